This is an optimization exercise on Yosys and OpenROAD, whose aim is small area, a short achievable clock period and few clock cycles per item, not a production implementation.
Only simulation tests tie the RTL to the original design; equivalence was not proved.
The runs stand in the order in which they began. Some may have run side by side, so a run need not build on the results above it, and the first need not be the original design.
Some runs may be left out. An edit can pass the tests and still lose a function that they never use.
Power and IR drop assume default switching activity.

===== flow/run.sh =====
#!/bin/bash
# synth_recipe.tcl (not shown) runs the flow's synth.tcl, then flattens the netlist and writes it again
# the make line also repeats each setting of config.mk as NAME=value (left out here)
make -C /OpenROAD-flow-scripts/flow DESIGN_CONFIG=/design/flow/config.mk WORK_HOME=/design/flow/orfs CLKGATE_MAP_FILE= SYNTH_SCRIPT=/design/flow/synth_recipe.tcl finish

===== flow/config.mk =====
export PLATFORM = sky130hd
export DESIGN_NAME = modem_top
export DESIGN_NICKNAME = modem_top
export VERILOG_FILES = /design/flow/design.v
export SDC_FILE = /design/flow/constraint.sdc
export NUM_CORES = 4
export LEC_CHECK = 0
export CAP_MARGIN = 20
export CORE_MARGIN = 2
export CORE_UTILIZATION = 40
export SLEW_MARGIN = 20

===== flow/constraint.sdc =====
create_clock -name core_clock -period 7.0 [get_ports {clk}]
set_input_delay 1.4000 -clock core_clock [delete_from_list [all_inputs] [get_ports {clk}]]
set_output_delay 1.4000 -clock core_clock [all_outputs]
set_load 0.01 [all_outputs]

===== flow/design.v =====
`default_nettype none
package modem_pkg;
	localparam int sample_w = 16;  
	localparam int cordic_iter = 16;  
	localparam int cordic_ext = 2;  
	localparam int fifo_depth = 16;
	localparam int dly_w = 4;  
	typedef enum logic [2:0] {
		port_x = 3'd0,  
		port_y = 3'd1,  
		port_cfg = 3'd2,
		port_status = 3'd3,  
		port_cmd = 3'd7  
	} port_addr_t;
	typedef enum logic [1:0] {
		idle,
		run,
		done  
	} cordic_state_t;
endpackage
`default_nettype wire
`timescale 1ns/10ps
`default_nettype none
module modem_ports(
	input wire clk,
	input wire rst,
	input wire iocs,  
	input wire [2:0] ioaddr,
	input wire [modem_pkg::sample_w-1:0] din,
	input wire iowr,
	input wire iord,
	input wire [modem_pkg::sample_w-1:0] fifo_x,  
	input wire [modem_pkg::sample_w-1:0] fifo_y,
	input wire fifo_empty,
	input wire fifo_full,
	output logic [modem_pkg::sample_w-1:0] dout,  
	output logic xmt,  
	output logic ptt,
	output logic fm,  
	output logic [modem_pkg::dly_w-1:0] dly,
	output logic [modem_pkg::sample_w-1:0] tx_x,  
	output logic [modem_pkg::sample_w-1:0] tx_y,
	output logic tx_wr,
	output logic fifo_flush,
	output logic cpu_pop
);
	modem_pkg::port_addr_t addr;
	logic wr;
	logic rd;
	logic wr_x;
	logic wr_y;
	logic wr_cfg;
	logic wr_cmd;
	assign addr = modem_pkg::port_addr_t'(ioaddr);
	assign wr = iocs & iowr;
	assign rd = iocs & iord;
	assign wr_x = wr & (addr == modem_pkg::port_x);
	assign wr_y = wr & (addr == modem_pkg::port_y);
	assign wr_cfg = wr & (addr == modem_pkg::port_cfg);
	assign wr_cmd = wr & (addr == modem_pkg::port_cmd);
	assign fifo_flush = wr_cmd & din[1];  
	assign cpu_pop = rd & (addr == modem_pkg::port_y);  
	always_ff @(posedge clk)
	begin
		if (rst)
		begin
			fm <= 1'b0;
			dly <= '0;
			xmt <= 1'b0;  
			ptt <= 1'b0;  
			tx_y <= '0;  
			tx_wr <= 1'b0;
			dout <= '0;
		end
		else
		begin
			if (wr_cfg)
			begin
				fm <= din[0];
				dly <= din[7:4];
			end
			if (wr_cmd)
			begin
				xmt <= din[0];
				ptt <= din[3];
			end
			if (wr_y)
				tx_y <= din + (fm ? tx_y : '0);
			tx_wr <= wr_y & xmt;  
			if (rd)
			begin
				case (addr)
				modem_pkg::port_x: dout <= fifo_x;
				modem_pkg::port_y: dout <= fifo_y;
				modem_pkg::port_cfg: dout <= {8'h00, dly, 3'b000, fm};
				modem_pkg::port_status: dout <= {fifo_empty, fifo_full, 14'h0000};
				default: dout <= '0;
				endcase
			end
		end
	end
	always_ff @(posedge clk)
	begin
		if (wr_x)
			tx_x <= din;
	end
endmodule
`default_nettype wire
`timescale 1ns/10ps
`default_nettype none
module cordic_serial(
	input wire clk,
	input wire rst,
	input wire [modem_pkg::sample_w-1:0] xi,
	input wire [modem_pkg::sample_w-1:0] yi,
	input wire [modem_pkg::sample_w-1:0] zi,  
	input wire rotate,  
	input wire load,  
	output logic [modem_pkg::sample_w-1:0] xo,
	output logic [modem_pkg::sample_w-1:0] yo,
	output logic [modem_pkg::sample_w-1:0] zo,
	output logic rdy,
	output logic busy
);
	modem_pkg::cordic_state_t state;
	logic [$clog2(modem_pkg::cordic_iter)-1:0] cnt;  
	logic mode;  
	logic last;
	logic signed [modem_pkg::sample_w+modem_pkg::cordic_ext-1:0] x;
	logic signed [modem_pkg::sample_w+modem_pkg::cordic_ext-1:0] y;
	logic [modem_pkg::sample_w-1:0] z;
	logic signed [modem_pkg::sample_w+modem_pkg::cordic_ext-1:0] xe;
	logic signed [modem_pkg::sample_w+modem_pkg::cordic_ext-1:0] ye;
	logic flip;
	logic signed [modem_pkg::sample_w+modem_pkg::cordic_ext-1:0] xs;
	logic signed [modem_pkg::sample_w+modem_pkg::cordic_ext-1:0] ys;
	logic dpos;
	logic signed [modem_pkg::sample_w+modem_pkg::cordic_ext-1:0] x_nxt;
	logic signed [modem_pkg::sample_w+modem_pkg::cordic_ext-1:0] y_nxt;
	logic [modem_pkg::sample_w-1:0] z_nxt;
	logic [modem_pkg::sample_w-1:0] atan;
	assign busy = (state != modem_pkg::idle);
	assign last = (int'(cnt) == modem_pkg::cordic_iter - 1);
	always_comb
	begin
		xe = {{modem_pkg::cordic_ext{xi[modem_pkg::sample_w-1]}}, xi};
		ye = {{modem_pkg::cordic_ext{yi[modem_pkg::sample_w-1]}}, yi};
		flip = rotate ? (zi[modem_pkg::sample_w-1] ^ zi[modem_pkg::sample_w-2]) : xi[modem_pkg::sample_w-1];
	end
	always_comb
	begin
		case (cnt)
		4'd0: atan = 16'd8192;
		4'd1: atan = 16'd4836;
		4'd2: atan = 16'd2555;
		4'd3: atan = 16'd1297;
		4'd4: atan = 16'd651;
		4'd5: atan = 16'd326;
		4'd6: atan = 16'd163;
		4'd7: atan = 16'd81;
		4'd8: atan = 16'd41;
		4'd9: atan = 16'd20;
		4'd10: atan = 16'd10;
		4'd11: atan = 16'd5;
		4'd12: atan = 16'd3;
		4'd13: atan = 16'd1;
		4'd14: atan = 16'd1;
		4'd15: atan = 16'd0;
		default: atan = '0;
		endcase
	end
	always_comb
	begin
		xs = x >>> cnt;
		ys = y >>> cnt;
		dpos = mode ? ~z[modem_pkg::sample_w-1] : y[modem_pkg::sample_w+modem_pkg::cordic_ext-1];
		if (dpos)
		begin
			x_nxt = x - ys;
			y_nxt = y + xs;
			z_nxt = z - atan;
		end
		else
		begin
			x_nxt = x + ys;
			y_nxt = y - xs;
			z_nxt = z + atan;
		end
	end
	always_ff @(posedge clk)
	begin
		if (rst)
		begin
			state <= modem_pkg::idle;
			cnt <= '0;
			rdy <= 1'b0;
		end
		else
		begin
			rdy <= 1'b0;
			case (state)
			modem_pkg::idle:
				if (load)
				begin
					cnt <= '0;
					state <= modem_pkg::run;
				end
			modem_pkg::run:
			begin
				cnt <= cnt + 1'b1;
				if (last)
				begin
					state <= modem_pkg::done;
					rdy <= 1'b1;  
				end
			end
			default: state <= modem_pkg::idle;  
			endcase
		end
	end
	always_ff @(posedge clk)
	begin
		if (state == modem_pkg::idle && load)
		begin
			x <= flip ? -xe : xe;
			y <= flip ? -ye : ye;
			z <= flip ? {~zi[modem_pkg::sample_w-1], zi[modem_pkg::sample_w-2:0]} : zi;  
			mode <= rotate;
		end
		else if (state == modem_pkg::run)
		begin
			x <= x_nxt;
			y <= y_nxt;
			z <= z_nxt;
		end
		if (state == modem_pkg::run && last)
		begin
			xo <= x_nxt[modem_pkg::sample_w+modem_pkg::cordic_ext-1:modem_pkg::cordic_ext];  
			yo <= y_nxt[modem_pkg::sample_w+modem_pkg::cordic_ext-1:modem_pkg::cordic_ext];
			zo <= z_nxt;
		end
	end
endmodule
`default_nettype wire
`timescale 1ns/10ps
`default_nettype none
module fm_discrim(
	input wire clk,
	input wire rst,
	input wire [modem_pkg::sample_w-1:0] mag,
	input wire [modem_pkg::sample_w-1:0] phs,
	input wire iv,
	input wire fm,  
	input wire [modem_pkg::dly_w-1:0] dly,  
	output logic [modem_pkg::sample_w-1:0] mag_out,
	output logic [modem_pkg::sample_w-1:0] frq_out,  
	output logic ov
);
	logic [modem_pkg::sample_w-1:0] dline [2**modem_pkg::dly_w];  
	always_ff @(posedge clk)
	begin
		if (rst)
		begin
			for (int i = 0; i < 2**modem_pkg::dly_w; i++)
				dline[i] <= '0;
			ov <= 1'b0;
		end
		else
		begin
			ov <= iv;
			if (iv)
			begin
				dline[0] <= phs;
				for (int i = 1; i < 2**modem_pkg::dly_w; i++)
					dline[i] <= dline[i-1];
			end
		end
	end
	always_ff @(posedge clk)
	begin
		if (iv)
		begin
			mag_out <= mag;
			frq_out <= phs - (fm ? dline[dly] : '0);  
		end
	end
endmodule
`default_nettype wire
`timescale 1ns/10ps
`default_nettype none
module sample_fifo(
	input wire clk,
	input wire rst,
	input wire flush,  
	input wire wr,
	input wire [2*modem_pkg::sample_w-1:0] wdata,  
	input wire rd,
	output logic [2*modem_pkg::sample_w-1:0] rdata,  
	output logic empty,
	output logic full
);
	logic [2*modem_pkg::sample_w-1:0] mem [modem_pkg::fifo_depth];
	logic [$clog2(modem_pkg::fifo_depth)-1:0] wp;
	logic [$clog2(modem_pkg::fifo_depth)-1:0] rp;
	logic [$clog2(modem_pkg::fifo_depth):0] count;  
	logic do_wr;
	logic do_rd;
	assign empty = (count == '0);
	assign full = (int'(count) == modem_pkg::fifo_depth);
	assign do_wr = wr & ~full;  
	assign do_rd = rd & ~empty;
	assign rdata = mem[rp];
	always_ff @(posedge clk)
	begin
		if (rst || flush)
		begin
			wp <= '0;
			rp <= '0;
			count <= '0;
		end
		else
		begin
			if (do_wr)
				wp <= wp + 1'b1;  
			if (do_rd)
				rp <= rp + 1'b1;
			if (do_wr && !do_rd)
				count <= count + 1'b1;
			else if (do_rd && !do_wr)
				count <= count - 1'b1;
		end
	end
	always_ff @(posedge clk)
	begin
		if (do_wr)
			mem[wp] <= wdata;
	end
endmodule
`default_nettype wire
`timescale 1ns/10ps
`default_nettype none
module modem_top(
	input wire clk,
	input wire rst,
	input wire iocs,
	input wire [2:0] ioaddr,
	input wire [modem_pkg::sample_w-1:0] din,
	input wire iowr,
	input wire iord,
	input wire [modem_pkg::sample_w-1:0] rdix,  
	input wire [modem_pkg::sample_w-1:0] rdiy,  
	input wire riv,
	input wire toe,  
	output logic [modem_pkg::sample_w-1:0] dout,
	output logic [modem_pkg::sample_w-1:0] tdox,
	output logic [modem_pkg::sample_w-1:0] tdoy,
	output logic tov,
	output logic xmtout,
	output logic pttout
);
	logic xmt;
	logic ptt;
	logic fm;
	logic [modem_pkg::dly_w-1:0] dly;
	logic [modem_pkg::sample_w-1:0] tx_x;
	logic [modem_pkg::sample_w-1:0] tx_y;
	logic tx_wr;
	logic fifo_flush;
	logic cpu_pop;
	logic tx_pop;
	logic fifo_rd;
	logic fifo_empty;
	logic fifo_full;
	logic [modem_pkg::sample_w-1:0] fifo_x;
	logic [modem_pkg::sample_w-1:0] fifo_y;
	logic f_wr;
	logic [2*modem_pkg::sample_w-1:0] f_data;
	logic [modem_pkg::sample_w-1:0] c_x;
	logic [modem_pkg::sample_w-1:0] c_y;
	logic [modem_pkg::sample_w-1:0] c_z;
	logic c_load;
	logic c_rot;
	logic [modem_pkg::sample_w-1:0] c_xo;
	logic [modem_pkg::sample_w-1:0] c_yo;
	logic [modem_pkg::sample_w-1:0] c_zo;
	logic c_rdy;
	logic c_busy;
	logic [modem_pkg::sample_w-1:0] mag_out;
	logic [modem_pkg::sample_w-1:0] frq_out;
	logic fd_ov;
	assign tx_pop = xmt & toe & ~fifo_empty & ~c_busy & ~c_load;
	assign fifo_rd = xmt ? tx_pop : cpu_pop;
	always_ff @(posedge clk)
	begin
		if (rst)
		begin
			c_load <= 1'b0;
			c_rot <= 1'b0;
		end
		else
		begin
			c_load <= xmt ? tx_pop : riv;
			c_rot <= xmt;  
		end
	end
	always_ff @(posedge clk)
	begin
		c_x <= xmt ? fifo_x : rdix;  
		c_y <= xmt ? '0 : rdiy;
		c_z <= xmt ? fifo_y : '0;  
	end
	always_ff @(posedge clk)
	begin
		if (rst)
			f_wr <= 1'b0;
		else
			f_wr <= xmt ? tx_wr : fd_ov;
	end
	always_ff @(posedge clk)
	begin
		f_data <= xmt ? {tx_x, tx_y} : {mag_out, frq_out};
	end
	modem_ports u_ports (
		.clk(clk),
		.rst(rst),
		.iocs(iocs),
		.ioaddr(ioaddr),
		.din(din),
		.iowr(iowr),
		.iord(iord),
		.fifo_x(fifo_x),
		.fifo_y(fifo_y),
		.fifo_empty(fifo_empty),
		.fifo_full(fifo_full),
		.dout(dout),
		.xmt(xmt),
		.ptt(ptt),
		.fm(fm),
		.dly(dly),
		.tx_x(tx_x),
		.tx_y(tx_y),
		.tx_wr(tx_wr),
		.fifo_flush(fifo_flush),
		.cpu_pop(cpu_pop)
	);
	cordic_serial u_cordic (
		.clk(clk),
		.rst(rst),
		.xi(c_x),
		.yi(c_y),
		.zi(c_z),
		.rotate(c_rot),
		.load(c_load),
		.xo(c_xo),
		.yo(c_yo),
		.zo(c_zo),
		.rdy(c_rdy),
		.busy(c_busy)
	);
	fm_discrim u_discrim (
		.clk(clk),
		.rst(rst),
		.mag(c_xo),
		.phs(c_zo),
		.iv(c_rdy & ~c_rot),
		.fm(fm),
		.dly(dly),
		.mag_out(mag_out),
		.frq_out(frq_out),
		.ov(fd_ov)
	);
	sample_fifo u_fifo (
		.clk(clk),
		.rst(rst),
		.flush(fifo_flush),
		.wr(f_wr),
		.wdata(f_data),
		.rd(fifo_rd),
		.rdata({fifo_x, fifo_y}),
		.empty(fifo_empty),
		.full(fifo_full)
	);
	assign tdox = c_xo;  
	assign tdoy = c_yo;
	assign tov = c_rdy & c_rot;
	assign xmtout = xmt;
	assign pttout = ptt;
endmodule
`default_nettype wire

==> results.tsv, run 1 <==
metric	value	unit
result of the run	timing/DRC/antenna clean	
Tmin final	5.35	ns
Final HPWL DP	77800	um
height of the die	348	um
clock latency on the worst-skew pair	0.73	ns
Critical Path RT	7.44	ns
Max Transition Viols Final	0	
die width	348	um
Placement Rows	126	
Max transition margin	0.268	
final-report setup violation count	0	
CTS tree	done	
Clock Tree Buf Depth	3	
clock skew	0.0643	ns
Post-Place Worst Slack	1.67	ns
endpoint class of the critical path	register	
starting density of the core	0.402	
placed insts	5331	
final core occ	0.459	
clk root buf	clkbuf_16	
final WL	126000	um
power per standard cell area	335	nW/um^2
IO Pins	109	
Peak VDD IR	0.214	mV
Max Clk Rate	187	MHz
largest net degree at the start of global routing	207	
HP Class	reg -> reg	
CP startpoint kind	register	
WS Path Type	reg -> reg	
hold_buf cts	0	
die area	121000	um^2
GRT Util Overall	0.206	
share of layout cells above drive strength 1	0.141	
max-cap check violation count	0	
initial antenna violation count	15	
Clock transition at path regs	0.06	ns
drt pass-1 iters	6	
Iteration-0 DRC Markers	3381	
wire per inst	22.8	um
Seq/Total Area, Yosys	0.597	
first-pass GRT wire length	189000	um
Post-synth EDFFs	661	
Critical Path AT	5.78	ns
Post-synth ARST share	0	
final RePlAce weighted congestion	0.878	
CP Max Fanout	37	
Sum Neg Setup Slack	0	ns
CTS H-tree depth	3	
vias	31200	
drt drc	0	
cts repair resizes	0	
Placeable Area	118000	um^2
port buffer count	108	
Synth cell types	76	
register bit total from synthesis	1079	
synthesized net count	4008	
pin slew with the least headroom to its limit	1.10	ns
post-CTS setup buffer count	0	
total CTS buffers	110	
Post-DRT Antenna Nets	0	
Sink Count	1079	
routed vias/inst	5.63	
Final Hold Vio Count	0	
Syn-to-layout area delta	14.2	%
final worst slack	1.65	ns
PnR Total Power	18.1	mW
Non-Filler Instances	5540	
post-synthesis cell count	3844	
vias in the first global route	29500	
fin crit share	0.764	
RSZ-0062 raised after global routing	no	
total congestion overflow	0	
NumNets Final	4071	
Leak Pwr	17.6	nW
Synth Flop Type	edfxtp_1	
Yosys Warn Count	6	
synthesized cell area	47300	um^2
Avg Inst Size Synth	12.3	um^2
[kinds of logic (layout without fill, tap and decap cells)]
family          after synthesis  count (layout)  share of synthesized area
simple gates               1138            1138                      0.104
flops                      1079            1079                      0.597
compound gates              775             775                     0.0996
mux                         321             321                      0.120
buf+inv                     279             437                     0.0232
xor+xnor                    146             146                     0.0271
fa+ha+maj                   106             106                     0.0290
other cells                   0               2                          0
[cells in the mapped netlist (6+ instances only)]
master,instances,share of area
or3_1,16,0.0021
buf_1,27,0.0021
inv_1,56,0.0044
edfxtp_1,661,0.42
fa_1,6,0.0025
o221ai_1,17,0.0032
ha_1,100,0.026
nand3_1,35,0.0037
a31oi_1,18,0.0024
a211oi_1,13,0.0021
a221oi_1,11,0.0020
nand2b_1,23,0.0030
a21oi_1,374,0.040
o21ai_1,7,0.00074
clkbuf_1,175,0.014
nand4_1,28,0.0037
nand2_1,665,0.053
o21ai_0,102,0.011
a22o_1,12,0.0022
dfxtp_1,418,0.18
nor2_1,199,0.016
and2_1,41,0.0054
mux2i_1,54,0.011
o31ai_1,6,0.00095
a21o_1,21,0.0033
or2_2,8,0.0011
o41ai_1,7,0.0013
buf_2,11,0.0012
o21a_1,21,0.0033
xnor2_1,93,0.017
nor2b_1,36,0.0048
nor3_1,53,0.0056
a22oi_1,113,0.018
nor4_1,10,0.0013
xor2_1,53,0.0098
mux2_2,77,0.018
mux4_2,184,0.088
[flip-flops by register name, summed over array words and instances, names as in the netlist, 5 cells and up, named ones only]
signal / cells
c_z: 16
u_discrim.frq_out: 16
u_ports.dout: 16
f_data: 32
u_fifo.count: 5
u_cordic.zo: 16
u_ports.tx_y: 16
u_cordic.yo: 16
u_fifo.mem: 512
u_ports.tx_x: 16
c_y: 16
u_discrim.mag_out: 16
u_discrim.dline: 256
u_cordic.z: 16
u_cordic.xo: 16
u_cordic.y: 18
u_cordic.atan: 14
u_cordic.x: 18
c_x: 16
[path summary, 6_finish.rpt]
kind                                              from                     end  cells after the start  slack (ns)
worst min-delay path            u_discrim.dline[12][5]  u_discrim.dline[13][5]                      2        0.44
worst min register to register  u_discrim.dline[12][5]  u_discrim.dline[13][5]                      2        0.44
worst max-delay path                   u_cordic.cnt[1]          u_cordic.y[15]                     17        1.65
worst max register to register         u_cordic.cnt[1]          u_cordic.y[15]                     17        1.65
[cell type report]
cell class,instances,area (um^2)
multi-input cells,2486,18100
clock buffers,155,3170
clock inverters,52,696
repair buffers,170,1590
well taps,1536,1920
flip-flops and latches,1079,28200
fillers,10600,63600
diodes,2,5.00
inverters,60,233
[worst max-delay path, stage by stage, from the launching register on]
cell      delay [ns]
dfxtp_2         0.92
mux4_2          0.62
mux2i_1         0.31
nand2_1         0.08
o21ai_0         0.14
ha_1            0.28
nand2_1         0.05
o21ai_0         0.16
ha_1            0.36
a21oi_1         0.20
o211ai_1        0.16
o41ai_1         0.60
o21ai_0         0.37
a21boi_0        0.35
o21ai_0         0.14
xor2_1          0.17
nand2_1         0.07
o21ai_0         0.07
[metal layers]
metal  vias to the layer above  wire (um)  track usage
met4                         2       3460       0.0626
met3                       192       8880       0.0323
met2                      1091      56600        0.312
met1                     15600      57300        0.304
met5                         -         13            0
li1                      14300          -            -
[power by group]
| part | internal [mW] | switching [mW] |
|---|---|---|
| Clock | 3.62 | 2.56 |
| Combinational | 1.89 | 2.47 |
| Sequential | 7.27 | 0.295 |
| Total | 12.8 | 5.33 |
[stage by stage]
| stage | hold WS [ns] | cell area, um^2 |
|---|---|---|
| finish | 0.435 | 54000 |
| global route | 0.453 | 54000 |
| CTS | 0.432 | 54000 |
| detailed placement | 0.446 | 50100 |
| global placement | 0.443 | 50100 |
| floorplan | 0.436 | 47300 |
[cells in the final DEF (no fill, tap or decap), types with 11 or more instances in the layout]
master and count:
nor2_1 185, or3_1 16, o221ai_1 17, o21a_1 21, buf_4 59, nor2_4 13
and2_1 41, clkinv_2 23, a211oi_1 13, nor3_1 43, bufinv_16 12, mux2i_1 54
xnor2_1 93, inv_1 55, a21oi_1 374, clkbuf_1 24, clkdlybuf4s50_1 107, mux4_2 184
ha_1 100, nand4_1 28, dfxtp_1 411, xor2_1 53, o21ai_0 101, a21o_1 21
a22o_1 12, mux2_2 77, nand3_1 35, clkbuf_16 113, a22oi_1 113, edfxtp_1 661
a31oi_1 18, nand2_1 664, clkbuf_8 18, nand2b_1 22, nor2b_1 36, a221oi_1 11
Testbench counts, summed over its fixed seeds: cycles 9,752, items 512.
==> run 2, diff against run 1 <==
==> flow/design.v (replaced) <==
`default_nettype none
package modem_pkg;
	localparam int sample_w = 16;  
	localparam int cordic_iter = 16;  
	localparam int cordic_ext = 2;  
	localparam int fifo_depth = 16;
	localparam int dly_w = 4;  
endpackage
`default_nettype wire
`timescale 1ns/10ps
`default_nettype none
module modem_ports(
	input wire clk,
	input wire rst,
	input wire iocs,
	input wire [2:0] ioaddr,
	input wire [15:0] din,
	input wire iowr,
	input wire iord,
	input wire [31:0] fifo_head,  
	input wire fifo_empty,
	input wire fifo_full,
	output logic [15:0] dout,  
	output logic xmt,  
	output logic ptt,
	output logic fm,  
	output logic [3:0] dly,
	output logic [15:0] tx_x,
	output logic [15:0] tx_y_nxt,  
	output logic tx_new,  
	output logic fifo_flush,
	output logic cpu_pop
);
	logic wr;
	logic rd;
	logic wr_x;
	logic wr_y;
	logic wr_cfg;
	logic wr_cmd;
	logic [15:0] tx_y;
	logic [15:0] din_r;  
	logic yw_r;
	assign wr = iocs & iowr;
	assign rd = iocs & iord;
	assign wr_x = wr & (ioaddr == 3'd0);
	assign wr_y = wr & (ioaddr == 3'd1);
	assign wr_cfg = wr & (ioaddr == 3'd2);
	assign wr_cmd = wr & (ioaddr == 3'd7);
	assign fifo_flush = wr_cmd & din[1];
	assign cpu_pop = rd & (ioaddr == 3'd1) & ~xmt;
	assign tx_y_nxt = din_r + (fm ? tx_y : 16'd0);
	assign tx_new = yw_r & xmt;
	always_ff @(posedge clk)
	begin
		if (rst)
		begin
			fm <= 1'b0;
			dly <= '0;
			xmt <= 1'b0;
			ptt <= 1'b0;
			tx_y <= '0;
			yw_r <= 1'b0;
			dout <= '0;
		end
		else
		begin
			if (wr_cfg)
			begin
				fm <= din[0];
				dly <= din[7:4];
			end
			if (wr_cmd)
			begin
				xmt <= din[0];
				ptt <= din[3];
			end
			yw_r <= wr_y;
			if (yw_r)
				tx_y <= tx_y_nxt;
			if (rd)
			begin
				case (ioaddr)
				3'd0: dout <= fifo_head[31:16];
				3'd1: dout <= fifo_head[15:0];
				3'd2: dout <= {8'h00, dly, 3'b000, fm};
				3'd3: dout <= {fifo_empty, fifo_full, 14'h0000};
				default: dout <= '0;
				endcase
			end
		end
	end
	always_ff @(posedge clk)
	begin
		if (wr_x)
			tx_x <= din;
		if (wr_y)
			din_r <= din;
	end
endmodule
`default_nettype wire
`timescale 1ns/10ps
`default_nettype none
module cordic_serial(
	input wire clk,
	input wire rst,
	input wire rotate,  
	input wire load,  
	input wire [15:0] xi,  
	input wire [15:0] yi,  
	input wire [15:0] zi,  
	output logic accept,  
	output logic [15:0] xo,
	output logic [15:0] yo,  
	output logic fin  
);
	localparam int W = 18;
	localparam logic [16*16-1:0] ATAN = {16'd0, 16'd1, 16'd1, 16'd3, 16'd5, 16'd10, 16'd20, 16'd41,
		16'd81, 16'd163, 16'd326, 16'd651, 16'd1297, 16'd2555, 16'd4836, 16'd8192};
	logic [7:0][W-1:0] x;
	logic [7:0][W-1:0] y;
	logic [7:0][15:0] z;
	logic [7:0][W-1:0] xn;  
	logic [7:0][W-1:0] yn;
	logic [7:0][15:0] zn;
	logic [7:0] b;  
	logic [7:0] c;  
	logic pre0;
	logic it00;
	assign accept = ~b[0];
	assign fin = c[7];
	logic d0;
	logic s0;
	logic [W-1:0] xa0;
	logic [W-1:0] xb0;
	logic [W-1:0] ya0;
	logic [W-1:0] yb0;
	logic xsub0;
	logic ysub0;
	logic [15:0] za0;
	logic [15:0] zb0;
	logic zsub0;
	always_comb
	begin
		d0 = rotate ? ~z[0][15] : y[0][W-1];
		s0 = rotate ? (z[0][15] ^ z[0][14]) : x[0][15];
		if (pre0)
		begin
			xa0 = '0;
			xb0 = x[0];
			xsub0 = s0;
			ya0 = '0;
			yb0 = rotate ? x[0] : y[0];
			ysub0 = rotate ? z[0][15] : s0;
			za0 = rotate ? {z[0][14], z[0][14:0]} : {s0, 15'd0};
			zb0 = rotate ? ATAN[15:0] : 16'd0;
			zsub0 = ~z[0][14];
		end
		else
		begin
			xa0 = x[0];
			xb0 = it00 ? y[0] : {y[0][W-1], y[0][W-1:1]};
			xsub0 = d0;
			ya0 = y[0];
			yb0 = it00 ? x[0] : {x[0][W-1], x[0][W-1:1]};
			ysub0 = ~d0;
			za0 = z[0];
			zb0 = it00 ? ATAN[15:0] : ATAN[31:16];
			zsub0 = d0;
		end
	end
	assign xn[0] = xsub0 ? xa0 - xb0 : xa0 + xb0;
	assign yn[0] = ysub0 ? ya0 - yb0 : ya0 + yb0;
	assign zn[0] = zsub0 ? za0 - zb0 : za0 + zb0;
	for (genvar s = 1; s < 8; s++)
	begin : g_unit
		wire d = rotate ? ~z[s][15] : y[s][W-1];
		wire signed [W-1:0] xv = x[s];
		wire signed [W-1:0] yv = y[s];
		wire [W-1:0] xs = b[s] ? xv >>> (2*s) : xv >>> (2*s+1);
		wire [W-1:0] ys = b[s] ? yv >>> (2*s) : yv >>> (2*s+1);
		wire [15:0] a = b[s] ? ATAN[32*s +: 16] : ATAN[32*s+16 +: 16];
		assign xn[s] = d ? x[s] - ys : x[s] + ys;
		assign yn[s] = d ? y[s] + xs : y[s] - xs;
		assign zn[s] = d ? z[s] - a : z[s] + a;
	end
	always_ff @(posedge clk)
	begin
		if (rst)
		begin
			b <= '0;
			c <= '0;
			pre0 <= 1'b0;
			it00 <= 1'b0;
		end
		else
		begin
			if (b[0])
			begin
				pre0 <= 1'b0;
				it00 <= pre0 & ~rotate;
				b[0] <= pre0 & ~rotate;
				c[0] <= ~(pre0 & ~rotate);
			end
			else
			begin
				pre0 <= load;
				it00 <= 1'b0;
				b[0] <= load;
				c[0] <= 1'b0;
			end
			for (int s = 1; s < 8; s++)
			begin
				b[s] <= ~b[s] & c[s-1];
				c[s] <= b[s];
			end
		end
	end
	always_ff @(posedge clk)
	begin
		if (b[0])
		begin
			x[0] <= xn[0];
			y[0] <= yn[0];
			z[0] <= zn[0];
		end
		else
		begin
			x[0] <= {{2{xi[15]}}, xi};
			y[0] <= {{2{yi[15]}}, yi};
			z[0] <= zi;
		end
		for (int s = 1; s < 8; s++)
		begin
			if (b[s])
			begin
				x[s] <= xn[s];
				y[s] <= yn[s];
				z[s] <= zn[s];
			end
			else
			begin
				x[s] <= xn[s-1];
				y[s] <= yn[s-1];
				z[s] <= zn[s-1];
			end
		end
		xo <= xn[7][W-1:2];
		yo <= rotate ? yn[7][W-1:2] : z[7];  
	end
endmodule
`default_nettype wire
`timescale 1ns/10ps
`default_nettype none
module fm_discrim(
	input wire clk,
	input wire rst,
	input wire [15:0] mag,
	input wire [15:0] phs,
	input wire iv,
	input wire fm,  
	input wire [3:0] dly,  
	output logic [31:0] res,  
	output logic ov
);
	logic [15:0] dline [16];  
	logic [4:0] hist;  
	logic [15:0] p;
	assign p = (fm && ({1'b0, dly} < hist)) ? dline[dly] : 16'd0;
	assign res = {mag, phs - p};  
	assign ov = iv;
	always_ff @(posedge clk)
	begin
		if (rst)
			hist <= '0;
		else if (iv && !hist[4])
			hist <= hist + 1'b1;
	end
	always_ff @(posedge clk)
	begin
		if (iv)
		begin
			dline[0] <= phs;
			for (int i = 1; i < 16; i++)
				dline[i] <= dline[i-1];
		end
	end
endmodule
`default_nettype wire
`timescale 1ns/10ps
`default_nettype none
module sample_fifo(
	input wire clk,
	input wire rst,
	input wire flush,  
	input wire wr,
	input wire [31:0] wdata,  
	input wire rd,
	output logic [31:0] rdata,  
	output logic empty,
	output logic full
);
	logic [31:0] mem [16];
	logic [3:0] wp;
	logic [3:0] rp;
	logic [4:0] count;
	logic do_wr;
	logic do_rd;
	assign empty = (count == 5'd0);
	assign full = count[4];
	assign do_wr = wr & ~full;  
	assign do_rd = rd & ~empty;
	assign rdata = mem[rp];
	always_ff @(posedge clk)
	begin
		if (rst || flush)
		begin
			wp <= '0;
			rp <= '0;
			count <= '0;
		end
		else
		begin
			if (do_wr)
				wp <= wp + 1'b1;
			if (do_rd)
				rp <= rp + 1'b1;
			if (do_wr && !do_rd)
				count <= count + 1'b1;
			else if (do_rd && !do_wr)
				count <= count - 1'b1;
		end
	end
	always_ff @(posedge clk)
	begin
		if (do_wr)
			mem[wp] <= wdata;
	end
endmodule
`default_nettype wire
`timescale 1ns/10ps
`default_nettype none
module modem_top(
	input wire clk,
	input wire rst,
	input wire iocs,
	input wire [2:0] ioaddr,
	input wire [15:0] din,
	input wire iowr,
	input wire iord,
	input wire [15:0] rdix,  
	input wire [15:0] rdiy,  
	input wire riv,
	input wire toe,  
	output logic [15:0] dout,
	output logic [15:0] tdox,
	output logic [15:0] tdoy,
	output logic tov,
	output logic xmtout,
	output logic pttout
);
	logic xmt;
	logic ptt;
	logic fm;
	logic [3:0] dly;
	logic [15:0] tx_x;
	logic [15:0] tx_y_nxt;
	logic tx_new;
	logic fifo_flush;
	logic cpu_pop;
	logic fifo_empty;
	logic fifo_full;
	logic [31:0] fifo_head;
	logic f_wr;
	logic f_rd;
	logic [31:0] f_data;
	logic c_accept;
	logic c_load;
	logic tx_load;
	logic [15:0] c_xi;
	logic [15:0] c_yi;
	logic [15:0] c_zi;
	logic [15:0] c_xo;
	logic [15:0] c_yo;
	logic c_rdy;
	logic rx_done;
	logic [31:0] rx_res;
	logic rx_ov;
	assign tx_load = xmt & toe & c_accept & (~fifo_empty | tx_new);
	assign c_load = xmt ? tx_load : riv;
	assign c_xi = xmt ? (fifo_empty ? tx_x : fifo_head[31:16]) : rdix;
	assign c_yi = xmt ? 16'd0 : rdiy;
	assign c_zi = xmt ? (fifo_empty ? tx_y_nxt : fifo_head[15:0]) : 16'd0;
	assign f_rd = xmt ? (tx_load & ~fifo_empty) : cpu_pop;
	assign f_wr = xmt ? (tx_new & ~(tx_load & fifo_empty)) : rx_ov;
	assign f_data = xmt ? {tx_x, tx_y_nxt} : rx_res;
	always_ff @(posedge clk)
	begin
		if (rst)
		begin
			tov <= 1'b0;
			rx_done <= 1'b0;
		end
		else
		begin
			tov <= c_rdy & xmt;
			rx_done <= c_rdy & ~xmt;
		end
	end
	modem_ports u_ports (
		.clk(clk),
		.rst(rst),
		.iocs(iocs),
		.ioaddr(ioaddr),
		.din(din),
		.iowr(iowr),
		.iord(iord),
		.fifo_head(fifo_head),
		.fifo_empty(fifo_empty),
		.fifo_full(fifo_full),
		.dout(dout),
		.xmt(xmt),
		.ptt(ptt),
		.fm(fm),
		.dly(dly),
		.tx_x(tx_x),
		.tx_y_nxt(tx_y_nxt),
		.tx_new(tx_new),
		.fifo_flush(fifo_flush),
		.cpu_pop(cpu_pop)
	);
	cordic_serial u_cordic (
		.clk(clk),
		.rst(rst),
		.rotate(xmt),
		.load(c_load),
		.xi(c_xi),
		.yi(c_yi),
		.zi(c_zi),
		.accept(c_accept),
		.xo(c_xo),
		.yo(c_yo),
		.fin(c_rdy)
	);
	fm_discrim u_discrim (
		.clk(clk),
		.rst(rst),
		.mag(tdox),
		.phs(tdoy),
		.iv(rx_done),
		.fm(fm),
		.dly(dly),
		.res(rx_res),
		.ov(rx_ov)
	);
	sample_fifo u_fifo (
		.clk(clk),
		.rst(rst),
		.flush(fifo_flush),
		.wr(f_wr),
		.wdata(f_data),
		.rd(f_rd),
		.rdata(fifo_head),
		.empty(fifo_empty),
		.full(fifo_full)
	);
	assign tdox = c_xo;
	assign tdoy = c_yo;
	assign xmtout = xmt;
	assign pttout = ptt;
endmodule
`default_nettype wire
==> results.tsv, run 2 <==
metric	value	unit	change
Clock Tree Buf Depth	3		unchanged
Clock transition at path regs	0.06	ns	about the same
Sum Neg Setup Slack	0	ns	unchanged
CP peak stage delay	0.75	ns	-0.17 ns
Max Transition Viols Final	0		unchanged
wire per inst	22.8	um	-0.11%
commonest cells in the netlist	800 x edfxtp_1, 537 x nor2_1, 530 x dfxtp_1		
Placeable Area	183000	um^2	+56%
largest reg by FF count	u_fifo.mem		
drt pass-1 iters	8		+2
IO Pins	109		unchanged
post-CTS setup buffer count	0		unchanged
crit-path cells	inv_2 > mux2_2 > inv_1 > buf_4 > a21oi_1 > ha_1 > a211o_1 > a2111oi_0 > o21ai_0 > o31ai_1 > o21ai_1 > a221o_1 > a21oi_1 > xnor2_1 > mux2i_1		
vias	54300		+74%
hold_buf cts	0		unchanged
clock skew	0.0444	ns	-0.0199 ns
Iteration-0 DRC Markers	5233		+55%
Sink Count	1330		+23%
starting density of the core	0.403		+0.00138
most common cell after layout, fill and taps aside	edfxtp_1		
Post-synth ARST share	0		unchanged
vias in the first global route	52100		+77%
clock latency on the worst-skew pair	0.81	ns	+0.08 ns
final-report setup violation count	0		unchanged
Post-DRT Antenna Nets	0		unchanged
Avg Inst Size Synth	10.9	um^2	-12%
Final HPWL DP	153000	um	+97%
Largest register FFs	512		unchanged
endpoint class of the critical path	register		
synthesized net count	7357		+84%
die width	434	um	+25%
Synth area leaders	edfxtp_1 33%, dfxtp_1 14%, ha_1 7.9%		
GRT Util Overall	0.225		+0.0190
port buffer count	108		unchanged
max-cap check violation count	0		unchanged
Hold WS	0.442	ns	+0.00649 ns
WS Path Type	reg -> reg		
total congestion overflow	0		unchanged
NumNets Final	7429		+82%
Max transition margin	0.160		-0.108
post-synthesis cell count	6804		+77%
initial antenna violation count	11		-4
Critical Path AT	6.54	ns	+0.76 ns
area share of the leading cell type in the synthesized netlist	0.325		-0.0949
final WL	215000	um	+71%
final RePlAce weighted congestion	0.941		+7.2%
largest net degree at the start of global routing	129		-38%
most frequent cells in the layout	800 x edfxtp_1, 528 x nand2_1, 525 x nor2_1, 514 x dfxtp_1, 497 x a21oi_1		
share of layout cells above drive strength 1	0.108		-0.0326
Tmin final	5.93	ns	+0.580 ns
Critical Path RT	7.62	ns	+0.18 ns
Placement Rows	157		+25%
count leader, synth	edfxtp_1		
fin crit share	0.847		+0.0829
cts repair resizes	0		unchanged
CP Max Fanout	31		-16%
largest area contributor in the netlist	edfxtp_1		
routed vias/inst	5.74		+2.0%
clk root buf	clkbuf_16		
Synth cell types	83		+9.2%
CP Buf/Inv Count	3		+3
Crit path max-delay family	compound AO/OA/AOI/OAI gates		
register bit total from synthesis	1330		+23%
Post-synth EDFFs	800		+21%
CTS H-tree depth	4		+1
cell mode on critical path	a21oi_1		
worst-path cell with the longest stage delay	a2111oi_0		
synthesized cell area	73900	um^2	+56%
total CTS buffers	147		+34%
result of the run	timing/DRC/antenna clean		
Post-Place Worst Slack	0.907	ns	-0.767 ns
Synth Flop Type	edfxtp_1		
drt drc	0		unchanged
Largest regs	u_fifo.mem: 512 flops, u_discrim.dline: 256 flops		
RSZ-0062 raised after global routing	no		
first-pass GRT wire length	323000	um	+71%
Seq/Total Area, Yosys	0.469		-0.128
CTS tree	done		
Yosys Warn Count	6		unchanged
die area	188000	um^2	+56%
height of the die	434	um	+25%
Final Hold Vio Count	0		unchanged
final worst slack	1.07	ns	-0.580 ns
HP Class	reg -> reg		
flop2flop setup slack	1.07	ns	-0.58 ns
Max Clk Rate	169	MHz	-9.8%
pin slew with the least headroom to its limit	1.25	ns	+0.154 ns
CP startpoint kind	register		
Syn-to-layout area delta	12.5	%	
==> run 2: changes by cell type after synthesis, sizes merged, moves of 114 or more <==
cell,before,now
a21oi,374,503
edfxtp,661,800
nor2,199,537
o21ai,109,434
nand2,666,529
xnor2,93,291
inv,58,172
xor2,53,192
mux2i,54,241
ha,100,469
==> run 2: cells by family (layout without fill, tap and decap cells) <==
logic type               count (synthesis)  in the layout  synth area share
AO/OA/AOI/OAI                         1742           1742             0.149
AND/OR/NAND/NOR                       1721           1721             0.108
flip-flops                            1330           1330             0.469
multiplexers                           574            574             0.108
adder cells (fa/ha/maj)                495            495            0.0864
XOR/XNOR                               483            483            0.0572
buffers and inverters                  459            649            0.0235
other                                    0              5                 0
==> run 2: cell type report <==
class / count / area [um^2]
Antenna cell: 5 / 12.5
Clock buffer: 207 / 4240
Inverter: 178 / 668
Fill cell: 16900 / 100000
Multi-Input combinational cell: 5015 / 37800
Tap cell: 2464 / 3080
Timing Repair Buffer: 204 / 1850
Clock inverter: 60 / 838
Sequential cell: 1330 / 34700
==> run 2: stage by stage <==
step	instances	util	area [um^2]
4_1_cts	9458	0.453	83100
3_3_place_gp	9191	0.426	78000
6_report	9463	0.453	83100
2_1_floorplan	6804	-	73900
5_1_grt	9460	0.453	83100
3_5_place_dp	9191	0.426	78000
==> run 2: path summary, 6_finish.rpt <==
| kind | startpoint | end | cells after the start |
|---|---|---|---|
| setup / recovery | u_ports.xmt | u_cordic.y[107] | 15 |
| hold / removal | u_discrim.dline[0][3] | u_discrim.dline[1][3] | 0 |
| setup reg to reg | u_ports.xmt | u_cordic.y[107] | 15 |
| hold reg to reg | u_discrim.dline[0][3] | u_discrim.dline[1][3] | 0 |
==> run 2: layer usage <==
layer / track usage / up-vias / share of wire
met1: 0.312 / 26700 / 0.45
met3: 0.0340 / 306 / 0.064
met2: 0.360 / 1706 / 0.46
met5: 0 / - / 0.000060
met4: 0.0726 / 2 / 0.032
li1: - / 25600 / -
Testbench counts for the RTL of run 2, summed over its fixed seeds: cycles 1,160, items 512.
Power of run 2 is not shown: the default activity estimate is doubtful for this run.
==> run 3, diff against run 2 <==
--- a/flow/design.v
+++ b/flow/design.v
@@ -117,7 +117,8 @@
 	localparam logic [16*16-1:0] ATAN = {16'd0, 16'd1, 16'd1, 16'd3, 16'd5, 16'd10, 16'd20, 16'd41,
 		16'd81, 16'd163, 16'd326, 16'd651, 16'd1297, 16'd2555, 16'd4836, 16'd8192};
+	localparam logic [8*5-1:0] ZW = {5'd2, 5'd4, 5'd6, 5'd8, 5'd10, 5'd12, 5'd14, 5'd16};
 	logic [7:0][W-1:0] x;
 	logic [7:0][W-1:0] y;
-	logic [7:0][15:0] z;
+	logic [7:0][15:0] z;  
 	logic [7:0][W-1:0] xn;  
 	logic [7:0][W-1:0] yn;
@@ -125,9 +126,11 @@
 	logic [7:0] b;  
 	logic [7:0] c;  
-	logic pre0;
-	logic it00;
+	logic [7:0] dr;  
+	logic [7:0] dn;  
+	logic [15:0] zacc;  
+	logic pre0;  
+	logic it00;  
 	assign accept = ~b[0];
 	assign fin = c[7];
-	logic d0;
 	logic s0;
 	logic [W-1:0] xa0;
@@ -142,5 +145,4 @@
 	always_comb
 	begin
-		d0 = rotate ? ~z[0][15] : y[0][W-1];
 		s0 = rotate ? (z[0][15] ^ z[0][14]) : x[0][15];
 		if (pre0)
@@ -152,6 +154,6 @@
 			yb0 = rotate ? x[0] : y[0];
 			ysub0 = rotate ? z[0][15] : s0;
-			za0 = rotate ? {z[0][14], z[0][14:0]} : {s0, 15'd0};
-			zb0 = rotate ? ATAN[15:0] : 16'd0;
+			za0 = {z[0][14], z[0][14:0]};
+			zb0 = ATAN[15:0];
 			zsub0 = ~z[0][14];
 		end
@@ -160,28 +162,72 @@
 			xa0 = x[0];
 			xb0 = it00 ? y[0] : {y[0][W-1], y[0][W-1:1]};
-			xsub0 = d0;
+			xsub0 = dr[0];
 			ya0 = y[0];
 			yb0 = it00 ? x[0] : {x[0][W-1], x[0][W-1:1]};
-			ysub0 = ~d0;
+			ysub0 = ~dr[0];
 			za0 = z[0];
-			zb0 = it00 ? ATAN[15:0] : ATAN[31:16];
-			zsub0 = d0;
+			zb0 = ATAN[31:16];
+			zsub0 = dr[0];
 		end
 	end
-	assign xn[0] = xsub0 ? xa0 - xb0 : xa0 + xb0;
-	assign yn[0] = ysub0 ? ya0 - yb0 : ya0 + yb0;
-	assign zn[0] = zsub0 ? za0 - zb0 : za0 + zb0;
+	logic [W:0] xt0;
+	logic [W:0] yt0;
+	logic [16:0] zt0;
+	assign xt0 = {xa0, 1'b1} + {xb0 ^ {W{xsub0}}, xsub0};
+	assign yt0 = {ya0, 1'b1} + {yb0 ^ {W{ysub0}}, ysub0};
+	assign zt0 = {za0, 1'b1} + {zb0 ^ {16{zsub0}}, zsub0};
+	assign xn[0] = xt0[W:1];
+	assign yn[0] = yt0[W:1];
+	assign zn[0] = zt0[16:1];
+	assign dn[0] = rotate ? ~zn[0][13] : yn[0][W-1];  
 	for (genvar s = 1; s < 8; s++)
 	begin : g_unit
-		wire d = rotate ? ~z[s][15] : y[s][W-1];
+		localparam int WZ = ZW[5*s +: 5];
+		wire d = dr[s];
 		wire signed [W-1:0] xv = x[s];
 		wire signed [W-1:0] yv = y[s];
 		wire [W-1:0] xs = b[s] ? xv >>> (2*s) : xv >>> (2*s+1);
 		wire [W-1:0] ys = b[s] ? yv >>> (2*s) : yv >>> (2*s+1);
-		wire [15:0] a = b[s] ? ATAN[32*s +: 16] : ATAN[32*s+16 +: 16];
-		assign xn[s] = d ? x[s] - ys : x[s] + ys;
-		assign yn[s] = d ? y[s] + xs : y[s] - xs;
-		assign zn[s] = d ? z[s] - a : z[s] + a;
+		wire [WZ-1:0] a = b[s] ? ATAN[32*s +: WZ] : ATAN[32*s+16 +: WZ];
+		wire [W:0] xt = {x[s], 1'b1} + {ys ^ {W{d}}, d};
+		wire [W:0] yt = {y[s], 1'b1} + {xs ^ {W{~d}}, ~d};
+		wire [WZ:0] zt = {z[s][WZ-1:0], 1'b1} + {a ^ {WZ{d}}, d};
+		assign xn[s] = xt[W:1];
+		assign yn[s] = yt[W:1];
+		assign zn[s] = {{(16-WZ){zt[WZ]}}, zt[WZ:1]};
+		assign dn[s] = rotate ? ~zt[WZ] : yt[W];
 	end
+	logic [15:0] za;
+	logic zd;
+	always_comb
+	begin
+		za = '0;
+		zd = 1'b0;
+		if (it00)
+		begin
+			za = za | ATAN[15:0];
+			zd = zd | dr[0];
+		end
+		if (c[0])
+		begin
+			za = za | ATAN[31:16];
+			zd = zd | dr[0];
+		end
+		for (int s = 1; s < 8; s++)
+		begin
+			if (b[s])
+			begin
+				za = za | ATAN[32*s +: 16];
+				zd = zd | dr[s];
+			end
+			if (c[s])
+			begin
+				za = za | ATAN[32*s+16 +: 16];
+				zd = zd | dr[s];
+			end
+		end
+	end
+	logic [16:0] zat;
+	assign zat = {zacc, 1'b1} + {za ^ {16{zd}}, zd};
 	always_ff @(posedge clk)
 	begin
@@ -230,6 +276,8 @@
 			z[0] <= zi;
 		end
+		dr[0] <= dn[0];  
 		for (int s = 1; s < 8; s++)
 		begin
+			dr[s] <= b[s] ? dn[s] : dn[s-1];
 			if (b[s])
 			begin
@@ -245,6 +293,13 @@
 			end
 		end
-		xo <= xn[7][W-1:2];
-		yo <= rotate ? yn[7][W-1:2] : z[7];  
+		if (pre0)
+			zacc <= {x[0][15], 15'd0};  
+		else
+			zacc <= zat[16:1];
+		if (c[7])
+		begin
+			xo <= xn[7][W-1:2];
+			yo <= rotate ? yn[7][W-1:2] : zacc;  
+		end
 	end
 endmodule
@@ -255,5 +310,5 @@
 	input wire clk,
 	input wire rst,
-	input wire [15:0] mag,
+	input wire [15:0] mag,  
 	input wire [15:0] phs,
 	input wire iv,
@@ -263,25 +318,55 @@
 	output logic ov
 );
-	logic [15:0] dline [16];  
+	logic [15:0] ring [16];
+	logic [3:0] ph;  
+	logic [3:0] wp;  
+	logic [3:0] rs;  
 	logic [4:0] hist;  
+	logic pr;  
+	logic pw;  
+	logic do_rd;
+	logic do_wr;
 	logic [15:0] p;
-	assign p = (fm && ({1'b0, dly} < hist)) ? dline[dly] : 16'd0;
+	assign do_rd = pr & (ph == rs);
+	assign do_wr = pw & (ph == wp);
+	assign p = (fm && ({1'b0, dly} < hist)) ? ring[0] : 16'd0;
 	assign res = {mag, phs - p};  
-	assign ov = iv;
+	assign ov = do_rd;
 	always_ff @(posedge clk)
 	begin
 		if (rst)
+		begin
+			ph <= '0;
+			wp <= '0;
 			hist <= '0;
-		else if (iv && !hist[4])
-			hist <= hist + 1'b1;
+			pr <= 1'b0;
+			pw <= 1'b0;
+		end
+		else
+		begin
+			ph <= ph + 1'b1;
+			if (iv)
+			begin
+				rs <= wp - dly;
+				wp <= wp + 1'b1;
+				pr <= 1'b1;
+				pw <= 1'b1;
+			end
+			else
+			begin
+				if (do_rd)
+					pr <= 1'b0;
+				if (do_wr)
+					pw <= 1'b0;
+			end
+			if (do_rd && !hist[4])
+				hist <= hist + 1'b1;
+		end
 	end
 	always_ff @(posedge clk)
 	begin
-		if (iv)
-		begin
-			dline[0] <= phs;
-			for (int i = 1; i < 16; i++)
-				dline[i] <= dline[i-1];
-		end
+		for (int i = 0; i < 15; i++)
+			ring[i] <= ring[i+1];
+		ring[15] <= do_wr ? phs : ring[0];
 	end
 endmodule
@@ -293,5 +378,6 @@
 	input wire rst,
 	input wire flush,  
-	input wire wr,
+	input wire we,  
+	input wire wr,  
 	input wire [31:0] wdata,  
 	input wire rd,
@@ -333,6 +419,6 @@
 	always_ff @(posedge clk)
 	begin
-		if (do_wr)
-			mem[wp] <= wdata;
+		if (we && !full)
+			mem[wp] <= wdata;  
 	end
 endmodule
@@ -372,4 +458,5 @@
 	logic [31:0] fifo_head;
 	logic f_wr;
+	logic f_we;
 	logic f_rd;
 	logic [31:0] f_data;
@@ -384,4 +471,5 @@
 	logic c_rdy;
 	logic rx_done;
+	assign rx_done = c_rdy & ~xmt;  
 	logic [31:0] rx_res;
 	logic rx_ov;
@@ -393,17 +481,12 @@
 	assign f_rd = xmt ? (tx_load & ~fifo_empty) : cpu_pop;
 	assign f_wr = xmt ? (tx_new & ~(tx_load & fifo_empty)) : rx_ov;
+	assign f_we = xmt ? tx_new : rx_ov;
 	assign f_data = xmt ? {tx_x, tx_y_nxt} : rx_res;
 	always_ff @(posedge clk)
 	begin
 		if (rst)
-		begin
 			tov <= 1'b0;
-			rx_done <= 1'b0;
-		end
 		else
-		begin
 			tov <= c_rdy & xmt;
-			rx_done <= c_rdy & ~xmt;
-		end
 	end
 	modem_ports u_ports (
@@ -457,4 +540,5 @@
 		.rst(rst),
 		.flush(fifo_flush),
+		.we(f_we),
 		.wr(f_wr),
 		.wdata(f_data),
--- a/flow/config.mk
+++ b/flow/config.mk
@@ -9,3 +9,5 @@
 export CORE_MARGIN = 2
 export CORE_UTILIZATION = 40
+export SETUP_SLACK_MARGIN = 3.0
 export SLEW_MARGIN = 20
+export TNS_END_PERCENT = 10
==> results.tsv, run 3 <==
metric	value	unit	change
Avg Inst Size Synth	11.6	um^2	+7.0%
vias	43500		-20%
Iteration-0 DRC Markers	3407		-35%
total CTS buffers	141		-4.1%
CP peak stage delay	0.52	ns	-0.23 ns
max-cap check violation count	0		unchanged
largest area contributor in the netlist	edfxtp_1		
first-pass GRT wire length	263000	um	-18%
Final Hold Vio Count	0		unchanged
register area	32100	um^2	-7.4%
initial antenna violation count	15		+4
Synth area leaders	edfxtp_1 27%, dfxtp_1 23%, ha_1 7.8%		
Max Transition Viols Final	0		unchanged
Post-synth ARST share	0		unchanged
Post-synth EDFFs	580		-28%
CTS tree	done		
Placement Rows	147		-6.4%
largest net degree at the start of global routing	60		-53%
crit-path cells	buf_6 > mux2i_1 > xor2_1 > ha_1 > a21o_1 > o31a_1 > o41a_1 > a211oi_2 > o31ai_1 > a21oi_1 > xnor2_2 > mux4_2		
wire per inst	22.1	um	-2.7%
die area	165000	um^2	-12%
RSZ-0062 raised after global routing	yes		
Clock Tree Buf Depth	3		unchanged
NumNets Final	6168		-17%
drt drc	0		unchanged
area share of the leading cell type in the synthesized netlist	0.269		-0.0560
Synth Flop Type	dfxtp_1		
# fillers	14600		-13%
CP startpoint kind	register		
most frequent cells in the layout	708 x dfxtp_1, 580 x edfxtp_1, 402 x ha_1, 368 x nand2_1, 366 x xnor2_1		
final RePlAce weighted congestion	0.892		-5.2%
Max Clk Rate	251	MHz	+49%
Critical Path AT	4.64	ns	-1.90 ns
CTS H-tree depth	4		unchanged
most common cell after layout, fill and taps aside	dfxtp_1		
clk root buf	clkbuf_16		
total congestion overflow	0		unchanged
final-report setup violation count	0		unchanged
drt pass-1 iters	5		-3
vias in the first global route	41900		-20%
multi-input logic area	31800	um^2	-16%
Clock transition at path regs	0.06	ns	about the same
die width	406	um	-6.3%
Syn-to-layout area delta	14.1	%	
CP Max Fanout	37		+19%
final WL	177000	um	-18%
worst-path cell with the longest stage delay	mux4_2		
GRT Util Overall	0.212		-0.0134
height of the die	406	um	-6.3%
Seq/Total Area, Yosys	0.495		+0.0265
Tmin final	3.98	ns	-1.95 ns
HP Class	reg -> reg		
Yosys Warn Count	6		unchanged
Sink Count	1311		-1.4%
fin crit share	0.568		-0.278
WS Path Type	reg -> reg		
Placeable Area	161000	um^2	-12%
IO Pins	109		unchanged
synthesized cell area	64700	um^2	-12%
Critical Path RT	7.66	ns	+0.04 ns
clock skew	0.0472	ns	+0.00275 ns
Largest register FFs	512		unchanged
Max transition margin	0.179		+0.0192
pin slew with the least headroom to its limit	1.22	ns	-0.0285 ns
register bit total from synthesis	1311		-1.4%
Sum Neg Setup Slack	0	ns	unchanged
post-synthesis cell count	5569		-18%
port buffer count	108		unchanged
Largest regs	u_fifo.mem: 512 flops, u_discrim.ring: 256 flops		
synthesized net count	6033		-18%
CP Buf/Inv Count	1		-2
Final HPWL DP	124000	um	-19%
endpoint class of the critical path	register		
flop2flop setup slack	3.02	ns	+1.95 ns
largest reg by FF count	u_fifo.mem		
starting density of the core	0.403		about the same
routed vias/inst	5.45		-5.0%
count leader, synth	dfxtp_1		
Crit path max-delay family	compound AO/OA/AOI/OAI gates		
result of the run	timing/DRC/antenna clean		
commonest cells in the netlist	731 x dfxtp_1, 580 x edfxtp_1, 402 x ha_1		
clock latency on the worst-skew pair	0.81	ns	about the same
share of layout cells above drive strength 1	0.128		+0.0200
Synth cell types	85		+2.4%
Post-DRT Antenna Nets	0		unchanged
run 3: cell count changes after synthesis, sizes merged, moves of 73 or more:
cell / delta
nor2: -170
mux2i: +89
nand2: -159
o21ai: -165
a21oi: -223
edfxtp: -220
xnor2: +78
dfxtp: +201
a22oi: -73
run 3: worst register-to-register path: stages (launching register included):
cell and delay, ns:
dfxtp_2 0.38, buf_6 0.35, mux2i_1 0.30, xor2_1 0.17, ha_1 0.28, a21o_1 0.20, o31a_1 0.29, o41a_1 0.40
a211oi_2 0.35, o31ai_1 0.12, a21oi_1 0.24, xnor2_2 0.23, mux4_2 0.53
run 3: area by class of cell:
type | count | share of cell area
sequential | 1311 | 0.434
multi-input combinational | 3920 | 0.431
clock buffer | 183 | 0.0528
tap | 2160 | 0.0366
timing repair buffer | 198 | 0.0258
clock inverter | 73 | 0.0124
inverter | 132 | 0.00679
antenna | 7 | 0.000237
run 3: metrics by stage:
| step | instances | setup slack [ns] | utilization | cell area (um^2) | hold WS (ns) |
|---|---|---|---|---|---|
| after floorplan | 5569 | 2.79 | - | 64700 | 0.310 |
| after global placement | 7700 | 1.73 | 0.426 | 68400 | 0.310 |
| after detailed placement | 7701 | 1.66 | 0.426 | 68500 | 0.312 |
| after CTS | 7966 | 2.81 | 0.458 | 73500 | 0.320 |
| after global routing | 7977 | 2.83 | 0.460 | 73900 | 0.323 |
| final | 7984 | 3.02 | 0.460 | 73900 | 0.319 |
run 3: cells by family after synthesis:
kind of cell	count (synthesis)	share of synthesized area
buffers and inverters	339	0.0198
AOI/OAI and AO/OA	1045	0.103
adders and majority gates	406	0.0789
and+or+nand+nor	1222	0.0874
xor gates and xnor gates	600	0.0812
DFF	1311	0.495
muxes	646	0.134
run 3: worst paths after layout:
| path | startpoint | to | cells after the start |
|---|---|---|---|
| worst max register to register | u_cordic.b[4] | u_cordic.dr[5] | 12 |
| worst max-delay path | u_cordic.b[4] | u_cordic.dr[5] | 12 |
| worst min register to register | u_discrim.ring[14][1] | u_discrim.ring[13][1] | 0 |
| worst min-delay path | u_discrim.ring[14][1] | u_discrim.ring[13][1] | 0 |
run 3: timing repair:
item / in CTS / in global routing
setup endpoints to repair: 292 / 286
resized for setup: 26 / 62
setup buffers: 8 / 11
hold buffers: 0 / 0
pin swaps: 1 / 8
gates cloned: 1 / 0
run 3: per-layer routing:
metal | vias to the layer above | GRT usage | wire [um]
met2 | 1263 | 0.328 | 79200
met3 | 258 | 0.0346 | 10900
li1 | 20700 | - | -
met4 | 0 | 0.0683 | 5330
met5 | - | 0 | 0
met1 | 21300 | 0.301 | 81300
Testbench counts for the RTL of run 3, summed over its fixed seeds: cycles 1,160, items 512.
Power of run 3 is not shown: default switching activity piles up to over one toggle a cycle in this logic, so the estimate is an artifact.
==> run 4, diff against run 3 <==
--- a/flow/config.mk
+++ b/flow/config.mk
@@ -9,5 +9,5 @@
 export CORE_MARGIN = 2
 export CORE_UTILIZATION = 40
-export SETUP_SLACK_MARGIN = 3.0
+export SETUP_SLACK_MARGIN = 4.2
 export SLEW_MARGIN = 20
 export TNS_END_PERCENT = 10
==> results.tsv, run 4 <==
metric	value	unit	change
most frequent cells in the layout	704 x dfxtp_1, 580 x edfxtp_1, 374 x ha_1, 360 x nand2_1, 343 x nor2_1		
Post-synth EDFFs	580		unchanged
total CTS buffers	141		unchanged
share of layout cells above drive strength 1	0.231		+0.103
largest family of logic cells by synthesized area	multiplexers		
CTS H-tree depth	4		unchanged
Sum Neg Setup Slack	0	ns	unchanged
Final HPWL DP	127000	um	+2.7%
Tmin final	3.69	ns	-0.289 ns
most common cell after layout, fill and taps aside	dfxtp_1		
count leader, synth	dfxtp_1		
HP Class	reg -> reg		
Max Clk Rate	271	MHz	+7.8%
drt drc	0		unchanged
Largest register FFs	512		unchanged
die area	165000	um^2	unchanged
drt pass-1 iters	6		+1
result of the run	timing/DRC/antenna clean		
synthesized cell area	64700	um^2	unchanged
CTS tree	done		
register bit total from synthesis	1311		unchanged
Clock transition at path regs	0.06	ns	about the same
Seq/Total Area, Yosys	0.495		unchanged
fin crit share	0.527		-0.0413
routed vias/inst	5.49		+0.58%
Hold WS	0.315	ns	-0.00313 ns
RSZ-0062 raised after global routing	yes		
first-pass GRT wire length	272000	um	+3.3%
Synth Flop Type	dfxtp_1		
worst r2r src	u_discrim.hist[2]		
Synth area leaders	edfxtp_1 27%, dfxtp_1 23%, ha_1 7.8%		
Max Transition Viols Final	0		unchanged
Iteration-0 DRC Markers	3673		+7.8%
reg2reg end	u_fifo.mem[1][14]		
commonest cells in the netlist	731 x dfxtp_1, 580 x edfxtp_1, 402 x ha_1		
post-synthesis cell count	5569		unchanged
endpoint class of the critical path	register		
largest net degree at the start of global routing	66		+10%
Max transition margin	0.323		+0.144
Placeable Area	161000	um^2	unchanged
CP startpoint kind	register		
Yosys Warn Count	6		unchanged
Avg Inst Size Synth	11.6	um^2	unchanged
Post-Place Worst Slack	2.44	ns	+0.779 ns
IO Pins	109		unchanged
wire per inst	22.9	um	+3.3%
Largest regs	u_fifo.mem: 512 flops, u_discrim.ring: 256 flops		
Post-DRT Antenna Nets	0		unchanged
final worst slack	3.31	ns	+0.289 ns
final-report setup violation count	0		unchanged
flop2flop setup slack	3.31	ns	+0.29 ns
starting density of the core	0.403		unchanged
Critical Path AT	4.35	ns	-0.29 ns
final WL	189000	um	+7.1%
GRT Util Overall	0.220		+0.00834
simple-gate portion of the synthesized area	0.0874		unchanged
hold path startpoint	u_discrim.ring[5][6]		
area share of the leading cell type in the synthesized netlist	0.269		unchanged
CP Max Fanout	8		-78%
Placement Rows	147		unchanged
height of the die	406	um	unchanged
WS Path Type	reg -> reg		
proportion of synthesized area in mux cells	0.134		unchanged
largest reg by FF count	u_fifo.mem		
Post-synth ARST share	0		unchanged
synthesized net count	6033		unchanged
Final Hold Vio Count	0		unchanged
Clock Tree Buf Depth	3		unchanged
vias	45400		+4.3%
port buffer count	108		unchanged
Critical Path RT	7.66	ns	about the same
pin slew with the least headroom to its limit	1.02	ns	-0.208 ns
Hold Path Depth	0		unchanged
clk root buf	clkbuf_16		
vias in the first global route	43100		+3.0%
clock skew	0.0386	ns	-0.00859 ns
Synth cell types	85		unchanged
Compound-Gate Fraction of Synth Area	0.103		unchanged
max-cap check violation count	0		unchanged
die width	406	um	unchanged
r2r worst-path depth	19		+7
xor/xnor share of the synthesized area	0.0812		unchanged
NumNets Final	6457		+4.7%
Syn-to-layout area delta	23.2	%	
Non-Filler Instances	8275		+3.6%
hold path endpoint	u_discrim.ring[4][6]		
placed insts	7701		unchanged
final RePlAce weighted congestion	0.904		+1.4%
register area	32100	um^2	about the same
Sink Count	1311		unchanged
total congestion overflow	0		unchanged
synthesized-area fraction occupied by adder cells	0.0789		unchanged
initial antenna violation count	14		-1
clock latency on the worst-skew pair	0.81	ns	about the same
multi-input logic area	34600	um^2	+8.6%
largest area contributor in the netlist	edfxtp_1		
# fillers	14000		-4.4%
run 4: per-stage QoR:
step                instance area [um^2]  utilization
finish                             79800        0.497
global route                       79700        0.497
CTS                                75400        0.469
detailed placement                 68700        0.428
global placement                   68700        0.428
floorplan                          65100            -
run 4: worst max-delay path by stage:
stage	start	end	slack, ns	depth (start not counted)
3_5_place_dp	ioaddr[2]	u_fifo.count[4]	2.44	13
4_1_cts	u_cordic.b[5]	u_cordic.dr[5]	3.30	10
5_1_grt	u_discrim.hist[1]	u_fifo.mem[7][15]	3.14	20
3_3_place_gp	ioaddr[2]	u_fifo.count[3]	2.38	14
2_1_floorplan	u_discrim.hist[1]	u_fifo.mem[0][14]	3.47	19
6_report	u_discrim.hist[2]	u_fifo.mem[1][14]	3.31	19
run 4: routing by layer:
metal | GRT usage | vias to the layer above | share of wire
met3 | 0.0377 | 304 | 0.063
met2 | 0.348 | 1318 | 0.46
met4 | 0.0718 | 0 | 0.034
met5 | 0 | - | 0
li1 | - | 21300 | -
met1 | 0.305 | 22500 | 0.45
run 4: repair_timing:
item,4_1_cts,5_1_grt
hold buffers,0,0
pin swaps,46,230
setup buffers,80,212
resized for setup,168,490
gates cloned,8,9
endpoints found under the setup margin,1470,1139
run 4: kinds of logic (layout without fill, tap and decap cells):
family | Yosys count | in the layout
multiplexers | 646 | 646
adder cells (fa/ha/maj) | 406 | 406
AO/OA/AOI/OAI | 1045 | 1045
XOR/XNOR | 600 | 600
AND/OR/NAND/NOR | 1222 | 1223
buffers and inverters | 339 | 877
flip-flops | 1311 | 1311
other | 0 | 7
run 4: worst max-delay path: stages, from the launching register on:
cell and delay (ns):
dfxtp_1 0.37, inv_1 0.08, ha_1 0.28, a21o_1 0.13, a21oi_2 0.05, o21a_2 0.23
and2_4 0.15, ha_4 0.16, fa_2 0.36, nor2b_1 0.12, o21ai_1 0.10, a21boi_2 0.19
o21ai_2 0.09, a21boi_2 0.20, o2111ai_2 0.14, nand3_2 0.11, a41oi_2 0.14, xor2_2 0.19
o21ai_4 0.28, buf_12 0.17
run 4: final cells by class:
type / count / area share
inverter: 132 / 0.00642
clock inverter: 74 / 0.0109
multi-input combinational: 3920 / 0.434
tap: 2160 / 0.0339
sequential: 1311 / 0.403
timing repair buffer: 487 / 0.0628
antenna: 7 / 0.000220
clock buffer: 184 / 0.0492
Power of run 4 is left out for the same reason.
==> run 5, diff against run 4 <==
--- a/flow/design.v
+++ b/flow/design.v
@@ -23,8 +23,10 @@
 	output logic [15:0] dout,  
 	output logic xmt,  
+	output logic xmt_o,  
 	output logic ptt,
 	output logic fm,  
 	output logic [3:0] dly,
-	output logic [15:0] tx_x,
+	output logic [15:0] tx_x,  
+	output logic [15:0] tx_y,  
 	output logic [15:0] tx_y_nxt,  
 	output logic tx_new,  
@@ -38,6 +40,6 @@
 	logic wr_cfg;
 	logic wr_cmd;
-	logic [15:0] tx_y;
 	logic [15:0] din_r;  
+	logic xw_r;
 	logic yw_r;
 	assign wr = iocs & iowr;
@@ -91,8 +93,11 @@
 	end
 	always_ff @(posedge clk)
+		xmt_o <= rst ? 1'b0 : (wr_cmd ? din[0] : xmt);
+	always_ff @(posedge clk)
 	begin
-		if (wr_x)
-			tx_x <= din;
-		if (wr_y)
+		xw_r <= wr_x;
+		if (xw_r)
+			tx_x <= din_r;
+		if (wr_x || wr_y)
 			din_r <= din;
 	end
@@ -131,4 +136,5 @@
 	logic pre0;  
 	logic it00;  
+	logic npre0;  
 	assign accept = ~b[0];
 	assign fin = c[7];
@@ -151,4 +157,13 @@
 			xb0 = x[0];
 			xsub0 = s0;
+		end
+		else
+		begin
+			xa0 = x[0];
+			xb0 = it00 ? y[0] : {y[0][W-1], y[0][W-1:1]};
+			xsub0 = dr[0];
+		end
+		if (!npre0)
+		begin
 			ya0 = '0;
 			yb0 = rotate ? x[0] : y[0];
@@ -160,7 +175,4 @@
 		else
 		begin
-			xa0 = x[0];
-			xb0 = it00 ? y[0] : {y[0][W-1], y[0][W-1:1]};
-			xsub0 = dr[0];
 			ya0 = y[0];
 			yb0 = it00 ? x[0] : {x[0][W-1], x[0][W-1:1]};
@@ -187,7 +199,7 @@
 		wire signed [W-1:0] xv = x[s];
 		wire signed [W-1:0] yv = y[s];
-		wire [W-1:0] xs = b[s] ? xv >>> (2*s) : xv >>> (2*s+1);
-		wire [W-1:0] ys = b[s] ? yv >>> (2*s) : yv >>> (2*s+1);
-		wire [WZ-1:0] a = b[s] ? ATAN[32*s +: WZ] : ATAN[32*s+16 +: WZ];
+		wire [W-1:0] xs = c[s] ? xv >>> (2*s+1) : xv >>> (2*s);
+		wire [W-1:0] ys = c[s] ? yv >>> (2*s+1) : yv >>> (2*s);
+		wire [WZ-1:0] a = c[s] ? ATAN[32*s+16 +: WZ] : ATAN[32*s +: WZ];
 		wire [W:0] xt = {x[s], 1'b1} + {ys ^ {W{d}}, d};
 		wire [W:0] yt = {y[s], 1'b1} + {xs ^ {W{~d}}, ~d};
@@ -237,4 +249,5 @@
 			c <= '0;
 			pre0 <= 1'b0;
+			npre0 <= 1'b1;
 			it00 <= 1'b0;
 		end
@@ -244,4 +257,5 @@
 			begin
 				pre0 <= 1'b0;
+				npre0 <= 1'b1;
 				it00 <= pre0 & ~rotate;
 				b[0] <= pre0 & ~rotate;
@@ -251,4 +265,5 @@
 			begin
 				pre0 <= load;
+				npre0 <= ~load;
 				it00 <= 1'b0;
 				b[0] <= load;
@@ -331,6 +346,6 @@
 	assign do_wr = pw & (ph == wp);
 	assign p = (fm && ({1'b0, dly} < hist)) ? ring[0] : 16'd0;
-	assign res = {mag, phs - p};  
-	assign ov = do_rd;
+	logic [15:0] frq;  
+	assign res = {mag, frq};
 	always_ff @(posedge clk)
 	begin
@@ -342,7 +357,9 @@
 			pr <= 1'b0;
 			pw <= 1'b0;
+			ov <= 1'b0;
 		end
 		else
 		begin
+			ov <= do_rd;
 			ph <= ph + 1'b1;
 			if (iv)
@@ -366,4 +383,5 @@
 	always_ff @(posedge clk)
 	begin
+		frq <= phs - p;  
 		for (int i = 0; i < 15; i++)
 			ring[i] <= ring[i+1];
@@ -446,4 +464,7 @@
 );
 	logic xmt;
+	logic xmt_o;
+	logic [15:0] tx_y;
+	logic tx_pend;  
 	logic ptt;
 	logic fm;
@@ -474,13 +495,20 @@
 	logic [31:0] rx_res;
 	logic rx_ov;
-	assign tx_load = xmt & toe & c_accept & (~fifo_empty | tx_new);
+	assign tx_load = xmt & toe & c_accept & (~fifo_empty | (tx_new & ~tx_pend));
 	assign c_load = xmt ? tx_load : riv;
 	assign c_xi = xmt ? (fifo_empty ? tx_x : fifo_head[31:16]) : rdix;
 	assign c_yi = xmt ? 16'd0 : rdiy;
-	assign c_zi = xmt ? (fifo_empty ? tx_y_nxt : fifo_head[15:0]) : 16'd0;
+	assign c_zi = (xmt & fifo_empty) ? tx_y_nxt : (xmt ? fifo_head[15:0] : 16'd0);
 	assign f_rd = xmt ? (tx_load & ~fifo_empty) : cpu_pop;
-	assign f_wr = xmt ? (tx_new & ~(tx_load & fifo_empty)) : rx_ov;
-	assign f_we = xmt ? tx_new : rx_ov;
-	assign f_data = xmt ? {tx_x, tx_y_nxt} : rx_res;
+	assign f_wr = xmt ? tx_pend : rx_ov;
+	assign f_we = f_wr;
+	assign f_data = xmt ? {tx_x, tx_y} : rx_res;
+	always_ff @(posedge clk)
+	begin
+		if (rst)
+			tx_pend <= 1'b0;
+		else
+			tx_pend <= tx_new & ~(tx_load & fifo_empty);
+	end
 	always_ff @(posedge clk)
 	begin
@@ -503,8 +531,10 @@
 		.dout(dout),
 		.xmt(xmt),
+		.xmt_o(xmt_o),
 		.ptt(ptt),
 		.fm(fm),
 		.dly(dly),
 		.tx_x(tx_x),
+		.tx_y(tx_y),
 		.tx_y_nxt(tx_y_nxt),
 		.tx_new(tx_new),
@@ -550,5 +580,5 @@
 	assign tdox = c_xo;
 	assign tdoy = c_yo;
-	assign xmtout = xmt;
+	assign xmtout = xmt_o;
 	assign pttout = ptt;
 endmodule
--- a/flow/config.mk
+++ b/flow/config.mk
@@ -9,5 +9,5 @@
 export CORE_MARGIN = 2
 export CORE_UTILIZATION = 40
-export SETUP_SLACK_MARGIN = 4.2
+export SETUP_SLACK_MARGIN = 3.8
 export SLEW_MARGIN = 20
 export TNS_END_PERCENT = 10
==> results.tsv, run 5 <==
metric	value	unit	change
Max transition margin	0.333		+0.00994
crit-path cells	buf_6 > buf_12 > mux2i_4 > a21oi_4 > xor2_2 > ha_1 > nand4_1 > or2_4 > nor2_4 > o21ai_4 > a311o_1 > and3_4 > a21oi_4 > xnor2_2 > mux4_2		
Critical Path AT	4.23	ns	-0.12 ns
HP Class	reg -> reg		
Hold Path Depth	0		unchanged
clock skew	0.0541	ns	+0.0156 ns
largest reg by FF count	u_fifo.mem		
pin slew with the least headroom to its limit	0.999	ns	-0.0163 ns
Synth cell types	89		+4.7%
Crit path max-delay family	multiplexers		
total CTS buffers	144		+2.1%
Tmin final	3.57	ns	-0.117 ns
Placeable Area	164000	um^2	+2.4%
Max Clk Rate	280	MHz	+3.3%
endpoint class of the critical path	register		
NumNets Final	6480		+0.36%
area share of the leading cell type in the synthesized netlist	0.264		-0.00504
flop2flop setup slack	3.43	ns	+0.12 ns
synthesized cell area	66000	um^2	+1.9%
largest net degree at the start of global routing	83		+26%
final WL	189000	um	about the same
max-cap check violation count	0		unchanged
placed insts	7827		+1.6%
CTS tree	done		
Final HPWL DP	129000	um	+1.5%
hold path endpoint	u_discrim.ring[10][13]		
starting density of the core	0.401		-0.00196
most frequent cells in the layout	716 x dfxtp_1, 580 x edfxtp_1, 377 x ha_1, 359 x nor2_1, 354 x xnor2_1		
r2r worst-path depth	15		-4
vias	45800		+0.92%
Largest register FFs	512		unchanged
reg2reg end	u_cordic.dr[1]		
clk root buf	clkbuf_16		
cell mode on critical path	a21oi_4		
result of the run	timing/DRC/antenna clean		
Max Transition Viols Final	0		unchanged
final RePlAce weighted congestion	0.888		-1.8%
Post-synth EDFFs	580		unchanged
largest area contributor in the netlist	edfxtp_1		
Post-synth ARST share	0		unchanged
Non-Filler Instances	8326		+0.62%
Placement Rows	149		+1.4%
Avg Inst Size Synth	11.6	um^2	-0.24%
post-synthesis cell count	5689		+2.2%
Seq/Total Area, Yosys	0.492		-0.00320
grt met1 use	0.293		-0.0126
met2 usage	0.357		+0.00849
Iteration-0 DRC Markers	3427		-6.7%
Sum Neg Setup Slack	0	ns	unchanged
Largest regs	u_fifo.mem: 512 flops, u_discrim.ring: 256 flops		
initial antenna violation count	8		-6
drt pass-1 iters	5		-1
RSZ-0062 raised after global routing	yes		
die area	168000	um^2	+1.9%
IO Pins	109		unchanged
hold_buf cts	0		unchanged
first-pass GRT wire length	277000	um	+1.8%
CP Buf/Inv Count	2		unchanged
Sink Count	1331		+1.5%
vias in the first global route	44400		+2.9%
die width	410	um	+0.94%
height of the die	410	um	+0.94%
# fillers	14600		+4.3%
Post-DRT Antenna Nets	0		unchanged
final-report setup violation count	0		unchanged
Syn-to-layout area delta	19.7	%	
most common cell after layout, fill and taps aside	dfxtp_1		
Top Usage Layer GRT	met2		
CP peak stage delay	0.46	ns	+0.09 ns
Synth Flop Type	dfxtp_1		
drt drc	0		unchanged
Clock transition at path regs	0.06	ns	about the same
clock latency on the worst-skew pair	0.81	ns	about the same
CP Max Fanout	5		-3
register bit total from synthesis	1331		+1.5%
met3 usage	0.0301		-0.00765
Final Hold Vio Count	0		unchanged
fin crit share	0.510		-0.0167
Synth area leaders	edfxtp_1 26%, dfxtp_1 23%, ha_1 7.6%		
Yosys Warn Count	6		unchanged
total congestion overflow	0		unchanged
synthesized net count	6153		+2.0%
CTS H-tree depth	4		unchanged
CP startpoint kind	register		
routed vias/inst	5.50		+0.30%
GRT Util Overall	0.217		-0.00291
count leader, synth	dfxtp_1		
hold path startpoint	u_discrim.ring[11][13]		
commonest cells in the netlist	751 x dfxtp_1, 580 x edfxtp_1, 402 x ha_1		
Critical Path RT	7.66	ns	about the same
Clock Tree Buf Depth	3		unchanged
WS Path Type	reg -> reg		
share of layout cells above drive strength 1	0.202		-0.0294
worst r2r src	u_ports.xmt_o		
port buffer count	108		unchanged
worst-path cell with the longest stage delay	mux4_2		
wire per inst	22.7	um	-0.65%
[run 5: cell count changes after synthesis, sizes merged, moves of 13 or more]
cell / before / now
and3: 30 / 51
nand4: 13 / 26
xor2: 231 / 214
dfxtp: 731 / 751
nand2: 370 / 345
a31oi: 34 / 52
mux2: 154 / 195
a211oi: 34 / 51
clkbuf: 136 / 115
mux2i: 330 / 302
buf: 71 / 106
[run 5: final cells by class]
type	count	area, um^2	area share
repair buffers	400	4000	0.0507
diodes	2	5.00	0.0000634
flip-flops and latches	1331	32500	0.412
clock inverters	67	963	0.0122
inverters	141	553	0.00700
multi-input cells	3997	34100	0.431
repair inverters	1	8.76	0.000111
well taps	2189	2740	0.0347
clock buffers	198	4100	0.0520
[run 5: cell families after synthesis]
logic type,share of synthesized area
compound gates,0.105
flops,0.492
xor+xnor,0.0786
simple gates,0.0907
fa+ha+maj,0.0775
mux,0.135
buf+inv,0.0219
[run 5: how the worst max path moves through the flow]
stage	from	to	slack [ns]	depth (start not counted)
after floorplan	u_ports.xmt_o	u_fifo.mem[0][0]	3.20	5
after global placement	u_ports.xmt_o	u_cordic.x[34]	1.88	13
after detailed placement	u_ports.xmt_o	u_cordic.x[34]	1.79	13
after CTS	u_ports.xmt_o	u_cordic.dr[1]	3.44	15
after global routing	u_cordic.dr[2]	u_cordic.y[52]	3.29	14
final	u_ports.xmt_o	u_cordic.dr[1]	3.43	15
[run 5: stage by stage]
stage / worst slack (ns) / util / cell area, um^2 / hold WS, ns
after detailed placement: 1.79 / 0.424 / 69700 / 0.312
after floorplan: 3.20 / - / 66300 / 0.310
final: 3.43 / 0.480 / 79000 / 0.308
after global placement: 1.88 / 0.424 / 69700 / 0.310
after global routing: 3.29 / 0.480 / 79000 / 0.299
after CTS: 3.44 / 0.466 / 76700 / 0.313
[run 5: repair_timing]
item / 4_1_cts / 5_1_grt
pin swaps: 70 / 115
setup buffers: 105 / 114
resized for setup: 194 / 266
cloned: 6 / 7
setup endpoints to repair: 876 / 265
[run 5: layer usage]
metal,share of wire,routed length (um)
met2,0.47,89900
met1,0.44,83800
met5,0,0
met3,0.047,8970
met4,0.035,6600
Testbench counts for the RTL of run 5, summed over its fixed seeds: cycles 1,160, items 512.
Power of run 5 is left out for the same reason.
==> run 6, diff against run 5 <==
--- a/flow/design.v
+++ b/flow/design.v
@@ -122,91 +122,101 @@
 	localparam logic [16*16-1:0] ATAN = {16'd0, 16'd1, 16'd1, 16'd3, 16'd5, 16'd10, 16'd20, 16'd41,
 		16'd81, 16'd163, 16'd326, 16'd651, 16'd1297, 16'd2555, 16'd4836, 16'd8192};
-	localparam logic [8*5-1:0] ZW = {5'd2, 5'd4, 5'd6, 5'd8, 5'd10, 5'd12, 5'd14, 5'd16};
-	logic [7:0][W-1:0] x;
-	logic [7:0][W-1:0] y;
-	logic [7:0][15:0] z;  
-	logic [7:0][W-1:0] xn;  
-	logic [7:0][W-1:0] yn;
-	logic [7:0][15:0] zn;
-	logic [7:0] b;  
-	logic [7:0] c;  
-	logic [7:0] dr;  
-	logic [7:0] dn;  
+	localparam logic [9*5-1:0] ZW = {5'd1, 5'd3, 5'd5, 5'd7, 5'd9, 5'd11, 5'd13, 5'd14, 5'd16};
+	logic [8:0][W-1:0] x;
+	logic [8:0][W-1:0] y;
+	logic [8:0][15:0] z;  
+	logic [8:0] dr;  
+	logic [8:0] h;  
+	logic [8:0] f;  
 	logic [15:0] zacc;  
-	logic pre0;  
-	logic it00;  
-	logic npre0;  
-	assign accept = ~b[0];
-	assign fin = c[7];
-	logic s0;
-	logic [W-1:0] xa0;
-	logic [W-1:0] xb0;
-	logic [W-1:0] ya0;
-	logic [W-1:0] yb0;
-	logic xsub0;
-	logic ysub0;
-	logic [15:0] za0;
-	logic [15:0] zb0;
-	logic zsub0;
+	logic v0;  
+	logic it0;  
+	logic [8:0] ua;  
+	logic [8:0] ua2;  
+	assign accept = ~v0;
+	assign fin = h[8];
+	logic s1;
+	logic [W-1:0] xa1;
+	logic [W-1:0] xb1;
+	logic [W-1:0] ya1;
+	logic [W-1:0] yb1;
+	logic xsub1;
+	logic ysub1;
+	logic [13:0] za1;
+	logic [13:0] zb1;
+	logic zsub1;
+	logic [W:0] xt1;
+	logic [W:0] yt1;
+	logic [14:0] zt1;
 	always_comb
 	begin
-		s0 = rotate ? (z[0][15] ^ z[0][14]) : x[0][15];
-		if (pre0)
+		s1 = rotate ? (z[0][15] ^ z[0][14]) : x[0][15];
+		if (ua[1])
 		begin
-			xa0 = '0;
-			xb0 = x[0];
-			xsub0 = s0;
+			xa1 = '0;
+			xb1 = x[0];
+			xsub1 = s1;
 		end
 		else
 		begin
-			xa0 = x[0];
-			xb0 = it00 ? y[0] : {y[0][W-1], y[0][W-1:1]};
-			xsub0 = dr[0];
-		end
-		if (!npre0)
-		begin
-			ya0 = '0;
-			yb0 = rotate ? x[0] : y[0];
-			ysub0 = rotate ? z[0][15] : s0;
-			za0 = {z[0][14], z[0][14:0]};
-			zb0 = ATAN[15:0];
-			zsub0 = ~z[0][14];
+			xa1 = x[1];
+			xb1 = it0 ? y[1] : {y[1][W-1], y[1][W-1:1]};
+			xsub1 = dr[1];
+		end
+		if (ua2[1])
+		begin
+			ya1 = '0;
+			yb1 = rotate ? x[0] : y[0];
+			ysub1 = rotate ? z[0][15] : s1;
+			za1 = z[0][13:0];
+			zb1 = ATAN[13:0];
+			zsub1 = ~z[0][14];
 		end
 		else
 		begin
-			ya0 = y[0];
-			yb0 = it00 ? x[0] : {x[0][W-1], x[0][W-1:1]};
-			ysub0 = ~dr[0];
-			za0 = z[0];
-			zb0 = ATAN[31:16];
-			zsub0 = dr[0];
-		end
-	end
-	logic [W:0] xt0;
-	logic [W:0] yt0;
-	logic [16:0] zt0;
-	assign xt0 = {xa0, 1'b1} + {xb0 ^ {W{xsub0}}, xsub0};
-	assign yt0 = {ya0, 1'b1} + {yb0 ^ {W{ysub0}}, ysub0};
-	assign zt0 = {za0, 1'b1} + {zb0 ^ {16{zsub0}}, zsub0};
-	assign xn[0] = xt0[W:1];
-	assign yn[0] = yt0[W:1];
-	assign zn[0] = zt0[16:1];
-	assign dn[0] = rotate ? ~zn[0][13] : yn[0][W-1];  
-	for (genvar s = 1; s < 8; s++)
+			ya1 = y[1];
+			yb1 = it0 ? x[1] : {x[1][W-1], x[1][W-1:1]};
+			ysub1 = ~dr[1];
+			za1 = z[1][13:0];
+			zb1 = ATAN[29:16];
+			zsub1 = dr[1];
+		end
+	end
+	assign xt1 = {xa1, 1'b1} + {xb1 ^ {W{xsub1}}, xsub1};
+	assign yt1 = {ya1, 1'b1} + {yb1 ^ {W{ysub1}}, ysub1};
+	assign zt1 = {za1, 1'b1} + {zb1 ^ {14{zsub1}}, zsub1};
+	always_ff @(posedge clk)
+	begin
+		x[1] <= xt1[W:1];
+		y[1] <= yt1[W:1];
+		z[1] <= {{2{zt1[14]}}, zt1[14:1]};
+		dr[1] <= rotate ? ~zt1[14] : yt1[W];
+	end
+	for (genvar s = 2; s < 9; s++)
 	begin : g_unit
-		localparam int WZ = ZW[5*s +: 5];
-		wire d = dr[s];
-		wire signed [W-1:0] xv = x[s];
-		wire signed [W-1:0] yv = y[s];
-		wire [W-1:0] xs = c[s] ? xv >>> (2*s+1) : xv >>> (2*s);
-		wire [W-1:0] ys = c[s] ? yv >>> (2*s+1) : yv >>> (2*s);
-		wire [WZ-1:0] a = c[s] ? ATAN[32*s+16 +: WZ] : ATAN[32*s +: WZ];
-		wire [W:0] xt = {x[s], 1'b1} + {ys ^ {W{d}}, d};
-		wire [W:0] yt = {y[s], 1'b1} + {xs ^ {W{~d}}, ~d};
-		wire [WZ:0] zt = {z[s][WZ-1:0], 1'b1} + {a ^ {WZ{d}}, d};
-		assign xn[s] = xt[W:1];
-		assign yn[s] = yt[W:1];
-		assign zn[s] = {{(16-WZ){zt[WZ]}}, zt[WZ:1]};
-		assign dn[s] = rotate ? ~zt[WZ] : yt[W];
+		localparam int WI = ZW[5*(s-1) +: 5];  
+		localparam int WO = ZW[5*s +: 5];  
+		localparam int I = 2*s-2;
+		wire d = ua[s] ? dr[s-1] : dr[s];
+		wire signed [W-1:0] xp = x[s-1];
+		wire signed [W-1:0] yp = y[s-1];
+		wire signed [W-1:0] xq = x[s];
+		wire signed [W-1:0] yq = y[s];
+		wire [W-1:0] xa = ua[s] ? x[s-1] : x[s];
+		wire [W-1:0] ya = ua2[s] ? y[s-1] : y[s];
+		wire [W-1:0] ys = ua[s] ? yp >>> I : yq >>> (I+1);
+		wire [W-1:0] xs = ua2[s] ? xp >>> I : xq >>> (I+1);
+		wire [WI-1:0] za = ua[s] ? z[s-1][WI-1:0] : {{(WI-WO){z[s][WO-1]}}, z[s][WO-1:0]};
+		wire [WI-1:0] a = ua[s] ? ATAN[16*I +: WI] : ATAN[16*(I+1) +: WI];
+		wire [W:0] xt = {xa, 1'b1} + {ys ^ {W{d}}, d};
+		wire [W:0] yt = {ya, 1'b1} + {xs ^ {W{~d}}, ~d};
+		wire [WI:0] zt = {za, 1'b1} + {a ^ {WI{d}}, d};
+		always_ff @(posedge clk)
+		begin
+			x[s] <= xt[W:1];
+			y[s] <= yt[W:1];
+			z[s] <= {{(16-WI){zt[WI]}}, zt[WI:1]};
+			dr[s] <= rotate ? ~zt[WO] : yt[W];  
+		end
 	end
 	logic [15:0] za;
@@ -216,24 +226,19 @@
 		za = '0;
 		zd = 1'b0;
-		if (it00)
-		begin
-			za = za | ATAN[15:0];
-			zd = zd | dr[0];
-		end
-		if (c[0])
+		if (h[1])
 		begin
-			za = za | ATAN[31:16];
-			zd = zd | dr[0];
+			za = za | (it0 ? ATAN[15:0] : ATAN[31:16]);
+			zd = zd | dr[1];
 		end
-		for (int s = 1; s < 8; s++)
+		for (int s = 2; s < 9; s++)
 		begin
-			if (b[s])
+			if (f[s-1])
 			begin
-				za = za | ATAN[32*s +: 16];
-				zd = zd | dr[s];
+				za = za | ATAN[16*(2*s-2) +: 16];
+				zd = zd | dr[s-1];
 			end
-			if (c[s])
+			if (h[s])
 			begin
-				za = za | ATAN[32*s+16 +: 16];
+				za = za | ATAN[16*(2*s-1) +: 16];
 				zd = zd | dr[s];
 			end
@@ -242,78 +247,52 @@
 	logic [16:0] zat;
 	assign zat = {zacc, 1'b1} + {za ^ {16{zd}}, zd};
-	always_ff @(posedge clk)
+	always_comb
 	begin
-		if (rst)
+		ua[0] = 1'b0;
+		ua2[0] = 1'b0;
+		ua[1] = v0;
+		ua2[1] = v0;
+		for (int s = 2; s < 9; s++)
 		begin
-			b <= '0;
-			c <= '0;
-			pre0 <= 1'b0;
-			npre0 <= 1'b1;
-			it00 <= 1'b0;
-		end
-		else
-		begin
-			if (b[0])
-			begin
-				pre0 <= 1'b0;
-				npre0 <= 1'b1;
-				it00 <= pre0 & ~rotate;
-				b[0] <= pre0 & ~rotate;
-				c[0] <= ~(pre0 & ~rotate);
-			end
-			else
-			begin
-				pre0 <= load;
-				npre0 <= ~load;
-				it00 <= 1'b0;
-				b[0] <= load;
-				c[0] <= 1'b0;
-			end
-			for (int s = 1; s < 8; s++)
-			begin
-				b[s] <= ~b[s] & c[s-1];
-				c[s] <= b[s];
-			end
+			ua[s] = f[s-1];
+			ua2[s] = f[s-1];
 		end
 	end
 	always_ff @(posedge clk)
 	begin
-		if (b[0])
+		if (rst)
 		begin
-			x[0] <= xn[0];
-			y[0] <= yn[0];
-			z[0] <= zn[0];
+			v0 <= 1'b0;
+			it0 <= 1'b0;
+			h <= '0;
+			f <= '0;
 		end
 		else
 		begin
-			x[0] <= {{2{xi[15]}}, xi};
-			y[0] <= {{2{yi[15]}}, yi};
-			z[0] <= zi;
-		end
-		dr[0] <= dn[0];  
-		for (int s = 1; s < 8; s++)
-		begin
-			dr[s] <= b[s] ? dn[s] : dn[s-1];
-			if (b[s])
-			begin
-				x[s] <= xn[s];
-				y[s] <= yn[s];
-				z[s] <= zn[s];
-			end
-			else
+			v0 <= ~v0 & load;
+			it0 <= v0 & ~rotate;
+			h[1] <= v0 | it0;
+			f[1] <= h[1] & ~it0;
+			for (int s = 2; s < 9; s++)
 			begin
-				x[s] <= xn[s-1];
-				y[s] <= yn[s-1];
-				z[s] <= zn[s-1];
+				h[s] <= f[s-1];
+				f[s] <= h[s];
 			end
 		end
-		if (pre0)
+	end
+	always_ff @(posedge clk)
+	begin
+		x[0] <= {{2{xi[15]}}, xi};
+		y[0] <= {{2{yi[15]}}, yi};
+		z[0] <= zi;
+		dr[0] <= 1'b0;
+		if (v0)
 			zacc <= {x[0][15], 15'd0};  
 		else
 			zacc <= zat[16:1];
-		if (c[7])
+		if (h[8])
 		begin
-			xo <= xn[7][W-1:2];
-			yo <= rotate ? yn[7][W-1:2] : zacc;  
+			xo <= g_unit[8].xt[W:3];
+			yo <= rotate ? g_unit[8].yt[W:3] : zacc;  
 		end
 	end
--- a/flow/config.mk
+++ b/flow/config.mk
@@ -9,5 +9,5 @@
 export CORE_MARGIN = 2
 export CORE_UTILIZATION = 40
-export SETUP_SLACK_MARGIN = 3.8
+export SETUP_SLACK_MARGIN = 3.6
 export SLEW_MARGIN = 20
 export TNS_END_PERCENT = 10
==> results.tsv, run 6 <==
metric	value	unit	change
worst-path cell with the longest stage delay	edfxtp_1		
synthesized net count	5854		-4.9%
WS Path Type	reg -> out		
final RePlAce weighted congestion	0.863		-2.8%
Seq/Total Area, Yosys	0.508		+0.0163
Tmin final	3.55	ns	-0.0225 ns
Critical Path AT	2.15	ns	-2.08 ns
hold path startpoint	u_discrim.ring[13][7]		
most common cell after layout, fill and taps aside	dfxtp_1		
HP Class	reg -> reg		
multi-input logic area	32400	um^2	-5.1%
CTS tree	done		
CP Max Fanout	3		-2
wire per inst	22.7	um	about the same
largest net degree at the start of global routing	72		-13%
endpoint class of the critical path	primary output		
CP Buf/Inv Count	1		-1
final WL	183000	um	-3.2%
Largest regs	u_fifo.mem: 512 flops, u_discrim.ring: 256 flops		
Clock Tree Buf Depth	3		unchanged
commonest cells in the netlist	784 x dfxtp_1, 584 x edfxtp_1, 402 x xnor2_1		
Synth Flop Type	dfxtp_1		
Hold Path Depth	0		unchanged
routed vias/inst	5.42		-1.5%
most frequent cells in the layout	756 x dfxtp_1, 584 x edfxtp_1, 388 x xnor2_1, 375 x ha_1, 368 x mux2_2		
flop2flop setup slack	3.53	ns	+0.10 ns
Synth cell types	79		-11%
Sum Neg Setup Slack	0	ns	unchanged
hold_buf cts	0		unchanged
CTS H-tree depth	4		unchanged
synthesized cell area	65400	um^2	-0.87%
area share of the leading cell type in the synthesized netlist	0.268		+0.00417
final-report setup violation count	0		unchanged
Sink Count	1368		+2.8%
post-synthesis cell count	5402		-5.0%
pin slew with the least headroom to its limit	1.18	ns	+0.184 ns
starting density of the core	0.402		+0.00100
NumNets Final	6209		-4.2%
GRT Util Overall	0.213		-0.00443
Non-Filler Instances	8061		-3.2%
max-cap check violation count	0		unchanged
Synth area leaders	edfxtp_1 27%, dfxtp_1 24%, ha_1 7.5%		
Placement Rows	148		-0.67%
initial antenna violation count	4		-4
register area	33300	um^2	+2.3%
Placeable Area	163000	um^2	-1.1%
register bit total from synthesis	1368		+2.8%
drt drc	0		unchanged
r2r worst-path depth	16		+1
vias in the first global route	42200		-4.8%
hold path endpoint	u_discrim.ring[12][7]		
RSZ-0062 raised after global routing	yes		
result of the run	timing/DRC/antenna clean		
Max Transition Viols Final	0		unchanged
Syn-to-layout area delta	19.1	%	
Post-synth EDFFs	584		+0.69%
die width	408	um	-0.43%
Clock transition at path regs	0.06	ns	about the same
Crit path depth	1		-14
IO Pins	109		unchanged
Post-synth ARST share	0		unchanged
Yosys Warn Count	6		unchanged
drt pass-1 iters	5		unchanged
Post-DRT Antenna Nets	0		unchanged
Max Clk Rate	282	MHz	+0.64%
# fillers	14400		-1.1%
die area	167000	um^2	-0.87%
Max transition margin	0.210		-0.123
Post-Place Worst Slack	1.79	ns	-0.00573 ns
clock skew	0.0457	ns	-0.00845 ns
clk root buf	clkbuf_16		
Final HPWL DP	121000	um	-6.6%
share of layout cells above drive strength 1	0.228		+0.0260
CP peak stage delay	0.72	ns	+0.26 ns
worst r2r src	u_cordic.f[7]		
count leader, synth	dfxtp_1		
reg2reg end	u_cordic.xo[15]		
Final Hold Vio Count	0		unchanged
total congestion overflow	0		unchanged
CP startpoint kind	register		
Avg Inst Size Synth	12.1	um^2	+4.4%
crit-path cells	clkdlybuf4s50_1		
Crit path max-delay family	flip-flops		
total CTS buffers	149		+3.5%
final worst slack	3.45	ns	+0.0225 ns
fin crit share	0.507		-0.00322
Largest register FFs	512		unchanged
largest area contributor in the netlist	edfxtp_1		
port buffer count	108		unchanged
clock latency on the worst-skew pair	0.79	ns	-0.02 ns
height of the die	408	um	-0.43%
Iteration-0 DRC Markers	3366		-1.8%
placed insts	7546		-3.6%
Critical Path RT	5.60	ns	-2.06 ns
first-pass GRT wire length	269000	um	-2.8%
vias	43700		-4.6%
largest reg by FF count	u_fifo.mem		
==> run 6: cell families after synthesis <==
group | Yosys count | share of synthesized area
buffers and inverters | 324 | 0.0199
xor gates and xnor gates | 567 | 0.0759
DFF | 1368 | 0.508
and+or+nand+nor | 1071 | 0.0783
adders and majority gates | 394 | 0.0758
muxes | 738 | 0.151
AOI/OAI and AO/OA | 940 | 0.0909
==> run 6: worst max-delay path by stage <==
| stage | from | endpoint | slack (ns) |
|---|---|---|---|
| detailed placement | ioaddr[1] | u_fifo.count[4] | 1.79 |
| global route | u_cordic.f[5] | u_cordic.zacc[15] | 3.38 |
| finish | u_cordic.xo[2] | tdox[2] | 3.45 |
| global placement | iocs | u_fifo.count[4] | 1.75 |
| CTS | u_ports.fm | u_ports.tx_y[14] | 3.35 |
| floorplan | u_ports.xmt_o | u_fifo.mem[0][0] | 2.83 |
==> run 6: cell type report <==
type,instances,area share
clock inverter,71,0.0108
timing repair buffer,397,0.0518
multi-input combinational,3713,0.415
clock buffer,206,0.0528
antenna,3,0.0000964
sequential,1368,0.428
inverter,128,0.00659
tap,2175,0.0349
==> run 6: timing repair <==
action	in CTS	in global routing
setup buffers	128	94
cloned	9	4
setup endpoints to repair	403	228
pin swaps	60	101
gates resized for setup	206	174
==> run 6: metal layers <==
| metal | track usage | share of wire | vias up |
|---|---|---|---|
| met3 | 0.0329 | 0.057 | 258 |
| met1 | 0.298 | 0.45 | 21600 |
| met4 | 0.0623 | 0.031 | 2 |
| met2 | 0.339 | 0.46 | 1229 |
| li1 | - | - | 20600 |
| met5 | 0 | 0.000044 | - |
==> run 6: through the flow <==
step                       util  hold WS (ns)  area (um^2)
final                     0.479         0.299        77900
after global routing      0.479         0.304        77900
after CTS                 0.469         0.292        76200
after detailed placement  0.424         0.312        69000
after global placement    0.424         0.310        69000
after floorplan               -         0.310        65400
Testbench counts for the RTL of run 6, summed over its fixed seeds: cycles 1,160, items 512.
Power of run 6 is not shown: the default activity estimate is doubtful for this run.
==> run 7, diff against run 6 <==
--- a/flow/design.v
+++ b/flow/design.v
@@ -59,9 +59,7 @@
 			fm <= 1'b0;
 			dly <= '0;
-			xmt <= 1'b0;
 			ptt <= 1'b0;
 			tx_y <= '0;
 			yw_r <= 1'b0;
-			dout <= '0;
 		end
 		else
@@ -74,5 +72,4 @@
 			if (wr_cmd)
 			begin
-				xmt <= din[0];
 				ptt <= din[3];
 			end
@@ -80,18 +77,31 @@
 			if (yw_r)
 				tx_y <= tx_y_nxt;
-			if (rd)
-			begin
-				case (ioaddr)
-				3'd0: dout <= fifo_head[31:16];
-				3'd1: dout <= fifo_head[15:0];
-				3'd2: dout <= {8'h00, dly, 3'b000, fm};
-				3'd3: dout <= {fifo_empty, fifo_full, 14'h0000};
-				default: dout <= '0;
-				endcase
-			end
+		end
+	end
+	logic xmt_n;
+	assign xmt = ~xmt_n;
+	always_ff @(posedge clk)
+	begin
+		if (rst)
+		begin
+			xmt_o <= 1'b0;
+			xmt_n <= 1'b1;
+		end
+		else if (wr_cmd)
+		begin
+			xmt_o <= din[0];
+			xmt_n <= ~din[0];
 		end
 	end
 	always_ff @(posedge clk)
-		xmt_o <= rst ? 1'b0 : (wr_cmd ? din[0] : xmt);
+	begin
+		case (ioaddr)
+		3'd0: dout <= fifo_head[31:16];
+		3'd1: dout <= fifo_head[15:0];
+		3'd2: dout <= {8'h00, dly, 3'b000, fm};
+		3'd3: dout <= {fifo_empty, fifo_full, 14'h0000};
+		default: dout <= '0;
+		endcase
+	end
 	always_ff @(posedge clk)
 	begin
@@ -129,4 +139,5 @@
 	logic [8:0] h;  
 	logic [8:0] f;  
+	logic [8:0] fn;  
 	logic [15:0] zacc;  
 	logic v0;  
@@ -136,5 +147,6 @@
 	assign accept = ~v0;
 	assign fin = h[8];
-	logic s1;
+	logic s0;  
+	logic ny0;  
 	logic [W-1:0] xa1;
 	logic [W-1:0] xb1;
@@ -151,10 +163,9 @@
 	always_comb
 	begin
-		s1 = rotate ? (z[0][15] ^ z[0][14]) : x[0][15];
 		if (ua[1])
 		begin
 			xa1 = '0;
 			xb1 = x[0];
-			xsub1 = s1;
+			xsub1 = s0;
 		end
 		else
@@ -167,6 +178,6 @@
 		begin
 			ya1 = '0;
-			yb1 = rotate ? x[0] : y[0];
-			ysub1 = rotate ? z[0][15] : s1;
+			yb1 = y[0];
+			ysub1 = ny0;
 			za1 = z[0][13:0];
 			zb1 = ATAN[13:0];
@@ -256,5 +267,5 @@
 		begin
 			ua[s] = f[s-1];
-			ua2[s] = f[s-1];
+			ua2[s] = ~fn[s-1];
 		end
 	end
@@ -267,4 +278,5 @@
 			h <= '0;
 			f <= '0;
+			fn <= '1;
 		end
 		else
@@ -274,8 +286,10 @@
 			h[1] <= v0 | it0;
 			f[1] <= h[1] & ~it0;
+			fn[1] <= ~(h[1] & ~it0);
 			for (int s = 2; s < 9; s++)
 			begin
 				h[s] <= f[s-1];
 				f[s] <= h[s];
+				fn[s] <= ~h[s];
 			end
 		end
@@ -287,4 +301,6 @@
 		z[0] <= zi;
 		dr[0] <= 1'b0;
+		s0 <= rotate ? (zi[15] ^ zi[14]) : xi[15];
+		ny0 <= rotate ? zi[15] : xi[15];
 		if (v0)
 			zacc <= {x[0][15], 15'd0};  
@@ -326,5 +342,6 @@
 	assign p = (fm && ({1'b0, dly} < hist)) ? ring[0] : 16'd0;
 	logic [15:0] frq;  
-	assign res = {mag, frq};
+	logic [15:0] mag_r;  
+	assign res = {mag_r, frq};
 	always_ff @(posedge clk)
 	begin
@@ -363,4 +380,5 @@
 	begin
 		frq <= phs - p;  
+		mag_r <= mag;
 		for (int i = 0; i < 15; i++)
 			ring[i] <= ring[i+1];
@@ -408,8 +426,8 @@
 			if (do_rd)
 				rp <= rp + 1'b1;
-			if (do_wr && !do_rd)
-				count <= count + 1'b1;
-			else if (do_rd && !do_wr)
-				count <= count - 1'b1;
+			if (do_rd)
+				count <= do_wr ? count : count - 1'b1;
+			else
+				count <= do_wr ? count + 1'b1 : count;
 		end
 	end
@@ -477,5 +495,5 @@
 	assign c_load = xmt ? tx_load : riv;
 	assign c_xi = xmt ? (fifo_empty ? tx_x : fifo_head[31:16]) : rdix;
-	assign c_yi = xmt ? 16'd0 : rdiy;
+	assign c_yi = xmt ? c_xi : rdiy;  
 	assign c_zi = (xmt & fifo_empty) ? tx_y_nxt : (xmt ? fifo_head[15:0] : 16'd0);
 	assign f_rd = xmt ? (tx_load & ~fifo_empty) : cpu_pop;
--- a/flow/config.mk
+++ b/flow/config.mk
@@ -8,5 +8,8 @@
 export CAP_MARGIN = 20
 export CORE_MARGIN = 2
-export CORE_UTILIZATION = 40
+export CORE_UTILIZATION = 55
+export CTS_CLUSTER_DIAMETER = 100
+export CTS_CLUSTER_SIZE = 20
+export PLACE_DENSITY = 0.68
 export SETUP_SLACK_MARGIN = 3.6
 export SLEW_MARGIN = 20
==> results.tsv, run 7 <==
metric	value	unit	change
CP startpoint kind	register		
largest area contributor in the netlist	edfxtp_1		
final RePlAce weighted congestion	0.901		+4.5%
worst r2r src	u_ports.dly[2]		
count leader, synth	dfxtp_1		
starting density of the core	0.554		+0.151
Sink Count	1393		+1.8%
wire per inst	23.4	um	+3.1%
routed vias/inst	5.87		+8.2%
most frequent cells in the layout	785 x dfxtp_1, 584 x edfxtp_1, 433 x xnor2_1, 375 x ha_1, 368 x mux2_2		
endpoint class of the critical path	register		
reg2reg end	u_discrim.frq[14]		
synthesized cell area	66200	um^2	+1.3%
first-pass GRT wire length	253000	um	-5.9%
Max Clk Rate	287	MHz	+1.8%
clk root buf	clkbuf_16		
hold path startpoint	u_discrim.ring[13][11]		
vias	42900		-1.8%
Largest regs	u_fifo.mem: 512 flops, u_discrim.ring: 256 flops		
IO Pins	109		unchanged
Critical Path AT	4.12	ns	+1.97 ns
Seq/Total Area, Yosys	0.509		+0.00102
largest reg by FF count	u_fifo.mem		
drt pass-1 iters	8		+3
CP peak stage delay	0.56	ns	-0.16 ns
height of the die	351	um	-14%
vias in the first global route	41500		-1.8%
Post-synth ARST share	0		unchanged
result of the run	timing/DRC/antenna clean		
Placement Rows	127		-14%
Iteration-0 DRC Markers	3499		+4.0%
clock skew	0.0303	ns	-0.0154 ns
most common cell after layout, fill and taps aside	dfxtp_1		
Yosys Warn Count	6		unchanged
commonest cells in the netlist	809 x dfxtp_1, 584 x edfxtp_1, 442 x xnor2_1		
flop2flop setup slack	3.51	ns	-0.02 ns
Synth Flop Type	dfxtp_1		
area share of the leading cell type in the synthesized netlist	0.265		-0.00345
final WL	171000	um	-6.4%
Largest register FFs	512		unchanged
total congestion overflow	0		unchanged
final-report setup violation count	0		unchanged
Max Transition Viols Final	0		unchanged
Final Hold Vio Count	0		unchanged
Hold Path Depth	0		unchanged
Tmin final	3.49	ns	-0.0640 ns
Syn-to-layout area delta	11.7	%	
Synth area leaders	edfxtp_1 26%, dfxtp_1 24%, ha_1 7.3%		
NumNets Final	6100		-1.8%
die width	351	um	-14%
GRT Util Overall	0.274		+0.0612
WS Path Type	reg -> reg		
synthesized net count	5904		+0.85%
Final HPWL DP	118000	um	-2.4%
Sum Neg Setup Slack	0	ns	unchanged
fin crit share	0.498		-0.00914
share of layout cells above drive strength 1	0.179		-0.0485
post-synthesis cell count	5453		+0.94%
Clock Tree Buf Depth	3		unchanged
r2r worst-path depth	16		unchanged
worst-path cell with the longest stage delay	or4b_4		
Max transition margin	0.317		+0.107
hold path endpoint	u_discrim.ring[12][11]		
crit-path cells	ha_1 > a21o_1 > a21oi_2 > o21a_4 > and2_4 > ha_4 > fa_2 > nor2b_4 > o21ai_2 > a21boi_2 > o21ai_2 > a21boi_2 > o2111ai_2 > a31oi_4 > or4b_4 > nand3_2		
die area	123000	um^2	-26%
HP Class	reg -> reg		
drt drc	0		unchanged
largest net degree at the start of global routing	68		-5.6%
hold_buf cts	0		unchanged
Critical Path RT	7.63	ns	+2.03 ns
total CTS buffers	81		-46%
max-cap check violation count	0		unchanged
Post-synth EDFFs	584		unchanged
register bit total from synthesis	1393		+1.8%
initial antenna violation count	11		+7
port buffer count	108		unchanged
CTS tree	done		
clock latency on the worst-skew pair	0.70	ns	-0.09 ns
CTS H-tree depth	3		-1
Avg Inst Size Synth	12.1	um^2	+0.36%
RSZ-0062 raised after global routing	yes		
Clock transition at path regs	0.09	ns	+0.03 ns
Placeable Area	120000	um^2	-26%
Synth cell types	84		+6.3%
pin slew with the least headroom to its limit	1.02	ns	-0.162 ns
Post-DRT Antenna Nets	0		unchanged
CP Max Fanout	4		+1
-- run 7: layer usage --
metal / GRT usage / vias to the layer above / wire, um
li1: - / 20400 / -
met1: 0.366 / 21200 / 74600
met2: 0.444 / 1089 / 80200
met3: 0.0453 / 280 / 9340
met4: 0.112 / 2 / 7200
met5: 0 / - / 18
-- run 7: worst max path at each step --
stage / start / to / slack [ns]
5_1_grt: u_discrim.hist[1] / u_discrim.frq[14] / 3.36
2_1_floorplan: u_cordic.f[2] / u_cordic.dr[3] / 3.32
3_5_place_dp: u_cordic.f[3] / u_cordic.dr[4] / 2.45
3_3_place_gp: ioaddr[2] / u_fifo.count[4] / 2.44
4_1_cts: register / u_cordic.x[4] / 3.53
6_report: u_ports.dly[2] / u_discrim.frq[14] / 3.51
-- run 7: worst max-delay path: cells and delay by family, from the launching register on --
| family | cells | cell delay (ns) |
|---|---|---|
| adders and majority gates | 3 | 0.65 |
| AOI/OAI and AO/OA | 9 | 1.46 |
| DFF | 1 | 0.48 |
| and+or+nand+nor | 4 | 0.85 |
-- run 7: cell type report --
class,count,area [um^2]
inverters,161,646
flip-flops and latches,1393,33800
multi-input cells,3722,32200
repair buffers,289,2920
diodes,6,15.0
repair inverters,1,8.76
well taps,1612,2020
fillers,9427,45700
clock buffers,120,2170
clock inverters,14,244
-- run 7: what timing repair did --
| item | 4_1_cts | 5_1_grt |
|---|---|---|
| endpoints found under the hold margin | 0 | 0 |
| setup buffers | 72 | 38 |
| resized for setup | 113 | 101 |
| gates cloned | 13 | 4 |
| endpoints found under the setup margin | 271 | 114 |
| pin swaps | 20 | 43 |
-- run 7: through the flow --
| stage | instances | util | worst slack, ns | hold slack, ns | cell area [um^2] |
|---|---|---|---|---|---|
| 2_1_floorplan | 5453 | - | 3.32 | 0.310 | 66400 |
| 3_3_place_gp | 7050 | 0.579 | 2.44 | 0.310 | 69300 |
| 3_5_place_dp | 7051 | 0.579 | 2.45 | 0.312 | 69300 |
| 4_1_cts | 7270 | 0.611 | 3.53 | 0.321 | 73200 |
| 5_1_grt | 7312 | 0.618 | 3.36 | 0.323 | 74000 |
| 6_report | 7318 | 0.618 | 3.51 | 0.324 | 74000 |
-- run 7: cells by family (layout without fill, tap and decap cells) --
logic type / after synthesis / after routing / share of synthesized area
DFF: 1393 / 1393 / 0.509
adders and majority gates: 393 / 393 / 0.0747
and+or+nand+nor: 982 / 983 / 0.0706
muxes: 771 / 776 / 0.154
AOI/OAI and AO/OA: 998 / 998 / 0.0956
other: 0 / 6 / 0
xor gates and xnor gates: 572 / 572 / 0.0756
buffers and inverters: 344 / 585 / 0.0201
Testbench counts for the RTL of run 7, summed over its fixed seeds: cycles 1,160, items 512.
Power of run 7 is not shown: the default activity estimate is doubtful for this run.
==> run 8, diff against run 7 <==
--- a/flow/config.mk
+++ b/flow/config.mk
@@ -8,9 +8,7 @@
 export CAP_MARGIN = 20
 export CORE_MARGIN = 2
-export CORE_UTILIZATION = 55
-export CTS_CLUSTER_DIAMETER = 100
-export CTS_CLUSTER_SIZE = 20
-export PLACE_DENSITY = 0.68
-export SETUP_SLACK_MARGIN = 3.6
+export CORE_UTILIZATION = 60
+export PLACE_DENSITY = 0.72
+export SETUP_SLACK_MARGIN = 3.7
 export SLEW_MARGIN = 20
 export TNS_END_PERCENT = 10
==> results.tsv, run 8 <==
metric	value	unit	change
result of the run	timing/DRC/antenna clean		
synthesized net count	5904		unchanged
area share of the leading cell type in the synthesized netlist	0.265		unchanged
CP Buf/Inv Count	3		+3
starting density of the core	0.607		+0.0532
CP startpoint kind	register		
largest reg by FF count	u_fifo.mem		
register bit total from synthesis	1393		unchanged
Syn-to-layout area delta	16.7	%	
share of layout cells above drive strength 1	0.214		+0.0350
clock latency on the worst-skew pair	0.78	ns	+0.08 ns
largest net degree at the start of global routing	71		+4.4%
Synth area leaders	edfxtp_1 26%, dfxtp_1 24%, ha_1 7.3%		
hold_buf cts	0		unchanged
drt drc	0		unchanged
die area	113000	um^2	-8.2%
Max Clk Rate	292	MHz	+2.0%
Post-DRT Antenna Nets	0		unchanged
WS Path Type	reg -> reg		
Post-Place Worst Slack	2.61	ns	+0.168 ns
commonest cells in the netlist	809 x dfxtp_1, 584 x edfxtp_1, 442 x xnor2_1		
Synth Flop Type	dfxtp_1		
CP peak stage delay	0.35	ns	-0.21 ns
vias in the first global route	43100		+4.0%
CTS H-tree depth	4		+1
Post-synth EDFFs	584		unchanged
clk root buf	clkbuf_16		
endpoint class of the critical path	register		
post-synthesis cell count	5453		unchanged
Placement Rows	121		-4.7%
pin slew with the least headroom to its limit	1.09	ns	+0.0699 ns
Final HPWL DP	117000	um	-0.81%
Max Transition Viols Final	0		unchanged
Seq/Total Area, Yosys	0.509		unchanged
wire per inst	24.4	um	+4.1%
Iteration-0 DRC Markers	3698		+5.7%
RSZ-0062 raised after global routing	yes		
GRT Util Overall	0.313		+0.0387
most frequent cells in the layout	778 x dfxtp_1, 584 x edfxtp_1, 428 x xnor2_1, 368 x mux2_2, 366 x ha_1		
worst-path cell with the longest stage delay	dfxtp_4		
final-report setup violation count	0		unchanged
synthesized cell area	66200	um^2	unchanged
largest area contributor in the netlist	edfxtp_1		
Final Hold Vio Count	0		unchanged
# fillers	7433		-21%
Clock transition at path regs	0.06	ns	-0.03 ns
crit-path cells	buf_12 > mux2i_4 > buf_6 > buf_4 > xnor2_1 > ha_1 > o21ai_0 > o21ba_2 > o41ai_4 > o31a_1 > a221o_1 > xnor2_2 > mux2_2		
first-pass GRT wire length	265000	um	+4.8%
max-cap check violation count	0		unchanged
height of the die	336	um	-4.2%
total CTS buffers	143		+77%
port buffer count	108		unchanged
most common cell after layout, fill and taps aside	dfxtp_1		
Yosys Warn Count	6		unchanged
flop2flop setup slack	3.58	ns	+0.07 ns
drt pass-1 iters	6		-2
IO Pins	109		unchanged
Sink Count	1393		unchanged
NumNets Final	6219		+2.0%
vias	44700		+4.2%
Largest regs	u_fifo.mem: 512 flops, u_discrim.ring: 256 flops		
clock skew	0.0306	ns	+0.000304 ns
routed vias/inst	6.07		+3.6%
final RePlAce weighted congestion	0.924		+2.5%
Max transition margin	0.268		-0.0496
Crit path max-delay family	compound AO/OA/AOI/OAI gates		
Synth cell types	84		unchanged
count leader, synth	dfxtp_1		
Clock Tree Buf Depth	3		unchanged
Critical Path AT	3.93	ns	-0.19 ns
CTS tree	done		
HP Class	reg -> reg		
total congestion overflow	0		unchanged
CP Max Fanout	5		+1
Post-synth ARST share	0		unchanged
die width	336	um	-4.2%
Largest register FFs	512		unchanged
final worst slack	3.58	ns	+0.0671 ns
Avg Inst Size Synth	12.1	um^2	unchanged
Critical Path RT	7.51	ns	-0.12 ns
fin crit share	0.489		-0.00959
final WL	179000	um	+4.8%
Placeable Area	109000	um^2	-8.8%
initial antenna violation count	7		-4
Tmin final	3.42	ns	-0.0671 ns
Sum Neg Setup Slack	0	ns	unchanged
-- run 8: cell counts after synthesis --
No cell type changed its count.
-- run 8: path summary, 6_finish.rpt --
path | end | cells after the start | startpoint
min reg2reg | u_discrim.ring[3][6] | 0 | u_discrim.ring[4][6]
min | u_discrim.ring[3][6] | 0 | u_discrim.ring[4][6]
max reg2reg | u_cordic.yo[15] | 13 | u_cordic.f[7]
max | u_cordic.yo[15] | 13 | u_cordic.f[7]
-- run 8: what timing repair did --
| item | 4_1_cts | 5_1_grt |
|---|---|---|
| pin swaps | 38 | 79 |
| hold endpoints to repair | 0 | 0 |
| setup endpoints to repair | 458 | 304 |
| setup buffers | 79 | 86 |
| cloned | 16 | 2 |
| resized for setup | 134 | 162 |
-- run 8: metal layers --
layer  wire length [um]  part of all wire  GRT usage
met1              75300              0.42      0.421
met2              85000              0.47      0.513
met3              11600             0.065     0.0431
met4               7530             0.042      0.123
met5                 28           0.00016          0
-- run 8: cells by family (layout without fill, tap and decap cells) --
kind of cell	after synthesis	in the layout	synth area share
DFF	1393	1393	0.509
AOI/OAI and AO/OA	998	998	0.0956
and+or+nand+nor	982	983	0.0706
xor gates and xnor gates	572	572	0.0756
adders and majority gates	393	393	0.0747
other	0	3	0
muxes	771	776	0.154
buffers and inverters	344	770	0.0201
-- run 8: cell type report --
| cell class | instances | area [um^2] | share of cell area |
|---|---|---|---|
| well taps | 1476 | 1850 | 0.0239 |
| clock inverters | 73 | 1100 | 0.0142 |
| flip-flops and latches | 1393 | 33800 | 0.437 |
| clock buffers | 189 | 3900 | 0.0505 |
| repair buffers | 345 | 3450 | 0.0446 |
| multi-input cells | 3722 | 32500 | 0.421 |
| diodes | 3 | 7.51 | 0.0000971 |
| repair inverters | 2 | 17.5 | 0.000227 |
| inverters | 161 | 648 | 0.00838 |
-- run 8: through the flow --
stage	util	hold WS, ns	area, um^2	cells
finish	0.708	0.318	77300	7364
global route	0.708	0.324	77300	7361
CTS	0.694	0.321	75800	7273
detailed placement	0.634	0.312	69200	6916
global placement	0.634	0.309	69200	6915
floorplan	-	0.310	66400	5453
Power of run 8 is not shown: the default activity estimate is doubtful for this run.
==> run 9, diff against run 8 <==
--- a/flow/design.v
+++ b/flow/design.v
@@ -142,4 +142,5 @@
 	logic [15:0] zacc;  
 	logic v0;  
+	logic v0n;  
 	logic it0;  
 	logic [8:0] ua;  
@@ -263,5 +264,5 @@
 		ua2[0] = 1'b0;
 		ua[1] = v0;
-		ua2[1] = v0;
+		ua2[1] = ~v0n;
 		for (int s = 2; s < 9; s++)
 		begin
@@ -275,4 +276,5 @@
 		begin
 			v0 <= 1'b0;
+			v0n <= 1'b1;
 			it0 <= 1'b0;
 			h <= '0;
@@ -283,4 +285,5 @@
 		begin
 			v0 <= ~v0 & load;
+			v0n <= ~(~v0 & load);
 			it0 <= v0 & ~rotate;
 			h[1] <= v0 | it0;
@@ -340,5 +343,6 @@
 	assign do_rd = pr & (ph == rs);
 	assign do_wr = pw & (ph == wp);
-	assign p = (fm && ({1'b0, dly} < hist)) ? ring[0] : 16'd0;
+	logic pv;  
+	assign p = pv ? ring[0] : 16'd0;
 	logic [15:0] frq;  
 	logic [15:0] mag_r;  
@@ -379,4 +383,5 @@
 	always_ff @(posedge clk)
 	begin
+		pv <= fm && ({1'b0, dly} < hist);
 		frq <= phs - p;  
 		mag_r <= mag;
@@ -404,4 +409,5 @@
 	logic [3:0] wp;
 	logic [3:0] rp;
+	logic [3:0] rpn;  
 	logic [4:0] count;
 	logic do_wr;
@@ -411,5 +417,9 @@
 	assign do_wr = wr & ~full;  
 	assign do_rd = rd & ~empty;
-	assign rdata = mem[rp];
+	logic [31:0] mx;
+	logic [31:0] my;
+	assign mx = mem[rp];
+	assign my = mem[~rpn];
+	assign rdata = {mx[31:16], my[15:0]};
 	always_ff @(posedge clk)
 	begin
@@ -418,4 +428,5 @@
 			wp <= '0;
 			rp <= '0;
+			rpn <= '1;
 			count <= '0;
 		end
@@ -425,5 +436,8 @@
 				wp <= wp + 1'b1;
 			if (do_rd)
+			begin
 				rp <= rp + 1'b1;
+				rpn <= ~(rp + 1'b1);
+			end
 			if (do_rd)
 				count <= do_wr ? count : count - 1'b1;
--- a/flow/config.mk
+++ b/flow/config.mk
@@ -8,7 +8,9 @@
 export CAP_MARGIN = 20
 export CORE_MARGIN = 2
-export CORE_UTILIZATION = 60
+export CORE_UTILIZATION = 62
+export CTS_CLUSTER_DIAMETER = 110
+export CTS_CLUSTER_SIZE = 24
 export PLACE_DENSITY = 0.72
-export SETUP_SLACK_MARGIN = 3.7
+export SETUP_SLACK_MARGIN = 3.8
 export SLEW_MARGIN = 20
 export TNS_END_PERCENT = 10
==> results.tsv, run 9 <==
metric	value	unit	change
initial antenna violation count	5		-2
Critical Path Sink	tdoy[13]		
Placeable Area	106000	um^2	-3.2%
result of the run	timing/DRC/antenna clean		
worst-path cell with the longest stage delay	edfxtp_1		
wire per inst	24.2	um	-0.66%
area share of the leading cell type in the synthesized netlist	0.265		about the same
Final Hold Vio Count	0		unchanged
CTS tree	done		
Final HPWL DP	116000	um	-0.70%
final core occ	0.713		+0.00463
Crit path max-delay family	flip-flops		
CP startpoint kind	register		
Max transition margin	0.270		+0.00197
routed vias/inst	6.07		about the same
RSZ-0062 raised after global routing	yes		
IO Pins	109		unchanged
Avg Inst Size Synth	12.2	um^2	about the same
Synth area leaders	edfxtp_1 26%, dfxtp_1 25%, ha_1 7.3%		
first-pass GRT wire length	253000	um	-4.6%
die width	331	um	-1.6%
Tmin final	3.39	ns	-0.0292 ns
post-synthesis cell count	5452		-0.018%
Max Clk Rate	295	MHz	+0.86%
pin slew with the least headroom to its limit	1.10	ns	+0.00363 ns
Sum Neg Setup Slack	0	ns	unchanged
largest area contributor in the netlist	edfxtp_1		
Seq/Total Area, Yosys	0.511		+0.00161
r2r worst-path depth	16		+3
share of layout cells above drive strength 1	0.204		-0.00995
most common cell after layout, fill and taps aside	dfxtp_1		
Clock transition at path regs	0.10	ns	+0.04 ns
final WL	174000	um	-3.3%
clock latency on the worst-skew pair	0.69	ns	-0.09 ns
starting density of the core	0.627		+0.0200
Post-synth ARST share	0		unchanged
Largest regs	u_fifo.mem: 512 flops, u_discrim.ring: 256 flops		
synthesized net count	5903		-0.017%
reg2reg end	u_cordic.x[143]		
Max Transition Viols Final	0		unchanged
Sink Count	1399		+0.43%
largest reg by FF count	u_fifo.mem		
CP peak stage delay	0.67	ns	+0.32 ns
total CTS buffers	69		-52%
register bit total from synthesis	1399		+0.43%
vias in the first global route	41600		-3.6%
worst r2r src	u_cordic.f[6]		
Hold WS	0.316	ns	-0.00187 ns
crit-path cells	clkdlybuf4s50_1		
Synth Flop Type	dfxtp_1		
Critical Path AT	1.99	ns	-1.94 ns
flop2flop setup slack	3.62	ns	+0.04 ns
ant diodes	0		-3
Clock Tree Buf Depth	3		unchanged
Setup crit start	u_cordic.yo[13]		
max-cap check violation count	0		unchanged
height of the die	331	um	-1.6%
fin crit share	0.484		-0.00417
NumNets Final	6185		-0.55%
Placement Rows	119		-1.7%
Critical Path RT	5.60	ns	-1.91 ns
total congestion overflow	0		unchanged
drt pass-1 iters	6		unchanged
Syn-to-layout area delta	13.7	%	
CTS H-tree depth	3		-1
Largest register FFs	512		unchanged
CP Buf/Inv Count	1		-2
clock skew	0.0240	ns	-0.00656 ns
Yosys Warn Count	6		unchanged
Post-synth EDFFs	584		unchanged
synthesized cell area	66300	um^2	about the same
most frequent cells in the layout	784 x dfxtp_1, 584 x edfxtp_1, 408 x xnor2_1, 362 x ha_1, 356 x mux2_2		
Synth cell types	83		-1.2%
endpoint class of the critical path	primary output		
clk root buf	clkbuf_16		
final RePlAce weighted congestion	0.903		-2.2%
final-report setup violation count	0		unchanged
commonest cells in the netlist	815 x dfxtp_1, 584 x edfxtp_1, 427 x xnor2_1		
hold_buf cts	0		unchanged
largest net degree at the start of global routing	79		+11%
Crit path depth	1		-12
port buffer count	108		unchanged
GRT Util Overall	0.309		-0.00397
count leader, synth	dfxtp_1		
vias	43600		-2.6%
CP Max Fanout	3		-2
drt drc	0		unchanged
WS Path Type	reg -> out		
Iteration-0 DRC Markers	3770		+1.9%
die area	110000	um^2	-3.2%
Post-DRT Antenna Nets	0		unchanged
HP Class	reg -> reg		
## run 9: cell count changes in the layout (fill, tap and decap cells not counted), moves of 18 or more
cell / before / now
xnor2_1: 428 / 408
a211oi_1: 43 / 20
clkbuf_16: 146 / 74
o21ai_0: 191 / 143
nor2_1: 293 / 329
nor2b_1: 76 / 58
xor2_1: 127 / 151
a21oi_1: 302 / 283
and2_1: 40 / 68
## run 9: layer usage
| metal | wire (um) | track usage |
|---|---|---|
| met1 | 74900 | 0.429 |
| met2 | 81900 | 0.504 |
| met3 | 10700 | 0.0375 |
| met4 | 6180 | 0.104 |
| met5 | 8 | 0 |
## run 9: stage by stage
stage	setup slack [ns]	cells	area (um^2)
after floorplan	3.09	5452	66600
after global placement	2.57	6826	69200
after detailed placement	2.50	6826	69200
after CTS	3.58	7060	73500
after global routing	3.51	7171	75400
final	3.61	7171	75400
## run 9: kinds of logic after synthesis
kind of cell	Yosys count	share of synthesized area
DFF	1399	0.511
xor gates and xnor gates	579	0.0765
buffers and inverters	334	0.0193
and+or+nand+nor	1036	0.0744
muxes	768	0.153
adders and majority gates	393	0.0746
AOI/OAI and AO/OA	943	0.0913
## run 9: worst reg2reg max path, delay by kind of cell, from the launching register on
family / cells / cell delay, ns
buffers and inverters: 5 / 0.66
DFF: 1 / 0.36
muxes: 1 / 0.20
and+or+nand+nor: 1 / 0.05
AOI/OAI and AO/OA: 6 / 1.44
xor gates and xnor gates: 2 / 0.27
adders and majority gates: 1 / 0.30
## run 9: what timing repair did
| item | CTS | global route |
|---|---|---|
| setup endpoints to repair | 297 | 186 |
| gates resized for setup | 233 | 169 |
| setup buffers | 104 | 107 |
| pin swaps | 73 | 99 |
| gates cloned | 13 | 4 |
## run 9: area by class of cell
| type | instances | area, um^2 |
|---|---|---|
| clock buffer | 106 | 1930 |
| clock inverter | 11 | 203 |
| fill | 7399 | 30400 |
| inverter | 153 | 618 |
| multi-input combinational | 3721 | 32900 |
| sequential | 1399 | 34000 |
| tap | 1391 | 1740 |
| timing repair buffer | 389 | 4000 |
| timing repair inverter | 1 | 11.3 |
## run 9: worst min path at each step
stage / from / to / cells past startpoint
3_3_place_gp: u_discrim.ring[10][13] / u_discrim.ring[9][13] / 0
6_report: u_discrim.ring[9][4] / u_discrim.ring[8][4] / 0
2_1_floorplan: u_discrim.ring[1][0] / u_discrim.ring[0][0] / 0
4_1_cts: u_discrim.ring[9][3] / u_discrim.ring[8][3] / 0
5_1_grt: u_discrim.ring[9][4] / u_discrim.ring[8][4] / 0
3_5_place_dp: u_discrim.ring[11][0] / u_discrim.ring[10][0] / 0
Testbench counts for the RTL of run 9, summed over its fixed seeds: cycles 1,160, items 512.
Power of run 9 is not shown: the default activity estimate is doubtful for this run.
==> run 10, diff against run 9 <==
--- a/flow/config.mk
+++ b/flow/config.mk
@@ -8,9 +8,9 @@
 export CAP_MARGIN = 20
 export CORE_MARGIN = 2
-export CORE_UTILIZATION = 62
-export CTS_CLUSTER_DIAMETER = 110
-export CTS_CLUSTER_SIZE = 24
-export PLACE_DENSITY = 0.72
-export SETUP_SLACK_MARGIN = 3.8
+export CORE_UTILIZATION = 55
+export CTS_CLUSTER_DIAMETER = 100
+export CTS_CLUSTER_SIZE = 20
+export PLACE_DENSITY = 0.68
+export SETUP_SLACK_MARGIN = 3.6
 export SLEW_MARGIN = 20
 export TNS_END_PERCENT = 10
==> results.tsv, run 10 <==
metric	value	unit	change
met2 wire len	80600	um	-1.6%
initial antenna violation count	11		+6
GRT Util Overall	0.275		-0.0333
Largest regs	u_fifo.mem: 512 flops, u_discrim.ring: 256 flops		
Tmin final	3.56	ns	+0.171 ns
# fillers	9277		+25%
fin crit share	0.509		+0.0244
Post-synth EDFFs	584		unchanged
starting density of the core	0.554		-0.0730
die width	351	um	+6.1%
vias	43200		-0.87%
clock latency on the worst-skew pair	0.71	ns	+0.02 ns
Non-Filler Instances	7312		+2.0%
hold_buf cts	0		unchanged
final-report setup violation count	0		unchanged
total CTS buffers	81		+17%
Final Hold Vio Count	0		unchanged
reg2reg end	u_cordic.x[7]		
IO Pins	109		unchanged
Critical Path RT	7.57	ns	+1.97 ns
commonest cells in the netlist	815 x dfxtp_1, 584 x edfxtp_1, 427 x xnor2_1		
Sum Neg Setup Slack	0	ns	unchanged
Synth Flop Type	dfxtp_1		
Synth cell types	83		unchanged
Largest register FFs	512		unchanged
r2r worst-path depth	6		-10
CP startpoint kind	input port		
Avg Inst Size Synth	12.2	um^2	unchanged
routed vias/inst	5.91		-2.8%
Yosys Warn Count	6		unchanged
Top Layer Used	met5		
Post-DRT Antenna Nets	0		unchanged
WL met1	75400	um	+0.73%
wire per inst	23.6	um	-2.6%
count leader, synth	dfxtp_1		
first-pass GRT wire length	255000	um	+0.78%
total congestion overflow	0		unchanged
drt drc	0		unchanged
Iteration-0 DRC Markers	3465		-8.1%
synthesized net count	5903		unchanged
hold path startpoint	u_discrim.ring[11][9]		
pin slew with the least headroom to its limit	1.17	ns	+0.0718 ns
Finished Cell Area	74200	um^2	-1.5%
vias in the first global route	41400		-0.47%
CP Max Fanout	14		+11
area share of the leading cell type in the synthesized netlist	0.265		unchanged
HP Class	reg -> reg		
Clock transition at path regs	0.09	ns	about the same
Clock Tree Buf Depth	3		unchanged
flop2flop setup slack	3.44	ns	-0.18 ns
endpoint class of the critical path	register		
largest area contributor in the netlist	edfxtp_1		
Synth area leaders	edfxtp_1 26%, dfxtp_1 25%, ha_1 7.3%		
Placement Rows	127		+6.7%
register bit total from synthesis	1399		unchanged
Post-synth ARST share	0		unchanged
Final HPWL DP	119000	um	+2.9%
most common cell after layout, fill and taps aside	dfxtp_1		
final RePlAce weighted congestion	0.904		about the same
Max Transition Viols Final	0		unchanged
height of the die	351	um	+6.1%
hold path endpoint	u_discrim.ring[10][9]		
Syn-to-layout area delta	12.0	%	
placed insts	7050		+3.3%
clk root buf	clkbuf_16		
Placeable Area	120000	um^2	+13%
most frequent cells in the layout	785 x dfxtp_1, 584 x edfxtp_1, 416 x xnor2_1, 383 x ha_1, 358 x mux2_2		
Max transition margin	0.217		-0.0526
largest reg by FF count	u_fifo.mem		
final WL	172000	um	-0.65%
port buffer count	108		unchanged
RSZ-0062 raised after global routing	yes		
share of layout cells above drive strength 1	0.177		-0.0270
synthesized cell area	66300	um^2	unchanged
CTS H-tree depth	3		unchanged
die area	123000	um^2	+13%
largest net degree at the start of global routing	68		-14%
clock skew	0.0469	ns	+0.0229 ns
Seq/Total Area, Yosys	0.511		unchanged
NumNets Final	6098		-1.4%
Hold Path Depth	0		unchanged
Critical Path AT	4.13	ns	+2.14 ns
Placed Area	69400	um^2	+0.27%
CTS tree	done		
result of the run	timing/DRC/antenna clean		
WS Path Type	in -> reg		
post-synthesis cell count	5452		unchanged
drt pass-1 iters	5		-1
Sink Count	1399		unchanged
Max Clk Rate	281	MHz	-4.8%
met3 WL	10500	um	-1.2%
max-cap check violation count	0		unchanged
==> run 10: cell count changes in the layout (fill, tap and decap cells not counted), sizes merged, moves of 2 or more <==
cell and delta:
buf -96, clkbuf +14, diode +5, clkinvlp +4, bufinv -2, clkdlybuf4s50 +2
clkinv -2, inv -2
==> run 10: cell type report <==
class / count / area, um^2 / share of cell area
Antenna cell: 5 / 12.5 / 0.000169
Inverter: 153 / 611 / 0.00823
Tap cell: 1612 / 2020 / 0.0272
Multi-Input combinational cell: 3721 / 32200 / 0.434
Clock buffer: 121 / 2210 / 0.0298
Clock inverter: 10 / 130 / 0.00175
Timing Repair Buffer: 291 / 3050 / 0.0411
Sequential cell: 1399 / 33900 / 0.457
==> run 10: worst max-delay path by stage <==
| stage | endpoint | start |
|---|---|---|
| finish | u_fifo.count[4] | toe |
| CTS | u_cordic.y[104] | u_cordic.fn[4] |
| global placement | u_fifo.count[4] | ioaddr[1] |
| floorplan | u_cordic.dr[2] | u_cordic.f[1] |
| detailed placement | u_fifo.count[4] | ioaddr[1] |
| global route | u_cordic.zacc[14] | u_cordic.f[3] |
==> run 10: timing repair <==
| action | CTS | global route |
|---|---|---|
| gates cloned | 11 | 6 |
| setup buffers | 49 | 60 |
| resized for setup | 144 | 119 |
| setup endpoints to repair | 278 | 237 |
| pin swaps | 24 | 37 |
==> run 10: kinds of logic after synthesis <==
| family | share of synthesized area |
|---|---|
| AOI/OAI and AO/OA | 0.0913 |
| xor gates and xnor gates | 0.0765 |
| adders and majority gates | 0.0746 |
| buffers and inverters | 0.0193 |
| DFF | 0.511 |
| muxes | 0.153 |
| and+or+nand+nor | 0.0744 |
==> run 10: routing by layer <==
| layer | GRT usage | vias up |
|---|---|---|
| met5 | 0 | - |
| met4 | 0.0900 | 2 |
| met3 | 0.0353 | 275 |
| met2 | 0.450 | 1352 |
| met1 | 0.382 | 21200 |
| li1 | - | 20300 |
==> run 10: metrics by stage <==
step / utilization / worst slack [ns] / hold slack, ns
floorplan: - / 3.09 / 0.310
global placement: 0.580 / 2.54 / 0.310
detailed placement: 0.580 / 2.53 / 0.312
CTS: 0.611 / 3.35 / 0.307
global route: 0.620 / 3.34 / 0.306
finish: 0.620 / 3.44 / 0.308
==> run 10: critical path: stages <==
cell	delay, ns
clkdlybuf4s50_1	0.69
nand2b_1	0.27
o22ai_1	0.26
nand2_2	0.23
inv_2	0.21
ha_1	0.29
a21o_1	0.18
a21oi_1	0.18
mux2i_1	0.24
xnor2_1	0.14
nor2_1	0.05
Power of run 10 is not shown: the default activity estimate is doubtful for this run.
==> run 11, diff against run 10 <==
--- a/flow/config.mk
+++ b/flow/config.mk
@@ -8,9 +8,9 @@
 export CAP_MARGIN = 20
 export CORE_MARGIN = 2
-export CORE_UTILIZATION = 55
-export CTS_CLUSTER_DIAMETER = 100
-export CTS_CLUSTER_SIZE = 20
-export PLACE_DENSITY = 0.68
-export SETUP_SLACK_MARGIN = 3.6
+export CORE_UTILIZATION = 66
+export CTS_CLUSTER_DIAMETER = 110
+export CTS_CLUSTER_SIZE = 22
+export PLACE_DENSITY = 0.76
+export SETUP_SLACK_MARGIN = 3.8
 export SLEW_MARGIN = 20
 export TNS_END_PERCENT = 10
==> results.tsv, run 11 <==
metric	value	unit	change
total congestion overflow	0		unchanged
HP Class	reg -> reg		
endpoint class of the critical path	register		
Critical Path RT	7.54	ns	-0.03 ns
Avg Inst Size Synth	12.2	um^2	unchanged
Largest register FFs	512		unchanged
die width	321	um	-8.6%
largest reg by FF count	u_fifo.mem		
max-cap check violation count	0		unchanged
routed vias/inst	6.28		+6.4%
drt drc	0		unchanged
largest area contributor in the netlist	edfxtp_1		
Placed Area	69100	um^2	-0.39%
reg2reg end	u_cordic.y[3]		
Syn-to-layout area delta	13.9	%	
final core occ	0.756		+0.136
Finished Cell Area	75500	um^2	+1.7%
Max Clk Rate	289	MHz	+2.9%
CTS H-tree depth	3		unchanged
synthesized cell area	66300	um^2	unchanged
hold_buf cts	0		unchanged
Clock transition at path regs	0.09	ns	about the same
result of the run	timing/DRC/antenna clean		
height of the die	321	um	-8.6%
drt pass-1 iters	5		unchanged
r2r worst-path depth	6		unchanged
NumNets Final	6216		+1.9%
clock skew	0.0320	ns	-0.0149 ns
largest net degree at the start of global routing	80		+18%
Critical Path Sink	u_cordic.y[3]		
register bit total from synthesis	1399		unchanged
GRT Util Overall	0.342		+0.0665
Seq/Total Area, Yosys	0.511		unchanged
Iteration-0 DRC Markers	3939		+14%
Synth area leaders	edfxtp_1 26%, dfxtp_1 25%, ha_1 7.3%		
port buffer count	108		unchanged
IO Pins	109		unchanged
flop2flop setup slack	3.54	ns	+0.10 ns
wire per inst	25.3	um	+7.3%
CTS tree	done		
pin slew with the least headroom to its limit	1.05	ns	-0.118 ns
first-pass GRT wire length	265000	um	+3.8%
Top Layer Used	met5		
Synth cell types	83		unchanged
Placeable Area	99900	um^2	-17%
CP startpoint kind	register		
fin crit share	0.494		-0.0144
Sum Neg Setup Slack	0	ns	unchanged
Max transition margin	0.300		+0.0831
Clock Tree Buf Depth	3		unchanged
starting density of the core	0.664		+0.110
met3 WL	12900	um	+22%
WS Path Type	reg -> reg		
Largest regs	u_fifo.mem: 512 flops, u_discrim.ring: 256 flops		
Synth Flop Type	dfxtp_1		
met2 wire len	84600	um	+5.0%
Final HPWL DP	118000	um	-0.96%
Tmin final	3.46	ns	-0.100 ns
commonest cells in the netlist	815 x dfxtp_1, 584 x edfxtp_1, 427 x xnor2_1		
count leader, synth	dfxtp_1		
vias	44700		+3.4%
Final Hold Vio Count	0		unchanged
area share of the leading cell type in the synthesized netlist	0.265		unchanged
Post-synth EDFFs	584		unchanged
clock latency on the worst-skew pair	0.70	ns	about the same
RSZ-0062 raised after global routing	yes		
WL met1	74600	um	-1.1%
share of layout cells above drive strength 1	0.207		+0.0296
most common cell after layout, fill and taps aside	dfxtp_1		
clk root buf	clkbuf_16		
Yosys Warn Count	6		unchanged
hold path startpoint	u_discrim.ring[9][0]		
final RePlAce weighted congestion	0.933		+3.3%
post-synthesis cell count	5452		unchanged
Post-DRT Antenna Nets	0		unchanged
final WL	180000	um	+4.3%
Placement Rows	116		-8.7%
Critical Path AT	4.00	ns	-0.13 ns
total CTS buffers	73		-9.9%
final-report setup violation count	0		unchanged
synthesized net count	5903		unchanged
die area	103000	um^2	-16%
vias in the first global route	43100		+4.0%
Max Transition Viols Final	0		unchanged
Post-synth ARST share	0		unchanged
Sink Count	1399		unchanged
CP Max Fanout	34		+20
most frequent cells in the layout	785 x dfxtp_1, 584 x edfxtp_1, 406 x xnor2_1, 369 x ha_1, 358 x mux2_2		
initial antenna violation count	8		-3
## run 11: changes by cell type in the layout (fill, tap and decap cells not counted), sizes merged
cell / previous run / this run
buf: 171 / 292
bufbuf: 8 / 13
clkbuf: 126 / 114
clkdlybuf4s50: 107 / 105
clkinv: 6 / 7
clkinvlp: 4 / 3
diode: 5 / 1
dlymetal6s2s: 0 / 2
inv: 153 / 152
## run 11: worst min path at each step
| stage | end | slack (ns) | cells past startpoint |
|---|---|---|---|
| floorplan | u_discrim.ring[0][0] | 0.31 | 0 |
| global placement | u_discrim.ring[3][15] | 0.31 | 0 |
| detailed placement | u_discrim.ring[0][4] | 0.31 | 0 |
| CTS | u_discrim.ring[8][0] | 0.33 | 0 |
| global route | u_discrim.ring[8][3] | 0.33 | 0 |
| finish | u_discrim.ring[8][0] | 0.32 | 0 |
## run 11: logic make-up (layout without fill, tap and decap cells)
logic type | Yosys count | in the layout | share of synthesized area
AOI/OAI and AO/OA | 943 | 943 | 0.0913
xor gates and xnor gates | 579 | 579 | 0.0765
adders and majority gates | 393 | 393 | 0.0746
buffers and inverters | 334 | 688 | 0.0193
DFF | 1399 | 1399 | 0.511
muxes | 768 | 770 | 0.153
other | 0 | 1 | 0
and+or+nand+nor | 1036 | 1036 | 0.0744
## run 11: routing by layer
metal | track usage | up-vias
li1 | - | 20500
met4 | 0.133 | 2
met3 | 0.0469 | 381
met1 | 0.468 | 21900
met5 | 0 | -
met2 | 0.556 | 1832
## run 11: what timing repair did
action                                  in CTS  in global routing
setup buffers                              126                103
pin swaps                                   78                124
gates cloned                                19                  2
endpoints found under the setup margin     306                208
gates resized for setup                    226                179
## run 11: worst max-delay path: stages, from the launching register on
cell and delay (ns):
dfxtp_4 0.68, buf_4 0.55, mux4_2 0.41, mux4_2 0.62, and2_1 0.22, a211oi_1 0.72, a21oi_1 0.07
## run 11: stage by stage
step                hold WS, ns  setup slack, ns  std cells
finish                    0.324             3.54       7107
CTS                       0.325             3.58       7001
global route              0.328             3.44       7106
global placement          0.310             2.47       6738
detailed placement        0.312             2.38       6738
floorplan                 0.310             3.09       5452
## run 11: layout make-up
class,count,area (um^2)
Antenna cell,1,2.50
Clock buffer,110,1990
Clock inverter,8,141
Fill cell,6479,24400
Inverter,153,614
Multi-Input combinational cell,3721,32900
Sequential cell,1399,34000
Tap cell,1298,1620
Timing Repair Buffer,416,4290
Timing Repair inverter,1,7.51
Power of run 11 is not shown: the default activity estimate is doubtful for this run.
==> run 12, diff against run 11 <==
--- a/flow/config.mk
+++ b/flow/config.mk
@@ -8,9 +8,9 @@
 export CAP_MARGIN = 20
 export CORE_MARGIN = 2
-export CORE_UTILIZATION = 66
+export CORE_UTILIZATION = 62
 export CTS_CLUSTER_DIAMETER = 110
-export CTS_CLUSTER_SIZE = 22
-export PLACE_DENSITY = 0.76
-export SETUP_SLACK_MARGIN = 3.8
+export CTS_CLUSTER_SIZE = 24
+export PLACE_DENSITY = 0.72
+export SETUP_SLACK_MARGIN = 4.0
 export SLEW_MARGIN = 20
 export TNS_END_PERCENT = 10
==> results.tsv, run 12 <==
metric	value	unit	change
register bit total from synthesis	1399		unchanged
RSZ-0062 raised after global routing	yes		
clock skew	0.0402	ns	+0.00818 ns
post-synthesis cell count	5452		unchanged
placed insts	6829		+1.4%
final WL	183000	um	+1.8%
max-cap check violation count	0		unchanged
Max Clk Rate	293	MHz	+1.3%
most common cell after layout, fill and taps aside	dfxtp_1		
fin crit share	0.488		-0.00650
Placement Rows	119		+2.6%
pin slew with the least headroom to its limit	1.02	ns	-0.0307 ns
Iteration-0 DRC Markers	3807		-3.4%
Avg Inst Size Synth	12.2	um^2	unchanged
vias	45300		+1.4%
drt pass-1 iters	6		+1
die width	331	um	+3.1%
Clock Tree Buf Depth	3		unchanged
clk root buf	clkbuf_16		
vias in the first global route	43500		+1.1%
synthesized cell area	66300	um^2	unchanged
endpoint class of the critical path	register		
Synth cell types	83		unchanged
Placeable Area	106000	um^2	+5.9%
Sink Count	1399		unchanged
Non-Filler Instances	7344		+3.3%
WS Path Type	reg -> reg		
IO Pins	109		unchanged
CP Max Fanout	10		-71%
routed vias/inst	6.16		-1.9%
Hold Path Depth	0		unchanged
HP Class	reg -> reg		
synthesized net count	5903		unchanged
Post-DRT Antenna Nets	0		unchanged
CTS H-tree depth	3		unchanged
r2r worst-path depth	19		+13
total congestion overflow	0		unchanged
largest reg by FF count	u_fifo.mem		
Synth Flop Type	dfxtp_1		
Synth area leaders	edfxtp_1 26%, dfxtp_1 25%, ha_1 7.3%		
worst r2r src	u_cordic.f[5]		
Post-synth EDFFs	584		unchanged
Tmin final	3.42	ns	-0.0455 ns
first-pass GRT wire length	269000	um	+1.4%
wire per inst	24.9	um	-1.5%
worst-path cell with the longest stage delay	dfxtp_4		
hold path endpoint	u_discrim.ring[2][5]		
result of the run	timing/DRC/antenna clean		
count leader, synth	dfxtp_1		
CP peak stage delay	0.38	ns	-0.34 ns
hold path startpoint	u_discrim.ring[3][5]		
reg2reg end	u_cordic.zacc[15]		
GRT Util Overall	0.327		-0.0146
initial antenna violation count	9		+1
final core occ	0.734		-0.0215
area share of the leading cell type in the synthesized netlist	0.265		unchanged
Max Transition Viols Final	0		unchanged
Largest register FFs	512		unchanged
Final HPWL DP	119000	um	+0.46%
final-report setup violation count	0		unchanged
Syn-to-layout area delta	17.1	%	
largest net degree at the start of global routing	64		-20%
CTS tree	done		
Seq/Total Area, Yosys	0.511		unchanged
Largest regs	u_fifo.mem: 512 flops, u_discrim.ring: 256 flops		
final RePlAce weighted congestion	0.918		-1.7%
total CTS buffers	69		-5.5%
port buffer count	108		unchanged
share of layout cells above drive strength 1	0.247		+0.0404
hold_buf cts	0		unchanged
CP startpoint kind	register		
die area	110000	um^2	+6.4%
drt drc	0		unchanged
Hold WS	0.328	ns	+0.00406 ns
Final Hold Vio Count	0		unchanged
Clock transition at path regs	0.10	ns	about the same
Critical Path RT	7.59	ns	+0.05 ns
flop2flop setup slack	3.58	ns	+0.05 ns
crit-path cells	buf_12 > o21ai_1 > nand4_1 > nor2_4 > inv_6 > buf_12 > xnor2_1 > ha_1 > nand2_1 > nor2_1 > a22o_1 > a2111oi_4 > o21ai_2 > a31oi_2 > buf_4 > o21ai_2 > a21oi_2 > xnor2_1 > o21a_1		
Sum Neg Setup Slack	0	ns	unchanged
Critical Path AT	4.00	ns	about the same
Max transition margin	0.319		+0.0190
Post-synth ARST share	0		unchanged
commonest cells in the netlist	815 x dfxtp_1, 584 x edfxtp_1, 427 x xnor2_1		
clock latency on the worst-skew pair	0.69	ns	about the same
starting density of the core	0.627		-0.0368
height of the die	331	um	+3.1%
Yosys Warn Count	6		unchanged
NumNets Final	6360		+2.3%
most frequent cells in the layout	783 x dfxtp_1, 584 x edfxtp_1, 395 x xnor2_1, 355 x mux2_2, 351 x buf_4		
largest area contributor in the netlist	edfxtp_1		
-- run 12: cell types whose count changed in the layout (fill, tap and decap cells not counted), sizes merged --
| cell | before | now |
|---|---|---|
| buf | 292 | 439 |
| inv | 152 | 160 |
| clkbuf | 114 | 107 |
| clkinv | 7 | 4 |
| clkinvlp | 3 | 0 |
| clkdlybuf4s50 | 105 | 103 |
| diode | 1 | 3 |
| bufbuf | 13 | 12 |
| dlymetal6s2s | 2 | 3 |
| mux2 | 363 | 364 |
| mux2i | 247 | 248 |
-- run 12: kinds of logic after synthesis --
group,share of synthesized area
xor gates and xnor gates,0.0765
muxes,0.153
AOI/OAI and AO/OA,0.0913
DFF,0.511
and+or+nand+nor,0.0744
adders and majority gates,0.0746
buffers and inverters,0.0193
-- run 12: stage by stage --
step / worst slack (ns) / instance area, um^2
3_3_place_gp: 2.53 / 69200
6_report: 3.58 / 77600
4_1_cts: 3.64 / 75600
5_1_grt: 3.43 / 77600
3_5_place_dp: 2.50 / 69200
2_1_floorplan: 3.12 / 66700
-- run 12: final cells by class --
type / instances / area [um^2]
clock inverter: 9 / 101
timing repair inverter: 2 / 17.5
inverter: 153 / 632
sequential: 1399 / 34000
multi-input combinational: 3723 / 33700
antenna: 3 / 7.51
tap: 1391 / 1740
timing repair buffer: 561 / 5570
clock buffer: 103 / 1860
fill: 7105 / 28100
-- run 12: routing by layer --
layer | wire length [um] | track usage | vias to the layer above
met5 | 20 | 0 | -
met2 | 85100 | 0.525 | 1713
met4 | 8450 | 0.130 | 4
li1 | - | - | 20800
met3 | 12800 | 0.0351 | 370
met1 | 76900 | 0.459 | 22400
-- run 12: worst max path at each step --
stage / start / to / slack [ns] / depth (start not counted)
CTS: u_cordic.fn[3] / u_cordic.dr[4] / 3.64 / 12
global placement: ioaddr[1] / u_fifo.count[4] / 2.53 / 11
global route: u_cordic.f[5] / u_cordic.zacc[13] / 3.43 / 18
finish: u_cordic.f[5] / u_cordic.zacc[15] / 3.58 / 19
floorplan: u_ports.xmt_n / u_fifo.mem[0][0] / 3.12 / 5
detailed placement: u_cordic.dr[1] / u_cordic.dr[1] / 2.50 / 11
-- run 12: worst max-delay path, delay by kind of cell, from the launching register on --
kind,cells,cell delay (ns)
AO/OA/AOI/OAI,8,1.25
XOR/XNOR,2,0.19
adder cells (fa/ha/maj),1,0.36
buffers and inverters,4,0.49
flip-flops,1,0.38
AND/OR/NAND/NOR,4,0.64
-- run 12: what timing repair did --
action                                 4_1_cts  5_1_grt
cloned                                      21        3
setup endpoints to repair                  877      788
setup buffers                              274      102
endpoints found under the hold margin        0        0
resized for setup                          376      227
pin swaps                                  213      151
Power of run 12 is not shown: the default activity estimate is doubtful for this run.
==> run 13, diff against run 12 <==
--- a/flow/design.v
+++ b/flow/design.v
@@ -146,4 +146,7 @@
 	logic [8:0] ua;  
 	logic [8:0] ua2;  
+	logic [8:0] hn;  
+	logic [8:0] ub;  
+	logic [8:0] ub2;  
 	assign accept = ~v0;
 	assign fin = h[8];
@@ -217,8 +220,8 @@
 		wire [W-1:0] xa = ua[s] ? x[s-1] : x[s];
 		wire [W-1:0] ya = ua2[s] ? y[s-1] : y[s];
-		wire [W-1:0] ys = ua[s] ? yp >>> I : yq >>> (I+1);
-		wire [W-1:0] xs = ua2[s] ? xp >>> I : xq >>> (I+1);
-		wire [WI-1:0] za = ua[s] ? z[s-1][WI-1:0] : {{(WI-WO){z[s][WO-1]}}, z[s][WO-1:0]};
-		wire [WI-1:0] a = ua[s] ? ATAN[16*I +: WI] : ATAN[16*(I+1) +: WI];
+		wire [W-1:0] ys = ub[s] ? yq >>> (I+1) : yp >>> I;
+		wire [W-1:0] xs = ub2[s] ? xq >>> (I+1) : xp >>> I;
+		wire [WI-1:0] za = ub[s] ? {{(WI-WO){z[s][WO-1]}}, z[s][WO-1:0]} : z[s-1][WI-1:0];
+		wire [WI-1:0] a = ub[s] ? ATAN[16*(I+1) +: WI] : ATAN[16*I +: WI];
 		wire [W:0] xt = {xa, 1'b1} + {ys ^ {W{d}}, d};
 		wire [W:0] yt = {ya, 1'b1} + {xs ^ {W{~d}}, ~d};
@@ -263,4 +266,6 @@
 		ua[0] = 1'b0;
 		ua2[0] = 1'b0;
+		ub = '0;
+		ub2 = '0;
 		ua[1] = v0;
 		ua2[1] = ~v0n;
@@ -269,4 +274,6 @@
 			ua[s] = f[s-1];
 			ua2[s] = ~fn[s-1];
+			ub[s] = h[s];
+			ub2[s] = ~hn[s];
 		end
 	end
@@ -279,4 +286,5 @@
 			it0 <= 1'b0;
 			h <= '0;
+			hn <= '1;
 			f <= '0;
 			fn <= '1;
@@ -288,4 +296,5 @@
 			it0 <= v0 & ~rotate;
 			h[1] <= v0 | it0;
+			hn[1] <= ~(v0 | it0);
 			f[1] <= h[1] & ~it0;
 			fn[1] <= ~(h[1] & ~it0);
@@ -293,4 +302,5 @@
 			begin
 				h[s] <= f[s-1];
+				hn[s] <= ~f[s-1];
 				f[s] <= h[s];
 				fn[s] <= ~h[s];
@@ -511,6 +521,6 @@
 	assign c_yi = xmt ? c_xi : rdiy;  
 	assign c_zi = (xmt & fifo_empty) ? tx_y_nxt : (xmt ? fifo_head[15:0] : 16'd0);
-	assign f_rd = xmt ? (tx_load & ~fifo_empty) : cpu_pop;
-	assign f_wr = xmt ? tx_pend : rx_ov;
+	assign f_rd = (tx_load & ~fifo_empty) | cpu_pop;
+	assign f_wr = tx_pend | rx_ov;
 	assign f_we = f_wr;
 	assign f_data = xmt ? {tx_x, tx_y} : rx_res;
--- a/flow/config.mk
+++ b/flow/config.mk
@@ -12,5 +12,5 @@
 export CTS_CLUSTER_SIZE = 24
 export PLACE_DENSITY = 0.72
-export SETUP_SLACK_MARGIN = 4.0
+export SETUP_SLACK_MARGIN = 3.8
 export SLEW_MARGIN = 20
 export TNS_END_PERCENT = 10
==> results.tsv, run 13 <==
metric	value	unit	change
CTS H-tree depth	3		unchanged
Iteration-0 DRC Markers	4279		+12%
WL met1	76700	um	-0.21%
final-report setup violation count	0		unchanged
worst r2r src	u_cordic.f[2]		
max-cap check violation count	0		unchanged
largest reg by FF count	u_fifo.mem		
HP Class	reg -> reg		
Critical Path AT	4.14	ns	+0.14 ns
Final Hold Vio Count	0		unchanged
fin crit share	0.512		+0.0240
synthesized net count	6000		+1.6%
CP startpoint kind	register		
Avg Inst Size Synth	12.0	um^2	-1.1%
initial antenna violation count	6		-3
hold path startpoint	u_discrim.ring[14][3]		
Largest register FFs	512		unchanged
synthesized cell area	66700	um^2	+0.70%
commonest cells in the netlist	822 x dfxtp_1, 584 x edfxtp_1, 468 x xnor2_1		
Tmin final	3.58	ns	+0.168 ns
CTS tree	done		
final WL	175000	um	-4.4%
largest net degree at the start of global routing	63		-1.6%
Syn-to-layout area delta	12.3	%	
Sum Neg Setup Slack	0	ns	unchanged
Max transition margin	0.241		-0.0788
result of the run	timing/DRC/antenna clean		
Max Transition Viols Final	0		unchanged
Synth Flop Type	dfxtp_1		
count leader, synth	dfxtp_1		
starting density of the core	0.624		-0.00265
Max Clk Rate	279	MHz	-4.7%
NumNets Final	6254		-1.7%
largest area contributor in the netlist	edfxtp_1		
met2 wire len	80400	um	-5.5%
register area	34100	um^2	+0.39%
Placement Rows	120		+0.84%
total congestion overflow	0		unchanged
Final HPWL DP	119000	um	+0.55%
post-synthesis cell count	5549		+1.8%
Sink Count	1406		+0.50%
Yosys Warn Count	6		unchanged
vias	44400		-1.9%
clock latency on the worst-skew pair	0.69	ns	about the same
Placeable Area	107000	um^2	+1.1%
Seq/Total Area, Yosys	0.509		-0.00143
die area	110000	um^2	+0.69%
pin slew with the least headroom to its limit	1.14	ns	+0.117 ns
drt pass-1 iters	7		+1
Clock Tree Buf Depth	3		unchanged
drt drc	0		unchanged
Post-DRT Antenna Nets	0		unchanged
Post-synth ARST share	0		unchanged
Hold Path Depth	0		unchanged
Synth area leaders	edfxtp_1 26%, dfxtp_1 25%, ha_1 7.3%		
routed vias/inst	6.13		-0.53%
Critical Path RT	7.56	ns	-0.03 ns
hold path endpoint	u_discrim.ring[13][3]		
wire per inst	24.2	um	-3.0%
Largest regs	u_fifo.mem: 512 flops, u_discrim.ring: 256 flops		
first-pass GRT wire length	258000	um	-4.1%
hold_buf cts	0		unchanged
reg2reg end	u_cordic.zacc[15]		
CP Max Fanout	6		-4
flop2flop setup slack	3.42	ns	-0.17 ns
most common cell after layout, fill and taps aside	dfxtp_1		
met3 WL	14000	um	+9.8%
register bit total from synthesis	1406		+0.50%
IO Pins	109		unchanged
share of layout cells above drive strength 1	0.199		-0.0479
vias in the first global route	41900		-3.7%
multi-input logic area	32900	um^2	-2.6%
Top Layer Used	met4		
Clock transition at path regs	0.10	ns	about the same
clock skew	0.0317	ns	-0.00842 ns
final RePlAce weighted congestion	0.953		+3.8%
WS Path Type	reg -> reg		
die width	332	um	+0.34%
r2r worst-path depth	15		-4
port buffer count	108		unchanged
Post-synth EDFFs	584		unchanged
# fillers	7668		+7.9%
RSZ-0062 raised after global routing	yes		
Synth cell types	82		-1.2%
endpoint class of the critical path	register		
total CTS buffers	68		-1.4%
height of the die	332	um	+0.34%
area share of the leading cell type in the synthesized netlist	0.263		-0.00183
GRT Util Overall	0.307		-0.0203
most frequent cells in the layout	788 x dfxtp_1, 584 x edfxtp_1, 442 x xnor2_1, 361 x ha_1, 350 x mux2_2		
clk root buf	clkbuf_16		
-- run 13: area by class of cell --
class	instances	share of cell area
inverter	188	0.0101
clock buffer	98	0.0249
antenna	1	0.0000334
multi-input combinational	3768	0.439
timing repair buffer	369	0.0472
sequential	1406	0.455
timing repair inverter	2	0.000200
clock inverter	5	0.000885
tap	1403	0.0234
-- run 13: metrics by stage --
step / hold slack (ns) / instances / setup WS, ns / utilization / cell area, um^2
CTS: 0.325 / 7140 / 3.44 / 0.683 / 73100
finish: 0.322 / 7240 / 3.42 / 0.701 / 75000
floorplan: 0.310 / 5549 / 3.43 / - / 66900
global route: 0.333 / 7239 / 3.32 / 0.701 / 75000
global placement: 0.310 / 6931 / 2.27 / 0.651 / 69500
detailed placement: 0.312 / 6931 / 2.18 / 0.651 / 69500
-- run 13: worst max path at each step --
stage,to,cells past startpoint,slack [ns],from
after global routing,u_cordic.zacc[15],15,3.32,u_cordic.f[2]
final,u_cordic.zacc[15],15,3.42,u_cordic.f[2]
after CTS,u_cordic.zacc[15],16,3.44,u_cordic.f[2]
after detailed placement,u_cordic.x[107],9,2.18,u_cordic.f[4]
after floorplan,u_fifo.mem[0][0],4,3.43,tx_pend
after global placement,u_cordic.x[107],12,2.27,u_cordic.f[4]
-- run 13: cell families after synthesis --
| kind of cell | after synthesis | synth area share |
|---|---|---|
| and+or+nand+nor | 1066 | 0.0751 |
| DFF | 1406 | 0.509 |
| adders and majority gates | 393 | 0.0741 |
| xor gates and xnor gates | 570 | 0.0748 |
| muxes | 765 | 0.152 |
| AOI/OAI and AO/OA | 971 | 0.0928 |
| buffers and inverters | 378 | 0.0217 |
-- run 13: layer usage --
layer | vias to the layer above | track usage
li1 | 20700 | -
met1 | 21800 | 0.444
met2 | 1605 | 0.486
met4 | 0 | 0.0682
met3 | 214 | 0.0531
met5 | - | 0
-- run 13: timing repair --
action	4_1_cts	5_1_grt
resized for setup	160	213
setup endpoints to repair	320	230
setup buffers	97	95
pin swaps	46	91
hold endpoints to repair	0	0
gates cloned	9	4
-- run 13: worst max-delay path, stage by stage (launching register included) --
cell and delay [ns]:
dfxtp_4 0.36, buf_12 0.13, o21ai_4 0.20, nand4_1 0.21
nor2_4 0.27, inv_8 0.08, xnor2_2 0.15, ha_1 0.33
o21a_1 0.14, o21a_1 0.21, and3_1 0.15, a211o_1 0.31
a211o_1 0.32, a2111oi_4 0.35, nor4_1 0.08, nand3b_1 0.16
Testbench counts for the RTL of run 13, summed over its fixed seeds: cycles 1,160, items 512.
Power of run 13 is not shown: the default activity estimate is doubtful for this run.
==> run 14, diff against run 13 <==
--- a/flow/config.mk
+++ b/flow/config.mk
@@ -12,5 +12,5 @@
 export CTS_CLUSTER_SIZE = 24
 export PLACE_DENSITY = 0.72
-export SETUP_SLACK_MARGIN = 3.8
+export SETUP_SLACK_MARGIN = 3.5
 export SLEW_MARGIN = 20
 export TNS_END_PERCENT = 10
==> results.tsv, run 14 <==
metric	value	unit	change
result of the run	timing/DRC/antenna clean		
CTS tree	done		
die width	332	um	unchanged
Max transition margin	0.232		-0.00872
synthesized net count	6000		unchanged
clock skew	0.0355	ns	+0.00381 ns
Critical Path AT	4.15	ns	about the same
share of layout cells above drive strength 1	0.162		-0.0369
clk root buf	clkbuf_16		
reg2reg end	u_cordic.x[143]		
Clock transition at path regs	0.10	ns	about the same
CP peak stage delay	0.55	ns	+0.19 ns
GRT Util Overall	0.307		+0.000365
Critical Path Sink	u_cordic.x[143]		
Yosys Warn Count	6		unchanged
Sink Count	1406		unchanged
Critical Path RT	7.57	ns	about the same
Placement Rows	120		unchanged
count leader, synth	dfxtp_1		
RSZ-0062 raised after global routing	yes		
final RePlAce weighted congestion	0.941		-1.3%
Sum Neg Setup Slack	0	ns	unchanged
drt pass-1 iters	5		-2
r2r worst-path depth	11		-4
Max Transition Viols Final	0		unchanged
largest reg by FF count	u_fifo.mem		
total congestion overflow	0		unchanged
commonest cells in the netlist	822 x dfxtp_1, 584 x edfxtp_1, 468 x xnor2_1		
Syn-to-layout area delta	9.64	%	
Avg Inst Size Synth	12.0	um^2	unchanged
Iteration-0 DRC Markers	3968		-7.3%
Synth cell types	82		unchanged
Clock Tree Buf Depth	3		unchanged
CP Buf/Inv Count	2		unchanged
Largest register FFs	512		unchanged
register bit total from synthesis	1406		unchanged
wire per inst	24.2	um	+0.22%
vias in the first global route	42000		+0.17%
Tmin final	3.57	ns	-0.0105 ns
most frequent cells in the layout	793 x dfxtp_1, 584 x edfxtp_1, 462 x xnor2_1, 387 x ha_1, 352 x mux2_2		
max-cap check violation count	0		unchanged
die area	110000	um^2	unchanged
largest net degree at the start of global routing	66		+4.8%
Setup crit start	u_cordic.f[6]		
vias	44000		-0.81%
Largest regs	u_fifo.mem: 512 flops, u_discrim.ring: 256 flops		
crit-path cells	buf_12 > mux2_4 > buf_4 > xnor2_1 > ha_1 > or4_1 > o221a_1 > o41a_1 > a221o_1 > o41ai_2 > xnor2_1		
port buffer count	108		unchanged
Final HPWL DP	120000	um	+0.62%
Crit path max-delay family	compound AO/OA/AOI/OAI gates		
height of the die	332	um	unchanged
most common cell after layout, fill and taps aside	dfxtp_1		
final WL	173000	um	-1.1%
CP Max Fanout	23		+17
hold_buf cts	0		unchanged
starting density of the core	0.624		unchanged
total CTS buffers	68		unchanged
drt drc	0		unchanged
IO Pins	109		unchanged
final-report setup violation count	0		unchanged
Max Clk Rate	280	MHz	+0.29%
NumNets Final	6149		-1.7%
post-synthesis cell count	5549		unchanged
largest area contributor in the netlist	edfxtp_1		
Seq/Total Area, Yosys	0.509		unchanged
flop2flop setup slack	3.43	ns	about the same
Post-synth ARST share	0		unchanged
fin crit share	0.510		-0.00150
worst-path cell with the longest stage delay	or4_1		
Post-synth EDFFs	584		unchanged
WS Path Type	reg -> reg		
Final Hold Vio Count	0		unchanged
Post-DRT Antenna Nets	0		unchanged
cell mode on critical path	xnor2_1		
HP Class	reg -> reg		
CP startpoint kind	register		
initial antenna violation count	6		unchanged
endpoint class of the critical path	register		
Crit path depth	11		-4
worst r2r src	u_cordic.f[6]		
routed vias/inst	6.16		+0.50%
clock latency on the worst-skew pair	0.69	ns	about the same
Synth area leaders	edfxtp_1 26%, dfxtp_1 25%, ha_1 7.3%		
area share of the leading cell type in the synthesized netlist	0.263		unchanged
first-pass GRT wire length	257000	um	-0.16%
Placeable Area	107000	um^2	unchanged
pin slew with the least headroom to its limit	1.14	ns	+0.00652 ns
CTS H-tree depth	3		unchanged
Synth Flop Type	dfxtp_1		
synthesized cell area	66700	um^2	unchanged
-- run 14: routing by layer --
metal | routed length (um) | global-route usage | share of wire
met3 | 14000 | 0.0511 | 0.081
met1 | 76100 | 0.444 | 0.44
met5 | 64 | 0 | 0.00037
met4 | 5970 | 0.0967 | 0.034
met2 | 77100 | 0.475 | 0.45
-- run 14: cell type report --
class / count / area (um^2)
multi-input combinational: 3768 / 32000
tap: 1403 / 1760
antenna: 2 / 5.00
clock inverter: 8 / 164
inverter: 188 / 753
sequential: 1406 / 34100
timing repair buffer: 265 / 2600
timing repair inverter: 1 / 8.76
fill: 7741 / 33700
clock buffer: 105 / 1860
-- run 14: repair_timing --
action	in CTS	in global routing
resized for setup	117	60
setup endpoints to repair	175	104
gates cloned	8	2
setup buffers	50	39
pin swaps	22	13
-- run 14: logic make-up after synthesis --
family                     after synthesis  share of synthesized area
DFF                                   1406                      0.509
and+or+nand+nor                       1066                     0.0751
AOI/OAI and AO/OA                      971                     0.0928
muxes                                  765                      0.152
xor gates and xnor gates               570                     0.0748
adders and majority gates              393                     0.0741
buffers and inverters                  378                     0.0217
-- run 14: how the worst min path moves through the flow --
| stage | start | endpoint | slack (ns) | cells after the start |
|---|---|---|---|---|
| after floorplan | u_discrim.ring[1][0] | u_discrim.ring[0][0] | 0.31 | 0 |
| after global routing | u_discrim.ring[10][2] | u_discrim.ring[9][2] | 0.32 | 0 |
| final | u_discrim.ring[15][5] | u_discrim.ring[14][5] | 0.31 | 0 |
| after detailed placement | u_discrim.ring[12][10] | u_discrim.ring[11][10] | 0.31 | 0 |
| after CTS | u_discrim.ring[15][5] | u_discrim.ring[14][5] | 0.32 | 0 |
| after global placement | u_discrim.ring[11][15] | u_discrim.ring[10][15] | 0.31 | 0 |
-- run 14: through the flow --
stage / std cells / setup WS (ns) / area [um^2] / hold WS (ns) / utilization
after floorplan: 5549 / 3.37 / 66800 / 0.310 / -
final: 7146 / 3.43 / 73200 / 0.315 / 0.684
after detailed placement: 6932 / 2.22 / 69500 / 0.312 / 0.650
after global routing: 7144 / 3.28 / 73200 / 0.319 / 0.684
after CTS: 7103 / 3.34 / 72600 / 0.317 / 0.679
after global placement: 6932 / 2.33 / 69500 / 0.310 / 0.650
Power of run 14 is not shown: the default activity estimate is doubtful for this run.
==> run 15, diff against run 14 <==
--- a/flow/design.v
+++ b/flow/design.v
@@ -51,5 +51,5 @@
 	assign fifo_flush = wr_cmd & din[1];
 	assign cpu_pop = rd & (ioaddr == 3'd1) & ~xmt;
-	assign tx_y_nxt = din_r + (fm ? tx_y : 16'd0);
+	assign tx_y_nxt = fm ? din_r + tx_y : din_r;
 	assign tx_new = yw_r & xmt;
 	always_ff @(posedge clk)
@@ -260,6 +260,8 @@
 		end
 	end
+	logic [15:0] zar;
+	logic zdr;
 	logic [16:0] zat;
-	assign zat = {zacc, 1'b1} + {za ^ {16{zd}}, zd};
+	assign zat = {zacc, 1'b1} + {zar ^ {16{zdr}}, zdr};
 	always_comb
 	begin
@@ -316,4 +318,6 @@
 		s0 <= rotate ? (zi[15] ^ zi[14]) : xi[15];
 		ny0 <= rotate ? zi[15] : xi[15];
+		zar <= za;
+		zdr <= zd;
 		if (v0)
 			zacc <= {x[0][15], 15'd0};  
@@ -323,5 +327,5 @@
 		begin
 			xo <= g_unit[8].xt[W:3];
-			yo <= rotate ? g_unit[8].yt[W:3] : zacc;  
+			yo <= rotate ? g_unit[8].yt[W:3] : zat[16:1];  
 		end
 	end
--- a/flow/config.mk
+++ b/flow/config.mk
@@ -12,5 +12,5 @@
 export CTS_CLUSTER_SIZE = 24
 export PLACE_DENSITY = 0.72
-export SETUP_SLACK_MARGIN = 3.5
+export SETUP_SLACK_MARGIN = 3.8
 export SLEW_MARGIN = 20
 export TNS_END_PERCENT = 10
==> results.tsv, run 15 <==
metric	value	unit	change
crit-path cells	clkdlybuf4s50_1		
wire per inst	24.4	um	+0.43%
HP Class	reg -> reg		
register area	34400	um^2	+0.99%
Sum Neg Setup Slack	0	ns	unchanged
commonest cells in the netlist	837 x dfxtp_1, 584 x edfxtp_1, 452 x xnor2_1		
Largest register FFs	512		unchanged
final-report setup violation count	0		unchanged
Iteration-0 DRC Markers	4041		+1.8%
CP Buf/Inv Count	1		-1
Post-DRT Antenna Nets	0		unchanged
Crit path max-delay family	flip-flops		
result of the run	timing/DRC/antenna clean		
CP startpoint kind	register		
Post-synth ARST share	0		unchanged
drt drc	0		unchanged
IO Pins	109		unchanged
final WL	176000	um	+1.5%
fin crit share	0.487		-0.0237
Clock Tree Buf Depth	3		unchanged
Hold WS	0.325	ns	+0.0101 ns
endpoint class of the critical path	primary output		
Critical Path RT	5.60	ns	-1.97 ns
Final HPWL DP	120000	um	-0.18%
Max Transition Viols Final	0		unchanged
synthesized net count	6005		+0.083%
clock latency on the worst-skew pair	0.70	ns	about the same
RSZ-0062 raised after global routing	yes		
WS Path Type	reg -> out		
Final Hold Vio Count	0		unchanged
final core occ	0.703		+0.0187
port buffer count	108		unchanged
CTS tree	done		
max-cap check violation count	0		unchanged
Avg Inst Size Synth	12.1	um^2	+0.55%
# fillers	7643		-1.3%
total CTS buffers	70		+2.9%
synthesized cell area	67200	um^2	+0.64%
register bit total from synthesis	1421		+1.1%
Tmin final	3.41	ns	-0.166 ns
height of the die	333	um	+0.31%
Critical Path AT	2.01	ns	-2.14 ns
die width	333	um	+0.31%
die area	111000	um^2	+0.63%
final RePlAce weighted congestion	0.934		-0.69%
Syn-to-layout area delta	12.2	%	
Clock transition at path regs	0.09	ns	about the same
most frequent cells in the layout	796 x dfxtp_1, 584 x edfxtp_1, 419 x xnor2_1, 367 x ha_1, 355 x mux2_2		
Yosys Warn Count	6		unchanged
vias	44300		+0.54%
Placement Rows	120		unchanged
clock skew	0.0232	ns	-0.0123 ns
multi-input logic area	32900	um^2	+3.0%
post-synthesis cell count	5554		+0.090%
area share of the leading cell type in the synthesized netlist	0.261		-0.00166
drt pass-1 iters	6		+1
most common cell after layout, fill and taps aside	dfxtp_1		
largest net degree at the start of global routing	69		+4.5%
Post-synth EDFFs	584		unchanged
Synth area leaders	edfxtp_1 26%, dfxtp_1 25%, ha_1 7.2%		
clk root buf	clkbuf_16		
largest area contributor in the netlist	edfxtp_1		
CTS H-tree depth	3		unchanged
Placeable Area	107000	um^2	+0.28%
Largest regs	u_fifo.mem: 512 flops, u_discrim.ring: 256 flops		
CP Max Fanout	3		-87%
starting density of the core	0.626		+0.00222
Sink Count	1421		+1.1%
vias in the first global route	42400		+0.89%
NumNets Final	6229		+1.3%
Synth Flop Type	dfxtp_1		
initial antenna violation count	8		+2
share of layout cells above drive strength 1	0.193		+0.0307
Max transition margin	0.216		-0.0160
worst-path cell with the longest stage delay	edfxtp_1		
Max Clk Rate	294	MHz	+4.9%
CP peak stage delay	0.68	ns	+0.13 ns
largest reg by FF count	u_fifo.mem		
GRT Util Overall	0.308		+0.000704
count leader, synth	dfxtp_1		
Synth cell types	79		-3.7%
pin slew with the least headroom to its limit	1.17	ns	+0.0327 ns
Seq/Total Area, Yosys	0.511		+0.00124
first-pass GRT wire length	259000	um	+0.87%
total congestion overflow	0		unchanged
routed vias/inst	6.13		-0.52%
[run 15: cell count changes after synthesis, sizes merged, moves of 14 or more]
cell / before / now
o21a: 67 / 50
nor2b: 57 / 84
nand2b: 43 / 58
nand2: 252 / 234
nor2: 356 / 320
a21o: 85 / 134
o21bai: 37 / 57
xnor2: 468 / 452
a211oi: 46 / 62
dfxtp: 822 / 837
xor2: 102 / 142
and2: 54 / 40
[run 15: logic make-up (layout without fill, tap and decap cells)]
family	Yosys count	in the layout	share of synthesized area
other	0	1	0
muxes	758	759	0.150
adders and majority gates	393	393	0.0737
AOI/OAI and AO/OA	1005	1005	0.0955
xor gates and xnor gates	594	596	0.0775
and+or+nand+nor	1010	1010	0.0716
DFF	1421	1421	0.511
buffers and inverters	373	634	0.0212
[run 15: what timing repair did]
action | in CTS | in global routing
resized for setup | 154 | 180
pin swaps | 38 | 84
endpoints found under the setup margin | 275 | 165
hold buffers | 0 | 0
setup buffers | 87 | 89
gates cloned | 8 | 2
[run 15: per-stage QoR]
| step | cell area (um^2) | cells | worst slack [ns] |
|---|---|---|---|
| floorplan | 67400 | 5554 | 3.35 |
| global placement | 70000 | 6923 | 2.57 |
| detailed placement | 70000 | 6923 | 2.49 |
| CTS | 73600 | 7130 | 3.54 |
| global route | 75400 | 7221 | 3.54 |
| finish | 75400 | 7222 | 3.59 |
[run 15: final timing paths]
path | start | endpoint | slack [ns] | cells past startpoint
setup / recovery | u_cordic.yo[14] | tdoy[14] | 3.59 | 1
hold / removal | u_discrim.ring[12][8] | u_discrim.ring[11][8] | 0.32 | 0
setup reg to reg | register | u_ports.dout[15] | 3.64 | 7
hold reg to reg | u_discrim.ring[12][8] | u_discrim.ring[11][8] | 0.32 | 0
[run 15: layout make-up]
type                    count  area share
inverters                 179     0.00948
flip-flops and latches   1421       0.456
clock inverters            11     0.00222
diodes                      1   0.0000332
clock buffers             101      0.0256
repair buffers            343      0.0464
well taps                1403      0.0233
multi-input cells        3763       0.436
[run 15: routing by layer]
layer,routed length (um),vias to the layer above,share of wire,GRT usage
li1,-,20700,-,-
met2,80100,1499,0.46,0.483
met4,5570,6,0.032,0.0896
met5,36,-,0.00020,0
met3,13100,263,0.074,0.0487
met1,77100,21800,0.44,0.444
[run 15: worst register-to-register path, cell delays in order, from the launching register on]
cell,delay [ns]
dfxtp_2,0.89
buf_4,0.60
mux4_2,0.44
mux4_2,0.60
mux2i_1,0.43
nor2_1,0.08
a31oi_1,0.17
nor2_1,0.05
Testbench counts for the RTL of run 15, summed over its fixed seeds: cycles 1,160, items 512.
Power of run 15 is not shown: the default activity estimate is doubtful for this run.
==> run 16, diff against run 15 <==
--- a/flow/config.mk
+++ b/flow/config.mk
@@ -12,5 +12,5 @@
 export CTS_CLUSTER_SIZE = 24
 export PLACE_DENSITY = 0.72
-export SETUP_SLACK_MARGIN = 3.8
+export SETUP_SLACK_MARGIN = 3.6
 export SLEW_MARGIN = 20
 export TNS_END_PERCENT = 10
==> results.tsv, run 16 <==
metric	value	unit	change
result of the run	timing/DRC/antenna clean		
clk root buf	clkbuf_16		
die width	333	um	unchanged
Sink Count	1421		unchanged
placed insts	6933		+0.14%
HP Class	reg -> reg		
starting density of the core	0.626		unchanged
Crit path depth	13		+12
Critical Path Sink	u_fifo.count[4]		
pin slew with the least headroom to its limit	1.02	ns	-0.153 ns
most frequent cells in the layout	802 x dfxtp_1, 584 x edfxtp_1, 436 x xnor2_1, 382 x ha_1, 355 x mux2_2		
largest net degree at the start of global routing	73		+5.8%
final-report setup violation count	0		unchanged
CP Max Fanout	23		+20
Setup crit start	ioaddr[0]		
CTS tree	done		
Placement Rows	120		unchanged
RSZ-0062 raised after global routing	yes		
Post-DRT Antenna Nets	0		unchanged
WS Path Type	in -> reg		
routed vias/inst	6.11		-0.39%
total congestion overflow	0		unchanged
synthesized net count	6005		unchanged
Critical Path AT	4.02	ns	+2.01 ns
Crit path max-delay family	buffers and inverters		
IO Pins	109		unchanged
Post-synth ARST share	0		unchanged
Clock Tree Buf Depth	3		unchanged
flop2flop setup slack	3.57	ns	-0.07 ns
Avg Inst Size Synth	12.1	um^2	unchanged
Yosys Warn Count	6		unchanged
clock latency on the worst-skew pair	0.69	ns	about the same
final RePlAce weighted congestion	0.933		-0.11%
vias in the first global route	41000		-3.2%
reg2reg end	u_cordic.y[87]		
drt pass-1 iters	7		+1
max-cap check violation count	0		unchanged
largest reg by FF count	u_fifo.mem		
most common cell after layout, fill and taps aside	dfxtp_1		
register bit total from synthesis	1421		unchanged
final WL	169000	um	-4.1%
share of layout cells above drive strength 1	0.161		-0.0324
Clock transition at path regs	0.10	ns	about the same
height of the die	333	um	unchanged
total CTS buffers	70		unchanged
CP peak stage delay	0.45	ns	-0.23 ns
initial antenna violation count	6		-2
Placeable Area	107000	um^2	unchanged
Final HPWL DP	118000	um	-1.6%
die area	111000	um^2	unchanged
Max Transition Viols Final	0		unchanged
endpoint class of the critical path	register		
NumNets Final	6122		-1.7%
Post-synth EDFFs	584		unchanged
count leader, synth	dfxtp_1		
r2r worst-path depth	12		+5
GRT Util Overall	0.297		-0.0111
Synth Flop Type	dfxtp_1		
Max Clk Rate	288	MHz	-1.9%
first-pass GRT wire length	250000	um	-3.5%
Max transition margin	0.319		+0.103
Final Hold Vio Count	0		unchanged
Critical Path RT	7.55	ns	+1.95 ns
port buffer count	108		unchanged
CP Buf/Inv Count	3		+2
crit-path cells	clkdlybuf4s50_1 > buf_4 > nand4_1 > o22ai_1 > nand2_4 > inv_2 > ha_1 > nor2b_1 > o21ai_0 > nand2b_1 > nor2_1 > mux2i_1 > a21oi_1		
synthesized cell area	67200	um^2	unchanged
wire per inst	23.7	um	-2.6%
Largest register FFs	512		unchanged
clock skew	0.0339	ns	+0.0107 ns
CTS H-tree depth	3		unchanged
fin crit share	0.496		+0.00927
commonest cells in the netlist	837 x dfxtp_1, 584 x edfxtp_1, 452 x xnor2_1		
Non-Filler Instances	7113		-1.5%
Synth area leaders	edfxtp_1 26%, dfxtp_1 25%, ha_1 7.2%		
Sum Neg Setup Slack	0	ns	unchanged
CP startpoint kind	input port		
vias	43400		-1.9%
hold_buf cts	0		unchanged
Tmin final	3.47	ns	+0.0649 ns
worst r2r src	u_cordic.hn[4]		
post-synthesis cell count	5554		unchanged
Largest regs	u_fifo.mem: 512 flops, u_discrim.ring: 256 flops		
largest area contributor in the netlist	edfxtp_1		
Seq/Total Area, Yosys	0.511		unchanged
worst-path cell with the longest stage delay	clkdlybuf4s50_1		
Syn-to-layout area delta	9.34	%	
drt drc	0		unchanged
Hold WS	0.314	ns	-0.0107 ns
Synth cell types	79		unchanged
area share of the leading cell type in the synthesized netlist	0.261		unchanged
Iteration-0 DRC Markers	3567		-12%
==> run 16: cell counts after synthesis <==
Identical to the previous run, type by type.
==> run 16: through the flow <==
step / setup WS [ns] / utilization / area [um^2]
finish: 3.53 / 0.685 / 73400
global route: 3.42 / 0.685 / 73400
CTS: 3.46 / 0.675 / 72400
detailed placement: 2.49 / 0.653 / 70000
global placement: 2.54 / 0.653 / 70000
floorplan: 3.35 / - / 67300
==> run 16: cell type report <==
type / instances / area (um^2)
Sequential cell: 1421 / 34400
Fill cell: 7778 / 33800
Multi-Input combinational cell: 3762 / 32200
Timing Repair Buffer: 237 / 2380
Clock buffer: 98 / 1860
Tap cell: 1403 / 1760
Inverter: 179 / 699
Clock inverter: 12 / 155
Antenna cell: 1 / 2.50
==> run 16: metal layers <==
metal / global-route usage / up-vias / part of all wire
met3: 0.0416 / 237 / 0.066
met5: 0 / - / 0.000059
met4: 0.0808 / 2 / 0.029
met2: 0.461 / 1348 / 0.45
met1: 0.438 / 21400 / 0.46
li1: - / 20500 / -
==> run 16: worst min-delay path by stage <==
stage / from / end / slack (ns) / cells after the start
final: u_discrim.ring[6][6] / u_discrim.ring[5][6] / 0.31 / 0
after floorplan: u_discrim.ring[1][0] / u_discrim.ring[0][0] / 0.31 / 0
after CTS: u_discrim.ring[6][6] / u_discrim.ring[5][6] / 0.32 / 0
after detailed placement: u_discrim.ring[13][3] / u_discrim.ring[12][3] / 0.31 / 0
after global placement: u_discrim.ring[15][6] / u_discrim.ring[14][6] / 0.31 / 0
after global routing: u_discrim.ring[10][8] / u_discrim.ring[9][8] / 0.34 / 0
==> run 16: timing repair <==
action | in CTS | in global routing
cloned | 2 | 6
setup endpoints to repair | 152 | 131
gates resized for setup | 79 | 123
setup buffers | 10 | 51
pin swaps | 6 | 26
==> run 16: kinds of logic after synthesis <==
group / Yosys count / synth area share
multiplexers: 758 / 0.150
buffers and inverters: 373 / 0.0212
adder cells (fa/ha/maj): 393 / 0.0737
flip-flops: 1421 / 0.511
AND/OR/NAND/NOR: 1010 / 0.0716
AO/OA/AOI/OAI: 1005 / 0.0955
XOR/XNOR: 594 / 0.0775
==> run 16: worst reg2reg max path: stages, from the launching register on <==
cell and delay (ns):
dfxtp_1 0.71, mux2i_1 0.34, xnor2_1 0.10, ha_1 0.37, a21o_1 0.20, a21o_1 0.16, a41o_1 0.21, a21oi_2 0.20
o21ai_1 0.19, a2111oi_2 0.42, o31ai_1 0.14, a21oi_1 0.20, xnor2_1 0.13
Power of run 16 is not shown: the default activity estimate is doubtful for this run.
==> run 17, diff against run 16 <==
--- a/flow/design.v
+++ b/flow/design.v
@@ -422,6 +422,5 @@
 	logic [31:0] mem [16];
 	logic [3:0] wp;
-	logic [3:0] rp;
-	logic [3:0] rpn;  
+	logic [15:0] rs;  
 	logic [4:0] count;
 	logic do_wr;
@@ -431,9 +430,10 @@
 	assign do_wr = wr & ~full;  
 	assign do_rd = rd & ~empty;
-	logic [31:0] mx;
-	logic [31:0] my;
-	assign mx = mem[rp];
-	assign my = mem[~rpn];
-	assign rdata = {mx[31:16], my[15:0]};
+	always_comb
+	begin
+		rdata = '0;
+		for (int k = 0; k < 16; k++)
+			rdata = rdata | (mem[k] & {32{rs[k]}});
+	end
 	always_ff @(posedge clk)
 	begin
@@ -441,6 +441,5 @@
 		begin
 			wp <= '0;
-			rp <= '0;
-			rpn <= '1;
+			rs <= 16'd1;
 			count <= '0;
 		end
@@ -451,6 +450,5 @@
 			if (do_rd)
 			begin
-				rp <= rp + 1'b1;
-				rpn <= ~(rp + 1'b1);
+				rs <= {rs[14:0], rs[15]};
 			end
 			if (do_rd)
--- a/flow/config.mk
+++ b/flow/config.mk
@@ -12,5 +12,5 @@
 export CTS_CLUSTER_SIZE = 24
 export PLACE_DENSITY = 0.72
-export SETUP_SLACK_MARGIN = 3.6
+export SETUP_SLACK_MARGIN = 3.8
 export SLEW_MARGIN = 20
 export TNS_END_PERCENT = 10
==> results.tsv, run 17 <==
metric	value	unit	change
result of the run	timing/DRC/antenna clean		
Synth Flop Type	dfxtp_1		
Max transition margin	0.202		-0.117
pin slew with the least headroom to its limit	1.19	ns	+0.169 ns
HP Class	reg -> reg		
largest area contributor in the netlist	edfxtp_1		
fin crit share	0.490		-0.00639
Placeable Area	106000	um^2	-1.4%
wire per inst	25.4	um	+7.3%
hold path endpoint	u_discrim.ring[0][13]		
Final HPWL DP	126000	um	+7.0%
commonest cells in the netlist	841 x dfxtp_1, 584 x edfxtp_1, 428 x xnor2_1		
GRT Util Overall	0.333		+0.0360
r2r worst-path depth	13		+1
final RePlAce weighted congestion	0.949		+1.7%
final WL	188000	um	+11%
clock latency on the worst-skew pair	0.70	ns	about the same
Placed Area	69000	um^2	-1.3%
die area	110000	um^2	-1.3%
final-report setup violation count	0		unchanged
Iteration-0 DRC Markers	4860		+36%
Largest regs	u_fifo.mem: 512 flops, u_discrim.ring: 256 flops		
Avg Inst Size Synth	11.5	um^2	-5.2%
Max Transition Viols Final	0		unchanged
total CTS buffers	70		unchanged
endpoint class of the critical path	primary output		
port buffer count	108		unchanged
Final Hold Vio Count	0		unchanged
CTS H-tree depth	3		unchanged
Largest register FFs	512		unchanged
Seq/Total Area, Yosys	0.519		+0.00801
clk root buf	clkbuf_16		
CTS tree	done		
synthesized cell area	66300	um^2	-1.3%
vias	46300		+6.7%
synthesized net count	6234		+3.8%
Synth area leaders	edfxtp_1 26%, dfxtp_1 25%, ha_1 7.3%		
Yosys Warn Count	6		unchanged
IO Pins	109		unchanged
final core occ	0.695		+0.0100
Sink Count	1425		+0.28%
CP Max Fanout	3		-87%
most common cell after layout, fill and taps aside	dfxtp_1		
NumNets Final	6404		+4.6%
Post-DRT Antenna Nets	0		unchanged
Tmin final	3.43	ns	-0.0447 ns
flop2flop setup slack	3.67	ns	+0.10 ns
Post-synth ARST share	0		unchanged
WS Path Type	reg -> out		
share of layout cells above drive strength 1	0.145		-0.0153
Finished Cell Area	73500	um^2	about the same
Critical Path RT	5.60	ns	-1.95 ns
RSZ-0062 raised after global routing	yes		
drt drc	0		unchanged
initial antenna violation count	8		+2
CP startpoint kind	register		
Hold Path Depth	0		unchanged
post-synthesis cell count	5784		+4.1%
starting density of the core	0.627		about the same
most frequent cells in the layout	801 x dfxtp_1, 584 x edfxtp_1, 413 x xnor2_1, 375 x ha_1, 355 x mux2_2		
Synth cell types	87		+10%
Clock transition at path regs	0.10	ns	about the same
worst-path cell with the longest stage delay	clkdlybuf4s50_1		
hold_buf cts	0		unchanged
drt pass-1 iters	6		-1
vias in the first global route	43600		+6.3%
register bit total from synthesis	1425		+0.28%
crit-path cells	clkdlybuf4s50_1		
Critical Path AT	2.03	ns	-1.99 ns
area share of the leading cell type in the synthesized netlist	0.265		+0.00348
count leader, synth	dfxtp_1		
height of the die	331	um	-0.65%
largest net degree at the start of global routing	61		-16%
Max Clk Rate	292	MHz	+1.3%
Placement Rows	119		-0.83%
first-pass GRT wire length	272000	um	+8.6%
Post-synth EDFFs	584		unchanged
CP Buf/Inv Count	1		-2
clock skew	0.0418	ns	+0.00789 ns
routed vias/inst	6.27		+2.7%
worst r2r src	u_cordic.f[1]		
Syn-to-layout area delta	10.9	%	
reg2reg end	u_cordic.x[52]		
Clock Tree Buf Depth	3		unchanged
Crit path max-delay family	buffers and inverters		
total congestion overflow	0		unchanged
largest reg by FF count	u_fifo.mem		
CP peak stage delay	0.74	ns	+0.29 ns
die width	331	um	-0.65%
hold path startpoint	u_discrim.ring[1][13]		
max-cap check violation count	0		unchanged
Sum Neg Setup Slack	0	ns	unchanged
## run 17: cell types whose count changed after synthesis, moves of 23 or more
cell and delta:
nand4_1 +30, a22o_1 +39, xnor2_1 -24, a221oi_1 +31, a22oi_1 +185, clkbuf_1 +24
mux4_2 -160, nand2_1 +54, mux2i_1 -23
## run 17: metrics by stage
step | std cells | worst slack (ns) | hold slack [ns]
3_3_place_gp | 7124 | 2.46 | 0.310
4_1_cts | 7312 | 3.47 | 0.312
5_1_grt | 7392 | 3.55 | 0.304
2_1_floorplan | 5784 | 3.35 | 0.310
6_report | 7393 | 3.57 | 0.307
3_5_place_dp | 7125 | 2.35 | 0.312
## run 17: how the worst max path moves through the flow
stage,start,endpoint,slack [ns],cells after the start
4_1_cts,u_cordic.v0,u_cordic.x[30],3.47,14
3_3_place_gp,u_cordic.f[4],u_cordic.x[107],2.46,12
6_report,u_cordic.yo[11],tdoy[11],3.57,1
3_5_place_dp,u_cordic.f[4],u_cordic.x[107],2.35,12
5_1_grt,u_cordic.f[1],u_cordic.x[53],3.55,14
2_1_floorplan,u_fifo.count[4],u_fifo.mem[2][0],3.35,4
## run 17: final cells by class
type / count / area [um^2]
clock inverters: 11 / 267
diodes: 1 / 2.50
flip-flops and latches: 1425 / 34500
well taps: 1391 / 1740
fillers: 7714 / 32200
clock buffers: 108 / 1890
repair buffers: 311 / 2970
multi-input cells: 3983 / 31500
repair inverters: 2 / 16.3
inverters: 161 / 643
## run 17: kinds of logic (layout without fill, tap and decap cells)
| logic type | Yosys count | count (layout) | synth area share |
|---|---|---|---|
| DFF | 1425 | 1425 | 0.519 |
| AOI/OAI and AO/OA | 1312 | 1312 | 0.134 |
| and+or+nand+nor | 1123 | 1124 | 0.0804 |
| muxes | 577 | 580 | 0.0945 |
| xor gates and xnor gates | 575 | 575 | 0.0760 |
| adders and majority gates | 392 | 392 | 0.0745 |
| buffers and inverters | 380 | 593 | 0.0223 |
| other | 0 | 1 | 0 |
## run 17: repair_timing
item	CTS	global route
resized for setup	92	140
pin swaps	13	52
setup buffers	63	72
endpoints found under the hold margin	0	0
setup endpoints to repair	287	204
cloned	5	7
## run 17: layer usage
layer / routed length [um] / share of wire / track usage / vias up
met2: 82200 / 0.44 / 0.511 / 2070
met4: 5950 / 0.032 / 0.0988 / 6
met5: 36 / 0.00019 / 0 / -
met1: 80800 / 0.43 / 0.477 / 22400
li1: - / - / - / 21500
met3: 19000 / 0.10 / 0.0685 / 312
Testbench counts for the RTL of run 17, summed over its fixed seeds: cycles 1,160, items 512.
Power of run 17 is not shown: the default activity estimate is doubtful for this run.
==> run 18, diff against run 17 <==
--- a/flow/config.mk
+++ b/flow/config.mk
@@ -12,5 +12,5 @@
 export CTS_CLUSTER_SIZE = 24
 export PLACE_DENSITY = 0.72
-export SETUP_SLACK_MARGIN = 3.8
+export SETUP_SLACK_MARGIN = 4.0
 export SLEW_MARGIN = 20
 export TNS_END_PERCENT = 10
==> results.tsv, run 18 <==
metric	value	unit	change
Placeable Area	106000	um^2	unchanged
CTS tree	done		
HP Class	reg -> reg		
clk root buf	clkbuf_16		
initial antenna violation count	11		+3
routed vias/inst	6.35		+1.3%
Crit path max-delay family	compound AO/OA/AOI/OAI gates		
crit-path cells	buf_12 > mux2_4 > buf_8 > xnor2_1 > buf_4 > ha_1 > or3_1 > a211o_1 > a31oi_4 > a211oi_4 > a31o_4 > a211o_1 > a21oi_2 > xnor2_1		
synthesized cell area	66300	um^2	unchanged
Avg Inst Size Synth	11.5	um^2	unchanged
wire per inst	25.9	um	+1.7%
most frequent cells in the layout	801 x dfxtp_1, 584 x edfxtp_1, 398 x xnor2_1, 353 x mux2_2, 347 x ha_1		
worst-path cell with the longest stage delay	dfxtp_2		
largest net degree at the start of global routing	67		+9.8%
Critical Path RT	7.62	ns	+2.02 ns
Post-DRT Antenna Nets	0		unchanged
Post-synth EDFFs	584		unchanged
hold path startpoint	u_discrim.ring[10][1]		
Sink Count	1425		unchanged
GRT Util Overall	0.341		+0.00828
Final HPWL DP	128000	um	+1.6%
clock skew	0.0522	ns	+0.0104 ns
Placement Rows	119		unchanged
Max Transition Viols Final	0		unchanged
Largest register FFs	512		unchanged
Non-Filler Instances	7492		+1.3%
Post-synth ARST share	0		unchanged
Critical Path AT	3.88	ns	+1.85 ns
Synth area leaders	edfxtp_1 26%, dfxtp_1 25%, ha_1 7.3%		
Synth Flop Type	dfxtp_1		
placed insts	7134		+0.13%
Yosys Warn Count	6		unchanged
worst r2r src	u_cordic.f[6]		
# fillers	7592		-1.6%
final RePlAce weighted congestion	0.956		+0.79%
fin crit share	0.465		-0.0244
IO Pins	109		unchanged
register bit total from synthesis	1425		unchanged
RSZ-0062 raised after global routing	yes		
Post-Place Worst Slack	1.86	ns	-0.486 ns
drt drc	0		unchanged
WS Path Type	reg -> reg		
multi-input logic area	32500	um^2	+3.2%
pin slew with the least headroom to its limit	1.09	ns	-0.102 ns
result of the run	timing/DRC/antenna clean		
largest area contributor in the netlist	edfxtp_1		
final-report setup violation count	0		unchanged
Largest regs	u_fifo.mem: 512 flops, u_discrim.ring: 256 flops		
commonest cells in the netlist	841 x dfxtp_1, 584 x edfxtp_1, 428 x xnor2_1		
die area	110000	um^2	unchanged
drt pass-1 iters	6		unchanged
Max Clk Rate	307	MHz	+5.2%
CTS H-tree depth	3		unchanged
synthesized net count	6234		unchanged
die width	331	um	unchanged
final worst slack	3.74	ns	+0.170 ns
Sum Neg Setup Slack	0	ns	unchanged
register area	34500	um^2	about the same
Syn-to-layout area delta	13.8	%	
total CTS buffers	70		unchanged
Setup crit start	u_cordic.f[6]		
CP Max Fanout	7		+4
Final Hold Vio Count	0		unchanged
Iteration-0 DRC Markers	5263		+8.3%
flop2flop setup slack	3.74	ns	+0.07 ns
most common cell after layout, fill and taps aside	dfxtp_1		
Synth cell types	87		unchanged
total congestion overflow	0		unchanged
port buffer count	108		unchanged
Seq/Total Area, Yosys	0.519		unchanged
count leader, synth	dfxtp_1		
largest reg by FF count	u_fifo.mem		
area share of the leading cell type in the synthesized netlist	0.265		unchanged
CP Buf/Inv Count	3		+2
CP peak stage delay	0.35	ns	-0.39 ns
post-synthesis cell count	5784		unchanged
clock latency on the worst-skew pair	0.72	ns	+0.02 ns
Max transition margin	0.274		+0.0721
endpoint class of the critical path	register		
vias	47600		+2.6%
CP startpoint kind	register		
Tmin final	3.26	ns	-0.170 ns
first-pass GRT wire length	278000	um	+2.1%
Clock Tree Buf Depth	3		unchanged
starting density of the core	0.627		unchanged
max-cap check violation count	0		unchanged
vias in the first global route	44000		+0.95%
Clock transition at path regs	0.10	ns	about the same
share of layout cells above drive strength 1	0.180		+0.0349
final WL	194000	um	+3.1%
NumNets Final	6496		+1.4%
height of the die	331	um	unchanged
==> run 18: cell types whose count changed in the layout (fill, tap and decap cells not counted), moves of 10 or more <==
cell,change
o21ai_0,-16
dfxtp_2,-10
buf_12,+10
xnor2_1,-15
xnor2_2,+10
a21oi_2,+26
dfxtp_4,+10
ha_1,-28
buf_4,+80
dlygate4sd2_1,+11
ha_4,+19
a21oi_1,-29
clkdlybuf4s50_1,-10
==> run 18: worst register-to-register path: cells and delay by family (launching register included) <==
kind	cells	cell delay, ns
xor gates and xnor gates	2	0.25
AOI/OAI and AO/OA	6	1.31
adders and majority gates	1	0.21
DFF	1	0.35
and+or+nand+nor	1	0.31
muxes	1	0.35
buffers and inverters	3	0.44
==> run 18: area by class of cell <==
class	count	share of cell area
sequential	1425	0.458
multi-input combinational	3983	0.431
timing repair buffer	404	0.0504
clock buffer	111	0.0253
tap	1391	0.0231
inverter	161	0.00860
clock inverter	15	0.00405
timing repair inverter	1	0.0000996
antenna	1	0.0000332
==> run 18: worst paths after layout <==
check / end / depth (start not counted)
worst min-delay path: u_discrim.ring[9][1] / 0
worst min register to register: u_discrim.ring[9][1] / 0
worst max register to register: u_cordic.x[143] / 14
worst max-delay path: u_cordic.x[143] / 14
==> run 18: routing by layer <==
| metal | track usage | vias to the layer above | part of all wire |
|---|---|---|---|
| li1 | - | 21700 | - |
| met4 | 0.128 | 4 | 0.042 |
| met2 | 0.504 | 2303 | 0.43 |
| met5 | 0 | - | 0.00011 |
| met1 | 0.496 | 23100 | 0.42 |
| met3 | 0.0692 | 415 | 0.11 |
==> run 18: cell families (layout without fill, tap and decap cells) <==
kind of cell    Yosys count  count (layout)  share of synthesized area
compound gates         1312            1312                      0.134
mux                     577             581                     0.0945
buf+inv                 380             692                     0.0223
other cells               0               1                          0
simple gates           1123            1123                     0.0804
fa+ha+maj               392             392                     0.0745
xor+xnor                575             575                     0.0760
flops                  1425            1425                      0.519
==> run 18: through the flow <==
stage,cell area [um^2],utilization,hold slack (ns)
2_1_floorplan,66600,-,0.310
3_3_place_gp,69200,0.654,0.310
3_5_place_dp,69200,0.654,0.312
4_1_cts,73000,0.691,0.326
5_1_grt,75400,0.713,0.329
6_report,75400,0.713,0.322
==> run 18: timing repair <==
| action | in CTS | in global routing |
|---|---|---|
| setup buffers | 88 | 130 |
| pin swaps | 48 | 141 |
| setup endpoints to repair | 372 | 281 |
| hold buffers | 0 | 0 |
| gates resized for setup | 196 | 259 |
| gates cloned | 9 | 4 |
Power of run 18 is not shown: the default activity estimate is doubtful for this run.
==> run 19, diff against run 18 <==
--- a/flow/config.mk
+++ b/flow/config.mk
@@ -12,5 +12,5 @@
 export CTS_CLUSTER_SIZE = 24
 export PLACE_DENSITY = 0.72
-export SETUP_SLACK_MARGIN = 4.0
+export SETUP_SLACK_MARGIN = 4.2
 export SLEW_MARGIN = 20
 export TNS_END_PERCENT = 10
==> results.tsv, run 19 <==
metric	value	unit	change
most common cell after layout, fill and taps aside	dfxtp_1		
most frequent cells in the layout	795 x dfxtp_1, 584 x edfxtp_1, 387 x xnor2_1, 354 x mux2_2		
synthesized net count	6234		unchanged
port buffer count	108		unchanged
synthesized cell area	66300	um^2	unchanged
clock latency on the worst-skew pair	0.71	ns	about the same
Synth Flop Type	dfxtp_1		
Critical Path AT	3.71	ns	-0.17 ns
drt pass-1 iters	6		unchanged
hold_buf cts	0		unchanged
met2 usage	0.530		+0.0258
NumNets Final	6620		+1.9%
met3 usage	0.0764		+0.00719
starting density of the core	0.627		unchanged
final RePlAce weighted congestion	0.932		-2.5%
endpoint class of the critical path	register		
Post-synth EDFFs	584		unchanged
xor/xnor share of the synthesized area	0.0760		unchanged
wire per inst	25.8	um	-0.21%
routed vias/inst	6.33		-0.36%
post-synthesis cell count	5784		unchanged
largest family of logic cells by synthesized area	compound AO/OA/AOI/OAI gates		
placed insts	7123		-0.15%
largest area contributor in the netlist	edfxtp_1		
Largest register FFs	512		unchanged
CP startpoint kind	register		
Compound-Gate Fraction of Synth Area	0.134		unchanged
die area	110000	um^2	unchanged
Max transition margin	0.203		-0.0712
Post-DRT Antenna Nets	0		unchanged
Top Usage Layer GRT	met2		
Avg Inst Size Synth	11.5	um^2	unchanged
total CTS buffers	70		unchanged
Max Transition Viols Final	0		unchanged
largest reg by FF count	u_fifo.mem		
CTS H-tree depth	3		unchanged
Non-Filler Instances	7613		+1.6%
Post-synth ARST share	0		unchanged
clock skew	0.0353	ns	-0.0169 ns
share of layout cells above drive strength 1	0.214		+0.0342
CTS tree	done		
Tmin final	3.26	ns	+0.00376 ns
Clock Tree Buf Depth	3		unchanged
Critical Path RT	7.45	ns	-0.17 ns
vias in the first global route	45000		+2.2%
commonest cells in the netlist	841 x dfxtp_1, 584 x edfxtp_1, 428 x xnor2_1		
largest net degree at the start of global routing	65		-3.0%
area share of the leading cell type in the synthesized netlist	0.265		unchanged
count leader, synth	dfxtp_1		
register bit total from synthesis	1425		unchanged
IO Pins	109		unchanged
Syn-to-layout area delta	16.7	%	
synthesized-area fraction occupied by adder cells	0.0745		unchanged
Max Clk Rate	307	MHz	-0.12%
HP Class	reg -> reg		
height of the die	331	um	unchanged
WS Path Type	reg -> reg		
final worst slack	3.74	ns	-0.00376 ns
final core occ	0.732		+0.0185
Sink Count	1425		unchanged
max-cap check violation count	0		unchanged
simple-gate portion of the synthesized area	0.0804		unchanged
Clock transition at path regs	0.10	ns	about the same
final-report setup violation count	0		unchanged
Synth cell types	87		unchanged
drt drc	0		unchanged
Largest regs	u_fifo.mem: 512 flops, u_discrim.ring: 256 flops		
clk root buf	clkbuf_16		
CP Max Fanout	6		-1
final WL	196000	um	+1.4%
die width	331	um	unchanged
vias	48200		+1.2%
RSZ-0062 raised after global routing	yes		
Synth area leaders	edfxtp_1 26%, dfxtp_1 25%, ha_1 7.3%		
fin crit share	0.466		+0.000537
Final Hold Vio Count	0		unchanged
Post-Place Worst Slack	2.34	ns	+0.481 ns
Placeable Area	106000	um^2	unchanged
proportion of synthesized area in mux cells	0.0945		unchanged
result of the run	timing/DRC/antenna clean		
Yosys Warn Count	6		unchanged
Placement Rows	119		unchanged
GRT Util Overall	0.344		+0.00291
Seq/Total Area, Yosys	0.519		unchanged
Iteration-0 DRC Markers	5411		+2.8%
Sum Neg Setup Slack	0	ns	unchanged
pin slew with the least headroom to its limit	1.19	ns	+0.101 ns
Final HPWL DP	126000	um	-1.8%
grt met1 use	0.484		-0.0118
total congestion overflow	0		unchanged
first-pass GRT wire length	281000	um	+1.1%
initial antenna violation count	11		unchanged
-- run 19: area by class of cell --
type                    count  area (um^2)
diodes                      4         10.0
clock buffers             108         1890
repair inverters            3         25.0
fillers                  7183        28400
clock inverters            12          220
well taps                1391         1740
inverters                 161          678
repair buffers            526         5080
flip-flops and latches   1425        34500
multi-input cells        3983        33200
-- run 19: critical path, cell delays in order (launching register included) --
cell,delay (ns)
dfxtp_4,0.38
mux2i_4,0.27
buf_12,0.14
xnor2_4,0.13
buf_6,0.13
ha_4,0.19
o21a_1,0.20
o21ai_4,0.21
o21bai_1,0.12
o21bai_1,0.20
a21boi_1,0.12
o41ai_2,0.28
o2111ai_1,0.17
xor2_1,0.20
mux2_2,0.26
-- run 19: worst paths after layout --
path                        start                   end  slack, ns  depth (start not counted)
max                 u_cordic.f[7]       u_cordic.yo[14]       3.74                         14
min          u_discrim.ring[4][0]  u_discrim.ring[3][0]       0.32                          0
max reg2reg         u_cordic.f[7]       u_cordic.yo[14]       3.74                         14
min reg2reg  u_discrim.ring[4][0]  u_discrim.ring[3][0]       0.32                          0
-- run 19: cell families (layout without fill, tap and decap cells) --
family,Yosys count,in the layout
simple gates,1123,1124
other cells,0,4
xor+xnor,575,575
flops,1425,1425
buf+inv,380,810
compound gates,1312,1312
mux,577,580
fa+ha+maj,392,392
-- run 19: per-layer routing --
layer  vias to the layer above  wire (um)  share of wire
li1                      22000          -              -
met1                     23500      80700           0.41
met5                         -          8       0.000041
met3                       404      21500           0.11
met4                         2       7320          0.037
met2                      2307      87000           0.44
-- run 19: per-stage QoR --
step | hold WS (ns) | instance area, um^2
floorplan | 0.310 | 66700
global placement | 0.310 | 69100
detailed placement | 0.312 | 69100
CTS | 0.327 | 74800
global route | 0.330 | 77300
finish | 0.319 | 77400
-- run 19: timing repair --
item                                    in CTS  in global routing
endpoints found under the setup margin     487                410
pin swaps                                  134                157
gates resized for setup                    348                305
cloned                                      19                  4
setup buffers                              201                140
Power of run 19 is not shown: the default activity estimate is doubtful for this run.
==> run 20, diff against run 19 <==
--- a/flow/config.mk
+++ b/flow/config.mk
@@ -9,8 +9,8 @@
 export CORE_MARGIN = 2
 export CORE_UTILIZATION = 62
-export CTS_CLUSTER_DIAMETER = 110
-export CTS_CLUSTER_SIZE = 24
+export CTS_CLUSTER_DIAMETER = 100
+export CTS_CLUSTER_SIZE = 20
 export PLACE_DENSITY = 0.72
-export SETUP_SLACK_MARGIN = 4.2
+export SETUP_SLACK_MARGIN = 4.0
 export SLEW_MARGIN = 20
 export TNS_END_PERCENT = 10
==> results.tsv, run 20 <==
metric	value	unit	change
post-synthesis cell count	5784		unchanged
flop2flop setup slack	3.74	ns	about the same
HP Class	reg -> reg		
commonest cells in the netlist	841 x dfxtp_1, 584 x edfxtp_1, 428 x xnor2_1		
WS Path Type	reg -> reg		
result of the run	timing/DRC/antenna clean		
Max Transition Viols Final	0		unchanged
port buffer count	108		unchanged
Post-synth EDFFs	584		unchanged
fin crit share	0.466		about the same
wire per inst	25.8	um	+0.12%
clock skew	0.0597	ns	+0.0244 ns
total CTS buffers	82		+17%
r2r worst-path depth	13		-1
total congestion overflow	0		unchanged
Finished Cell Area	75700	um^2	-2.2%
final-report setup violation count	0		unchanged
die area	110000	um^2	unchanged
routed vias/inst	6.31		-0.18%
Tmin final	3.26	ns	-0.00186 ns
Max Clk Rate	307	MHz	about the same
Post-DRT Antenna Nets	0		unchanged
area share of the leading cell type in the synthesized netlist	0.265		unchanged
Largest register FFs	512		unchanged
CTS tree	done		
Placement Rows	119		unchanged
drt drc	0		unchanged
share of layout cells above drive strength 1	0.181		-0.0336
register bit total from synthesis	1425		unchanged
synthesized cell area	66300	um^2	unchanged
CP Max Fanout	7		+1
Placeable Area	106000	um^2	unchanged
Critical Path AT	3.91	ns	+0.20 ns
Sink Count	1425		unchanged
endpoint class of the critical path	register		
CP startpoint kind	register		
hold path endpoint	u_discrim.ring[10][11]		
largest reg by FF count	u_fifo.mem		
Sum Neg Setup Slack	0	ns	unchanged
largest net degree at the start of global routing	67		+3.1%
Syn-to-layout area delta	14.2	%	
clk root buf	clkbuf_16		
IO Pins	109		unchanged
most common cell after layout, fill and taps aside	dfxtp_1		
synthesized net count	6234		unchanged
Seq/Total Area, Yosys	0.519		unchanged
worst r2r src	u_cordic.f[6]		
CTS H-tree depth	3		unchanged
first-pass GRT wire length	278000	um	-0.91%
pin slew with the least headroom to its limit	1.12	ns	-0.0734 ns
vias in the first global route	44100		-2.0%
starting density of the core	0.627		unchanged
Yosys Warn Count	6		unchanged
max-cap check violation count	0		unchanged
Clock Tree Buf Depth	3		unchanged
Placed Area	69200	um^2	about the same
Critical Path RT	7.65	ns	+0.20 ns
largest area contributor in the netlist	edfxtp_1		
initial antenna violation count	14		+3
reg2reg end	u_cordic.x[143]		
Hold Path Depth	0		unchanged
RSZ-0062 raised after global routing	yes		
# fillers	7572		+5.4%
Final Hold Vio Count	0		unchanged
Synth cell types	87		unchanged
NumNets Final	6499		-1.8%
Clock transition at path regs	0.09	ns	about the same
Max transition margin	0.255		+0.0527
final RePlAce weighted congestion	0.956		+2.6%
Avg Inst Size Synth	11.5	um^2	unchanged
GRT Util Overall	0.342		-0.00259
Largest regs	u_fifo.mem: 512 flops, u_discrim.ring: 256 flops		
hold path startpoint	u_discrim.ring[11][11]		
clock latency on the worst-skew pair	0.72	ns	about the same
final WL	194000	um	-1.3%
Synth Flop Type	dfxtp_1		
die width	331	um	unchanged
Synth area leaders	edfxtp_1 26%, dfxtp_1 25%, ha_1 7.3%		
height of the die	331	um	unchanged
Iteration-0 DRC Markers	4752		-12%
vias	47400		-1.5%
most frequent cells in the layout	801 x dfxtp_1, 584 x edfxtp_1, 402 x xnor2_1, 354 x mux2_2, 348 x ha_1		
Final HPWL DP	128000	um	+1.8%
Post-synth ARST share	0		unchanged
drt pass-1 iters	6		unchanged
count leader, synth	dfxtp_1		
[run 20: cell counts after synthesis]
No cell type changed its count.
[run 20: worst max-delay path, cell delays in order, from the launching register on]
cell	delay, ns
dfxtp_2	0.34
buf_12	0.12
mux2_4	0.35
buf_4	0.20
xnor2_2	0.14
ha_1	0.35
and3_1	0.21
a211o_1	0.34
a31oi_4	0.23
a211oi_4	0.11
a31o_4	0.24
a211o_1	0.27
a21oi_2	0.15
xnor2_1	0.12
[run 20: cell type report]
type / count / area [um^2] / share of cell area
timing repair inverter: 2 / 13.8 / 0.000182
inverter: 161 / 651 / 0.00860
multi-input combinational: 3983 / 32500 / 0.430
timing repair buffer: 394 / 3730 / 0.0493
tap: 1391 / 1740 / 0.0230
clock inverter: 12 / 265 / 0.00350
clock buffer: 136 / 2260 / 0.0299
antenna: 5 / 12.5 / 0.000165
sequential: 1425 / 34500 / 0.456
[run 20: kinds of logic (layout without fill, tap and decap cells)]
| logic type | after synthesis | count (layout) | share of synthesized area |
|---|---|---|---|
| DFF | 1425 | 1425 | 0.519 |
| xor gates and xnor gates | 575 | 575 | 0.0760 |
| other | 0 | 5 | 0 |
| adders and majority gates | 392 | 392 | 0.0745 |
| AOI/OAI and AO/OA | 1312 | 1312 | 0.134 |
| buffers and inverters | 380 | 705 | 0.0223 |
| and+or+nand+nor | 1123 | 1123 | 0.0804 |
| muxes | 577 | 581 | 0.0945 |
[run 20: stage by stage]
step,worst slack [ns],utilization,cells,hold WS [ns]
5_1_grt,3.62,0.716,7504,0.325
3_5_place_dp,1.86,0.654,7134,0.312
2_1_floorplan,3.35,-,5784,0.310
6_report,3.74,0.716,7509,0.321
3_3_place_gp,1.86,0.654,7134,0.310
4_1_cts,3.75,0.694,7377,0.322
[run 20: how the worst max path moves through the flow]
stage	start	endpoint	slack, ns
2_1_floorplan	u_fifo.count[4]	u_fifo.mem[2][0]	3.35
3_3_place_gp	u_cordic.f[2]	u_cordic.dr[3]	1.86
3_5_place_dp	u_cordic.f[2]	u_cordic.dr[3]	1.86
4_1_cts	u_cordic.hn[2]	u_cordic.y[52]	3.75
5_1_grt	u_cordic.f[6]	u_cordic.x[143]	3.62
6_report	u_cordic.f[6]	u_cordic.x[143]	3.74
[run 20: what timing repair did]
item | 4_1_cts | 5_1_grt
hold buffers | 0 | 0
resized for setup | 197 | 263
pin swaps | 46 | 137
gates cloned | 10 | 6
setup buffers | 85 | 121
endpoints found under the setup margin | 375 | 306
[run 20: metal layers]
layer | global-route usage | up-vias | part of all wire
met4 | 0.125 | 6 | 0.042
met5 | 0 | - | 0.00020
met1 | 0.488 | 23000 | 0.42
met2 | 0.508 | 2215 | 0.43
met3 | 0.0802 | 421 | 0.11
li1 | - | 21700 | -
Power of run 20 is not shown: the default activity estimate is doubtful for this run.

[separate check: timing with driven ports]
How much do the figures lean on ideal ports? The routed layouts below were timed once more, with nothing changed but the port constraints.
Step 1 sets driving cells, clkbuf_16 on the clock port and buf_2 on the other inputs (assumed; they add their load-dependent delay and slew).
Step 2 moves the port delays by t, midway between the first and last clock arrival at a register: inputs arrive t later, outputs are due t later. That takes back most of the time a late clock gives input paths.
a / b / c = ideal / step 1 / step 2; a / b = the first two.
run	shift t [ns]	setup slack, ns	worst data-port slew with drivers (ns)
run 1	0.778	1.654 / 1.654 / 1.654	0.12
run 2	0.873	1.074 / 1.074 / 1.074	0.13
run 3	0.865	3.021 / 3.021 / 2.490	0.06
run 4	0.867	3.310 / 3.310 / 3.042	0.22
run 5	0.851	3.427 / 3.416 / 2.979	0.07
run 6	0.849	3.449 / 3.369 / 2.797	0.10
run 7	0.754	3.513 / 3.513 / 3.090	0.06
run 8	0.841	3.580 / 3.546 / 3.015	0.18
run 9	0.760	3.609 / 3.526 / 3.010	0.07
run 10	0.755	3.439 / 3.443 / 2.711	0.08
run 11	0.758	3.539 / 3.539 / 2.953	0.06
run 12	0.748	3.585 / 3.585 / 3.298	0.07
run 13	0.738	3.417 / 3.417 / 3.114	0.11
run 14	0.748	3.427 / 3.427 / 2.804	0.12
run 15	0.752	3.593 / 3.526 / 3.069	0.08
run 16	0.745	3.528 / 3.492 / 2.824	0.11
run 17	0.759	3.573 / 3.500 / 3.116	0.13
run 18	0.764	3.743 / 3.682 / 3.015	0.09
run 19	0.770	3.739 / 3.739 / 3.426	0.16
run 20	0.768	3.741 / 3.727 / 3.031	0.11
After both steps every run listed still meets setup and hold.
